What follows belongs to an exercise in optimizing a design on an open flow for small area; a production flow would make more cautious choices. At most, simulation tests tie the RTL to the original design; equivalence was not proved. Runs are listed by start time; runs that overlapped did not see each other's results, and the first one shown may already differ from the original design. Some runs may be left out. An edit can pass the tests and still lose a function that they never use. Function not checked in runs 2 to 9, 18 and 19: the RTL went through the layout flow alone. The flow treats the clock pin as an ideal source, which a real chip does not have.

==> flow/design.v <==
module r_debug_mw #(
   parameter int ADDR_BYTES  = 4,
   parameter int MAX_WORDS   = 16,
   parameter int TIMEOUT_CYC = 4096
) (
   input  logic        clk,
   input  logic        reset,
   output logic [63:0] O_TDATA,
   output logic        O_TVALID,
   output logic        O_TLAST,
   input  logic        O_TREADY,
   input  logic [63:0] I_TDATA,
   input  logic        I_TVALID,
   input  logic        I_TLAST,
   output logic        I_TREADY,
   output logic [7:0]  tx_data,
   output logic        tx_has_data,
   input  logic        tx_data_consume,
   input  logic [7:0]  rx_data,
   output logic        rx_has_space,
   input  logic        rx_data_produce,
   output logic        busy,
   output logic        err_sticky
);
   localparam bit CSUM = 1'b0;
   localparam int WIDX = (MAX_WORDS > 1) ? $clog2(MAX_WORDS) : 1;
   localparam logic [7:0] MAXW8 = 8'(MAX_WORDS);
   localparam logic [7:0] OP_WR = 8'h01, OP_RD = 8'h02, OP_WRS = 8'h03, OP_PING = 8'h04, OP_FILL = 8'h05;
   typedef enum logic [3:0] {IDLE, CNT, ADDR, PAYLOAD, MREQ, MRESP, TXDATA, TXACK, ERR} state_t;
   state_t state;
   logic [7:0]  op, n, bi, reply, nbeats, csum, rcsum;
   logic [31:0] addr, tcnt;
   logic [1:0]  acnt;
   logic [10:0] pcnt, plen;
   logic [31:0] wbuf [MAX_WORDS];
   logic [63:0] sr;
   logic [3:0]  sr_cnt;
   logic [8:0]  wrem, hi_w, lo_w;
   logic [31:0] hi_d, lo_d;
   logic        first, tmo, drain, tx_ld, sent, rx_ok, last_pay;
   assign rx_ok        = rx_data_produce && rx_has_space;
   assign rx_has_space = (state == IDLE) || (state == CNT) || (state == ADDR) || (state == PAYLOAD);
   assign busy         = (state != IDLE);
   assign I_TREADY     = drain || (state == MRESP && (op != OP_RD || sr_cnt == 4'd0));
   assign plen         = (op == OP_FILL) ? 11'd4 : {1'b0, n, 2'b00};
   assign last_pay     = CSUM ? (pcnt == plen) : (pcnt == plen - 11'd1);
   assign nbeats       = 8'(({1'b0, n} + {8'd0, addr[2]} + 9'd1) >> 1);
   assign O_TLAST      = O_TVALID && ((op == OP_RD) ? (bi == 8'd0) : (bi == nbeats));
   always_comb begin
      hi_w = {bi, 1'b0} - 9'd1 - {8'd0, addr[2]};
      lo_w = hi_w - 9'd1;
      hi_d = wbuf[0];
      lo_d = wbuf[0];
      if (op != OP_FILL) begin
         hi_d = (hi_w < 9'(MAX_WORDS)) ? wbuf[WIDX'(hi_w)] : 32'd0;
         lo_d = (lo_w < 9'(MAX_WORDS)) ? wbuf[WIDX'(lo_w)] : 32'd0;
      end
      if (bi == 8'd1 && addr[2]) lo_d = 32'd0;
      if (bi == 8'd0)
         O_TDATA = {((op == OP_RD) ? 8'h02 : 8'h01), nbeats,
                    (addr[2] ? 8'hF0 : 8'hFF), ((addr[2] ^ ~n[0]) ? 8'hFF : 8'h0F),
                    addr & 32'hFFFF_FFF8};
      else
         O_TDATA = {hi_d, lo_d};
   end
   always_ff @(posedge clk)
      if (state == PAYLOAD && rx_ok && pcnt < plen)
         wbuf[WIDX'(pcnt >> 2)][8*pcnt[1:0] +: 8] <= rx_data;
   always_ff @(posedge clk) begin
      if (reset) begin
         state <= IDLE; op <= '0; n <= '0; bi <= '0; reply <= '0; addr <= '0; acnt <= '0;
         pcnt <= '0; sr <= '0; sr_cnt <= '0; wrem <= '0; first <= 1'b0; tmo <= 1'b0;
         drain <= 1'b0; tx_ld <= 1'b0; sent <= 1'b0; tcnt <= '0; csum <= '0; rcsum <= '0;
         O_TVALID <= 1'b0; tx_data <= '0; tx_has_data <= 1'b0; err_sticky <= 1'b0;
      end else begin
         tx_ld <= 1'b0;
         if (tx_ld) tx_has_data <= 1'b1;
         else if (tx_data_consume) tx_has_data <= 1'b0;
         if (sr_cnt != 4'd0 && !tx_ld && !tx_has_data) begin
            tx_data <= sr[7:0];
            tx_ld   <= 1'b1;
            sr      <= sr >> 8;
            sr_cnt  <= sr_cnt - 4'd1;
            rcsum   <= rcsum ^ sr[7:0];
         end
         if (rx_ok) csum <= (state == IDLE) ? rx_data : (csum ^ rx_data);
         if (drain && I_TVALID && I_TLAST) drain <= 1'b0;
         case (state)
            IDLE: begin
               addr <= '0; tmo <= 1'b0; rcsum <= '0;
               if (rx_ok) begin
                  op <= rx_data;
                  if (rx_data == OP_PING) begin reply <= 8'hA5; state <= TXACK; end
                  else if (rx_data == OP_WR || rx_data == OP_RD || rx_data == OP_WRS || rx_data == OP_FILL) state <= CNT;
                  else state <= ERR;
               end
            end
            CNT: if (rx_ok) begin
               n <= rx_data; acnt <= '0;
               state <= (rx_data == 8'd0 || rx_data > MAXW8) ? ERR : ADDR;
            end
            ADDR: if (rx_ok) begin
               addr[8*acnt +: 8] <= rx_data;
               acnt <= acnt + 2'd1;
               if (acnt == 2'(ADDR_BYTES - 1)) begin
                  pcnt <= '0; bi <= '0;
                  if (op == OP_RD) begin O_TVALID <= 1'b1; state <= MREQ; end
                  else state <= PAYLOAD;
               end
            end
            PAYLOAD: if (rx_ok) begin
               pcnt <= pcnt + 11'd1;
               if (last_pay) begin
                  if (CSUM && (csum ^ rx_data) != 8'd0) begin
                     reply <= 8'h55; err_sticky <= 1'b1; state <= TXACK;
                  end else begin
                     O_TVALID <= 1'b1; state <= MREQ;
                  end
               end
            end
            MREQ: if (O_TREADY) begin
               if (O_TLAST) begin
                  O_TVALID <= 1'b0; state <= MRESP; tcnt <= '0; first <= 1'b1; wrem <= {1'b0, n};
               end else bi <= bi + 8'd1;
            end
            MRESP: begin
               if (I_TVALID && I_TREADY && !drain) begin
                  tcnt <= '0;
                  if (op == OP_RD) begin
                     first <= 1'b0;
                     if (first && addr[2]) begin
                        sr <= {32'd0, I_TDATA[63:32]}; sr_cnt <= 4'd4; wrem <= wrem - 9'd1;
                     end else if (wrem >= 9'd2) begin
                        sr <= I_TDATA; sr_cnt <= 4'd8; wrem <= wrem - 9'd2;
                     end else if (wrem != 9'd0) begin
                        sr <= {32'd0, I_TDATA[31:0]}; sr_cnt <= 4'd4; wrem <= 9'd0;
                     end
                     if (I_TLAST) state <= TXDATA;
                  end else if (I_TLAST) begin
                     if (op == OP_WRS) begin reply <= 8'hAA; state <= TXACK; end
                     else state <= IDLE;
                  end
               end else if (TIMEOUT_CYC != 0 && !I_TVALID) begin
                  if (tcnt == 32'(TIMEOUT_CYC - 1)) begin
                     err_sticky <= 1'b1; drain <= 1'b1; tmo <= 1'b1;
                     if (op == OP_RD) state <= TXDATA;
                     else if (op == OP_WRS) begin reply <= 8'hEE; state <= TXACK; end
                     else state <= IDLE;
                  end else tcnt <= tcnt + 32'd1;
               end
            end
            TXDATA: if (sr_cnt == 4'd0 && !tx_ld && !tx_has_data) begin
               if (wrem != 9'd0) begin
                  sr <= '0; sr_cnt <= 4'd4; wrem <= wrem - 9'd1;
               end else if (tmo) begin reply <= 8'hEE; state <= TXACK; end
               else if (CSUM) begin reply <= rcsum; state <= TXACK; end
               else state <= IDLE;
            end
            TXACK, ERR: begin
               if (!sent && !tx_ld && !tx_has_data) begin
                  tx_data <= (state == ERR) ? 8'hEE : reply;
                  tx_ld   <= 1'b1;
                  sent    <= 1'b1;
                  if (state == ERR) err_sticky <= 1'b1;
               end else if (sent && !tx_ld && !tx_has_data) begin
                  sent <= 1'b0; state <= IDLE;
               end
            end
            default: state <= IDLE;
         endcase
      end
   end
endmodule
==> flow/run.sh <==
#!/bin/bash
# synth_recipe.tcl (not shown) runs the flow's synth.tcl, then flattens the netlist and writes it again
# the make line also repeats each setting of config.mk as NAME=value (left out here)
make -C /OpenROAD-flow-scripts/flow DESIGN_CONFIG=/design/flow/config.mk WORK_HOME=/design/flow/orfs CLKGATE_MAP_FILE= SYNTH_SCRIPT=/design/flow/synth_recipe.tcl finish
==> flow/config.mk <==
export PLATFORM = sky130hd
export DESIGN_NAME = r_debug_mw
export DESIGN_NICKNAME = r_debug_mw
export VERILOG_FILES = /design/flow/design.v
export SDC_FILE = /design/flow/constraint.sdc
export NUM_CORES = 4
export LEC_CHECK = 0
export CAP_MARGIN = 20
export CORE_MARGIN = 2
export CORE_UTILIZATION = 40
export SLEW_MARGIN = 20
==> flow/constraint.sdc <==
create_clock -name core_clock -period 6.0 [get_ports {clk}]
set_input_delay 1.2000 -clock core_clock [delete_from_list [all_inputs] [get_ports {clk}]]
set_output_delay 1.2000 -clock core_clock [all_outputs]
set_load 0.01 [all_outputs]
==> impl_results.rst, run 1 <==
.. list-table::
   :header-rows: 1

   * - Metric
     - Value
   * - Post-synth ARST share
     - 0%
   * - Synth Instances
     - roughly 2900
   * - Height of the chip
     - between 300 and 400 um
   * - Number of post-CTS setup repair buffers
     - 0
   * - Minimum setup slack in the final design
     - ~0.20 ns
   * - Kind of end point of the critical path
     - output pin
   * - Placed cell area
     - just under 40000 um^2
   * - Drt total wl
     - roughly 110 mm
   * - Dpl hpwl
     - 73.35 mm
   * - Setup crit start kind
     - flop
   * - Number of register bits inferred by synthesis
     - 713
   * - Cell variety after synth
     - 81
   * - Number of hold-repair buffers added at the cts stage
     - 0
   * - Top-Level Pins
     - roughly 160
   * - H-tree depth reported by CTS
     - 3
   * - Storage element area
     - between 15000 and 20000 um^2
   * - Maximum number of pins on one net before global-route repair
     - roughly 120
   * - Result of the run
     - finished clean
   * - Cell area after layout
     - between 40000 and 50000 um^2
   * - Standard cell with the maximum stage delay on the critical path
     - sky130_fd_sc_hd__ha_4
   * - Routed len/inst
     - around 27 um
   * - Critical Path, Cell by Cell
     - inv_1, ha_4, buf_6, mux4_2, mux4_2, a221oi_1, nor2_1, clkdlybuf4s50_1
   * - Setup TNS Final
     - 0 ns
   * - IO Port Bufs
     - around 160
   * - Area added between synthesis and finish
     - 15.34%
   * - Transition time of the tightest slew-check pin
     - around 1.2 ns
   * - Final Critical Period
     - about 5.8 ns
   * - Path category of the worst min-delay check
     - flop to flop
   * - Slew Limit Headroom
     - a little under a quarter
   * - Maximum buffer depth of the clock tree
     - 3
   * - Final Net Count
     - 3092
   * - Effective utilization at floorplan
     - 40.38%
   * - Per-instance average area after synthesis
     - about 12 um^2
   * - DR pass1 iterations
     - 6
   * - Post-route ant nets
     - 0
   * - RSZ-0062 raised after global routing
     - no
   * - Total congestion overflow
     - 0
   * - Share of post-route cells with drive strength above 1
     - around 18%
   * - Number of placement rows
     - 110
   * - Multi-input gate area in the final layout
     - between 15000 and 20000 um^2
   * - Endpoint required time on the critical path
     - between 4 and 5 ns
   * - Worst-case clock skew
     - 0.01742 ns
   * - Die boundary width
     - roughly 310 um
   * - Clock insertion delay at the later pin of the skew report
     - 0.65 ns
   * - Final cycle utilization of the critical path
     - just under 100%
   * - Clock sink total
     - ~710
   * - Max-slew violation count
     - 0
   * - Placer Congestion
     - roughly 0.9
   * - Via count of the first global-routing pass
     - 26286
   * - Worst slack, placed
     - roughly 0.69 ns
   * - TritonCTS clock tree
     - done
   * - Remaining design rule violation count
     - 0
   * - Crit path top cell by count
     - sky130_fd_sc_hd__mux4_2
   * - Number of antenna violations at the first check in global routing
     - 4
   * - Number of inserted filler cells in the final layout
     - 7902
   * - Arr. time, crit path
     - 4.60 ns
   * - Number of gates resized after CTS
     - 0
   * - Final design utilization
     - between 40% and 50%
   * - Wire length of the first global-routing pass
     - ~170 mm
   * - CP max FO
     - 42
   * - Average via count per standard cell
     - between 6 and 7
   * - Synthesized net count
     - between 3000 and 4000
   * - Portion of the post-synthesis area used by sequential elements
     - ~53%
   * - Largest stage delay, worst path
     - around 0.66 ns
   * - Die Area
     - about 93000 um^2
   * - Ys flop type
     - sky130_fd_sc_hd__edfxtp_1
   * - EDFF count, synth
     - ~510
   * - Total global routing track utilization
     - about a quarter
   * - Clock root buffer
     - sky130_fd_sc_hd__clkbuf_16
   * - Total of max-cap violations
     - 0
   * - Total setup violations reported at the end of the flow
     - 0
   * - Reg clk slew, reported paths
     - about 0.060 ns
   * - Floorplan Core Area
     - between 90000 and 100000 um^2
   * - Initial DRC Count
     - 3047
   * - Post-synthesis instance area
     - between 30000 and 40000 um^2
   * - Setup Crit Path Kind
     - flop to output pin
   * - Yosys synthesis warning count
     - 1
   * - Highest attainable clock frequency
     - roughly 0.17 GHz
   * - Final Hold Violating Endpoints
     - 0
   * - Number of buffers created by CTS
     - 77
   * - Total via count in the routed design
     - 26551
-- area by class of cell --
type                            count  area share [%]
Multi-Input combinational cell   1935           38.35
Timing Repair Buffer              221           5.176
Clock inverter                     44           1.295
Antenna cell                        3         0.01791
Clock buffer                       98           5.053
Inverter                           34          0.3045
Sequential cell                   713           46.29
Tap cell                         1176           3.510
-- through the flow --
| stage | cells | hold WS [ns] |
|---|---|---|
| 6_report | 4224 | 0.4515 |
| 5_1_grt | 4223 | 0.4739 |
| 4_1_cts | 4221 | 0.4517 |
| 3_5_place_dp | 4079 | 0.4423 |
| 3_3_place_gp | 4079 | 0.4345 |
| 2_1_floorplan | 2919 | 0.4223 |
-- cell families after synthesis --
| family | synth area share, % |
|---|---|
| fa+ha+maj | 1.067 |
| flops | 53.38 |
| compound gates | 8.786 |
| simple gates | 13.71 |
| buf+inv | 2.913 |
| xor+xnor | 0.9158 |
| mux | 19.24 |
-- placed cells by master (no fill, tap or decap), types with 42 or more instances in the layout --
cell type and count:
sky130_fd_sc_hd__and3_1 108, sky130_fd_sc_hd__nand2_1 412, sky130_fd_sc_hd__nor2_1 186, sky130_fd_sc_hd__o21ai_0 76, sky130_fd_sc_hd__clkbuf_16 79, sky130_fd_sc_hd__buf_4 54, sky130_fd_sc_hd__nand3_1 99, sky130_fd_sc_hd__a21oi_1 169
sky130_fd_sc_hd__dfxtp_1 199, sky130_fd_sc_hd__edfxtp_1 512, sky130_fd_sc_hd__a22oi_1 49, sky130_fd_sc_hd__mux4_2 288, sky130_fd_sc_hd__nor3_1 42, sky130_fd_sc_hd__clkdlybuf4s50_1 156
-- registers in the layout, indices dropped and copies added, names as in the netlist --
register,count
first,1
n,8
O_TVALID,1
acnt,2
err_sticky,1
sr,64
sr_cnt,4
sent,1
tx_data,8
tx_has_data,1
pcnt,11
addr,30
tx_ld,1
bi,8
state,4
tmo,1
tcnt,32
op,8
wrem,9
reply,5
drain,1
wbuf,512
-- critical path: cells and delay by family (launching register included) --
| family | cells | cell delay (ns) |
|---|---|---|
| AO/OA/AOI/OAI | 1 | 0.62 |
| flip-flops | 1 | 0.42 |
| AND/OR/NAND/NOR | 1 | 0.17 |
| adder cells (fa/ha/maj) | 1 | 0.66 |
| multiplexers | 2 | 0.86 |
| buffers and inverters | 3 | 1.18 |
-- synth_stat cells, types with 7 or more instances --
library cell,number,area [um^2]
sky130_fd_sc_hd__o22ai_1,7,43.79
sky130_fd_sc_hd__nor3_1,44,220.2
sky130_fd_sc_hd__buf_2,27,135.1
sky130_fd_sc_hd__a211oi_1,14,105.1
sky130_fd_sc_hd__nor2b_1,10,62.56
sky130_fd_sc_hd__and2_1,26,162.7
sky130_fd_sc_hd__o21a_1,7,52.55
sky130_fd_sc_hd__a21oi_1,169,845.8
sky130_fd_sc_hd__inv_1,32,120.1
sky130_fd_sc_hd__nand2_1,413,1550
sky130_fd_sc_hd__o211ai_1,19,142.6
sky130_fd_sc_hd__or3_1,18,112.6
sky130_fd_sc_hd__nand4_1,16,100.1
sky130_fd_sc_hd__a31oi_1,22,137.6
sky130_fd_sc_hd__a221oi_1,18,157.7
sky130_fd_sc_hd__mux2_2,19,214.0
sky130_fd_sc_hd__buf_1,16,60.06
sky130_fd_sc_hd__o21ai_0,77,385.4
sky130_fd_sc_hd__a22oi_1,49,367.9
sky130_fd_sc_hd__mux4_2,288,6486
sky130_fd_sc_hd__xor2_1,17,148.9
sky130_fd_sc_hd__nor3b_1,7,52.55
sky130_fd_sc_hd__nand3_1,99,495.5
sky130_fd_sc_hd__dfxtp_1,201,4024
sky130_fd_sc_hd__clkbuf_1,192,720.7
sky130_fd_sc_hd__mux2i_1,28,280.3
sky130_fd_sc_hd__nand2b_1,14,87.58
sky130_fd_sc_hd__a311oi_1,23,201.4
sky130_fd_sc_hd__a32oi_1,32,280.3
sky130_fd_sc_hd__nor4_1,21,131.4
sky130_fd_sc_hd__nor2_1,188,705.7
sky130_fd_sc_hd__nand3b_1,40,300.3
sky130_fd_sc_hd__a221o_1,8,80.08
sky130_fd_sc_hd__and3_1,108,675.7
sky130_fd_sc_hd__xnor2_1,21,183.9
sky130_fd_sc_hd__edfxtp_1,512,15370
sky130_fd_sc_hd__ha_1,31,387.9
-- path summary, 6_finish.rpt --
check,startpoint,to,slack (ns),cells past startpoint
worst min register to register,reply[5]$_SDFFE_PP0P_,reply[5]$_SDFFE_PP0P_,0.45,2
worst min-delay path,reply[5]$_SDFFE_PP0P_,reply[5]$_SDFFE_PP0P_,0.45,2
worst max register to register,op[7]$_SDFFE_PP0P_,wbuf[6][11]$_DFFE_PP_,1.13,13
worst max-delay path,bi[1]$_SDFFE_PP0P_,O_TDATA[56],0.20,8
-- per-layer routing --
layer	share of wire (%)	up-vias	global-route usage, %	wire length, um
met5	0.011	-	0	13
met2	48	1396	38.91	54080
met1	39	13388	30.62	43870
li1	-	11481	-	-
met3	9.0	284	4.895	10150
met4	4.6	2	11.14	5158
Power of run 1 is not shown: the default activity estimate is doubtful for this run.
==> inputs of run 2 (changes only) <==
==> flow/design.v (replaced) <==
module r_debug_mw #(
   parameter int ADDR_BYTES  = 4,
   parameter int MAX_WORDS   = 16,
   parameter int TIMEOUT_CYC = 4096
) (
   input  logic        clk,
   input  logic        reset,
   output logic [63:0] O_TDATA,
   output logic        O_TVALID,
   output logic        O_TLAST,
   input  logic        O_TREADY,
   input  logic [63:0] I_TDATA,
   input  logic        I_TVALID,
   input  logic        I_TLAST,
   output logic        I_TREADY,
   output logic [7:0]  tx_data,
   output logic        tx_has_data,
   input  logic        tx_data_consume,
   input  logic [7:0]  rx_data,
   output logic        rx_has_space,
   input  logic        rx_data_produce,
   output logic        busy,
   output logic        err_sticky
);
   localparam logic [3:0] IDLE = 4'd0, CNT = 4'd1, ADDR = 4'd2, PAYLOAD = 4'd3,
                          MREQ = 4'd4, MRESP = 4'd5, TXDATA = 4'd6, TXACK = 4'd7, TXWAIT = 4'd8;
   logic [3:0]   state;
   logic [511:0] sb;           
   logic [31:2]  addr;
   logic [4:0]   n;            
   logic [1:0]   opc;          
   logic [5:0]   c;            
   logic [11:0]  tcnt;
   logic [3:0]   p;            
   logic         swap, zero, tmo, drain, tx_ld;
   logic         rx_ok, is_rd, is_wrs, is_fill, a, last_pay, acc, wr_en, cap, tx_free;
   logic [4:0]   e;
   logic [63:0]  beat;
   assign a            = addr[2];
   assign is_rd        = (opc == 2'b11);
   assign is_wrs       = (opc == 2'b10);
   assign is_fill      = (opc == 2'b01);
   assign rx_has_space = (state[3:2] == 2'b00);
   assign busy         = (state != IDLE);
   assign O_TVALID     = (state == MREQ);
   assign rx_ok        = rx_data_produce && rx_has_space;
   assign e            = n + {4'd0, a} + 5'd1;           
   assign last_pay     = (c[1:0] == 2'd3) && (is_fill || c[5:2] == e[3:0]);
   assign O_TLAST      = is_rd || (c[3:0] == e[4:1]);
   assign I_TREADY     = drain || (state == MRESP && (!is_rd || p[3]));
   assign acc          = I_TVALID && I_TREADY && !drain;
   assign wr_en        = (state == PAYLOAD) && rx_data_produce;
   assign cap          = (state == MRESP) && is_rd && acc;
   assign tx_free      = !tx_ld && !tx_has_data;
   always_comb begin
      case (c[2:0])
         3'd0: beat = sb[0*64 +: 64];
         3'd1: beat = sb[1*64 +: 64];
         3'd2: beat = sb[2*64 +: 64];
         3'd3: beat = sb[3*64 +: 64];
         3'd4: beat = sb[4*64 +: 64];
         3'd5: beat = sb[5*64 +: 64];
         3'd6: beat = sb[6*64 +: 64];
         default: beat = sb[7*64 +: 64];
      endcase
      if (c[3:0] == 4'd0)
         O_TDATA = {{6'd0, is_rd, !is_rd}, {4'd0, e[4:1]}, {4'hF, {4{!a}}}, {{4{e[0]}}, 4'hF},
                    addr[31:3], 3'd0};
      else
         O_TDATA = beat;
   end
   always_ff @(posedge clk)
      for (int b = 0; b < 64; b++) begin
         if (b < 8 && cap)
            sb[8*b +: 8] <= I_TDATA[8*b +: 8];
         else if (wr_en && c[1:0] == 2'(b) && (is_fill || c[5:2] == 4'(b >> 2)))
            sb[8*b +: 8] <= rx_data;
      end
   always_ff @(posedge clk) begin
      if (state == MRESP && !acc) begin
         if (!I_TVALID) tcnt <= tcnt + 12'd1;
      end else tcnt <= '0;
   end
   always_ff @(posedge clk) begin
      if (reset) begin
         state <= IDLE; p <= 4'b1000; tx_ld <= 1'b0; tx_has_data <= 1'b0;
         err_sticky <= 1'b0; drain <= 1'b0;
      end else begin
         tx_ld <= 1'b0;
         if (tx_ld) tx_has_data <= 1'b1;
         else if (tx_data_consume) tx_has_data <= 1'b0;
         if (!p[3] && tx_free) begin
            tx_data <= zero ? 8'd0 : sb[8*{p[2] ^ swap, p[1:0]} +: 8];
            tx_ld   <= 1'b1;
            p       <= p + 4'd1;
         end
         if (drain && I_TVALID && I_TLAST) drain <= 1'b0;
         case (state)
            IDLE: begin
               tmo <= 1'b0;
               if (rx_ok) begin
                  opc <= {rx_data[1], rx_data[2] | !rx_data[0]};
                  if (rx_data == 8'h04) state <= TXACK;
                  else if (rx_data == 8'h01 || rx_data == 8'h02 || rx_data == 8'h03 || rx_data == 8'h05)
                     state <= CNT;
                  else begin tmo <= 1'b1; state <= TXACK; end
               end
            end
            CNT: if (rx_ok) begin
               n <= rx_data[4:0]; c <= '0;
               if (rx_data == 8'd0 || rx_data > 8'd16) begin tmo <= 1'b1; state <= TXACK; end
               else state <= ADDR;
            end
            ADDR: if (rx_ok) begin
               case (c[1:0])
                  2'd0: addr[7:2]   <= rx_data[7:2];
                  2'd1: addr[15:8]  <= rx_data;
                  2'd2: addr[23:16] <= rx_data;
                  default: addr[31:24] <= rx_data;
               endcase
               c <= c + 6'd1;
               if (c[1:0] == 2'd3) begin
                  if (is_rd) begin c <= '0; state <= MREQ; end
                  else begin c <= {3'b001, a, 2'b00}; state <= PAYLOAD; end
               end
            end
            PAYLOAD: if (rx_ok) begin
               c <= c + 6'd1;
               if (last_pay) begin c <= '0; state <= MREQ; end
            end
            MREQ: if (O_TREADY) begin
               if (O_TLAST) begin c <= {1'b0, n}; state <= MRESP; end
               else c <= c + 6'd1;
            end
            MRESP: begin
               if (acc) begin
                  if (is_rd) begin
                     zero <= 1'b0;
                     if (c == {1'b0, n} && a) begin
                        p <= 4'd4; swap <= 1'b0; c <= c - 6'd1;
                     end else if (c >= 6'd2) begin
                        p <= 4'd0; swap <= 1'b0; c <= c - 6'd2;
                     end else if (c != 6'd0) begin
                        p <= 4'd4; swap <= 1'b1; c <= '0;
                     end
                     if (I_TLAST) state <= TXDATA;
                  end else if (I_TLAST) begin
                     if (is_wrs) state <= TXACK;
                     else state <= IDLE;
                  end
               end else if (!I_TVALID && tcnt == 12'hFFF) begin
                  err_sticky <= 1'b1; drain <= 1'b1; tmo <= 1'b1;
                  if (is_rd) state <= TXDATA;
                  else if (is_wrs) state <= TXACK;
                  else state <= IDLE;
               end
            end
            TXDATA: if (p[3] && tx_free) begin
               if (c != 6'd0) begin
                  zero <= 1'b1; p <= 4'd4; c <= c - 6'd1;
               end else if (tmo) state <= TXACK;
               else state <= IDLE;
            end
            TXACK: if (tx_free) begin
               tx_data <= tmo ? 8'hEE : is_wrs ? 8'hAA : 8'hA5;
               tx_ld   <= 1'b1;
               if (tmo) err_sticky <= 1'b1;
               state   <= TXWAIT;
            end
            TXWAIT: if (tx_free) state <= IDLE;
            default: state <= IDLE;
         endcase
      end
   end
endmodule
==> impl_results.rst, run 2 <==
.. list-table::
   :header-rows: 1

   * - Metric
     - Value
   * - Result of the run
     - finished clean
   * - Synth Instances
     - 1712
   * - Final cycle utilization of the critical path
     - between 90% and 100%
   * - Die boundary width
     - approximately 250 um
   * - Post-synthesis instance area
     - ~25000 um^2
   * - Total global routing track utilization
     - around 24%
   * - Top-Level Pins
     - 158
   * - DR pass1 iterations
     - 10
   * - Height of the chip
     - ~250 um
   * - Total setup violations reported at the end of the flow
     - 0
   * - Clock insertion delay at the later pin of the skew report
     - 0.64 ns
   * - Final Critical Period
     - about 5.8 ns
   * - Post-route ant nets
     - 0
   * - Most area-hungry cell type in the Yosys netlist
     - sky130_fd_sc_hd__edfxtp_1
   * - Floorplan Core Area
     - roughly 62000 um^2
   * - Setup Crit Path Kind
     - flop to output pin
   * - Arr. time, crit path
     - approximately 4.6 ns
   * - Number of hold-repair buffers added at the cts stage
     - 0
   * - Clock sink total
     - 590
   * - Met3 wire len
     - roughly 8.4 mm
   * - Number of post-CTS setup repair buffers
     - 0
   * - Number of flip-flops under the largest register name
     - 512
   * - Met1 wire length
     - roughly 32 mm
   * - Share of post-route cells with drive strength above 1
     - 13.20%
   * - Total congestion overflow
     - 0
   * - Average via count per standard cell
     - 6.100
   * - Number of inserted diodes
     - 0
   * - Path category of the worst min-delay check
     - flop to flop
   * - Number of placement rows
     - 91
   * - Number of register bits inferred by synthesis
     - 590
   * - Ys flop type
     - sky130_fd_sc_hd__edfxtp_1
   * - TritonCTS clock tree
     - done
   * - Total length of routed met2 wires
     - ~37 mm
   * - Endpoint required time on the critical path
     - 4.80 ns
   * - IO Port Bufs
     - around 160
   * - Total via count in the routed design
     - approximately 17000
   * - Highest metal layer with signal wires
     - met4
   * - Drt total wl
     - around 80 mm
   * - Per-instance average area after synthesis
     - ~15 um^2
   * - CP max FO
     - 50
   * - Portion of the post-synthesis area used by sequential elements
     - a little over two thirds
   * - Top-count cell post-synth
     - sky130_fd_sc_hd__edfxtp_1
   * - Number of buffers created by CTS
     - ~60
   * - Total of max-cap violations
     - 0
   * - Max-slew violation count
     - 0
   * - Setup crit start kind
     - flop
   * - Dpl hpwl
     - between 50 and 60 mm
   * - Setup TNS Final
     - 0 ns
   * - EDFF count, synth
     - ~570
   * - Highest attainable clock frequency
     - around 0.17 GHz
   * - Post-synth top area share
     - roughly two thirds
   * - Yosys synthesis warning count
     - 57
   * - Count of placed standard cells including taps
     - around 2600
   * - Slew Limit Headroom
     - roughly a quarter
   * - Synthesized net count
     - around 1800
   * - Number of gates resized after CTS
     - 0
   * - Worst-case clock skew
     - roughly 0.028 ns
   * - Reg clk slew, reported paths
     - roughly 0.07 ns
   * - Wire length of the first global-routing pass
     - around 110 mm
   * - Cell variety after synth
     - between 70 and 80
   * - Remaining design rule violation count
     - 0
   * - Top post-synthesis cells by area
     - sky130_fd_sc_hd__edfxtp_1 68%, sky130_fd_sc_hd__mux2_2 3.7%, sky130_fd_sc_hd__a222oi_1 3.0%
   * - RSZ-0062 raised after global routing
     - no
   * - Leading cell types in the layout, fill and taps excluded
     - 566 x sky130_fd_sc_hd__edfxtp_1, 153 x sky130_fd_sc_hd__nor2_1, 149 x sky130_fd_sc_hd__clkdlybuf4s50_1
   * - Post-synth ARST share
     - 0%
   * - Die Area
     - around 64000 um^2
   * - Maximum buffer depth of the clock tree
     - 3
   * - Area added between synthesis and finish
     - 18.42%
   * - Routed len/inst
     - 29.24 um
   * - Clock root buffer
     - sky130_fd_sc_hd__clkbuf_16
   * - Number of antenna violations at the first check in global routing
     - 1
   * - H-tree depth reported by CTS
     - 2
   * - Final Net Count
     - a little under 2000
   * - Transition time of the tightest slew-check pin
     - between 1 and 1.5 ns
   * - Final design utilization
     - between 40 and 50%
   * - Final Hold Violating Endpoints
     - 0
   * - Initial DRC Count
     - ~2900
   * - Maximum number of pins on one net before global-route repair
     - ~130
   * - Fin cells
     - between 2000 and 3000
   * - Placer Congestion
     - 0.9132
   * - Effective utilization at floorplan
     - around two fifths
   * - Synth top cells by count
     - 566 x sky130_fd_sc_hd__edfxtp_1, 154 x sky130_fd_sc_hd__nor2_1, 100 x sky130_fd_sc_hd__nand2_1
   * - Most common cell after layout, fill and taps aside
     - sky130_fd_sc_hd__edfxtp_1
   * - Via count of the first global-routing pass
     - between 15000 and 20000
   * - Kind of end point of the critical path
     - output pin
## run 2: metrics by stage
step	cell area (um^2)	hold slack, ns	setup WS, ns
after floorplan	24910	0.4534	2.059
after global placement	27380	0.4670	1.029
after detailed placement	27410	0.4768	0.9413
after CTS	29490	0.4896	0.2809
after global routing	29490	0.5356	0.1196
final	29490	0.4894	0.2496
## run 2: cell families (layout without fill, tap and decap cells)
| logic type | Yosys count | count (layout) | synth area share, % |
|---|---|---|---|
| AO/OA/AOI/OAI | 456 | 456 | 13.43 |
| XOR/XNOR | 36 | 36 | 1.376 |
| adder cells (fa/ha/maj) | 13 | 13 | 0.6531 |
| buffers and inverters | 150 | 332 | 2.451 |
| flip-flops | 590 | 590 | 70.17 |
| multiplexers | 99 | 99 | 5.189 |
| AND/OR/NAND/NOR | 368 | 368 | 6.727 |
## run 2: per-layer routing
layer,track usage (%),up-vias
met5,0,-
met4,7.337,0
met3,5.162,124
met2,38.26,1018
met1,34.35,8462
li1,-,7055
## run 2: worst paths after layout
check | to | from | depth (start not counted) | slack [ns]
worst max register to register | sb[245]$_DFFE_PP_ | c[0]$_DFFE_PP_ | 5 | 1.67
worst min-delay path | drain$_SDFF_PP0_ | drain$_SDFF_PP0_ | 2 | 0.49
worst min register to register | drain$_SDFF_PP0_ | drain$_SDFF_PP0_ | 2 | 0.49
worst max-delay path | O_TDATA[57] | c[0]$_DFFE_PP_ | 9 | 0.25
## run 2: critical path, stage by stage, from the launching register on
cell and delay [ns]:
sky130_fd_sc_hd__edfxtp_1 0.66, sky130_fd_sc_hd__inv_1 0.28, sky130_fd_sc_hd__ha_4 0.45, sky130_fd_sc_hd__or4_2 1.08, sky130_fd_sc_hd__buf_12 0.31, sky130_fd_sc_hd__buf_12 0.18
sky130_fd_sc_hd__nand3_1 0.09, sky130_fd_sc_hd__o211ai_1 0.11, sky130_fd_sc_hd__o21ai_0 0.12, sky130_fd_sc_hd__clkdlybuf4s50_1 0.57
## run 2: layout make-up
type                       instances  area, um^2
clock buffer                      74        1585
clock inverter                    38       495.5
fill                            5304       32100
inverter                          21       78.83
multi-input combinational        972        6902
sequential                       590       17480
tap                              837        1047
timing repair buffer             199        1909
Power of run 2 is not shown: the default activity estimate is doubtful for this run.
==> inputs of run 3 (changes only) <==
--- a/flow/config.mk
+++ b/flow/config.mk
@@ -8,4 +8,7 @@
 export CAP_MARGIN = 20
 export CORE_MARGIN = 2
-export CORE_UTILIZATION = 40
+export CORE_UTILIZATION = 65
+export CTS_BUF_LIST = sky130_fd_sc_hd__clkbuf_8
+export CTS_CLUSTER_SIZE = 30
+export PLACE_DENSITY = 0.75
 export SLEW_MARGIN = 20
==> impl_results.rst, run 3 <==
.. list-table::
   :header-rows: 1

   * - Metric
     - Value
   * - RSZ-0062 raised after global routing
     - no
   * - Number of inserted filler cells in the final layout
     - between 2000 and 2500
   * - IO Port Bufs
     - roughly 160
   * - Launch instance of the worst register-to-register path
     - c[1]$_DFFE_PP_
   * - Number of hold-repair buffers added at the cts stage
     - 0
   * - Final Critical Period
     - ~5.6 ns
   * - Placer Congestion
     - roughly 0.93
   * - Post-synth ARST share
     - 0%
   * - Worst slack, placed
     - around 1.1 ns
   * - Post-synth top area share
     - roughly 68%
   * - Number of flip-flops under the largest register name
     - around 500
   * - Number of gates resized after CTS
     - 0
   * - Register-to-register path setup slack
     - between 2 and 2.5 ns
   * - Number of post-CTS setup repair buffers
     - 0
   * - Minimum setup slack in the final design
     - approximately 0.40 ns
   * - Worst-case clock skew
     - between 0.02 and 0.025 ns
   * - Number of antenna violations at the first check in global routing
     - 3
   * - Setup crit start kind
     - flop
   * - Number of placement rows
     - 71
   * - Effective utilization at floorplan
     - 66.12%
   * - Fraction of synthesized area in multiplexers
     - 5.189%
   * - Top post-synthesis cells by area
     - sky130_fd_sc_hd__edfxtp_1 68%, sky130_fd_sc_hd__mux2_2 3.7%, sky130_fd_sc_hd__a222oi_1 3.0%
   * - Fraction of the mapped netlist area in adder cells
     - less than 1%
   * - Clock root buffer
     - sky130_fd_sc_hd__clkbuf_8
   * - R2r worst-path depth
     - 5
   * - Yosys synthesis warning count
     - between 50 and 60
   * - Routed len/inst
     - between 20 and 30 um
   * - Most area-hungry cell type in the Yosys netlist
     - sky130_fd_sc_hd__edfxtp_1
   * - Floorplan Core Area
     - approximately 38000 um^2
   * - Count of placed standard cells including taps
     - about 2300
   * - Number of buffers created by CTS
     - between 80 and 90
   * - Total setup violations reported at the end of the flow
     - 0
   * - Cell area after layout
     - 28560 um^2
   * - Number of inserted diodes
     - 0
   * - Final Hold Violating Endpoints
     - 0
   * - Number of register bits inferred by synthesis
     - a little under 600
   * - Kind of end point of the critical path
     - output pin
   * - Post-route ant nets
     - 0
   * - Leading cell types in the layout, fill and taps excluded
     - 566 x sky130_fd_sc_hd__edfxtp_1, 153 x sky130_fd_sc_hd__nor2_1, 149 x sky130_fd_sc_hd__clkdlybuf4s50_1
   * - Path category of the worst min-delay check
     - flop to flop
   * - Slew Limit Headroom
     - 25.01%
   * - Parity-gate share of the synthesized area counting xor and xnor cells
     - 1.376%
   * - Via count of the first global-routing pass
     - between 15000 and 20000
   * - Most common cell after layout, fill and taps aside
     - sky130_fd_sc_hd__edfxtp_1
   * - Result of the run
     - finished clean
   * - Synthesized-area fraction occupied by and/or/nand/nor cells
     - under 10%
   * - Placed cell area
     - 26930 um^2
   * - Largest stage delay, worst path
     - around 1.1 ns
   * - Reg2reg end
     - sb[360]$_DFFE_PP_
   * - Maximum buffer depth of the clock tree
     - 3
   * - Total via count in the routed design
     - ~17000
   * - Synth top cells by count
     - 566 x sky130_fd_sc_hd__edfxtp_1, 154 x sky130_fd_sc_hd__nor2_1, 100 x sky130_fd_sc_hd__nand2_1
   * - Die boundary width
     - between 150 and 200 um
   * - TritonCTS clock tree
     - done
   * - Cell variety after synth
     - 72
   * - Drt total wl
     - 72.42 mm
   * - Arr. time, crit path
     - 4.40 ns
   * - Dpl hpwl
     - roughly 47 mm
   * - Total global routing track utilization
     - about 37%
   * - Highest attainable clock frequency
     - 0.1786 GHz
   * - DR pass1 iterations
     - 9
   * - Reg clk slew, reported paths
     - about 0.06 ns
   * - CP startpoint
     - c[1]$_DFFE_PP_
   * - Height of the chip
     - 199.8 um
   * - Post-synthesis instance area
     - 24910 um^2
   * - Clock sink total
     - 590
   * - Total of max-cap violations
     - 0
   * - Per-instance average area after synthesis
     - 14.55 um^2
   * - Transition time of the tightest slew-check pin
     - approximately 1.1 ns
   * - Clock insertion delay at the later pin of the skew report
     - roughly 0.66 ns
   * - Complex-gate fraction of the synthesized area
     - between 10% and 20%
   * - Critical Path, Cell by Cell
     - inv_1, ha_4, or4_2, buf_12, nand2_1, a221oi_1, a21oi_1, clkdlybuf4s50_1
   * - Synth Instances
     - ~1700
   * - Largest family of logic cells by synthesized area
     - compound AO/OA/AOI/OAI gates
   * - Setup Crit Path Kind
     - flop to output pin
   * - Portion of the post-synthesis area used by sequential elements
     - between 70% and 80%
   * - Standard cell with the maximum stage delay on the critical path
     - sky130_fd_sc_hd__or4_2
   * - Maximum number of pins on one net before global-route repair
     - 97
   * - Worst setup path end
     - O_TDATA[2]
   * - Average via count per standard cell
     - 6.922
   * - Share of post-route cells with drive strength above 1
     - about 14%
   * - Wire length of the first global-routing pass
     - 105.3 mm
   * - CP max FO
     - 37
   * - Top-count cell post-synth
     - sky130_fd_sc_hd__edfxtp_1
   * - Ys flop type
     - sky130_fd_sc_hd__edfxtp_1
   * - Final cycle utilization of the critical path
     - ~93%
   * - H-tree depth reported by CTS
     - 3
   * - Fin cells
     - 2454
   * - Max-slew violation count
     - 0
   * - Endpoint required time on the critical path
     - about 4.8 ns
   * - Initial DRC Count
     - approximately 2700
   * - Die Area
     - around 40000 um^2
   * - Total congestion overflow
     - 0
   * - Setup TNS Final
     - 0 ns
   * - Area added between synthesis and finish
     - 14.67%
   * - EDFF count, synth
     - 566
   * - Synthesized net count
     - about 1800
   * - Final Net Count
     - about 2000
   * - Remaining design rule violation count
     - 0
   * - Hold path startpoint
     - drain$_SDFF_PP0_
   * - Top-Level Pins
     - roughly 160
## run 3: cell counts after synthesis
Identical to the previous run, type by type.
## run 3: how the worst min path moves through the flow
stage / endpoint / slack, ns / cells past startpoint
finish: drain$_SDFF_PP0_ / 0.48 / 2
global route: drain$_SDFF_PP0_ / 0.51 / 2
CTS: drain$_SDFF_PP0_ / 0.48 / 2
detailed placement: tx_has_data$_SDFFE_PP0P_ / 0.47 / 2
global placement: tx_has_data$_SDFFE_PP0P_ / 0.46 / 2
floorplan: tx_has_data$_SDFFE_PP0P_ / 0.45 / 2
## run 3: kinds of logic (layout without fill, tap and decap cells)
kind of cell,count (synthesis),count (layout)
simple gates,368,368
compound gates,456,456
fa+ha+maj,13,13
mux,99,99
buf+inv,150,381
xor+xnor,36,36
flops,590,590
## run 3: layer usage
metal / track usage, % / routed length [um]
met2: 54.99 / 32590
met1: 52.55 / 26940
met3: 9.812 / 9985
met4: 14.90 / 2903
met5: 0 / 0
## run 3: area by class of cell
class                           count  area (um^2)  area share, %
Tap cell                          511        639.4          2.239
Inverter                           21        78.83         0.2760
Clock inverter                     71        339.1          1.187
Sequential cell                   590        17480          61.19
Multi-Input combinational cell    972         6897          24.15
Clock buffer                       93         1280          4.482
Timing Repair Buffer              196         1849          6.475
## run 3: critical path: cells and delay by family (launching register included)
family	cells	cell delay, ns
buffers and inverters	3	1.19
AOI/OAI and AO/OA	2	0.40
DFF	1	0.65
adders and majority gates	1	0.34
and+or+nand+nor	2	1.13
## run 3: metrics by stage
step | hold WS [ns] | utilization, %
6_report | 0.4825 | 75.82
4_1_cts | 0.4838 | 75.81
3_3_place_gp | 0.4625 | 71.51
3_5_place_dp | 0.4725 | 71.51
5_1_grt | 0.5107 | 75.82
2_1_floorplan | 0.4534 | -
Power of run 3 is not shown: the default activity estimate is doubtful for this run.
==> inputs of run 4 (changes only) <==
--- a/flow/config.mk
+++ b/flow/config.mk
@@ -6,9 +6,10 @@
 export NUM_CORES = 4
 export LEC_CHECK = 0
+export ABC_AREA = 1
 export CAP_MARGIN = 20
 export CORE_MARGIN = 2
 export CORE_UTILIZATION = 65
-export CTS_BUF_LIST = sky130_fd_sc_hd__clkbuf_8
-export CTS_CLUSTER_SIZE = 30
+export CTS_BUF_LIST = sky130_fd_sc_hd__clkbuf_4
+export CTS_CLUSTER_SIZE = 20
 export PLACE_DENSITY = 0.75
 export SLEW_MARGIN = 20
==> impl_results.rst, run 4 <==
.. list-table::
   :header-rows: 1

   * - Metric
     - Value
   * - Effective utilization at floorplan
     - 65.93%
   * - IO Port Bufs
     - 157
   * - Portion of the post-synthesis area used by sequential elements
     - a little over two thirds
   * - Number of register bits inferred by synthesis
     - ~600
   * - Remaining design rule violation count
     - 0
   * - Post-route ant nets
     - 0
   * - EDFF count, synth
     - 566
   * - Maximum buffer depth of the clock tree
     - 3
   * - Die boundary width
     - about 200 um
   * - Initial DRC Count
     - roughly 2200
   * - Number of inserted filler cells in the final layout
     - approximately 2500
   * - Clock insertion delay at the later pin of the skew report
     - about 0.85 ns
   * - Per-instance average area after synthesis
     - about 12 um^2
   * - Ys flop type
     - sky130_fd_sc_hd__edfxtp_1
   * - Share of post-route cells with drive strength above 1
     - between 10 and 15%
   * - Number of gates resized after CTS
     - 0
   * - Path category of the worst min-delay check
     - flop to flop
   * - Most common cell after layout, fill and taps aside
     - sky130_fd_sc_hd__nand2_1
   * - Maximum number of pins on one net before global-route repair
     - 67
   * - Worst Hold Margin
     - 0.4529 ns
   * - Drt total wl
     - 73.68 mm
   * - Max-slew violation count
     - 0
   * - Endpoint required time on the critical path
     - roughly 4.8 ns
   * - Most area-hungry cell type in the Yosys netlist
     - sky130_fd_sc_hd__edfxtp_1
   * - Worst-case clock skew
     - about 0.048 ns
   * - Total global routing track utilization
     - roughly two fifths
   * - Number of flip-flops under the largest register name
     - around 510
   * - Top-Level Pins
     - between 150 and 200
   * - Top-count cell post-synth
     - sky130_fd_sc_hd__nand2_1
   * - Post-synth ARST share
     - 0%
   * - Slew Limit Headroom
     - approximately a fifth
   * - Floorplan Core Area
     - 37670 um^2
   * - Clock sink total
     - between 500 and 600
   * - Via count of the first global-routing pass
     - between 15000 and 20000
   * - Average via count per standard cell
     - between 6 and 7
   * - Height of the chip
     - ~200 um
   * - Post-synth top area share
     - 68.44%
   * - Dpl hpwl
     - about 49 mm
   * - Final design utilization
     - between 70% and 80%
   * - Placer Congestion
     - between 0.9 and 1
   * - Total setup violations reported at the end of the flow
     - 0
   * - Area added between synthesis and finish
     - 15.32%
   * - Number of hold-repair buffers added at the cts stage
     - 0
   * - Routed len/inst
     - ~25 um
   * - H-tree depth reported by CTS
     - 4
   * - Post-synthesis instance area
     - 24830 um^2
   * - Number of post-CTS setup repair buffers
     - 0
   * - Minimum setup slack in the final design
     - about 0.24 ns
   * - Top post-synthesis cells by area
     - sky130_fd_sc_hd__edfxtp_1 68%, sky130_fd_sc_hd__nand2_1 8.7%, sky130_fd_sc_hd__a221oi_1 2.8%
   * - Setup Crit Path Kind
     - flop to output pin
   * - RSZ-0062 raised after global routing
     - no
   * - Synthesized net count
     - 2197
   * - Leading cell types in the layout, fill and taps excluded
     - 573 x sky130_fd_sc_hd__nand2_1, 566 x sky130_fd_sc_hd__edfxtp_1, 208 x sky130_fd_sc_hd__clkbuf_4
   * - Total congestion overflow
     - 0
   * - Arr. time, crit path
     - approximately 4.6 ns
   * - Final cycle utilization of the critical path
     - between 90% and 100%
   * - CP max FO
     - 34
   * - Kind of end point of the critical path
     - output pin
   * - Number of buffers created by CTS
     - about 150
   * - Die Area
     - 39790 um^2
   * - Transition time of the tightest slew-check pin
     - 1.179 ns
   * - Clock root buffer
     - sky130_fd_sc_hd__clkbuf_4
   * - Yosys synthesis warning count
     - 57
   * - Cell variety after synth
     - 50
   * - Register-to-register path setup slack
     - roughly 2.4 ns
   * - Synth Instances
     - ~2100
   * - Final Net Count
     - between 2000 and 2500
   * - Result of the run
     - finished clean
   * - Final Critical Period
     - 5.761 ns
   * - Reg clk slew, reported paths
     - roughly 0.070 ns
   * - Worst slack, placed
     - between 1 and 1.5 ns
   * - TritonCTS clock tree
     - done
   * - Setup crit start kind
     - flop
   * - DR pass1 iterations
     - 6
   * - Total of max-cap violations
     - 0
   * - Total via count in the routed design
     - about 18000
   * - Highest attainable clock frequency
     - roughly 0.17 GHz
   * - Number of antenna violations at the first check in global routing
     - 1
   * - Number of placement rows
     - between 70 and 80
   * - Final Hold Violating Endpoints
     - 0
   * - Synth top cells by count
     - 573 x sky130_fd_sc_hd__nand2_1, 566 x sky130_fd_sc_hd__edfxtp_1, 162 x sky130_fd_sc_hd__nor2_1
   * - Setup TNS Final
     - 0 ns
   * - Wire length of the first global-routing pass
     - about 110 mm
[run 4: path summary, 6_finish.rpt]
kind,cells past startpoint,from,end
worst min register to register,2,tx_ld$_SDFF_PP0_,tx_has_data$_SDFFE_PP0P_
worst min-delay path,2,tx_ld$_SDFF_PP0_,tx_has_data$_SDFFE_PP0P_
worst max-delay path,12,c[0]$_DFFE_PP_,O_TDATA[17]
worst max register to register,10,c[0]$_DFFE_PP_,c[3]$_DFFE_PP_
[run 4: worst max-delay path: stages, from the launching register on]
cell	delay, ns
sky130_fd_sc_hd__edfxtp_1	0.56
sky130_fd_sc_hd__inv_1	0.19
sky130_fd_sc_hd__ha_1	0.37
sky130_fd_sc_hd__nand2_4	0.31
sky130_fd_sc_hd__inv_2	0.36
sky130_fd_sc_hd__buf_4	0.34
sky130_fd_sc_hd__nand2_1	0.09
sky130_fd_sc_hd__nand3_1	0.07
sky130_fd_sc_hd__a221oi_1	0.59
sky130_fd_sc_hd__nand2_1	0.12
sky130_fd_sc_hd__o211ai_1	0.11
sky130_fd_sc_hd__nand2_1	0.08
sky130_fd_sc_hd__clkdlybuf4s50_1	0.49
[run 4: cells by family (layout without fill, tap and decap cells)]
| kind of cell | count (synthesis) | after routing | share of synthesized area [%] |
|---|---|---|---|
| AO/OA/AOI/OAI | 354 | 354 | 9.406 |
| XOR/XNOR | 16 | 16 | 0.5643 |
| adder cells (fa/ha/maj) | 13 | 13 | 0.6550 |
| buffers and inverters | 221 | 566 | 3.678 |
| flip-flops | 590 | 590 | 70.37 |
| other | 0 | 1 | 0 |
| AND/OR/NAND/NOR | 911 | 911 | 15.32 |
[run 4: final cells by class]
class / count / area (um^2) / share of cell area, %
Clock buffer: 208 / 1562 / 5.453
Timing Repair Buffer: 188 / 1777 / 6.204
Sequential cell: 590 / 17480 / 61.03
Tap cell: 511 / 639.4 / 2.233
Inverter: 121 / 456.7 / 1.595
Clock inverter: 49 / 275.3 / 0.9612
Multi-Input combinational cell: 1294 / 6449 / 22.52
Antenna cell: 1 / 2.502 / 0.008738
[run 4: per-stage QoR]
stage                     cell area (um^2)  cells
final                                28640   2962
after global routing                 28640   2962
after global placement               26800   2704
after floorplan                      24830   2105
after detailed placement             26800   2704
after CTS                            28630   2961
[run 4: per-layer routing]
metal  part of all wire (%)  wire length, um  up-vias  GRT usage [%]
met4                    5.7             4199        0          22.19
met2                     47            34430     1287          59.10
met5                      0                0        -              0
met3                     11             8465      203          8.928
li1                       -                -     8157              -
met1                     36            26580     8749          49.77
Power of run 4 is not shown: the default activity estimate is doubtful for this run.
==> inputs of run 5 (changes only) <==
--- a/flow/design.v
+++ b/flow/design.v
@@ -53,20 +53,14 @@
    assign cap          = (state == MRESP) && is_rd && acc;
    assign tx_free      = !tx_ld && !tx_has_data;
+   logic        hsel;
+   logic [7:0]  bsel;
+   logic [63:0] header;
+   assign hsel   = (c[3:0] == 4'd0);
+   assign header = {{6'd0, is_rd, !is_rd}, {4'd0, e[4:1]}, {4'hF, {4{!a}}}, {{4{e[0]}}, 4'hF},
+                    addr[31:3], 3'd0};
    always_comb begin
-      case (c[2:0])
-         3'd0: beat = sb[0*64 +: 64];
-         3'd1: beat = sb[1*64 +: 64];
-         3'd2: beat = sb[2*64 +: 64];
-         3'd3: beat = sb[3*64 +: 64];
-         3'd4: beat = sb[4*64 +: 64];
-         3'd5: beat = sb[5*64 +: 64];
-         3'd6: beat = sb[6*64 +: 64];
-         default: beat = sb[7*64 +: 64];
-      endcase
-      if (c[3:0] == 4'd0)
-         O_TDATA = {{6'd0, is_rd, !is_rd}, {4'd0, e[4:1]}, {4'hF, {4{!a}}}, {{4{e[0]}}, 4'hF},
-                    addr[31:3], 3'd0};
-      else
-         O_TDATA = beat;
+      for (int k = 0; k < 8; k++) bsel[k] = (c[2:0] == 3'(k)) && !hsel;
+      O_TDATA = {64{hsel}} & header;
+      for (int k = 0; k < 8; k++) O_TDATA = O_TDATA | ({64{bsel[k]}} & sb[64*k +: 64]);
    end
    always_ff @(posedge clk)
==> flow/flow/run.sh (new file) <==
#!/bin/bash
# Standard ORFS layout; port buffers use the smallest buffer and CTS skips dummy loads.
set -euo pipefail
export BUFFER_PORTS_ARGS="-buffer_cell sky130_fd_sc_hd__buf_1"
export CTS_ARGS="-sink_clustering_enable -repair_clock_nets -dont_use_dummy_load"
bash standard.sh > standard.log 2>&1
==> flow/standard.sh (new file) <==
#!/bin/bash
# synth_recipe.tcl (not shown) runs the flow's synth.tcl, then flattens the netlist and writes it again
# the make line also repeats each setting of config.mk as NAME=value (left out here)
make -C /OpenROAD-flow-scripts/flow DESIGN_CONFIG=/design/flow/config.mk WORK_HOME=/design/flow/orfs CLKGATE_MAP_FILE= SYNTH_SCRIPT=/design/flow/synth_recipe.tcl "${@:-finish}"
--- a/flow/config.mk
+++ b/flow/config.mk
@@ -6,10 +6,7 @@
 export NUM_CORES = 4
 export LEC_CHECK = 0
-export ABC_AREA = 1
 export CAP_MARGIN = 20
 export CORE_MARGIN = 2
 export CORE_UTILIZATION = 65
-export CTS_BUF_LIST = sky130_fd_sc_hd__clkbuf_4
-export CTS_CLUSTER_SIZE = 20
 export PLACE_DENSITY = 0.75
 export SLEW_MARGIN = 20
removed: flow/run.sh
==> impl_results.rst, run 5 <==
.. list-table::
   :header-rows: 1

   * - Metric
     - Value
   * - Setup TNS Final
     - 0 ns
   * - Top-count cell post-synth
     - sky130_fd_sc_hd__edfxtp_1
   * - Number of flip-flops under the largest register name
     - between 500 and 600
   * - Final cycle utilization of the critical path
     - a little over nine tenths
   * - Synthesized net count
     - approximately 1700
   * - Routed len/inst
     - 31.31 um
   * - Yosys synthesis warning count
     - 57
   * - Die boundary width
     - slightly below 200 um
   * - Number of inserted diodes
     - 0
   * - Number of register bits inferred by synthesis
     - 590
   * - Total of max-cap violations
     - 0
   * - Met3 Track Usage GR
     - under 10%
   * - RSZ-0062 raised after global routing
     - no
   * - Initial DRC Count
     - 2419
   * - Total congestion overflow
     - 0
   * - Top-Level Pins
     - 158
   * - Standard cell with the maximum stage delay on the critical path
     - sky130_fd_sc_hd__and3_2
   * - Cell variety after synth
     - 79
   * - Synth top cells by count
     - 566 x sky130_fd_sc_hd__edfxtp_1, 156 x sky130_fd_sc_hd__a22oi_1, 114 x sky130_fd_sc_hd__nor2_1
   * - Number of gates resized after CTS
     - 0
   * - Number of inserted filler cells in the final layout
     - 2319
   * - Die Area
     - between 30000 and 40000 um^2
   * - Remaining design rule violation count
     - 0
   * - Post-synth ARST share
     - 0%
   * - DR pass1 iterations
     - 7
   * - Slew Limit Headroom
     - ~14%
   * - Placer Congestion
     - a little over 0.9
   * - Most area-hungry cell type in the Yosys netlist
     - sky130_fd_sc_hd__edfxtp_1
   * - Setup crit start kind
     - flop
   * - Number of placement rows
     - 70
   * - Floorplan Core Area
     - approximately 37000 um^2
   * - R2r worst-path depth
     - 4
   * - Post-synthesis instance area
     - 24180 um^2
   * - Height of the chip
     - 196.9 um
   * - Worst-case clock skew
     - 0.04025 ns
   * - Max-slew violation count
     - 0
   * - Clock root buffer
     - sky130_fd_sc_hd__clkbuf_16
   * - Minimum setup slack in the final design
     - around 0.31 ns
   * - Endpoint required time on the critical path
     - between 4 and 5 ns
   * - Total global routing track utilization
     - around 36%
   * - Reg2reg end
     - sb[196]$_DFFE_PP_
   * - Per-instance average area after synthesis
     - between 15 and 20 um^2
   * - Synth Instances
     - 1589
   * - Launch instance of the worst register-to-register path
     - c[1]$_DFFE_PP_
   * - Number of hold-repair buffers added at the cts stage
     - 0
   * - Clock insertion delay at the later pin of the skew report
     - 0.62 ns
   * - Ys flop type
     - sky130_fd_sc_hd__edfxtp_1
   * - Arr. time, crit path
     - around 4.5 ns
   * - CP max FO
     - between 40 and 50
   * - Total setup violations reported at the end of the flow
     - 0
   * - Dpl hpwl
     - roughly 45 mm
   * - Largest stage delay, worst path
     - 1.06 ns
   * - Hold path startpoint
     - tcnt[11]$_SDFFE_PN0N_
   * - Highest attainable clock frequency
     - 0.1757 GHz
   * - TritonCTS clock tree
     - done
   * - Number of buffers created by CTS
     - 56
   * - Number of post-CTS setup repair buffers
     - 0
   * - Path category of the worst min-delay check
     - flop to flop
   * - Final design utilization
     - between 70 and 80%
   * - Share of post-route cells with drive strength above 1
     - roughly 8%
   * - Grt met2 use
     - a little over half
   * - Via count of the first global-routing pass
     - about 15000
   * - Hold endpoint
     - tcnt[11]$_SDFFE_PN0N_
   * - Final Hold Violating Endpoints
     - 0
   * - Storage element area
     - roughly 17000 um^2
   * - IO Port Bufs
     - 157
   * - Leading cell types in the layout, fill and taps excluded
     - 566 x sky130_fd_sc_hd__edfxtp_1, 156 x sky130_fd_sc_hd__a22oi_1, 149 x sky130_fd_sc_hd__buf_1
   * - Most Used Layer, Global Route
     - met2
   * - Register-to-register path setup slack
     - between 2 and 3 ns
   * - Wire length of the first global-routing pass
     - between 90 and 100 mm
   * - Kind of end point of the critical path
     - output pin
   * - Most common cell after layout, fill and taps aside
     - sky130_fd_sc_hd__edfxtp_1
   * - Average via count per standard cell
     - a little over 7
   * - Top post-synthesis cells by area
     - sky130_fd_sc_hd__edfxtp_1 70%, sky130_fd_sc_hd__a22oi_1 4.8%, sky130_fd_sc_hd__dfxtp_1 2.0%
   * - Multi-input gate area in the final layout
     - 6213 um^2
   * - Met1 Usage GRT
     - 52.14%
   * - Reg clk slew, reported paths
     - approximately 0.060 ns
   * - Clock sink total
     - between 500 and 600
   * - Setup Crit Path Kind
     - flop to output pin
   * - Portion of the post-synthesis area used by sequential elements
     - between 70% and 80%
   * - Total via count in the routed design
     - 15833
   * - Final Net Count
     - about 1800
   * - H-tree depth reported by CTS
     - 2
   * - Critical Path, Cell by Cell
     - inv_1, ha_1, and3_2, nor2b_4, buf_4, a22oi_1, nand4_1, buf_1
   * - Post-route ant nets
     - 0
   * - Worst slack, placed
     - around 1.0 ns
   * - Post-synth top area share
     - a little over two thirds
   * - Area added between synthesis and finish
     - 10.02%
   * - Worst hold path stage count
     - 2
   * - EDFF count, synth
     - 566
   * - Final Critical Period
     - ~5.7 ns
   * - Effective utilization at floorplan
     - between 60% and 70%
   * - Number of antenna violations at the first check in global routing
     - 2
   * - Result of the run
     - finished clean
   * - Maximum buffer depth of the clock tree
     - 3
   * - Maximum number of pins on one net before global-route repair
     - 67
   * - Transition time of the tightest slew-check pin
     - approximately 1.3 ns
   * - Drt total wl
     - around 69 mm
-- run 5: stage by stage --
stage,area (um^2),hold slack [ns],std cells
after floorplan,24180,0.4838,1589
final,26600,0.5200,2191
after global routing,26600,0.5471,2191
after global placement,25180,0.4999,2133
after CTS,26600,0.5248,2191
after detailed placement,25190,0.5068,2135
-- run 5: how the worst max path moves through the flow --
| stage | from | endpoint | slack [ns] |
|---|---|---|---|
| after detailed placement | c[1]$_DFFE_PP_ | O_TDATA[26] | 1.05 |
| after floorplan | c[0]$_DFFE_PP_ | O_TDATA[10] | 2.40 |
| after global routing | c[1]$_DFFE_PP_ | O_TDATA[57] | 0.14 |
| final | c[1]$_DFFE_PP_ | O_TDATA[4] | 0.31 |
| after global placement | c[1]$_DFFE_PP_ | O_TDATA[29] | 1.23 |
| after CTS | c[1]$_DFFE_PP_ | O_TDATA[4] | 0.41 |
-- run 5: metal layers --
| metal | up-vias | routed length, um |
|---|---|---|
| li1 | 6629 | - |
| met1 | 7860 | 25960 |
| met2 | 1198 | 31000 |
| met3 | 144 | 9120 |
| met4 | 2 | 2508 |
| met5 | - | 10 |
-- run 5: cell type report --
class / count / area share, %
repair buffers: 192 / 3.222
multi-input cells: 867 / 23.36
well taps: 468 / 2.201
inverters: 18 / 0.2540
clock buffers: 56 / 5.268
flip-flops and latches: 590 / 65.70
-- run 5: cells by family (layout without fill, tap and decap cells) --
group           after synthesis  after routing  share of synthesized area, %
xor+xnor                     37             37                         1.511
buf+inv                     132            266                         2.225
simple gates                317            317                         6.774
mux                          30             30                         2.111
fa+ha+maj                    15             15                        0.7762
compound gates              468            468                         14.32
flops                       590            590                         72.28
-- run 5: worst max-delay path, delay by kind of cell, from the launching register on --
family,cells,cell delay (ns)
flip-flops,1,0.54
AO/OA/AOI/OAI,1,0.28
AND/OR/NAND/NOR,3,1.58
buffers and inverters,3,0.78
adder cells (fa/ha/maj),1,0.68
Power of run 5 is not shown: the default activity estimate is doubtful for this run.
==> inputs of run 6 (changes only) <==
==> flow/flow/run.sh (replaced) <==
#!/bin/bash
# Standard ORFS layout; port buffers use the smallest buffer and CTS skips dummy loads.
set -euo pipefail
export BUFFER_PORTS_ARGS="-buffer_cell sky130_fd_sc_hd__buf_1"
export CTS_ARGS="-sink_clustering_enable -repair_clock_nets -dont_use_dummy_load -sink_clustering_size 30 -sink_clustering_max_diameter 100 -buf_list sky130_fd_sc_hd__clkbuf_16"
bash standard.sh > standard.log 2>&1
==> impl_results.rst, run 6 <==
.. list-table::
   :header-rows: 1

   * - Metric
     - Value
   * - Die Area
     - roughly 39000 um^2
   * - EDFF count, synth
     - approximately 570
   * - Path category of the worst min-delay check
     - flop to flop
   * - Highest attainable clock frequency
     - about 0.18 GHz
   * - Floorplan Core Area
     - between 30000 and 40000 um^2
   * - Slew Limit Headroom
     - between 10% and 20%
   * - Transition time of the tightest slew-check pin
     - ~1.3 ns
   * - R2r worst-path depth
     - 4
   * - Number of placement rows
     - 70
   * - Number of buffers created by CTS
     - 23
   * - Total of max-cap violations
     - 0
   * - Worst Hold Margin
     - 0.5363 ns
   * - Placed cell area
     - 25190 um^2
   * - Final Hold Violating Endpoints
     - 0
   * - Number of flip-flops under the largest register name
     - slightly above 500
   * - Reg clk slew, reported paths
     - about 0.11 ns
   * - Total setup violations reported at the end of the flow
     - 0
   * - TritonCTS clock tree
     - done
   * - Setup Crit Path Kind
     - flop to output pin
   * - Clock insertion delay at the later pin of the skew report
     - slightly below 0.6 ns
   * - Remaining design rule violation count
     - 0
   * - Wire length of the first global-routing pass
     - 97.64 mm
   * - Maximum number of pins on one net before global-route repair
     - 67
   * - Effective utilization at floorplan
     - 66.04%
   * - Final Net Count
     - 1786
   * - Initial DRC Count
     - 2505
   * - Setup TNS Final
     - 0 ns
   * - Number of gates resized after CTS
     - 0
   * - Number of register bits inferred by synthesis
     - ~600
   * - Average via count per standard cell
     - a little over 7
   * - Post-route ant nets
     - 0
   * - Worst setup path end
     - O_TDATA[56]
   * - Routed len/inst
     - about 31 um
   * - Leading cell types in the layout, fill and taps excluded
     - 566 x sky130_fd_sc_hd__edfxtp_1, 156 x sky130_fd_sc_hd__a22oi_1, 149 x sky130_fd_sc_hd__buf_1
   * - Number of antenna violations at the first check in global routing
     - 3
   * - CP startpoint
     - c[1]$_DFFE_PP_
   * - Kind of end point of the critical path
     - output pin
   * - CP max FO
     - 47
   * - Worst hold path stage count
     - 2
   * - Result of the run
     - finished clean
   * - Dpl hpwl
     - about 45 mm
   * - Clock root buffer
     - sky130_fd_sc_hd__clkbuf_16
   * - Drt total wl
     - 67.54 mm
   * - Yosys synthesis warning count
     - 57
   * - Total global routing track utilization
     - around a third
   * - Number of hold-repair buffers added at the cts stage
     - 0
   * - Most common cell after layout, fill and taps aside
     - sky130_fd_sc_hd__edfxtp_1
   * - H-tree depth reported by CTS
     - 1
   * - Maximum buffer depth of the clock tree
     - 3
   * - IO Port Bufs
     - roughly 160
   * - Arr. time, crit path
     - approximately 4.5 ns
   * - Hold path startpoint
     - tcnt[11]$_SDFFE_PN0N_
   * - Final Critical Period
     - around 5.7 ns
   * - Post-synth ARST share
     - 0%
   * - Post-synth top area share
     - 70.30%
   * - Launch instance of the worst register-to-register path
     - c[1]$_DFFE_PP_
   * - Die boundary width
     - roughly 200 um
   * - Number of post-CTS setup repair buffers
     - 0
   * - Placer Congestion
     - roughly 0.93
   * - Post-synthesis instance area
     - between 20000 and 25000 um^2
   * - Synth top cells by count
     - 566 x sky130_fd_sc_hd__edfxtp_1, 156 x sky130_fd_sc_hd__a22oi_1, 114 x sky130_fd_sc_hd__nor2_1
   * - Max-slew violation count
     - 0
   * - Reg2reg end
     - sb[197]$_DFFE_PP_
   * - Via count of the first global-routing pass
     - about 15000
   * - RSZ-0062 raised after global routing
     - no
   * - Total via count in the routed design
     - roughly 16000
   * - Portion of the post-synthesis area used by sequential elements
     - 72.28%
   * - DR pass1 iterations
     - 7
   * - Cell variety after synth
     - 79
   * - Setup crit start kind
     - flop
   * - Final cycle utilization of the critical path
     - 94.88%
   * - Share of post-route cells with drive strength above 1
     - under 10%
   * - Clock sink total
     - slightly below 600
   * - Top-Level Pins
     - ~160
   * - Area added between synthesis and finish
     - 6.619%
   * - Height of the chip
     - about 200 um
   * - Synthesized net count
     - 1683
   * - Endpoint required time on the critical path
     - around 4.8 ns
   * - Synth Instances
     - 1589
   * - Top-count cell post-synth
     - sky130_fd_sc_hd__edfxtp_1
   * - Top post-synthesis cells by area
     - sky130_fd_sc_hd__edfxtp_1 70%, sky130_fd_sc_hd__a22oi_1 4.8%, sky130_fd_sc_hd__dfxtp_1 2.0%
   * - Per-instance average area after synthesis
     - about 15 um^2
   * - Worst-case clock skew
     - ~0.033 ns
   * - Most area-hungry cell type in the Yosys netlist
     - sky130_fd_sc_hd__edfxtp_1
   * - Total congestion overflow
     - 0
   * - Register-to-register path setup slack
     - about 2.5 ns
   * - Cell area after layout
     - roughly 26000 um^2
   * - Ys flop type
     - sky130_fd_sc_hd__edfxtp_1
==> run 6: cell counts after synthesis <==
Identical to the previous run, type by type.
==> run 6: final cells by class <==
| type | instances | area (um^2) |
|---|---|---|
| Antenna cell | 1 | 2.502 |
| Clock buffer | 23 | 575.6 |
| Fill cell | 2446 | 10830 |
| Inverter | 18 | 67.56 |
| Multi-Input combinational cell | 867 | 6213 |
| Sequential cell | 590 | 17480 |
| Tap cell | 468 | 585.6 |
| Timing Repair Buffer | 192 | 857.1 |
==> run 6: logic make-up after synthesis <==
group | share of synthesized area [%]
flops | 72.28
compound gates | 14.32
simple gates | 6.774
buf+inv | 2.225
xor+xnor | 1.511
mux | 2.111
fa+ha+maj | 0.7762
==> run 6: through the flow <==
step / std cells / utilization, % / setup slack (ns)
finish: 2159 / 70.41 / 0.3071
CTS: 2158 / 70.39 / 0.4281
detailed placement: 2135 / 68.82 / 1.046
global route: 2158 / 70.41 / 0.1377
global placement: 2133 / 68.79 / 1.233
floorplan: 1589 / - / 2.397
==> run 6: routing by layer <==
metal  vias up  track usage, %  wire, um
li1       6554               -         -
met1      7854           52.26     25390
met2      1167           53.19     30880
met3       128           7.375      8992
met4         2           9.691      2268
met5         -               0        16
==> run 6: worst min-delay path by stage <==
stage,to
2_1_floorplan,tcnt[10]$_SDFFE_PN0N_
3_3_place_gp,tcnt[11]$_SDFFE_PN0N_
3_5_place_dp,tcnt[11]$_SDFFE_PN0N_
4_1_cts,tcnt[11]$_SDFFE_PN0N_
5_1_grt,tcnt[11]$_SDFFE_PN0N_
6_report,tcnt[11]$_SDFFE_PN0N_
==> run 6: critical path, cell delays in order, from the launching register on <==
cell and delay (ns):
sky130_fd_sc_hd__edfxtp_1 0.56, sky130_fd_sc_hd__inv_1 0.23, sky130_fd_sc_hd__ha_1 0.70, sky130_fd_sc_hd__and3_2 1.07, sky130_fd_sc_hd__nor2b_4 0.36, sky130_fd_sc_hd__buf_4 0.38, sky130_fd_sc_hd__a22oi_1 0.25, sky130_fd_sc_hd__nand4_1 0.16
sky130_fd_sc_hd__buf_1 0.17
Power of run 6 is not shown: the default activity estimate is doubtful for this run.
==> inputs of run 7 (changes only) <==
==> flow/flow/run.sh (replaced) <==
#!/bin/bash
# Standard ORFS layout; port buffers use the smallest buffer and CTS skips dummy loads.
set -euo pipefail
export BUFFER_PORTS_ARGS="-buffer_cell sky130_fd_sc_hd__buf_1"
export CTS_ARGS="-sink_clustering_enable -repair_clock_nets -dont_use_dummy_load -sink_clustering_size 16 -sink_clustering_max_diameter 60 -buf_list sky130_fd_sc_hd__clkbuf_8"
bash standard.sh > standard.log 2>&1
==> impl_results.rst, run 7 <==
.. list-table::
   :header-rows: 1

   * - Metric
     - Value
   * - Result of the run
     - finished clean
   * - Height of the chip
     - between 150 and 200 um
   * - Total via count in the routed design
     - between 15000 and 20000
   * - Maximum buffer depth of the clock tree
     - 3
   * - Routed len/inst
     - 31.21 um
   * - Arr. time, crit path
     - 4.49 ns
   * - RSZ-0062 raised after global routing
     - no
   * - Final Net Count
     - 1809
   * - Effective utilization at floorplan
     - 66.04%
   * - Clock insertion delay at the later pin of the skew report
     - around 0.67 ns
   * - Final Critical Period
     - approximately 5.7 ns
   * - Number of flip-flops under the largest register name
     - just over 500
   * - Setup crit start kind
     - flop
   * - Standard cell with the maximum stage delay on the critical path
     - sky130_fd_sc_hd__and3_2
   * - Synth top cells by count
     - 566 x sky130_fd_sc_hd__edfxtp_1, 156 x sky130_fd_sc_hd__a22oi_1, 114 x sky130_fd_sc_hd__nor2_1
   * - Reg2reg end
     - sb[194]$_DFFE_PP_
   * - Floorplan Core Area
     - between 30000 and 40000 um^2
   * - Kind of end point of the critical path
     - output pin
   * - Post-synth ARST share
     - 0%
   * - Cell variety after synth
     - around 80
   * - Total stage count of the critical path
     - 8
   * - Top-Level Pins
     - about 160
   * - Synthesized net count
     - ~1700
   * - EDFF count, synth
     - around 570
   * - Setup Crit Path Kind
     - flop to output pin
   * - Via count of the first global-routing pass
     - between 10000 and 15000
   * - Ys flop type
     - sky130_fd_sc_hd__edfxtp_1
   * - Post-synthesis instance area
     - ~24000 um^2
   * - Top post-synthesis cells by area
     - sky130_fd_sc_hd__edfxtp_1 70%, sky130_fd_sc_hd__a22oi_1 4.8%, sky130_fd_sc_hd__dfxtp_1 2.0%
   * - Average via count per standard cell
     - 7.204
   * - Largest stage delay, worst path
     - roughly 1.1 ns
   * - Worst hold path stage count
     - 2
   * - Slew Limit Headroom
     - 21.14%
   * - Final Hold Violating Endpoints
     - 0
   * - Total setup violations reported at the end of the flow
     - 0
   * - H-tree depth reported by CTS
     - 2
   * - Total global routing track utilization
     - a little over a third
   * - Per-instance average area after synthesis
     - 15.22 um^2
   * - Critical Path, Cell by Cell
     - inv_1, ha_1, and3_2, nor2b_4, buf_4, a22oi_1, nand4_1, buf_1
   * - Most common cell after layout, fill and taps aside
     - sky130_fd_sc_hd__edfxtp_1
   * - CP startpoint
     - c[1]$_DFFE_PP_
   * - Path category of the worst min-delay check
     - flop to flop
   * - Endpoint required time on the critical path
     - between 4 and 5 ns
   * - Initial DRC Count
     - 2245
   * - Final cycle utilization of the critical path
     - a little over nine tenths
   * - Most area-hungry cell type in the Yosys netlist
     - sky130_fd_sc_hd__edfxtp_1
   * - Register-to-register path setup slack
     - roughly 2.6 ns
   * - Share of post-route cells with drive strength above 1
     - under 10%
   * - Number of register bits inferred by synthesis
     - 590
   * - Number of hold-repair buffers added at the cts stage
     - 0
   * - Hold path startpoint
     - tcnt[11]$_SDFFE_PN0N_
   * - Top-count cell post-synth
     - sky130_fd_sc_hd__edfxtp_1
   * - Number of antenna violations at the first check in global routing
     - 1
   * - Die boundary width
     - between 150 and 200 um
   * - Area added between synthesis and finish
     - 6.846%
   * - Launch instance of the worst register-to-register path
     - c[1]$_DFFE_PP_
   * - Die Area
     - slightly below 40000 um^2
   * - Max-slew violation count
     - 0
   * - Buffering stage count on the worst path with inverters included
     - 3
   * - CP max FO
     - between 40 and 50
   * - Worst Hold Margin
     - 0.5227 ns
   * - Setup TNS Final
     - 0 ns
   * - Worst path top cell family by delay
     - simple AND/OR/NAND/NOR gates
   * - IO Port Bufs
     - 157
   * - Portion of the post-synthesis area used by sequential elements
     - approximately 72%
   * - TritonCTS clock tree
     - done
   * - Worst-case clock skew
     - 0.09026 ns
   * - Clock root buffer
     - sky130_fd_sc_hd__clkbuf_8
   * - Remaining design rule violation count
     - 0
   * - Number of post-CTS setup repair buffers
     - 0
   * - Total of max-cap violations
     - 0
   * - Total congestion overflow
     - 0
   * - Synth Instances
     - roughly 1600
   * - Post-synth top area share
     - between 70 and 80%
   * - Reg clk slew, reported paths
     - 0.09 ns
   * - Number of gates resized after CTS
     - 0
   * - Drt total wl
     - 68.07 mm
   * - DR pass1 iterations
     - 6
   * - Post-route ant nets
     - 0
   * - R2r worst-path depth
     - 4
   * - Placer Congestion
     - 0.9307
   * - Leading cell types in the layout, fill and taps excluded
     - 566 x sky130_fd_sc_hd__edfxtp_1, 156 x sky130_fd_sc_hd__a22oi_1, 149 x sky130_fd_sc_hd__buf_1
   * - Clock sink total
     - 590
   * - Worst setup path end
     - O_TDATA[26]
   * - Yosys synthesis warning count
     - 57
   * - Highest attainable clock frequency
     - 0.1756 GHz
   * - Number of buffers created by CTS
     - 46
   * - Number of inserted diodes
     - 0
   * - Dpl hpwl
     - ~45 mm
   * - Wire length of the first global-routing pass
     - ~98 mm
   * - Transition time of the tightest slew-check pin
     - between 1 and 1.5 ns
   * - Number of placement rows
     - 70
   * - Maximum number of pins on one net before global-route repair
     - 67
## run 7: cell counts after synthesis
Identical to the previous run, type by type.
## run 7: cell type report
| cell class | count | area (um^2) |
|---|---|---|
| multi-input cells | 867 | 6213 |
| clock buffers | 46 | 633.1 |
| repair buffers | 192 | 857.1 |
| flip-flops and latches | 590 | 17480 |
| inverters | 18 | 67.56 |
| fillers | 2450 | 10780 |
| well taps | 468 | 585.6 |
## run 7: cells by family (layout without fill, tap and decap cells)
group / count (synthesis) / count (layout) / share of synthesized area (%)
AO/OA/AOI/OAI: 468 / 468 / 14.32
buffers and inverters: 132 / 256 / 2.225
AND/OR/NAND/NOR: 317 / 317 / 6.774
flip-flops: 590 / 590 / 72.28
XOR/XNOR: 37 / 37 / 1.511
multiplexers: 30 / 30 / 2.111
adder cells (fa/ha/maj): 15 / 15 / 0.7762
## run 7: layer usage
metal  share of wire (%)  GRT usage, %
met1                  37         50.90
met2                  45         52.51
met3                  14         9.873
met4                 3.6         12.70
met5                   0             0
## run 7: worst min-delay path by stage
stage / slack, ns / endpoint
2_1_floorplan: 0.48 / tcnt[10]$_SDFFE_PN0N_
3_3_place_gp: 0.50 / tcnt[11]$_SDFFE_PN0N_
3_5_place_dp: 0.51 / tcnt[11]$_SDFFE_PN0N_
4_1_cts: 0.53 / tcnt[11]$_SDFFE_PN0N_
5_1_grt: 0.55 / tcnt[11]$_SDFFE_PN0N_
6_report: 0.52 / tcnt[11]$_SDFFE_PN0N_
## run 7: through the flow
stage | std cells | utilization (%) | instance area (um^2) | worst slack, ns
after floorplan | 1589 | - | 24180 | 2.397
after global placement | 2133 | 68.79 | 25180 | 1.233
after detailed placement | 2135 | 68.82 | 25190 | 1.046
after CTS | 2181 | 70.55 | 25830 | 0.3911
after global routing | 2181 | 70.56 | 25830 | 0.1210
final | 2181 | 70.56 | 25830 | 0.3056
## run 7: worst reg2reg max path, stage by stage (launching register included)
cell and delay, ns:
sky130_fd_sc_hd__edfxtp_1 0.55, sky130_fd_sc_hd__inv_1 0.24, sky130_fd_sc_hd__ha_1 0.70, sky130_fd_sc_hd__nand2_1 0.67, sky130_fd_sc_hd__nor2_1 0.94
Power of run 7 is not shown: the default activity estimate is doubtful for this run.
==> inputs of run 8 (changes only) <==
--- a/flow/design.v
+++ b/flow/design.v
@@ -64,14 +64,20 @@
       for (int k = 0; k < 8; k++) O_TDATA = O_TDATA | ({64{bsel[k]}} & sb[64*k +: 64]);
    end
+   logic [511:0] sb_in;
+   always_comb
+      for (int w = 0; w < 16; w++) sb_in[32*w +: 32] = {rx_data, sb[32*w+8 +: 24]};
    always_ff @(posedge clk)
-      for (int b = 0; b < 64; b++) begin
-         if (b < 8 && cap)
-            sb[8*b +: 8] <= I_TDATA[8*b +: 8];
-         else if (wr_en && c[1:0] == 2'(b) && (is_fill || c[5:2] == 4'(b >> 2)))
-            sb[8*b +: 8] <= rx_data;
+      for (int w = 0; w < 16; w++) begin
+         if (w < 2 && cap)
+            sb[32*w +: 32] <= I_TDATA[32*w +: 32];
+         else if (wr_en && (is_fill || c[5:2] == 4'(w)))
+            sb[32*w +: 32] <= sb_in[32*w +: 32];
       end
+   logic tz, tend;
+   assign tz   = (tcnt[10:0] == 11'd0);
+   assign tend = tz && tcnt[11];
    always_ff @(posedge clk) begin
       if (state == MRESP && !acc) begin
-         if (!I_TVALID) tcnt <= tcnt + 12'd1;
+         if (!I_TVALID) tcnt <= {tcnt[10:0], tcnt[11] ^ tcnt[7] ^ tcnt[1] ^ tcnt[0] ^ tz};
       end else tcnt <= '0;
    end
@@ -107,14 +113,9 @@
             end
             ADDR: if (rx_ok) begin
-               case (c[1:0])
-                  2'd0: addr[7:2]   <= rx_data[7:2];
-                  2'd1: addr[15:8]  <= rx_data;
-                  2'd2: addr[23:16] <= rx_data;
-                  default: addr[31:24] <= rx_data;
-               endcase
+               addr <= {rx_data, addr[31:10]};    
                c <= c + 6'd1;
                if (c[1:0] == 2'd3) begin
                   if (is_rd) begin c <= '0; state <= MREQ; end
-                  else begin c <= {3'b001, a, 2'b00}; state <= PAYLOAD; end
+                  else begin c <= {3'b001, addr[10], 2'b00}; state <= PAYLOAD; end
                end
             end
@@ -143,5 +144,5 @@
                      else state <= IDLE;
                   end
-               end else if (!I_TVALID && tcnt == 12'hFFF) begin
+               end else if (!I_TVALID && tend) begin
                   err_sticky <= 1'b1; drain <= 1'b1; tmo <= 1'b1;
                   if (is_rd) state <= TXDATA;
==> impl_results.rst, run 8 <==
.. list-table::
   :header-rows: 1

   * - Metric
     - Value
   * - Final Net Count
     - 1849
   * - Worst-case clock skew
     - ~0.065 ns
   * - CP startpoint
     - c[0]$_DFFE_PP_
   * - Number of gates resized after CTS
     - 0
   * - Path category of the worst min-delay check
     - flop to flop
   * - Drt total wl
     - a little over 60 mm
   * - Top post-synthesis cells by area
     - sky130_fd_sc_hd__edfxtp_1 71%, sky130_fd_sc_hd__a22oi_1 4.7%, sky130_fd_sc_hd__nand2_1 3.4%
   * - Critical Path, Cell by Cell
     - inv_1, ha_1, and2_2, nor2b_4, buf_4, a22oi_1, nand4_1, buf_1
   * - Final cycle utilization of the critical path
     - 91.08%
   * - Kind of end point of the critical path
     - output pin
   * - Setup Crit Path Kind
     - flop to output pin
   * - Cell variety after synth
     - 65
   * - Total setup violations reported at the end of the flow
     - 0
   * - Standard cell with the maximum stage delay on the critical path
     - sky130_fd_sc_hd__nor2b_4
   * - Post-synth ARST share
     - 0%
   * - Top-count cell post-synth
     - sky130_fd_sc_hd__edfxtp_1
   * - Total via count in the routed design
     - roughly 15000
   * - Arr. time, crit path
     - around 4.3 ns
   * - Number of placement rows
     - 70
   * - Area added between synthesis and finish
     - 8.265%
   * - Maximum number of pins on one net before global-route repair
     - 57
   * - Most common cell after layout, fill and taps aside
     - sky130_fd_sc_hd__edfxtp_1
   * - Number of hold-repair buffers added at the cts stage
     - 0
   * - Max-slew violation count
     - 0
   * - Die boundary width
     - between 150 and 200 um
   * - Reg clk slew, reported paths
     - 0.10 ns
   * - Post-synthesis instance area
     - around 24000 um^2
   * - Final Critical Period
     - 5.465 ns
   * - Total of max-cap violations
     - 0
   * - Number of flip-flops under the largest register name
     - about 500
   * - Synth Instances
     - about 1600
   * - Number of buffers created by CTS
     - 45
   * - Number of register bits inferred by synthesis
     - between 500 and 600
   * - Minimum setup slack in the final design
     - ~0.53 ns
   * - Portion of the post-synthesis area used by sequential elements
     - 73.16%
   * - EDFF count, synth
     - 566
   * - Maximum buffer depth of the clock tree
     - 3
   * - Initial DRC Count
     - 2100
   * - Post-synth top area share
     - 71.15%
   * - Setup crit start kind
     - flop
   * - Result of the run
     - finished clean
   * - Per-instance average area after synthesis
     - ~15 um^2
   * - Most area-hungry cell type in the Yosys netlist
     - sky130_fd_sc_hd__edfxtp_1
   * - CP max FO
     - 30
   * - Highest attainable clock frequency
     - between 0.15 and 0.2 GHz
   * - Share of post-route cells with drive strength above 1
     - ~8.5%
   * - Synth top cells by count
     - 566 x sky130_fd_sc_hd__edfxtp_1, 218 x sky130_fd_sc_hd__nand2_1, 148 x sky130_fd_sc_hd__a22oi_1
   * - DR pass1 iterations
     - 6
   * - Ys flop type
     - sky130_fd_sc_hd__edfxtp_1
   * - Worst slack, placed
     - 1.296 ns
   * - Storage element area
     - ~17000 um^2
   * - Clock sink total
     - 590
   * - Endpoint required time on the critical path
     - roughly 4.8 ns
   * - Post-route ant nets
     - 0
   * - R2r worst-path depth
     - 4
   * - Setup TNS Final
     - 0 ns
   * - Launch instance of the worst register-to-register path
     - state[2]$_SDFFE_PP0P_
   * - Final Hold Violating Endpoints
     - 0
   * - Dpl hpwl
     - 41.53 mm
   * - Die Area
     - 38300 um^2
   * - Via count of the first global-routing pass
     - between 10000 and 15000
   * - Transition time of the tightest slew-check pin
     - 1.045 ns
   * - Yosys synthesis warning count
     - 15
   * - Number of inserted filler cells in the final layout
     - 2447
   * - H-tree depth reported by CTS
     - 2
   * - Effective utilization at floorplan
     - approximately two thirds
   * - Remaining design rule violation count
     - 0
   * - Synthesized net count
     - ~1700
   * - TritonCTS clock tree
     - done
   * - Number of antenna violations at the first check in global routing
     - 0
   * - Routed len/inst
     - around 28 um
   * - Number of post-CTS setup repair buffers
     - 0
   * - Average via count per standard cell
     - ~6.9
   * - IO Port Bufs
     - 157
   * - RSZ-0062 raised after global routing
     - no
   * - Clock root buffer
     - sky130_fd_sc_hd__clkbuf_8
   * - Largest stage delay, worst path
     - around 0.80 ns
   * - Hold path startpoint
     - sb[364]$_DFFE_PP_
   * - Slew Limit Headroom
     - between 20% and 30%
   * - Placer Congestion
     - between 0.8 and 0.9
   * - Multi-input gate area in the final layout
     - roughly 6100 um^2
   * - Clock insertion delay at the later pin of the skew report
     - 0.66 ns
   * - Register-to-register path setup slack
     - between 3 and 4 ns
   * - Floorplan Core Area
     - roughly 36000 um^2
   * - Reg2reg end
     - sb[185]$_DFFE_PP_
   * - Total global routing track utilization
     - ~32%
   * - Top-Level Pins
     - 158
   * - Height of the chip
     - 195.7 um
   * - Leading cell types in the layout, fill and taps excluded
     - 566 x sky130_fd_sc_hd__edfxtp_1, 217 x sky130_fd_sc_hd__nand2_1, 157 x sky130_fd_sc_hd__buf_1
   * - Total congestion overflow
     - 0
   * - Number of inserted diodes
     - 0
   * - Worst setup path end
     - O_TDATA[6]
   * - Wire length of the first global-routing pass
     - 91.87 mm
==> run 8: cell count changes in the layout (fill, tap and decap cells not counted), moves of 13 or more <==
cell,delta
sky130_fd_sc_hd__and2_1,-13
sky130_fd_sc_hd__a21o_1,-61
sky130_fd_sc_hd__nand2_1,+186
sky130_fd_sc_hd__nand3_1,-14
sky130_fd_sc_hd__nor2_1,-67
==> run 8: critical path, delay by kind of cell, from the launching register on <==
kind	cells	cell delay (ns)
buf+inv	3	0.81
flops	1	0.59
fa+ha+maj	1	0.52
compound gates	1	0.15
simple gates	3	1.52
==> run 8: final cells by class <==
cell class,instances,area share (%)
Clock buffer,45,2.395
Inverter,25,0.3628
Multi-Input combinational cell,896,23.41
Sequential cell,590,67.57
Tap cell,468,2.264
Timing Repair Buffer,200,3.991
==> run 8: logic make-up after synthesis <==
family | Yosys count | synth area share, %
AO/OA/AOI/OAI | 403 | 12.59
XOR/XNOR | 32 | 1.205
adder cells (fa/ha/maj) | 12 | 0.6285
buffers and inverters | 131 | 2.216
flip-flops | 590 | 73.16
multiplexers | 37 | 2.425
AND/OR/NAND/NOR | 412 | 7.783
==> run 8: stage by stage <==
stage / area (um^2) / utilization (%) / hold WS (ns) / std cells
after global placement: 25080 / 68.83 / 0.4280 / 2173
final: 25860 / 70.99 / 0.4284 / 2224
after CTS: 25700 / 70.53 / 0.4207 / 2218
after global routing: 25860 / 70.99 / 0.4443 / 2224
after floorplan: 23890 / - / 0.4252 / 1617
after detailed placement: 25080 / 68.83 / 0.4326 / 2173
==> run 8: worst min-delay path by stage <==
stage / endpoint / slack [ns] / cells past startpoint
2_1_floorplan: sb[160]$_DFFE_PP_ / 0.43 / 0
3_3_place_gp: sb[199]$_DFFE_PP_ / 0.43 / 0
3_5_place_dp: sb[264]$_DFFE_PP_ / 0.43 / 0
4_1_cts: sb[432]$_DFFE_PP_ / 0.42 / 0
5_1_grt: sb[392]$_DFFE_PP_ / 0.44 / 0
6_report: sb[356]$_DFFE_PP_ / 0.43 / 0
==> run 8: layer usage <==
| layer | global-route usage, % | vias up | part of all wire (%) |
|---|---|---|---|
| met5 | 0 | - | 0 |
| met4 | 11.45 | 0 | 3.4 |
| met3 | 4.057 | 113 | 8.9 |
| met2 | 54.60 | 917 | 50 |
| met1 | 44.68 | 7581 | 38 |
| li1 | - | 6640 | - |
Power of run 8 is not shown: the default activity estimate is doubtful for this run.
==> inputs of run 9 (changes only) <==
==> flow/flow/run.sh (replaced) <==
#!/bin/bash
# Standard ORFS layout; port buffers use the smallest buffer and CTS skips dummy loads.
set -euo pipefail
export BUFFER_PORTS_ARGS="-buffer_cell sky130_fd_sc_hd__buf_1"
export CTS_ARGS="-sink_clustering_enable -repair_clock_nets -dont_use_dummy_load -sink_clustering_size 20 -sink_clustering_max_diameter 80 -buf_list sky130_fd_sc_hd__clkbuf_16"
bash standard.sh > standard.log 2>&1
==> impl_results.rst, run 9 <==
.. list-table::
   :header-rows: 1

   * - Metric
     - Value
   * - Hold endpoint
     - sb[263]$_DFFE_PP_
   * - Standard cell with the maximum stage delay on the critical path
     - sky130_fd_sc_hd__nor2b_4
   * - Initial DRC Count
     - a little over 2000
   * - DR pass1 iterations
     - 6
   * - Launch instance of the worst register-to-register path
     - state[2]$_SDFFE_PP0P_
   * - EDFF count, synth
     - 566
   * - Wire length of the first global-routing pass
     - just over 90 mm
   * - Clock sink total
     - 590
   * - Yosys synthesis warning count
     - 15
   * - Worst slack, placed
     - approximately 1.3 ns
   * - Setup TNS Final
     - 0 ns
   * - H-tree depth reported by CTS
     - 2
   * - Setup crit start kind
     - flop
   * - Highest attainable clock frequency
     - 0.1862 GHz
   * - Routed len/inst
     - approximately 28 um
   * - Effective utilization at floorplan
     - about two thirds
   * - Parity-gate share of the synthesized area counting xor and xnor cells
     - 1.205%
   * - Leading cell types in the layout, fill and taps excluded
     - 566 x sky130_fd_sc_hd__edfxtp_1, 217 x sky130_fd_sc_hd__nand2_1, 157 x sky130_fd_sc_hd__buf_1
   * - Kind of end point of the critical path
     - output pin
   * - Total global routing track utilization
     - roughly a third
   * - Average via count per standard cell
     - just under 7
   * - Portion of the post-synthesis area used by sequential elements
     - between 70% and 80%
   * - Complex-gate fraction of the synthesized area
     - between 10% and 20%
   * - Met1 wire length
     - approximately 23 mm
   * - Largest family of logic cells by synthesized area
     - compound AO/OA/AOI/OAI gates
   * - Slew Limit Headroom
     - 24.72%
   * - Area added between synthesis and finish
     - 9.286%
   * - Top-Level Pins
     - around 160
   * - Placed cell area
     - about 25000 um^2
   * - Fraction of the mapped netlist area in adder cells
     - less than 1%
   * - CP max FO
     - 30
   * - Post-synth ARST share
     - 0%
   * - Synthesized-area fraction occupied by and/or/nand/nor cells
     - 7.783%
   * - Register-to-register path setup slack
     - a little over 3 ns
   * - Setup Crit Path Kind
     - flop to output pin
   * - CP startpoint
     - c[0]$_DFFE_PP_
   * - Post-route ant nets
     - 0
   * - Synthesized net count
     - 1708
   * - Max-slew violation count
     - 0
   * - Number of gates resized after CTS
     - 0
   * - Total of max-cap violations
     - 0
   * - Endpoint required time on the critical path
     - 4.80 ns
   * - Height of the chip
     - 195.7 um
   * - Synth top cells by count
     - 566 x sky130_fd_sc_hd__edfxtp_1, 218 x sky130_fd_sc_hd__nand2_1, 148 x sky130_fd_sc_hd__a22oi_1
   * - Total congestion overflow
     - 0
   * - Number of placement rows
     - 70
   * - Die Area
     - approximately 38000 um^2
   * - Maximum number of pins on one net before global-route repair
     - between 50 and 60
   * - Path category of the worst min-delay check
     - flop to flop
   * - IO Port Bufs
     - 157
   * - Final Net Count
     - around 1800
   * - Number of inserted diodes
     - 0
   * - Total setup violations reported at the end of the flow
     - 0
   * - Number of buffers created by CTS
     - 35
   * - Highest metal layer with signal wires
     - met4
   * - TritonCTS clock tree
     - done
   * - Via count of the first global-routing pass
     - 14584
   * - Die boundary width
     - slightly below 200 um
   * - Top post-synthesis cells by area
     - sky130_fd_sc_hd__edfxtp_1 71%, sky130_fd_sc_hd__a22oi_1 4.7%, sky130_fd_sc_hd__nand2_1 3.4%
   * - Maximum buffer depth of the clock tree
     - 3
   * - Arr. time, crit path
     - around 4.2 ns
   * - Clock root buffer
     - sky130_fd_sc_hd__clkbuf_16
   * - Top-count cell post-synth
     - sky130_fd_sc_hd__edfxtp_1
   * - Total length of routed met2 wires
     - approximately 30 mm
   * - Number of hold-repair buffers added at the cts stage
     - 0
   * - Transition time of the tightest slew-check pin
     - 1.113 ns
   * - Synth Instances
     - between 1500 and 2000
   * - Most common cell after layout, fill and taps aside
     - sky130_fd_sc_hd__edfxtp_1
   * - Dpl hpwl
     - around 42 mm
   * - Share of post-route cells with drive strength above 1
     - roughly 8.0%
   * - Worst-case clock skew
     - 0.02809 ns
   * - Per-instance average area after synthesis
     - ~15 um^2
   * - Number of antenna violations at the first check in global routing
     - 0
   * - Number of flip-flops under the largest register name
     - between 500 and 600
   * - Hold path startpoint
     - sb[271]$_DFFE_PP_
   * - Remaining design rule violation count
     - 0
   * - Cell area after layout
     - around 26000 um^2
   * - Result of the run
     - finished clean
   * - Most area-hungry cell type in the Yosys netlist
     - sky130_fd_sc_hd__edfxtp_1
   * - Met3 wire len
     - about 5.9 mm
   * - Placer Congestion
     - about 0.9
   * - Final Hold Violating Endpoints
     - 0
   * - Cell variety after synth
     - 65
   * - Post-synthesis instance area
     - 23890 um^2
   * - Minimum setup slack in the final design
     - 0.6293 ns
   * - Worst hold path stage count
     - 0
   * - Final cycle utilization of the critical path
     - between 80% and 90%
   * - Reg clk slew, reported paths
     - 0.08 ns
   * - RSZ-0062 raised after global routing
     - no
   * - Clock insertion delay at the later pin of the skew report
     - ~0.57 ns
   * - Drt total wl
     - slightly above 60 mm
   * - Reg2reg end
     - sb[165]$_DFFE_PP_
   * - Final Critical Period
     - around 5.4 ns
   * - Floorplan Core Area
     - roughly 36000 um^2
   * - Fraction of synthesized area in multiplexers
     - under 10%
   * - Post-synth top area share
     - a little over 70%
   * - R2r worst-path depth
     - 4
   * - Critical Path, Cell by Cell
     - inv_1, ha_1, and2_2, nor2b_4, buf_4, a22oi_1, nand4_1, buf_1
   * - Largest stage delay, worst path
     - a little under 0.8 ns
   * - Ys flop type
     - sky130_fd_sc_hd__edfxtp_1
   * - Total via count in the routed design
     - around 15000
   * - Number of post-CTS setup repair buffers
     - 0
   * - Number of register bits inferred by synthesis
     - 590
-- run 9: worst max-delay path by stage --
stage	end	slack, ns	cells past startpoint
final	O_TDATA[31]	0.63	8
after global placement	O_TDATA[31]	1.40	8
after detailed placement	O_TDATA[24]	1.30	8
after floorplan	sb[32]$_DFFE_PP_	1.78	2
after global routing	O_TDATA[31]	0.46	8
after CTS	O_TDATA[31]	0.69	8
-- run 9: critical path: cells and delay by family (launching register included) --
family	cells	cell delay (ns)
DFF	1	0.58
and+or+nand+nor	3	1.49
adders and majority gates	1	0.53
AOI/OAI and AO/OA	1	0.16
buffers and inverters	3	0.82
-- run 9: through the flow --
stage          util, %  hold WS (ns)  cells
2_1_floorplan        -        0.4252   1617
3_3_place_gp     68.83        0.4280   2173
3_5_place_dp     68.83        0.4326   2173
4_1_cts          71.24        0.4341   2208
5_1_grt          71.66        0.4377   2214
6_report         71.66        0.4438   2214
-- run 9: kinds of logic after synthesis --
logic type                 Yosys count
and+or+nand+nor                    412
buffers and inverters              131
xor gates and xnor gates            32
muxes                               37
DFF                                590
adders and majority gates           12
AOI/OAI and AO/OA                  403
-- run 9: area by class of cell --
type | count | area (um^2)
fillers | 2413 | 10330
clock buffers | 35 | 875.8
well taps | 468 | 585.6
flip-flops and latches | 590 | 17480
multi-input cells | 896 | 6056
repair buffers | 200 | 1020
inverters | 25 | 93.84
-- run 9: layer usage --
| metal | vias up | GRT usage (%) |
|---|---|---|
| met3 | 140 | 6.206 |
| met1 | 7497 | 43.54 |
| met2 | 864 | 52.24 |
| li1 | 6633 | - |
| met5 | - | 0 |
| met4 | 0 | 15.29 |
Power of run 9 is not shown: the default activity estimate is doubtful for this run.
==> inputs of run 10 (changes only) <==
--- a/flow/design.v
+++ b/flow/design.v
@@ -34,5 +34,5 @@
    logic [3:0]   p;            
    logic         swap, zero, tmo, drain, tx_ld;
-   logic         rx_ok, is_rd, is_wrs, is_fill, a, last_pay, acc, wr_en, cap, tx_free;
+   logic         tx_sh, rx_ok, is_rd, is_wrs, is_fill, a, last_pay, acc, wr_en, cap, tx_free;
    logic [4:0]   e;
    logic [63:0]  beat;
@@ -53,4 +53,5 @@
    assign cap          = (state == MRESP) && is_rd && acc;
    assign tx_free      = !tx_ld && !tx_has_data;
+   assign tx_sh        = !p[3] && tx_free;
    logic        hsel;
    logic [7:0]  bsel;
@@ -66,10 +67,13 @@
    logic [511:0] sb_in;
    always_comb
+   begin
       for (int w = 0; w < 16; w++) sb_in[32*w +: 32] = {rx_data, sb[32*w+8 +: 24]};
+      if (is_rd) sb_in[31:24] = sb[39:32];
+   end
    always_ff @(posedge clk)
       for (int w = 0; w < 16; w++) begin
          if (w < 2 && cap)
             sb[32*w +: 32] <= I_TDATA[32*w +: 32];
-         else if (wr_en && (is_fill || c[5:2] == 4'(w)))
+         else if ((w < 2 && tx_sh) || (wr_en && (is_fill || c[5:2] == 4'(w))))
             sb[32*w +: 32] <= sb_in[32*w +: 32];
       end
@@ -91,5 +95,5 @@
          else if (tx_data_consume) tx_has_data <= 1'b0;
          if (!p[3] && tx_free) begin
-            tx_data <= zero ? 8'd0 : sb[8*{p[2] ^ swap, p[1:0]} +: 8];
+            tx_data <= zero ? 8'd0 : swap ? sb[39:32] : sb[7:0];
             tx_ld   <= 1'b1;
             p       <= p + 4'd1;
@@ -133,9 +137,9 @@
                      zero <= 1'b0;
                      if (c == {1'b0, n} && a) begin
-                        p <= 4'd4; swap <= 1'b0; c <= c - 6'd1;
+                        p <= 4'd4; swap <= 1'b1; c <= c - 6'd1;
                      end else if (c >= 6'd2) begin
                         p <= 4'd0; swap <= 1'b0; c <= c - 6'd2;
                      end else if (c != 6'd0) begin
-                        p <= 4'd4; swap <= 1'b1; c <= '0;
+                        p <= 4'd4; swap <= 1'b0; c <= '0;
                      end
                      if (I_TLAST) state <= TXDATA;
==> flow/flow/run.sh (replaced) <==
#!/bin/bash
# Standard ORFS layout; port buffers use the smallest buffer and CTS skips dummy loads.
set -euo pipefail
export BUFFER_PORTS_ARGS="-buffer_cell sky130_fd_sc_hd__buf_1"
export CTS_ARGS="-sink_clustering_enable -repair_clock_nets -dont_use_dummy_load -sink_clustering_size 16 -sink_clustering_max_diameter 60 -buf_list sky130_fd_sc_hd__clkbuf_8"
bash standard.sh > standard.log 2>&1
--- a/flow/config.mk
+++ b/flow/config.mk
@@ -6,7 +6,8 @@
 export NUM_CORES = 4
 export LEC_CHECK = 0
-export CAP_MARGIN = 20
+export CAP_MARGIN = 0
 export CORE_MARGIN = 2
 export CORE_UTILIZATION = 65
+export GPL_TIMING_DRIVEN = 0
 export PLACE_DENSITY = 0.75
-export SLEW_MARGIN = 20
+export SLEW_MARGIN = 0
==> impl_results.rst, run 10 <==
.. list-table::
   :header-rows: 1

   * - Metric
     - Value
   * - Result of the run
     - finished clean
   * - Area added between synthesis and finish
     - 9.501%
   * - H-tree depth reported by CTS
     - 2
   * - Top-count cell post-synth
     - sky130_fd_sc_hd__edfxtp_1
   * - Critical Path, Cell by Cell
     - inv_1, buf_2, ha_1, clkbuf_1, nor2b_1, clkbuf_2, clkbuf_1, a222oi_1, o211ai_1, buf_1
   * - Buffering stage count on the worst path with inverters included
     - 6
   * - Transition time of the tightest slew-check pin
     - 1.367 ns
   * - Largest stage delay, worst path
     - 0.63 ns
   * - Clock root buffer
     - sky130_fd_sc_hd__clkbuf_8
   * - Effective utilization at floorplan
     - 66.13%
   * - Initial DRC Count
     - around 2400
   * - Worst slack, placed
     - approximately 0.38 ns
   * - Wire length of the first global-routing pass
     - around 96 mm
   * - Most common cell after layout, fill and taps aside
     - sky130_fd_sc_hd__edfxtp_1
   * - Maximum number of pins on one net before global-route repair
     - 33
   * - Cell variety after synth
     - 65
   * - Leading cell types in the layout, fill and taps excluded
     - 566 x sky130_fd_sc_hd__edfxtp_1, 261 x sky130_fd_sc_hd__nand2_1, 168 x sky130_fd_sc_hd__buf_1
   * - Total global routing track utilization
     - roughly a third
   * - CP max FO
     - 11
   * - Share of post-route cells with drive strength above 1
     - between 5 and 6%
   * - Number of buffers created by CTS
     - 45
   * - Arr. time, crit path
     - approximately 4.6 ns
   * - Worst-case clock skew
     - 0.09523 ns
   * - Highest attainable clock frequency
     - about 0.17 GHz
   * - Drt total wl
     - roughly 66 mm
   * - Number of hold-repair buffers added at the cts stage
     - 0
   * - Final Hold Violating Endpoints
     - 0
   * - Maximum buffer depth of the clock tree
     - 3
   * - Height of the chip
     - 194.2 um
   * - Average via count per standard cell
     - just under 7
   * - EDFF count, synth
     - 566
   * - Yosys synthesis warning count
     - 15
   * - Setup Crit Path Kind
     - flop to output pin
   * - Per-instance average area after synthesis
     - 14.74 um^2
   * - Post-synthesis instance area
     - between 20000 and 25000 um^2
   * - Floorplan Core Area
     - about 36000 um^2
   * - Routed len/inst
     - between 20 and 30 um
   * - Clock insertion delay at the later pin of the skew report
     - around 0.66 ns
   * - Total of max-cap violations
     - 0
   * - Number of inserted filler cells in the final layout
     - roughly 2300
   * - Via count of the first global-routing pass
     - ~15000
   * - Die Area
     - around 38000 um^2
   * - Crit path top cell by count
     - sky130_fd_sc_hd__clkbuf_1
   * - Placer Congestion
     - roughly 0.95
   * - Post-synth ARST share
     - 0%
   * - Total setup violations reported at the end of the flow
     - 0
   * - Final Critical Period
     - around 5.8 ns
   * - IO Port Bufs
     - 156
   * - Post-synth top area share
     - slightly above 70%
   * - Portion of the post-synthesis area used by sequential elements
     - 74.30%
   * - Synth top cells by count
     - 566 x sky130_fd_sc_hd__edfxtp_1, 261 x sky130_fd_sc_hd__nand2_1, 87 x sky130_fd_sc_hd__clkbuf_1
   * - Remaining design rule violation count
     - 0
   * - Ys flop type
     - sky130_fd_sc_hd__edfxtp_1
   * - Minimum setup slack in the final design
     - 0.2113 ns
   * - Reg clk slew, reported paths
     - about 0.090 ns
   * - DR pass1 iterations
     - 6
   * - Kind of end point of the critical path
     - output pin
   * - Number of register bits inferred by synthesis
     - 590
   * - Number of post-CTS setup repair buffers
     - 0
   * - Setup crit start kind
     - flop
   * - Setup TNS Final
     - 0 ns
   * - Standard cell with the maximum stage delay on the critical path
     - sky130_fd_sc_hd__clkbuf_1
   * - Endpoint required time on the critical path
     - 4.80 ns
   * - Synth Instances
     - between 1500 and 2000
   * - Worst path top cell family by delay
     - buffers and inverters
   * - Number of antenna violations at the first check in global routing
     - 1
   * - Final cycle utilization of the critical path
     - between 90% and 100%
   * - TritonCTS clock tree
     - done
   * - Clock sink total
     - 590
   * - Slew Limit Headroom
     - under 10%
   * - Top post-synthesis cells by area
     - sky130_fd_sc_hd__edfxtp_1 72%, sky130_fd_sc_hd__nand2_1 4.2%, sky130_fd_sc_hd__a221oi_1 2.7%
   * - Total via count in the routed design
     - about 16000
   * - Dpl hpwl
     - ~47 mm
   * - Die boundary width
     - between 150 and 200 um
   * - Synthesized net count
     - around 1700
   * - Most area-hungry cell type in the Yosys netlist
     - sky130_fd_sc_hd__edfxtp_1
   * - Top-Level Pins
     - approximately 160
   * - Final Net Count
     - roughly 1900
   * - Number of flip-flops under the largest register name
     - between 500 and 600
   * - Max-slew violation count
     - 0
   * - RSZ-0062 raised after global routing
     - no
   * - Total congestion overflow
     - 0
   * - Path category of the worst min-delay check
     - flop to flop
   * - Post-route ant nets
     - 0
   * - Number of placement rows
     - just under 70
run 10: cell families (layout without fill, tap and decap cells):
group / count (synthesis) / in the layout / share of synthesized area [%]
DFF: 590 / 590 / 74.30
and+or+nand+nor: 475 / 475 / 9.043
AOI/OAI and AO/OA: 348 / 348 / 11.97
buffers and inverters: 123 / 343 / 2.000
xor gates and xnor gates: 27 / 27 / 1.154
muxes: 21 / 21 / 0.8937
adders and majority gates: 12 / 12 / 0.6383
other: 0 / 1 / 0
run 10: final timing paths:
path | from | end | slack, ns | cells after the start
min | sb[372]$_DFFE_PP_ | sb[364]$_DFFE_PP_ | 0.38 | 0
min reg2reg | sb[372]$_DFFE_PP_ | sb[364]$_DFFE_PP_ | 0.38 | 0
max | c[2]$_DFFE_PP_ | O_TDATA[50] | 0.21 | 10
max reg2reg | state[0]$_SDFFE_PP0P_ | sb[44]$_DFFE_PP_ | 2.22 | 10
run 10: layer usage:
| layer | vias to the layer above | global-route usage (%) | part of all wire [%] |
|---|---|---|---|
| met1 | 7668 | 51.85 | 38 |
| met2 | 1132 | 51.65 | 45 |
| li1 | 6717 | - | - |
| met5 | - | 0 | 0.020 |
| met4 | 2 | 15.91 | 4.5 |
| met3 | 151 | 5.897 | 13 |
run 10: area by class of cell:
class / count / area (um^2) / share of cell area [%]
diodes: 1 / 2.502 / 0.009716
plain buffers: 108 / 417.9 / 1.623
clock buffers: 45 / 619.3 / 2.405
inverters: 15 / 56.30 / 0.2186
multi-input cells: 883 / 5708 / 22.16
flip-flops and latches: 590 / 17480 / 67.86
well taps: 461 / 576.8 / 2.239
repair buffers: 175 / 898.4 / 3.488
run 10: per-stage QoR:
step                      hold slack, ns  instance area [um^2]  utilization [%]  cells
final                             0.3822                 25760            72.41   2278
after global routing              0.3875                 25750            72.40   2277
after CTS                         0.3841                 25740            72.38   2277
after detailed placement          0.4325                 25120            70.63   2232
after global placement            0.4278                 24680            69.40   2213
after floorplan                   0.4252                 23520                -   1596
run 10: what timing repair did:
action / CTS / global route
endpoints found under the hold margin: 0 / 0
setup endpoints to repair: 30 / 14
gates resized for setup: 1 / 5
Power of run 10 is not shown: the default activity estimate is doubtful for this run.
==> inputs of run 11 (changes only) <==
==> flow/flow/run.sh (replaced) <==
#!/bin/bash
# Standard ORFS layout; port buffers use the smallest buffer and CTS skips dummy loads.
set -euo pipefail
export BUFFER_PORTS_ARGS="-buffer_cell sky130_fd_sc_hd__buf_1"
export CTS_ARGS="-sink_clustering_enable -repair_clock_nets -dont_use_dummy_load -sink_clustering_size 10 -sink_clustering_max_diameter 40 -buf_list sky130_fd_sc_hd__clkbuf_4"
bash standard.sh > standard.log 2>&1
==> impl_results.rst, run 11 <==
.. list-table::
   :header-rows: 1

   * - Metric
     - Value
   * - Share of post-route cells with drive strength above 1
     - under 10%
   * - Synth Instances
     - approximately 1600
   * - Number of inserted filler cells in the final layout
     - 2380
   * - Number of buffers created by CTS
     - 76
   * - Maximum buffer depth of the clock tree
     - 3
   * - Clock insertion delay at the later pin of the skew report
     - ~0.8 ns
   * - Setup Crit Path Kind
     - flop to output pin
   * - Remaining design rule violation count
     - 0
   * - CP max FO
     - 10
   * - Complex-gate fraction of the synthesized area
     - a little under an eighth
   * - Fraction of synthesized area in multiplexers
     - less than 1%
   * - Final Net Count
     - approximately 1900
   * - Total global routing track utilization
     - 35.05%
   * - Storage element area
     - 17480 um^2
   * - Number of flip-flops under the largest register name
     - about 510
   * - Die Area
     - 37720 um^2
   * - Worst-case clock skew
     - between 0.07 and 0.08 ns
   * - Multi-input gate area in the final layout
     - about 5700 um^2
   * - Result of the run
     - finished clean
   * - Number of post-CTS setup repair buffers
     - 0
   * - Most common cell after layout, fill and taps aside
     - sky130_fd_sc_hd__edfxtp_1
   * - Post-synth top area share
     - between 70 and 80%
   * - Final cycle utilization of the critical path
     - a little over nine tenths
   * - RSZ-0062 raised after global routing
     - no
   * - Post-synth ARST share
     - 0%
   * - Effective utilization at floorplan
     - between 60% and 70%
   * - IO Port Bufs
     - 156
   * - Portion of the post-synthesis area used by sequential elements
     - roughly three quarters
   * - Final Critical Period
     - 5.823 ns
   * - Total setup violations reported at the end of the flow
     - 0
   * - Number of antenna violations at the first check in global routing
     - 1
   * - Launch instance of the worst register-to-register path
     - state[0]$_SDFFE_PP0P_
   * - H-tree depth reported by CTS
     - 3
   * - Clock root buffer
     - sky130_fd_sc_hd__clkbuf_4
   * - Total of max-cap violations
     - 0
   * - Top-Level Pins
     - approximately 160
   * - CP startpoint
     - c[0]$_DFFE_PP_
   * - Total congestion overflow
     - 0
   * - Drt total wl
     - between 60 and 70 mm
   * - Synth top cells by count
     - 566 x sky130_fd_sc_hd__edfxtp_1, 261 x sky130_fd_sc_hd__nand2_1, 87 x sky130_fd_sc_hd__clkbuf_1
   * - DR pass1 iterations
     - 6
   * - Reg clk slew, reported paths
     - 0.10 ns
   * - TritonCTS clock tree
     - done
   * - Floorplan Core Area
     - ~36000 um^2
   * - Height of the chip
     - 194.2 um
   * - EDFF count, synth
     - 566
   * - Slew Limit Headroom
     - between 10% and 20%
   * - Post-synthesis instance area
     - approximately 24000 um^2
   * - Via count of the first global-routing pass
     - between 15000 and 20000
   * - Path category of the worst min-delay check
     - flop to flop
   * - Kind of end point of the critical path
     - output pin
   * - Wire length of the first global-routing pass
     - 96.06 mm
   * - Die boundary width
     - 194.2 um
   * - Initial DRC Count
     - 2552
   * - Synthesized-area fraction occupied by and/or/nand/nor cells
     - a little under a tenth
   * - Post-route ant nets
     - 0
   * - Placer Congestion
     - around 0.95
   * - Number of register bits inferred by synthesis
     - just under 600
   * - Top post-synthesis cells by area
     - sky130_fd_sc_hd__edfxtp_1 72%, sky130_fd_sc_hd__nand2_1 4.2%, sky130_fd_sc_hd__a221oi_1 2.7%
   * - Average via count per standard cell
     - a little under 7
   * - Parity-gate share of the synthesized area counting xor and xnor cells
     - between 1 and 1.5%
   * - Area added between synthesis and finish
     - 9.304%
   * - Ys flop type
     - sky130_fd_sc_hd__edfxtp_1
   * - Number of placement rows
     - between 60 and 70
   * - Dpl hpwl
     - 47.04 mm
   * - Final Hold Violating Endpoints
     - 0
   * - Maximum number of pins on one net before global-route repair
     - 33
   * - Setup TNS Final
     - 0 ns
   * - Highest attainable clock frequency
     - approximately 0.17 GHz
   * - Cell variety after synth
     - 65
   * - Max-slew violation count
     - 0
   * - Setup crit start kind
     - flop
   * - Routed len/inst
     - between 20 and 30 um
   * - Endpoint required time on the critical path
     - roughly 4.8 ns
   * - Transition time of the tightest slew-check pin
     - around 1.3 ns
   * - Leading cell types in the layout, fill and taps excluded
     - 566 x sky130_fd_sc_hd__edfxtp_1, 261 x sky130_fd_sc_hd__nand2_1, 168 x sky130_fd_sc_hd__buf_1
   * - Hold path startpoint
     - sb[437]$_DFFE_PP_
   * - Per-instance average area after synthesis
     - between 10 and 15 um^2
   * - Arr. time, crit path
     - approximately 4.6 ns
   * - Yosys synthesis warning count
     - 15
   * - Most area-hungry cell type in the Yosys netlist
     - sky130_fd_sc_hd__edfxtp_1
   * - Top-count cell post-synth
     - sky130_fd_sc_hd__edfxtp_1
   * - Largest family of logic cells by synthesized area
     - compound AO/OA/AOI/OAI gates
   * - Synthesized net count
     - 1687
   * - Fraction of the mapped netlist area in adder cells
     - 0.6383%
   * - Clock sink total
     - ~600
   * - Total via count in the routed design
     - around 16000
[run 11: final timing paths]
check             cells after the start  slack [ns]                end
setup / recovery                     10        0.18        O_TDATA[50]
hold / removal                        0        0.39  sb[429]$_DFFE_PP_
setup reg to reg                     10        2.21   sb[44]$_DFFE_PP_
hold reg to reg                       0        0.39  sb[429]$_DFFE_PP_
[run 11: through the flow]
step | area, um^2 | instances | hold WS [ns] | utilization [%] | worst slack, ns
2_1_floorplan | 23520 | 1596 | 0.4252 | - | 2.445
3_3_place_gp | 24680 | 2213 | 0.4278 | 69.40 | 0.3706
3_5_place_dp | 25120 | 2232 | 0.4325 | 70.63 | 0.3778
4_1_cts | 25700 | 2308 | 0.3939 | 72.27 | 0.1514
5_1_grt | 25710 | 2309 | 0.4072 | 72.28 | 0.03493
6_report | 25710 | 2309 | 0.3943 | 72.28 | 0.1768
[run 11: layer usage]
metal / up-vias / track usage, % / wire (um)
met5: - / 0 / 0
met4: 0 / 15.66 / 2690
met3: 145 / 6.279 / 8497
met2: 1162 / 51.68 / 29540
met1: 7736 / 51.98 / 25070
li1: 6818 / - / -
[run 11: area by class of cell]
class / count / share of cell area (%)
repair buffers: 175 / 3.494
flip-flops and latches: 590 / 67.98
multi-input cells: 883 / 22.20
clock buffers: 76 / 2.219
plain buffers: 108 / 1.635
diodes: 1 / 0.009733
well taps: 461 / 2.244
inverters: 15 / 0.2190
[run 11: cell families after synthesis]
family / Yosys count
flops: 590
xor+xnor: 27
compound gates: 348
buf+inv: 123
simple gates: 475
fa+ha+maj: 12
mux: 21
[run 11: worst max-delay path, cell delays in order (launching register included)]
cell	delay [ns]
sky130_fd_sc_hd__edfxtp_1	0.46
sky130_fd_sc_hd__clkbuf_1	0.26
sky130_fd_sc_hd__inv_1	0.22
sky130_fd_sc_hd__ha_1	0.38
sky130_fd_sc_hd__nor3b_4	0.66
sky130_fd_sc_hd__nor2b_1	0.16
sky130_fd_sc_hd__clkbuf_2	0.32
sky130_fd_sc_hd__clkbuf_2	0.35
sky130_fd_sc_hd__a222oi_1	0.61
sky130_fd_sc_hd__o211ai_1	0.29
sky130_fd_sc_hd__buf_1	0.19
[run 11: what timing repair did]
item	in CTS	in global routing
endpoints found under the setup margin	40	10
hold buffers	0	0
resized for setup	5	2
gates cloned	0	0
Power of run 11 is not shown: the default activity estimate is doubtful for this run.
==> inputs of run 12 (changes only) <==
--- a/flow/config.mk
+++ b/flow/config.mk
@@ -8,6 +8,5 @@
 export CAP_MARGIN = 0
 export CORE_MARGIN = 2
-export CORE_UTILIZATION = 65
-export GPL_TIMING_DRIVEN = 0
-export PLACE_DENSITY = 0.75
+export CORE_UTILIZATION = 75
+export PLACE_DENSITY = 0.85
 export SLEW_MARGIN = 0
==> impl_results.rst, run 12 <==
.. list-table::
   :header-rows: 1

   * - Metric
     - Value
   * - Result of the run
     - finished clean
   * - Setup Crit Path Kind
     - flop to output pin
   * - Endpoint required time on the critical path
     - approximately 4.8 ns
   * - Height of the chip
     - between 150 and 200 um
   * - EDFF count, synth
     - 566
   * - Worst path top cell family by delay
     - buffers and inverters
   * - Most area-hungry cell type in the Yosys netlist
     - sky130_fd_sc_hd__edfxtp_1
   * - Synth Instances
     - between 1500 and 2000
   * - Wire length of the first global-routing pass
     - 93.63 mm
   * - Portion of the post-synthesis area used by sequential elements
     - between 70% and 80%
   * - Post-synth top area share
     - 72.26%
   * - Yosys synthesis warning count
     - 15
   * - Worst-case clock skew
     - roughly 0.12 ns
   * - Final cycle utilization of the critical path
     - 88.36%
   * - Buffering stage count on the worst path with inverters included
     - 3
   * - Number of placement rows
     - 64
   * - Clock insertion delay at the later pin of the skew report
     - 0.75 ns
   * - Top-Level Pins
     - ~160
   * - CP max FO
     - 30
   * - Fraction of synthesized area in multiplexers
     - less than 1%
   * - Most common cell after layout, fill and taps aside
     - sky130_fd_sc_hd__edfxtp_1
   * - Kind of end point of the critical path
     - output pin
   * - Maximum buffer depth of the clock tree
     - 3
   * - Effective utilization at floorplan
     - 76.49%
   * - Total congestion overflow
     - 0
   * - Cell variety after synth
     - 65
   * - Initial DRC Count
     - about 3200
   * - Total via count in the routed design
     - ~16000
   * - Die boundary width
     - 181.1 um
   * - TritonCTS clock tree
     - done
   * - Fin cells
     - 2152
   * - Total setup violations reported at the end of the flow
     - 0
   * - Largest stage delay, worst path
     - between 0.8 and 0.9 ns
   * - Number of inserted filler cells in the final layout
     - around 1600
   * - Synthesized-area fraction occupied by and/or/nand/nor cells
     - roughly 9%
   * - Leading cell types in the layout, fill and taps excluded
     - 566 x sky130_fd_sc_hd__edfxtp_1, 261 x sky130_fd_sc_hd__nand2_1, 157 x sky130_fd_sc_hd__buf_1
   * - Via count of the first global-routing pass
     - between 15000 and 20000
   * - Post-synth ARST share
     - 0%
   * - Path category of the worst min-delay check
     - flop to flop
   * - Floorplan Core Area
     - between 30000 and 40000 um^2
   * - Clock sink total
     - slightly below 600
   * - Number of gates resized after CTS
     - 0
   * - IO Port Bufs
     - between 150 and 200
   * - Arr. time, crit path
     - ~4 ns
   * - Complex-gate fraction of the synthesized area
     - 11.97%
   * - Share of post-route cells with drive strength above 1
     - between 8 and 9%
   * - RSZ-0062 raised after global routing
     - no
   * - Per-instance average area after synthesis
     - 14.74 um^2
   * - Clock root buffer
     - sky130_fd_sc_hd__clkbuf_4
   * - Placer Congestion
     - ~0.95
   * - Count of placed standard cells including taps
     - 2077
   * - Final Hold Violating Endpoints
     - 0
   * - Slew Limit Headroom
     - ~24%
   * - Maximum number of pins on one net before global-route repair
     - 75
   * - Parity-gate share of the synthesized area counting xor and xnor cells
     - under 10%
   * - Number of flip-flops under the largest register name
     - 512
   * - Number of register bits inferred by synthesis
     - slightly below 600
   * - Routed len/inst
     - 29.39 um
   * - Dpl hpwl
     - 41.88 mm
   * - Setup crit start kind
     - flop
   * - Total of max-cap violations
     - 0
   * - DR pass1 iterations
     - 9
   * - Remaining design rule violation count
     - 0
   * - Synthesized net count
     - around 1700
   * - Reg clk slew, reported paths
     - ~0.1 ns
   * - Post-route ant nets
     - 0
   * - Critical Path, Cell by Cell
     - inv_1, ha_1, nor2b_4, buf_4, a222oi_1, nand4_1, buf_1
   * - Die Area
     - about 33000 um^2
   * - Fraction of the mapped netlist area in adder cells
     - 0.6383%
   * - Number of antenna violations at the first check in global routing
     - 2
   * - Area added between synthesis and finish
     - 7.048%
   * - Ys flop type
     - sky130_fd_sc_hd__edfxtp_1
   * - Highest attainable clock frequency
     - roughly 0.19 GHz
   * - Number of post-CTS setup repair buffers
     - 0
   * - Top-count cell post-synth
     - sky130_fd_sc_hd__edfxtp_1
   * - Setup TNS Final
     - 0 ns
   * - Final Critical Period
     - roughly 5.3 ns
   * - Largest family of logic cells by synthesized area
     - compound AO/OA/AOI/OAI gates
   * - Top post-synthesis cells by area
     - sky130_fd_sc_hd__edfxtp_1 72%, sky130_fd_sc_hd__nand2_1 4.2%, sky130_fd_sc_hd__a221oi_1 2.7%
   * - Max-slew violation count
     - 0
   * - Standard cell with the maximum stage delay on the critical path
     - sky130_fd_sc_hd__nor2b_4
   * - Final Net Count
     - about 1800
   * - Drt total wl
     - around 63 mm
   * - Synth top cells by count
     - 566 x sky130_fd_sc_hd__edfxtp_1, 261 x sky130_fd_sc_hd__nand2_1, 87 x sky130_fd_sc_hd__clkbuf_1
   * - Number of hold-repair buffers added at the cts stage
     - 0
   * - Total global routing track utilization
     - 38.78%
   * - H-tree depth reported by CTS
     - 3
   * - Post-synthesis instance area
     - between 20000 and 25000 um^2
   * - Transition time of the tightest slew-check pin
     - between 1 and 1.5 ns
   * - Average via count per standard cell
     - 7.405
   * - Number of buffers created by CTS
     - 73
-- run 12: cell counts after synthesis --
Identical to the previous run, type by type.
-- run 12: final cells by class --
| cell class | instances | area [um^2] | area share (%) |
|---|---|---|---|
| Sequential cell | 590 | 17480 | 69.41 |
| Timing Repair Buffer | 193 | 884.6 | 3.513 |
| Inverter | 15 | 56.30 | 0.2236 |
| Tap cell | 396 | 495.5 | 1.968 |
| Multi-Input combinational cell | 883 | 5713 | 22.69 |
| Antenna cell | 2 | 5.005 | 0.01988 |
| Clock buffer | 73 | 548.0 | 2.177 |
-- run 12: stage by stage --
| step | instance area [um^2] | hold slack [ns] | setup slack [ns] | utilization (%) |
|---|---|---|---|---|
| final | 25180 | 0.4156 | 0.6983 | 81.88 |
| after global placement | 24630 | 0.4266 | 1.501 | 80.09 |
| after global routing | 25180 | 0.4099 | 0.6068 | 81.88 |
| after detailed placement | 24630 | 0.4340 | 1.461 | 80.09 |
| after floorplan | 23520 | 0.4252 | 2.445 | - |
| after CTS | 25170 | 0.4068 | 0.7449 | 81.87 |
-- run 12: kinds of logic after synthesis --
group | Yosys count
flip-flops | 590
AND/OR/NAND/NOR | 475
AO/OA/AOI/OAI | 348
buffers and inverters | 123
XOR/XNOR | 27
multiplexers | 21
adder cells (fa/ha/maj) | 12
-- run 12: final timing paths --
kind / slack (ns) / end / cells past startpoint / start
max: 0.70 / O_TDATA[55] / 7 / c[2]$_DFFE_PP_
min reg2reg: 0.42 / addr[15]$_DFFE_PP_ / 0 / addr[23]$_DFFE_PP_
max reg2reg: 2.00 / state[2]$_SDFFE_PP0P_ / 10 / c[1]$_DFFE_PP_
min: 0.42 / addr[15]$_DFFE_PP_ / 0 / addr[23]$_DFFE_PP_
-- run 12: layer usage --
layer,global-route usage (%),up-vias,share of wire (%)
met5,0,-,0
met4,14.73,0,4.2
met3,10.60,203,15
met2,56.49,1457,44
met1,57.29,7667,36
li1,-,6609,-
-- run 12: worst reg2reg max path: cells and delay by family, from the launching register on --
kind	cells	cell delay [ns]
buffers and inverters	3	0.98
flip-flops	1	0.52
AND/OR/NAND/NOR	3	1.60
adder cells (fa/ha/maj)	1	0.20
AO/OA/AOI/OAI	3	0.62
Power of run 12 is not shown: the default activity estimate is doubtful for this run.
==> inputs of run 13 (changes only) <==
--- a/flow/config.mk
+++ b/flow/config.mk
@@ -8,5 +8,5 @@
 export CAP_MARGIN = 0
 export CORE_MARGIN = 2
-export CORE_UTILIZATION = 75
-export PLACE_DENSITY = 0.85
+export CORE_UTILIZATION = 65
+export PLACE_DENSITY = 0.75
 export SLEW_MARGIN = 0
==> impl_results.rst, run 13 <==
.. list-table::
   :header-rows: 1

   * - Metric
     - Value
   * - Result of the run
     - finished clean
   * - Fraction of the mapped netlist area in adder cells
     - less than 1%
   * - Share of post-route cells with drive strength above 1
     - around 8.3%
   * - Cell area after layout
     - 25250 um^2
   * - Die Area
     - approximately 38000 um^2
   * - Setup TNS Final
     - 0 ns
   * - Routed len/inst
     - 27.44 um
   * - Top-count cell post-synth
     - sky130_fd_sc_hd__edfxtp_1
   * - Worst-case clock skew
     - 0.09989 ns
   * - Cell variety after synth
     - 65
   * - Post-synth top area share
     - between 70% and 80%
   * - Reg2reg end
     - state[2]$_SDFFE_PP0P_
   * - Setup crit start kind
     - flop
   * - H-tree depth reported by CTS
     - 3
   * - Minimum setup slack in the final design
     - between 0.2 and 0.3 ns
   * - Wire length of the first global-routing pass
     - around 90 mm
   * - Fin cells
     - roughly 2200
   * - Clock sink total
     - 590
   * - RSZ-0062 raised after global routing
     - no
   * - Placed cell area
     - 24680 um^2
   * - Register-to-register path setup slack
     - 2.01 ns
   * - Number of buffers created by CTS
     - 75
   * - Number of hold-repair buffers added at the cts stage
     - 0
   * - Highest attainable clock frequency
     - between 0.15 and 0.2 GHz
   * - Final Net Count
     - about 1800
   * - Effective utilization at floorplan
     - between 60% and 70%
   * - Setup Crit Path Kind
     - flop to output pin
   * - Placer Congestion
     - 0.9748
   * - Average via count per standard cell
     - just under 7
   * - Synth Instances
     - around 1600
   * - Fraction of synthesized area in multiplexers
     - less than 1%
   * - Remaining design rule violation count
     - 0
   * - Number of antenna violations at the first check in global routing
     - 2
   * - Largest family of logic cells by synthesized area
     - compound AO/OA/AOI/OAI gates
   * - Worst slack, placed
     - 1.149 ns
   * - Total setup violations reported at the end of the flow
     - 0
   * - Number of register bits inferred by synthesis
     - slightly below 600
   * - Parity-gate share of the synthesized area counting xor and xnor cells
     - 1.154%
   * - Post-route ant nets
     - 0
   * - R2r worst-path depth
     - 9
   * - Initial DRC Count
     - between 2000 and 2500
   * - TritonCTS clock tree
     - done
   * - Dpl hpwl
     - 39.68 mm
   * - Post-synth ARST share
     - 0%
   * - Floorplan Core Area
     - ~36000 um^2
   * - Most common cell after layout, fill and taps aside
     - sky130_fd_sc_hd__edfxtp_1
   * - Most area-hungry cell type in the Yosys netlist
     - sky130_fd_sc_hd__edfxtp_1
   * - Total global routing track utilization
     - 32.37%
   * - Total congestion overflow
     - 0
   * - Post-synthesis instance area
     - between 20000 and 25000 um^2
   * - CP startpoint
     - c[1]$_DFFE_PP_
   * - EDFF count, synth
     - ~570
   * - Per-instance average area after synthesis
     - 14.74 um^2
   * - CP max FO
     - 20
   * - Yosys synthesis warning count
     - 15
   * - Drt total wl
     - about 61 mm
   * - Number of post-CTS setup repair buffers
     - 0
   * - Final cycle utilization of the critical path
     - a little over nine tenths
   * - Via count of the first global-routing pass
     - between 10000 and 15000
   * - Complex-gate fraction of the synthesized area
     - about an eighth
   * - Endpoint required time on the critical path
     - 4.80 ns
   * - Total via count in the routed design
     - roughly 15000
   * - Maximum buffer depth of the clock tree
     - 3
   * - Leading cell types in the layout, fill and taps excluded
     - 566 x sky130_fd_sc_hd__edfxtp_1, 261 x sky130_fd_sc_hd__nand2_1, 157 x sky130_fd_sc_hd__buf_1
   * - Die boundary width
     - about 190 um
   * - Number of gates resized after CTS
     - 0
   * - Number of placement rows
     - 69
   * - Max-slew violation count
     - 0
   * - Clock insertion delay at the later pin of the skew report
     - between 0.7 and 0.8 ns
   * - Maximum number of pins on one net before global-route repair
     - 60
   * - Ys flop type
     - sky130_fd_sc_hd__edfxtp_1
   * - IO Port Bufs
     - between 150 and 200
   * - Final Critical Period
     - 5.708 ns
   * - Kind of end point of the critical path
     - output pin
   * - Path category of the worst min-delay check
     - flop to flop
   * - Portion of the post-synthesis area used by sequential elements
     - between 70% and 80%
   * - Arr. time, crit path
     - between 4 and 5 ns
   * - Count of placed standard cells including taps
     - 2140
   * - DR pass1 iterations
     - 9
   * - Slew Limit Headroom
     - between 20% and 30%
   * - Synthesized-area fraction occupied by and/or/nand/nor cells
     - a little under a tenth
   * - Total of max-cap violations
     - 0
   * - Transition time of the tightest slew-check pin
     - around 1.2 ns
   * - Reg clk slew, reported paths
     - about 0.11 ns
   * - Launch instance of the worst register-to-register path
     - c[1]$_DFFE_PP_
   * - Area added between synthesis and finish
     - 7.352%
   * - Synth top cells by count
     - 566 x sky130_fd_sc_hd__edfxtp_1, 261 x sky130_fd_sc_hd__nand2_1, 87 x sky130_fd_sc_hd__clkbuf_1
   * - Number of flip-flops under the largest register name
     - 512
   * - Top post-synthesis cells by area
     - sky130_fd_sc_hd__edfxtp_1 72%, sky130_fd_sc_hd__nand2_1 4.2%, sky130_fd_sc_hd__a221oi_1 2.7%
   * - Worst setup path end
     - O_TDATA[51]
   * - Synthesized net count
     - about 1700
   * - Top-Level Pins
     - about 160
   * - Clock root buffer
     - sky130_fd_sc_hd__clkbuf_4
   * - Height of the chip
     - between 150 and 200 um
   * - Final Hold Violating Endpoints
     - 0
-- run 13: cell counts after synthesis --
No cell type changed its count.
-- run 13: logic make-up after synthesis --
| logic type | count (synthesis) |
|---|---|
| flip-flops | 590 |
| AND/OR/NAND/NOR | 475 |
| AO/OA/AOI/OAI | 348 |
| buffers and inverters | 123 |
| XOR/XNOR | 27 |
| multiplexers | 21 |
| adder cells (fa/ha/maj) | 12 |
-- run 13: worst min path at each step --
stage,from,endpoint,slack [ns],depth (start not counted)
6_report,sb[255]$_DFFE_PP_,sb[247]$_DFFE_PP_,0.43,0
5_1_grt,sb[413]$_DFFE_PP_,sb[405]$_DFFE_PP_,0.44,0
4_1_cts,sb[333]$_DFFE_PP_,sb[325]$_DFFE_PP_,0.43,0
3_5_place_dp,sb[402]$_DFFE_PP_,sb[394]$_DFFE_PP_,0.43,0
3_3_place_gp,sb[441]$_DFFE_PP_,sb[433]$_DFFE_PP_,0.43,0
2_1_floorplan,addr[18]$_DFFE_PP_,addr[10]$_DFFE_PP_,0.43,0
-- run 13: critical path, cell delays in order, from the launching register on --
cell and delay [ns]:
sky130_fd_sc_hd__edfxtp_1 0.51, sky130_fd_sc_hd__inv_1 0.24, sky130_fd_sc_hd__ha_1 0.69, sky130_fd_sc_hd__nor3b_4 0.72
sky130_fd_sc_hd__nor2b_4 0.28, sky130_fd_sc_hd__buf_4 0.29, sky130_fd_sc_hd__a222oi_1 0.63, sky130_fd_sc_hd__nand3_1 0.23
sky130_fd_sc_hd__buf_1 0.19
-- run 13: cell type report --
| type | instances | area (um^2) |
|---|---|---|
| sequential | 590 | 17480 |
| fill | 2351 | 10320 |
| inverter | 15 | 56.30 |
| multi-input combinational | 883 | 5728 |
| clock buffer | 75 | 563.0 |
| timing repair buffer | 191 | 844.6 |
| tap | 461 | 576.8 |
| antenna | 2 | 5.005 |
-- run 13: layer usage --
layer / vias up / routed length (um) / global-route usage, %
met4: 0 / 2424 / 12.85
li1: 6630 / - / -
met5: - / 0 / 0
met2: 1098 / 25910 / 44.39
met3: 133 / 8017 / 8.384
met1: 7419 / 24470 / 50.06
-- run 13: metrics by stage --
step                      hold WS (ns)  util, %
after detailed placement        0.4325    69.39
after global placement          0.4283    69.39
after CTS                       0.4321    70.98
after floorplan                 0.4252        -
final                           0.4326    70.99
after global routing            0.4407    70.99
Power of run 13 is not shown: the default activity estimate is doubtful for this run.
==> inputs of run 14 (changes only) <==
--- a/flow/design.v
+++ b/flow/design.v
@@ -23,7 +23,7 @@
    output logic        err_sticky
 );
-   localparam logic [3:0] IDLE = 4'd0, CNT = 4'd1, ADDR = 4'd2, PAYLOAD = 4'd3,
-                          MREQ = 4'd4, MRESP = 4'd5, TXDATA = 4'd6, TXACK = 4'd7, TXWAIT = 4'd8;
-   logic [3:0]   state;
+   localparam logic [2:0] IDLE = 3'd0, CNT = 3'd1, ADDR = 3'd2, PAYLOAD = 3'd3,
+                          MREQ = 3'd4, MRESP = 3'd5, TXDATA = 3'd6, TXACK = 3'd7;
+   logic [2:0]   state;
    logic [511:0] sb;           
    logic [31:2]  addr;
@@ -41,5 +41,5 @@
    assign is_wrs       = (opc == 2'b10);
    assign is_fill      = (opc == 2'b01);
-   assign rx_has_space = (state[3:2] == 2'b00);
+   assign rx_has_space = !state[2];
    assign busy         = (state != IDLE);
    assign O_TVALID     = (state == MREQ);
@@ -102,5 +102,5 @@
          case (state)
             IDLE: begin
-               tmo <= 1'b0;
+               tmo <= 1'b0; c <= '0;
                if (rx_ok) begin
                   opc <= {rx_data[1], rx_data[2] | !rx_data[0]};
@@ -112,5 +112,5 @@
             end
             CNT: if (rx_ok) begin
-               n <= rx_data[4:0]; c <= '0;
+               n <= rx_data[4:0];
                if (rx_data == 8'd0 || rx_data > 8'd16) begin tmo <= 1'b1; state <= TXACK; end
                else state <= ADDR;
@@ -129,5 +129,5 @@
             end
             MREQ: if (O_TREADY) begin
-               if (O_TLAST) begin c <= {1'b0, n}; state <= MRESP; end
+               if (O_TLAST) state <= MRESP;
                else c <= c + 6'd1;
             end
@@ -135,11 +135,11 @@
                if (acc) begin
                   if (is_rd) begin
-                     zero <= 1'b0;
-                     if (c == {1'b0, n} && a) begin
-                        p <= 4'd4; swap <= 1'b1; c <= c - 6'd1;
-                     end else if (c >= 6'd2) begin
-                        p <= 4'd0; swap <= 1'b0; c <= c - 6'd2;
-                     end else if (c != 6'd0) begin
-                        p <= 4'd4; swap <= 1'b0; c <= '0;
+                     zero <= 1'b0; c <= 6'd1;
+                     if (c == 6'd0 && a) begin
+                        p <= 4'd4; swap <= 1'b1; n <= n - 5'd1;
+                     end else if (n >= 5'd2) begin
+                        p <= 4'd0; swap <= 1'b0; n <= n - 5'd2;
+                     end else if (n != 5'd0) begin
+                        p <= 4'd4; swap <= 1'b0; n <= '0;
                      end
                      if (I_TLAST) state <= TXDATA;
@@ -156,6 +156,6 @@
             end
             TXDATA: if (p[3] && tx_free) begin
-               if (c != 6'd0) begin
-                  zero <= 1'b1; p <= 4'd4; c <= c - 6'd1;
+               if (n != 5'd0) begin
+                  zero <= 1'b1; p <= 4'd4; n <= n - 5'd1;
                end else if (tmo) state <= TXACK;
                else state <= IDLE;
@@ -165,8 +165,8 @@
                tx_ld   <= 1'b1;
                if (tmo) err_sticky <= 1'b1;
-               state   <= TXWAIT;
+               tmo     <= 1'b0;
+               n       <= '0;
+               state   <= TXDATA;
             end
-            TXWAIT: if (tx_free) state <= IDLE;
-            default: state <= IDLE;
          endcase
       end
==> flow/flow/run.sh (replaced) <==
#!/bin/bash
# Standard ORFS layout with: an area-oriented ABC script for the final technology mapping,
# the smallest buffer for port buffering, and CTS without dummy loads.
set -euo pipefail
export FLOW_WORK=$(pwd)
export MY_ABC_SCRIPT=$FLOW_WORK/flow/area.script
export BUFFER_PORTS_ARGS="-buffer_cell sky130_fd_sc_hd__buf_1"
export CTS_ARGS="-sink_clustering_enable -repair_clock_nets -dont_use_dummy_load -sink_clustering_size 10 -sink_clustering_max_diameter 40 -buf_list sky130_fd_sc_hd__clkbuf_4"
bash standard.sh SYNTH_SCRIPT=$FLOW_WORK/flow/wrap.tcl finish > standard.log 2>&1
==> flow/flow/area.script (new file) <==
strash
dc2
dch -f
amap
topo
stime -c
==> flow/flow/wrap.tcl (new file) <==
# The standard synthesis script, with the final ABC mapping run from flow/area.script
# (an area-oriented script) instead of ORFS's delay-oriented one. Registers are mapped before
# this step, so they are the standard synthesis's registers.
proc abc {args} {
  set i [lsearch $args -script]
  if { $i >= 0 } { lset args [expr {$i + 1}] $::env(MY_ABC_SCRIPT) }
  yosys abc {*}$args
}
source $::env(FLOW_WORK)/synth_recipe.tcl
==> impl_results.rst, run 14 <==
.. list-table::
   :header-rows: 1

   * - Metric
     - Value
   * - Most area-hungry cell type in the Yosys netlist
     - sky130_fd_sc_hd__edfxtp_1
   * - Largest stage delay, worst path
     - ~0.55 ns
   * - Worst-case clock skew
     - between 0.1 and 0.15 ns
   * - Critical Path, Cell by Cell
     - clkinv_1, nand3_1, buf_4, clkinv_1, nor2b_4, buf_4, a222oi_1, nand2_1, a21oi_1, nand3_1, buf_1
   * - CP max FO
     - 28
   * - Maximum number of pins on one net before global-route repair
     - 61
   * - Average via count per standard cell
     - 7.003
   * - Launch instance of the worst register-to-register path
     - state[0]$_SDFFE_PP0P_
   * - Storage element area
     - around 17000 um^2
   * - Most common cell after layout, fill and taps aside
     - sky130_fd_sc_hd__edfxtp_1
   * - DR pass1 iterations
     - 9
   * - Total of max-cap violations
     - 0
   * - Die Area
     - about 36000 um^2
   * - Number of gates resized after CTS
     - 0
   * - Clock sink total
     - between 500 and 600
   * - Post-synthesis instance area
     - 22440 um^2
   * - Ys flop type
     - sky130_fd_sc_hd__edfxtp_1
   * - Post-route ant nets
     - 0
   * - Path category of the worst min-delay check
     - flop to flop
   * - Number of post-CTS setup repair buffers
     - 0
   * - Number of hold-repair buffers added at the cts stage
     - 0
   * - Total global routing track utilization
     - 32.76%
   * - Via count of the first global-routing pass
     - about 15000
   * - Synth top cells by count
     - 566 x sky130_fd_sc_hd__edfxtp_1, 132 x sky130_fd_sc_hd__nand2_1, 116 x sky130_fd_sc_hd__a222oi_1
   * - Height of the chip
     - 189.8 um
   * - Share of post-route cells with drive strength above 1
     - 7.933%
   * - Top post-synthesis cells by area
     - sky130_fd_sc_hd__edfxtp_1 76%, sky130_fd_sc_hd__a222oi_1 5.2%, sky130_fd_sc_hd__a22oi_1 2.3%
   * - Post-synth top area share
     - 75.74%
   * - Portion of the post-synthesis area used by sequential elements
     - around 80%
   * - Per-instance average area after synthesis
     - roughly 16 um^2
   * - Result of the run
     - finished clean
   * - Wire length of the first global-routing pass
     - a little under 90 mm
   * - Total via count in the routed design
     - approximately 15000
   * - Setup TNS Final
     - 0 ns
   * - Setup Crit Path Kind
     - flop to output pin
   * - Highest attainable clock frequency
     - ~0.20 GHz
   * - Worst path top cell family by delay
     - buffers and inverters
   * - Standard cell with the maximum stage delay on the critical path
     - sky130_fd_sc_hd__nor2b_4
   * - Buffering stage count on the worst path with inverters included
     - 5
   * - Leading cell types in the layout, fill and taps excluded
     - 566 x sky130_fd_sc_hd__edfxtp_1, 157 x sky130_fd_sc_hd__buf_1, 131 x sky130_fd_sc_hd__nand2_1
   * - Hold endpoint
     - sb[337]$_DFFE_PP_
   * - Cell variety after synth
     - 38
   * - Top-Level Pins
     - about 160
   * - CP startpoint
     - c[2]$_DFFE_PP_
   * - Total setup violations reported at the end of the flow
     - 0
   * - Worst hold path stage count
     - 0
   * - Floorplan Core Area
     - ~34000 um^2
   * - RSZ-0062 raised after global routing
     - no
   * - Multi-input gate area in the final layout
     - ~4900 um^2
   * - Register-to-register path setup slack
     - approximately 2.1 ns
   * - TritonCTS clock tree
     - done
   * - Initial DRC Count
     - 2755
   * - R2r worst-path depth
     - 13
   * - Number of placement rows
     - between 60 and 70
   * - Final Net Count
     - about 1800
   * - Arr. time, crit path
     - approximately 3.9 ns
   * - Total congestion overflow
     - 0
   * - Number of flip-flops under the largest register name
     - ~510
   * - Remaining design rule violation count
     - 0
   * - Maximum buffer depth of the clock tree
     - 3
   * - Endpoint required time on the critical path
     - about 4.8 ns
   * - Final Critical Period
     - approximately 5 ns
   * - Synth Instances
     - ~1400
   * - Synthesized net count
     - roughly 1500
   * - Clock root buffer
     - sky130_fd_sc_hd__clkbuf_4
   * - Placer Congestion
     - slightly above 0.9
   * - Dpl hpwl
     - 36.04 mm
   * - Slew Limit Headroom
     - between 15 and 20%
   * - Drt total wl
     - 58.89 mm
   * - Post-synth ARST share
     - 0%
   * - Final Hold Violating Endpoints
     - 0
   * - Hold path startpoint
     - sb[345]$_DFFE_PP_
   * - Routed len/inst
     - around 28 um
   * - IO Port Bufs
     - about 160
   * - Reg clk slew, reported paths
     - ~0.090 ns
   * - Yosys synthesis warning count
     - 15
   * - Number of buffers created by CTS
     - between 70 and 80
   * - Number of antenna violations at the first check in global routing
     - 2
   * - Clock insertion delay at the later pin of the skew report
     - 0.75 ns
   * - Kind of end point of the critical path
     - output pin
   * - H-tree depth reported by CTS
     - 3
   * - Effective utilization at floorplan
     - 65.45%
   * - Area added between synthesis and finish
     - 9.406%
   * - Transition time of the tightest slew-check pin
     - ~1.2 ns
   * - Die boundary width
     - between 150 and 200 um
   * - Top-count cell post-synth
     - sky130_fd_sc_hd__edfxtp_1
   * - Number of inserted filler cells in the final layout
     - approximately 2200
   * - Final cycle utilization of the critical path
     - between 80% and 90%
   * - Setup crit start kind
     - flop
   * - EDFF count, synth
     - ~570
   * - Max-slew violation count
     - 0
   * - Reg2reg end
     - state[2]$_SDFFE_PP0P_
   * - Number of register bits inferred by synthesis
     - 589
-- run 14: per-layer routing --
metal / GRT usage [%] / vias to the layer above / routed length [um]
li1: - / 6402 / -
met1: 47.21 / 7228 / 22420
met2: 50.14 / 1074 / 27120
met3: 6.438 / 150 / 7302
met4: 13.42 / 0 / 2043
met5: 0 / - / 0
-- run 14: how the worst max path moves through the flow --
stage | endpoint | slack [ns] | cells past startpoint
6_report | O_TDATA[38] | 0.95 | 11
5_1_grt | O_TDATA[38] | 0.79 | 11
3_5_place_dp | state[2]$_SDFFE_PP0P_ | 1.74 | 10
4_1_cts | O_TDATA[38] | 1.02 | 11
2_1_floorplan | sb[0]$_DFFE_PP_ | 0.004 | 9
3_3_place_gp | state[2]$_SDFFE_PP0P_ | 1.77 | 10
-- run 14: cell families (layout without fill, tap and decap cells) --
kind of cell	after synthesis	count (layout)	share of synthesized area, %
compound gates	382	382	13.46
flops	589	589	77.79
simple gates	345	345	6.730
fa+ha+maj	15	15	0.8363
buf+inv	71	333	1.188
other cells	0	2	0
-- run 14: cell type report --
cell class	count	area share [%]
inverter	71	1.091
tap	455	2.319
multi-input combinational	742	19.81
antenna	2	0.02038
sequential	589	71.10
timing repair buffer	186	3.338
clock buffer	76	2.324
-- run 14: per-stage QoR --
step | hold slack, ns | utilization [%] | worst slack (ns) | std cells | cell area [um^2]
3_3_place_gp | 0.4273 | 69.93 | 1.771 | 2043 | 23980
3_5_place_dp | 0.4312 | 69.93 | 1.740 | 2043 | 23980
6_report | 0.4001 | 71.61 | 0.9547 | 2121 | 24550
2_1_floorplan | 0.4180 | - | 0.004042 | 1402 | 22440
4_1_cts | 0.3918 | 71.59 | 1.016 | 2119 | 24550
5_1_grt | 0.3860 | 71.61 | 0.7911 | 2121 | 24550
Power of run 14 is not shown: the default activity estimate is doubtful for this run.
==> inputs of run 15 (changes only) <==
==> flow/flow/area.script (replaced) <==
strash
dc2
dch -f
amap
strash
dch -f
amap
topo
stime -c
==> impl_results.rst, run 15 <==
.. list-table::
   :header-rows: 1

   * - Metric
     - Value
   * - Result of the run
     - finished clean
   * - Number of post-CTS setup repair buffers
     - 0
   * - TritonCTS clock tree
     - done
   * - Post-synth ARST share
     - 0%
   * - Number of antenna violations at the first check in global routing
     - 3
   * - Area added between synthesis and finish
     - 9.416%
   * - Initial DRC Count
     - roughly 2300
   * - Total setup violations reported at the end of the flow
     - 0
   * - Setup crit start kind
     - flop
   * - Total global routing track utilization
     - 33.35%
   * - H-tree depth reported by CTS
     - 3
   * - CP max FO
     - 44
   * - Number of flip-flops under the largest register name
     - roughly 510
   * - Setup TNS Final
     - 0 ns
   * - Ys flop type
     - sky130_fd_sc_hd__edfxtp_1
   * - Buffering stage count on the worst path with inverters included
     - 5
   * - Transition time of the tightest slew-check pin
     - approximately 1.3 ns
   * - Die boundary width
     - 190.2 um
   * - Portion of the post-synthesis area used by sequential elements
     - between 70% and 80%
   * - Height of the chip
     - ~190 um
   * - Total of max-cap violations
     - 0
   * - Kind of end point of the critical path
     - output pin
   * - Clock insertion delay at the later pin of the skew report
     - ~0.76 ns
   * - Synth top cells by count
     - 566 x sky130_fd_sc_hd__edfxtp_1, 143 x sky130_fd_sc_hd__nor2_1, 123 x sky130_fd_sc_hd__nand2_1
   * - Effective utilization at floorplan
     - approximately two thirds
   * - Worst hold path stage count
     - 0
   * - EDFF count, synth
     - 566
   * - Most area-hungry cell type in the Yosys netlist
     - sky130_fd_sc_hd__edfxtp_1
   * - Yosys synthesis warning count
     - 15
   * - Clock sink total
     - just under 600
   * - Slew Limit Headroom
     - roughly 14%
   * - Number of buffers created by CTS
     - 74
   * - Top-count cell post-synth
     - sky130_fd_sc_hd__edfxtp_1
   * - Post-synthesis instance area
     - 22540 um^2
   * - Max-slew violation count
     - 0
   * - Most Used Layer, Global Route
     - met1
   * - IO Port Bufs
     - approximately 160
   * - Grt met2 use
     - about half
   * - Cell variety after synth
     - 38
   * - Setup Crit Path Kind
     - flop to output pin
   * - RSZ-0062 raised after global routing
     - no
   * - Drt total wl
     - 59.26 mm
   * - Total stage count of the critical path
     - 10
   * - Maximum number of pins on one net before global-route repair
     - 92
   * - Post-route ant nets
     - 0
   * - Maximum buffer depth of the clock tree
     - 3
   * - Critical Path, Cell by Cell
     - clkinv_1, nand2_1, nor2_4, clkinvlp_4, nand2_1, inv_2, buf_4, a22oi_1, nand4_1, buf_1
   * - Number of placement rows
     - 68
   * - Met3 Track Usage GR
     - under 10%
   * - Share of post-route cells with drive strength above 1
     - a little under 8%
   * - Arr. time, crit path
     - 4.43 ns
   * - Crit path top cell by count
     - sky130_fd_sc_hd__nand2_1
   * - Die Area
     - roughly 36000 um^2
   * - Highest attainable clock frequency
     - between 0.15 and 0.2 GHz
   * - Endpoint required time on the critical path
     - between 4 and 5 ns
   * - Per-instance average area after synthesis
     - about 16 um^2
   * - Path category of the worst min-delay check
     - flop to flop
   * - Number of gates resized after CTS
     - 0
   * - Final cycle utilization of the critical path
     - a little over nine tenths
   * - Clock root buffer
     - sky130_fd_sc_hd__clkbuf_4
   * - Total congestion overflow
     - 0
   * - Largest stage delay, worst path
     - between 0.8 and 0.9 ns
   * - Dpl hpwl
     - ~36 mm
   * - R2r worst-path depth
     - 11
   * - DR pass1 iterations
     - 7
   * - Standard cell with the maximum stage delay on the critical path
     - sky130_fd_sc_hd__inv_2
   * - Worst path top cell family by delay
     - buffers and inverters
   * - Placer Congestion
     - roughly 0.94
   * - Met1 Usage GRT
     - 50.83%
   * - Synthesized net count
     - about 1500
   * - Remaining design rule violation count
     - 0
   * - Number of register bits inferred by synthesis
     - 589
   * - Worst-case clock skew
     - 0.08134 ns
   * - Final Critical Period
     - 5.626 ns
   * - Final Net Count
     - around 1800
   * - Routed len/inst
     - about 27 um
   * - Synth Instances
     - 1441
   * - Average via count per standard cell
     - approximately 7.0
   * - Wire length of the first global-routing pass
     - between 80 and 90 mm
   * - Total via count in the routed design
     - roughly 15000
   * - Floorplan Core Area
     - ~34000 um^2
   * - Top post-synthesis cells by area
     - sky130_fd_sc_hd__edfxtp_1 75%, sky130_fd_sc_hd__a222oi_1 4.7%, sky130_fd_sc_hd__nor2_1 2.4%
   * - Reg clk slew, reported paths
     - 0.10 ns
   * - Post-synth top area share
     - about three quarters
   * - Most common cell after layout, fill and taps aside
     - sky130_fd_sc_hd__edfxtp_1
   * - Via count of the first global-routing pass
     - ~15000
   * - Number of hold-repair buffers added at the cts stage
     - 0
   * - Leading cell types in the layout, fill and taps excluded
     - 566 x sky130_fd_sc_hd__edfxtp_1, 157 x sky130_fd_sc_hd__buf_1, 125 x sky130_fd_sc_hd__nor2_1
   * - Final Hold Violating Endpoints
     - 0
   * - Top-Level Pins
     - about 160
-- run 15: changes by cell type in the layout (fill, tap and decap cells not counted), sizes merged, moves of 10 or more --
cell / delta
a22o: -43
nand4: -10
o22a: +39
a21oi: +33
a22oi: -17
nor2: +28
o21ai: -14
o2111ai: +12
clkinv: +19
a222oi: -10
-- run 15: path summary, 6_finish.rpt --
kind	slack, ns	start	endpoint
max	0.37	c[2]$_DFFE_PP_	O_TDATA[0]
min	0.43	sb[247]$_DFFE_PP_	sb[239]$_DFFE_PP_
max reg2reg	1.45	state[0]$_SDFFE_PP0P_	n[0]$_DFFE_PP_
min reg2reg	0.43	sb[247]$_DFFE_PP_	sb[239]$_DFFE_PP_
-- run 15: final cells by class --
type	count	area [um^2]
clock buffer	74	555.5
inverter	92	351.6
multi-input combinational	760	4902
sequential	589	17460
antenna	2	5.005
fill	2303	9716
tap	455	569.3
timing repair buffer	184	817.0
-- run 15: stage by stage --
stage          util, %  std cells  hold slack (ns)  setup WS [ns]  cell area (um^2)
2_1_floorplan        -       1441           0.4211        0.01449             22540
3_3_place_gp     70.09       2080           0.4268         0.9952             24090
3_5_place_dp     70.09       2080           0.4313         0.7529             24090
4_1_cts          71.71       2154           0.4186         0.2781             24650
5_1_grt          71.73       2156           0.4369         0.2067             24660
6_report         71.73       2156           0.4313         0.3736             24660
-- run 15: kinds of logic (layout without fill, tap and decap cells) --
| group | Yosys count | in the layout | synth area share, % |
|---|---|---|---|
| AO/OA/AOI/OAI | 391 | 391 | 13.38 |
| adder cells (fa/ha/maj) | 15 | 15 | 0.8328 |
| buffers and inverters | 92 | 350 | 1.532 |
| flip-flops | 589 | 589 | 77.46 |
| other | 0 | 2 | 0 |
| AND/OR/NAND/NOR | 354 | 354 | 6.790 |
-- run 15: per-layer routing --
layer  part of all wire (%)  vias to the layer above
li1                       -                     6476
met2                     45                     1076
met3                     12                      115
met1                     40                     7321
met4                    2.6                        2
met5                  0.022                        -
Power of run 15 is not shown: the default activity estimate is doubtful for this run.
==> inputs of run 16 (changes only) <==
--- a/flow/config.mk
+++ b/flow/config.mk
@@ -9,4 +9,5 @@
 export CORE_MARGIN = 2
 export CORE_UTILIZATION = 65
+export GPL_TIMING_DRIVEN = 0
 export PLACE_DENSITY = 0.75
 export SLEW_MARGIN = 0
==> impl_results.rst, run 16 <==
.. list-table::
   :header-rows: 1

   * - Metric
     - Value
   * - Placed cell area
     - 24600 um^2
   * - Highest attainable clock frequency
     - between 0.15 and 0.2 GHz
   * - CP max FO
     - 44
   * - Leading cell types in the layout, fill and taps excluded
     - 566 x sky130_fd_sc_hd__edfxtp_1, 157 x sky130_fd_sc_hd__buf_1, 125 x sky130_fd_sc_hd__nor2_1
   * - Wire length of the first global-routing pass
     - just under 90 mm
   * - Final cycle utilization of the critical path
     - 96.59%
   * - Number of buffers created by CTS
     - 75
   * - Top post-synthesis cells by area
     - sky130_fd_sc_hd__edfxtp_1 75%, sky130_fd_sc_hd__a222oi_1 4.7%, sky130_fd_sc_hd__nor2_1 2.4%
   * - Synth top cells by count
     - 566 x sky130_fd_sc_hd__edfxtp_1, 143 x sky130_fd_sc_hd__nor2_1, 123 x sky130_fd_sc_hd__nand2_1
   * - Fin cells
     - around 2200
   * - Slew Limit Headroom
     - ~15%
   * - Top-Level Pins
     - 158
   * - Total via count in the routed design
     - around 15000
   * - Initial DRC Count
     - roughly 2400
   * - Per-instance average area after synthesis
     - roughly 16 um^2
   * - Die Area
     - 36180 um^2
   * - Clock root buffer
     - sky130_fd_sc_hd__clkbuf_4
   * - Share of post-route cells with drive strength above 1
     - under 10%
   * - Endpoint required time on the critical path
     - about 4.8 ns
   * - Reg clk slew, reported paths
     - 0.11 ns
   * - Remaining design rule violation count
     - 0
   * - Setup crit start kind
     - flop
   * - Yosys synthesis warning count
     - 15
   * - Clock insertion delay at the later pin of the skew report
     - 0.79 ns
   * - Post-route ant nets
     - 0
   * - H-tree depth reported by CTS
     - 3
   * - Post-synth top area share
     - 75.42%
   * - Maximum buffer depth of the clock tree
     - 3
   * - Arr. time, crit path
     - 4.60 ns
   * - Height of the chip
     - 190.2 um
   * - Result of the run
     - finished clean
   * - EDFF count, synth
     - roughly 570
   * - Max-slew violation count
     - 0
   * - Number of flip-flops under the largest register name
     - ~510
   * - Worst-case clock skew
     - between 0.08 and 0.09 ns
   * - Routed len/inst
     - about 28 um
   * - Effective utilization at floorplan
     - ~66%
   * - Total global routing track utilization
     - approximately a third
   * - Total of max-cap violations
     - 0
   * - RSZ-0062 raised after global routing
     - no
   * - Most common cell after layout, fill and taps aside
     - sky130_fd_sc_hd__edfxtp_1
   * - Area added between synthesis and finish
     - 11.72%
   * - Average via count per standard cell
     - 7.025
   * - Maximum number of pins on one net before global-route repair
     - between 90 and 100
   * - Die boundary width
     - about 190 um
   * - Clock sink total
     - between 500 and 600
   * - Number of antenna violations at the first check in global routing
     - 2
   * - IO Port Bufs
     - approximately 160
   * - DR pass1 iterations
     - 8
   * - Number of register bits inferred by synthesis
     - around 600
   * - Total congestion overflow
     - 0
   * - Count of placed standard cells including taps
     - 2085
   * - Ys flop type
     - sky130_fd_sc_hd__edfxtp_1
   * - Floorplan Core Area
     - 34370 um^2
   * - Via count of the first global-routing pass
     - between 10000 and 15000
   * - Total setup violations reported at the end of the flow
     - 0
   * - Path category of the worst min-delay check
     - flop to flop
   * - Synth Instances
     - around 1400
   * - Placer Congestion
     - 0.8953
   * - TritonCTS clock tree
     - done
   * - Transition time of the tightest slew-check pin
     - 1.276 ns
   * - Kind of end point of the critical path
     - output pin
   * - Number of inserted filler cells in the final layout
     - 2235
   * - Post-synthesis instance area
     - around 23000 um^2
   * - Final Critical Period
     - about 5.8 ns
   * - Final Hold Violating Endpoints
     - 0
   * - Final design utilization
     - approximately three quarters
   * - Drt total wl
     - roughly 60 mm
   * - Setup Crit Path Kind
     - flop to output pin
   * - Worst Hold Margin
     - between 0.3 and 0.4 ns
   * - Cell area after layout
     - between 20000 and 30000 um^2
   * - Synthesized net count
     - 1535
   * - Most area-hungry cell type in the Yosys netlist
     - sky130_fd_sc_hd__edfxtp_1
   * - Portion of the post-synthesis area used by sequential elements
     - between 70% and 80%
   * - Final Net Count
     - 1802
   * - Cell variety after synth
     - 38
   * - Dpl hpwl
     - 38.44 mm
   * - Top-count cell post-synth
     - sky130_fd_sc_hd__edfxtp_1
   * - Number of placement rows
     - 68
   * - Post-synth ARST share
     - 0%
-- run 16: layout make-up --
cell class	count	area [um^2]	share of cell area, %
diodes	1	2.502	0.009940
clock buffers	75	563.0	2.236
inverters	92	361.6	1.436
multi-input cells	760	4902	19.47
flip-flops and latches	589	17460	69.34
well taps	455	569.3	2.261
repair buffers	190	1320	5.243
-- run 16: stage by stage --
step / setup TNS (ns) / worst slack (ns)
4_1_cts: 0 / 0.1065
3_3_place_gp: -946.32 / -5.841
5_1_grt: 0 / 0.06927
6_report: 0 / 0.2044
2_1_floorplan: 0 / 0.01449
3_5_place_dp: -0.08845 / -0.05078
-- run 16: routing by layer --
layer  vias to the layer above  share of wire (%)  track usage [%]  wire length [um]
li1                       6491                  -                -                 -
met1                      7391                 39            48.87             23560
met2                      1172                 45            49.49             26760
met3                       134                 12            7.028              7272
met4                         0                3.5            13.83              2086
met5                         -                  0                0                 0
-- run 16: logic make-up after synthesis --
kind of cell               count (synthesis)  synth area share (%)
DFF                                      589                 77.46
buffers and inverters                     92                 1.532
AOI/OAI and AO/OA                        391                 13.38
adders and majority gates                 15                0.8328
and+or+nand+nor                          354                 6.790
-- run 16: path summary, 6_finish.rpt --
path                startpoint                end  slack [ns]  cells past startpoint
max reg2reg   opc[1]$_DFFE_PP_    sb[8]$_DFFE_PP_        0.61                      8
min          sb[311]$_DFFE_PP_  sb[303]$_DFFE_PP_        0.36                      0
min reg2reg  sb[311]$_DFFE_PP_  sb[303]$_DFFE_PP_        0.36                      0
max             c[1]$_DFFE_PP_        O_TDATA[16]        0.20                     12
-- run 16: worst max-delay path, stage by stage, from the launching register on --
cell and delay [ns]:
sky130_fd_sc_hd__edfxtp_1 0.50, sky130_fd_sc_hd__clkinv_1 0.13, sky130_fd_sc_hd__ha_1 0.15, sky130_fd_sc_hd__clkinv_1 0.22, sky130_fd_sc_hd__nor2_4 0.20, sky130_fd_sc_hd__buf_12 0.23
sky130_fd_sc_hd__clkinv_2 0.42, sky130_fd_sc_hd__nand3_1 0.27, sky130_fd_sc_hd__clkinv_2 0.39, sky130_fd_sc_hd__buf_16 0.37, sky130_fd_sc_hd__a222oi_1 0.42, sky130_fd_sc_hd__o2111ai_1 0.30
sky130_fd_sc_hd__buf_1 0.21
-- run 16: repair_timing --
action	4_1_cts	5_1_grt
setup buffers	1	0
hold buffers	0	0
gates cloned	0	0
gates resized for setup	1	2
pin swaps	1	0
setup endpoints to repair	64	10
Power of run 16 is not shown: the default activity estimate is doubtful for this run.
==> inputs of run 17 (changes only) <==
--- a/flow/config.mk
+++ b/flow/config.mk
@@ -9,4 +9,5 @@
 export CORE_MARGIN = 2
 export CORE_UTILIZATION = 65
+export GPL_ROUTABILITY_DRIVEN = 0
 export GPL_TIMING_DRIVEN = 0
 export PLACE_DENSITY = 0.75
==> impl_results.rst, run 17 <==
.. list-table::
   :header-rows: 1

   * - Metric
     - Value
   * - Most area-hungry cell type in the Yosys netlist
     - sky130_fd_sc_hd__edfxtp_1
   * - Maximum buffer depth of the clock tree
     - 3
   * - Synth top cells by count
     - 566 x sky130_fd_sc_hd__edfxtp_1, 143 x sky130_fd_sc_hd__nor2_1, 123 x sky130_fd_sc_hd__nand2_1
   * - Maximum number of pins on one net before global-route repair
     - a little over 90
   * - Post-synth top area share
     - 75.42%
   * - Number of register bits inferred by synthesis
     - about 600
   * - CP max FO
     - 40
   * - Die boundary width
     - around 190 um
   * - Initial DRC Count
     - between 2000 and 3000
   * - Largest stage delay, worst path
     - ~0.54 ns
   * - Max-slew violation count
     - 0
   * - Number of flip-flops under the largest register name
     - between 500 and 600
   * - RSZ-0062 raised after global routing
     - no
   * - Dpl hpwl
     - about 37 mm
   * - Floorplan Core Area
     - ~34000 um^2
   * - Setup Crit Path Kind
     - flop to output pin
   * - Fin cells
     - roughly 2200
   * - Endpoint required time on the critical path
     - about 4.8 ns
   * - Top post-synthesis cells by area
     - sky130_fd_sc_hd__edfxtp_1 75%, sky130_fd_sc_hd__a222oi_1 4.7%, sky130_fd_sc_hd__nor2_1 2.4%
   * - Average via count per standard cell
     - 6.952
   * - Highest attainable clock frequency
     - approximately 0.17 GHz
   * - Ys flop type
     - sky130_fd_sc_hd__edfxtp_1
   * - Final design utilization
     - about 73%
   * - TritonCTS clock tree
     - done
   * - Count of placed standard cells including taps
     - roughly 2100
   * - Path category of the worst min-delay check
     - flop to flop
   * - Final cycle utilization of the critical path
     - between 90 and 100%
   * - Via count of the first global-routing pass
     - ~15000
   * - Reg clk slew, reported paths
     - approximately 0.11 ns
   * - Most common cell after layout, fill and taps aside
     - sky130_fd_sc_hd__edfxtp_1
   * - Synth Instances
     - around 1400
   * - Kind of end point of the critical path
     - output pin
   * - Synthesized net count
     - 1535
   * - Clock root buffer
     - sky130_fd_sc_hd__clkbuf_4
   * - Total global routing track utilization
     - 32.62%
   * - Total setup violations reported at the end of the flow
     - 0
   * - Top-count cell post-synth
     - sky130_fd_sc_hd__edfxtp_1
   * - Post-synth ARST share
     - 0%
   * - Remaining design rule violation count
     - 0
   * - Share of post-route cells with drive strength above 1
     - 8.094%
   * - Effective utilization at floorplan
     - 65.56%
   * - H-tree depth reported by CTS
     - 3
   * - Critical Path, Cell by Cell
     - clkinv_1, nand2_1, nor2_4, clkinv_2, nand3_1, clkinv_2, buf_12, a222oi_1, o2111ai_1, buf_1
   * - Final Hold Violating Endpoints
     - 0
   * - Number of placement rows
     - just under 70
   * - Area added between synthesis and finish
     - 11.42%
   * - Per-instance average area after synthesis
     - ~16 um^2
   * - Final Critical Period
     - 5.899 ns
   * - Portion of the post-synthesis area used by sequential elements
     - 77.46%
   * - Total congestion overflow
     - 0
   * - Total of max-cap violations
     - 0
   * - Setup crit start kind
     - flop
   * - Buffering stage count on the worst path with inverters included
     - 5
   * - DR pass1 iterations
     - 8
   * - Yosys synthesis warning count
     - 15
   * - Routed len/inst
     - 27.12 um
   * - Worst-case clock skew
     - between 0.06 and 0.07 ns
   * - Wire length of the first global-routing pass
     - slightly below 90 mm
   * - Standard cell with the maximum stage delay on the critical path
     - sky130_fd_sc_hd__edfxtp_1
   * - Result of the run
     - finished clean
   * - Number of hold-repair buffers added at the cts stage
     - 0
   * - Post-synthesis instance area
     - about 23000 um^2
   * - EDFF count, synth
     - about 570
   * - Worst path top cell family by delay
     - buffers and inverters
   * - Transition time of the tightest slew-check pin
     - 1.296 ns
   * - Final Net Count
     - 1801
   * - Clock sink total
     - roughly 590
   * - Height of the chip
     - 190.2 um
   * - Number of buffers created by CTS
     - 74
   * - Crit path top cell by count
     - sky130_fd_sc_hd__clkinv_2
   * - Arr. time, crit path
     - roughly 4.7 ns
   * - Clock insertion delay at the later pin of the skew report
     - 0.77 ns
   * - Die Area
     - 36180 um^2
   * - Total via count in the routed design
     - between 15000 and 20000
   * - IO Port Bufs
     - about 160
   * - Post-route ant nets
     - 0
   * - Cell variety after synth
     - 38
   * - Number of antenna violations at the first check in global routing
     - 1
   * - Leading cell types in the layout, fill and taps excluded
     - 566 x sky130_fd_sc_hd__edfxtp_1, 157 x sky130_fd_sc_hd__buf_1, 125 x sky130_fd_sc_hd__nor2_1
   * - Top-Level Pins
     - between 150 and 200
   * - Drt total wl
     - about 59 mm
   * - Slew Limit Headroom
     - a little over an eighth
-- run 17: logic make-up after synthesis --
logic type                 Yosys count  synth area share (%)
AOI/OAI and AO/OA                  391                 13.38
buffers and inverters               92                 1.532
and+or+nand+nor                    354                 6.790
adders and majority gates           15                0.8328
DFF                                589                 77.46
-- run 17: what timing repair did --
item / in CTS / in global routing
cloned: 1 / 0
pin swaps: 1 / 1
setup endpoints to repair: 64 / 2
setup buffers: 1 / 0
gates resized for setup: 1 / 2
-- run 17: routing by layer --
layer,global-route usage [%],vias up,wire length [um]
li1,-,6491,-
met1,48.26,7229,22920
met2,47.33,1160,25860
met3,7.139,144,7471
met4,14.67,0,2352
met5,0,-,0
-- run 17: final timing paths --
kind	slack, ns	start	endpoint	cells past startpoint
setup / recovery	0.10	c[2]$_DFFE_PP_	O_TDATA[16]	10
hold / removal	0.41	sb[169]$_DFFE_PP_	sb[161]$_DFFE_PP_	0
setup reg to reg	0.72	opc[1]$_DFFE_PP_	sb[0]$_DFFE_PP_	8
hold reg to reg	0.41	sb[169]$_DFFE_PP_	sb[161]$_DFFE_PP_	0
-- run 17: cell type report --
cell class	count	area, um^2
multi-input cells	761	4908
clock buffers	74	555.5
fillers	2124	9265
well taps	455	569.3
inverters	92	364.1
flip-flops and latches	589	17460
diodes	1	2.502
repair buffers	189	1251
-- run 17: stage by stage --
step	area (um^2)	worst slack, ns	TNS (ns)	hold slack, ns
final	25110	0.1012	0	0.4064
after global routing	25110	0.01938	0	0.4112
after CTS	25100	0.09122	0	0.4023
after detailed placement	24530	-0.02393	-0.02393	0.4317
after global placement	23690	-5.612	-906.01	0.4267
after floorplan	22540	0.01449	0	0.4211
Power of run 17 is not shown: the default activity estimate is doubtful for this run.
==> inputs of run 18 (changes only) <==
--- a/flow/design.v
+++ b/flow/design.v
@@ -31,5 +31,5 @@
    logic [1:0]   opc;          
    logic [5:0]   c;            
-   logic [11:0]  tcnt;
+   logic [11:0]  tcnt;         
    logic [3:0]   p;            
    logic         swap, zero, tmo, drain, tx_ld;
@@ -38,4 +38,6 @@
    logic [63:0]  beat;
    assign a            = addr[2];
+   assign tcnt         = addr[23:12];
+   assign tx_data      = addr[31:24];
    assign is_rd        = (opc == 2'b11);
    assign is_wrs       = (opc == 2'b10);
@@ -82,9 +84,4 @@
    assign tend = tz && tcnt[11];
    always_ff @(posedge clk) begin
-      if (state == MRESP && !acc) begin
-         if (!I_TVALID) tcnt <= {tcnt[10:0], tcnt[11] ^ tcnt[7] ^ tcnt[1] ^ tcnt[0] ^ tz};
-      end else tcnt <= '0;
-   end
-   always_ff @(posedge clk) begin
       if (reset) begin
          state <= IDLE; p <= 4'b1000; tx_ld <= 1'b0; tx_has_data <= 1'b0;
@@ -95,5 +92,5 @@
          else if (tx_data_consume) tx_has_data <= 1'b0;
          if (!p[3] && tx_free) begin
-            tx_data <= zero ? 8'd0 : swap ? sb[39:32] : sb[7:0];
+            addr[31:24] <= zero ? 8'd0 : swap ? sb[39:32] : sb[7:0];
             tx_ld   <= 1'b1;
             p       <= p + 4'd1;
@@ -129,8 +126,11 @@
             end
             MREQ: if (O_TREADY) begin
-               if (O_TLAST) state <= MRESP;
+               if (O_TLAST) begin addr[23:12] <= '0; state <= MRESP; end
                else c <= c + 6'd1;
             end
             MRESP: begin
+               if (acc) addr[23:12] <= '0;
+               else if (!I_TVALID)
+                  addr[23:12] <= {tcnt[10:0], tcnt[11] ^ tcnt[7] ^ tcnt[1] ^ tcnt[0] ^ tz};
                if (acc) begin
                   if (is_rd) begin
@@ -162,5 +162,5 @@
             end
             TXACK: if (tx_free) begin
-               tx_data <= tmo ? 8'hEE : is_wrs ? 8'hAA : 8'hA5;
+               addr[31:24] <= tmo ? 8'hEE : is_wrs ? 8'hAA : 8'hA5;
                tx_ld   <= 1'b1;
                if (tmo) err_sticky <= 1'b1;
--- a/flow/config.mk
+++ b/flow/config.mk
@@ -9,6 +9,4 @@
 export CORE_MARGIN = 2
 export CORE_UTILIZATION = 65
-export GPL_ROUTABILITY_DRIVEN = 0
-export GPL_TIMING_DRIVEN = 0
 export PLACE_DENSITY = 0.75
 export SLEW_MARGIN = 0
==> impl_results.rst, run 18 <==
.. list-table::
   :header-rows: 1

   * - Metric
     - Value
   * - H-tree depth reported by CTS
     - 3
   * - CP max FO
     - 25
   * - Number of register bits inferred by synthesis
     - 569
   * - Clock root buffer
     - sky130_fd_sc_hd__clkbuf_4
   * - Drt total wl
     - 61.63 mm
   * - Synth top cells by count
     - 558 x sky130_fd_sc_hd__edfxtp_1, 149 x sky130_fd_sc_hd__nor2_1, 135 x sky130_fd_sc_hd__a222oi_1
   * - Area added between synthesis and finish
     - 9.940%
   * - Post-synthesis instance area
     - ~22000 um^2
   * - Top post-synthesis cells by area
     - sky130_fd_sc_hd__edfxtp_1 76%, sky130_fd_sc_hd__a222oi_1 6.1%, sky130_fd_sc_hd__nor2_1 2.5%
   * - Final Hold Violating Endpoints
     - 0
   * - Height of the chip
     - between 150 and 200 um
   * - Initial DRC Count
     - ~2600
   * - Final design utilization
     - about 73%
   * - Total via count in the routed design
     - 15145
   * - Ys flop type
     - sky130_fd_sc_hd__edfxtp_1
   * - Total congestion overflow
     - 0
   * - EDFF count, synth
     - around 560
   * - Via count of the first global-routing pass
     - roughly 15000
   * - Setup crit start kind
     - flop
   * - Routed len/inst
     - ~29 um
   * - Floorplan Core Area
     - about 34000 um^2
   * - Die Area
     - 35640 um^2
   * - Number of antenna violations at the first check in global routing
     - 3
   * - Slew Limit Headroom
     - between 10% and 20%
   * - Highest attainable clock frequency
     - between 0.15 and 0.2 GHz
   * - Clock insertion delay at the later pin of the skew report
     - just under 0.8 ns
   * - Final cycle utilization of the critical path
     - 91.67%
   * - DR pass1 iterations
     - 6
   * - Reg clk slew, reported paths
     - approximately 0.10 ns
   * - Post-synth top area share
     - roughly 76%
   * - Number of hold-repair buffers added at the cts stage
     - 0
   * - Most area-hungry cell type in the Yosys netlist
     - sky130_fd_sc_hd__edfxtp_1
   * - Yosys synthesis warning count
     - 15
   * - Arr. time, crit path
     - between 4 and 5 ns
   * - Final Critical Period
     - 5.500 ns
   * - Effective utilization at floorplan
     - 66.02%
   * - Cell variety after synth
     - 46
   * - Result of the run
     - finished clean
   * - Maximum number of pins on one net before global-route repair
     - between 50 and 60
   * - Leading cell types in the layout, fill and taps excluded
     - 558 x sky130_fd_sc_hd__edfxtp_1, 157 x sky130_fd_sc_hd__buf_1, 135 x sky130_fd_sc_hd__a222oi_1
   * - Total of max-cap violations
     - 0
   * - Final Net Count
     - 1767
   * - Setup Crit Path Kind
     - flop to output pin
   * - Maximum buffer depth of the clock tree
     - 3
   * - Die boundary width
     - roughly 190 um
   * - Most common cell after layout, fill and taps aside
     - sky130_fd_sc_hd__edfxtp_1
   * - Dpl hpwl
     - a little under 40 mm
   * - RSZ-0062 raised after global routing
     - no
   * - Synthesized net count
     - roughly 1500
   * - Average via count per standard cell
     - a little over 7
   * - Max-slew violation count
     - 0
   * - Top-count cell post-synth
     - sky130_fd_sc_hd__edfxtp_1
   * - Total setup violations reported at the end of the flow
     - 0
   * - Portion of the post-synthesis area used by sequential elements
     - ~76%
   * - Number of gates resized after CTS
     - 0
   * - Wire length of the first global-routing pass
     - between 90 and 100 mm
   * - Placed cell area
     - about 24000 um^2
   * - Number of buffers created by CTS
     - between 70 and 80
   * - Path category of the worst min-delay check
     - flop to flop
   * - Number of flip-flops under the largest register name
     - ~510
   * - Synth Instances
     - roughly 1400
   * - Post-route ant nets
     - 0
   * - Kind of end point of the critical path
     - output pin
   * - IO Port Bufs
     - 157
   * - Cell area after layout
     - ~24000 um^2
   * - Remaining design rule violation count
     - 0
   * - Number of placement rows
     - 67
   * - Share of post-route cells with drive strength above 1
     - 8.573%
   * - Per-instance average area after synthesis
     - between 15 and 20 um^2
   * - Endpoint required time on the critical path
     - about 4.8 ns
   * - Transition time of the tightest slew-check pin
     - 1.289 ns
   * - TritonCTS clock tree
     - done
   * - Top-Level Pins
     - 158
   * - Number of post-CTS setup repair buffers
     - 0
   * - Clock sink total
     - 569
   * - Total global routing track utilization
     - between 30% and 40%
   * - Placer Congestion
     - 0.9990
   * - Number of inserted filler cells in the final layout
     - 2208
   * - Post-synth ARST share
     - 0%
   * - Setup TNS Final
     - 0 ns
   * - Worst-case clock skew
     - 0.07295 ns
## run 18: final timing paths
| path | from | to | slack (ns) | cells after the start |
|---|---|---|---|---|
| hold reg to reg | sb[105]$_DFFE_PP_ | sb[97]$_DFFE_PP_ | 0.39 | 0 |
| setup reg to reg | state[2]$_SDFFE_PP0P_ | sb[59]$_DFFE_PP_ | 1.51 | 10 |
| setup / recovery | c[2]$_DFFE_PP_ | O_TDATA[2] | 0.50 | 10 |
| hold / removal | sb[105]$_DFFE_PP_ | sb[97]$_DFFE_PP_ | 0.39 | 0 |
## run 18: stage by stage
step	setup WS, ns	hold WS (ns)	instances
3_5_place_dp	1.354	0.4326	2042
5_1_grt	0.3192	0.3896	2119
6_report	0.5000	0.3893	2120
3_3_place_gp	1.520	0.4262	2042
4_1_cts	0.5909	0.3930	2116
2_1_floorplan	0.7458	0.4190	1406
## run 18: logic make-up after synthesis
logic type / synth area share (%)
and+or+nand+nor: 6.309
xor gates and xnor gates: 0.03947
buffers and inverters: 1.725
adders and majority gates: 1.015
AOI/OAI and AO/OA: 14.42
DFF: 76.50
## run 18: layout make-up
| cell class | instances | area (um^2) | area share [%] |
|---|---|---|---|
| Tap cell | 448 | 560.5 | 2.297 |
| Multi-Input combinational cell | 743 | 5040 | 20.66 |
| Inverter | 86 | 324.1 | 1.328 |
| Antenna cell | 4 | 10.01 | 0.04103 |
| Sequential cell | 569 | 16980 | 69.58 |
| Clock buffer | 74 | 555.5 | 2.277 |
| Timing Repair Buffer | 196 | 932.1 | 3.821 |
## run 18: routing by layer
layer  share of wire, %  track usage [%]  up-vias
met5                  0                0        -
met4                3.8            13.55        0
met3                 15            10.43      166
met2                 44            50.45     1240
met1                 38            50.36     7285
li1                   -                -     6454
## run 18: worst max-delay path, stage by stage (launching register included)
cell and delay [ns]:
sky130_fd_sc_hd__edfxtp_1 0.52, sky130_fd_sc_hd__clkinv_1 0.33, sky130_fd_sc_hd__nand2_1 0.25, sky130_fd_sc_hd__nor2_4 0.14, sky130_fd_sc_hd__buf_4 0.42, sky130_fd_sc_hd__clkinv_1 0.26
sky130_fd_sc_hd__and3_2 0.47, sky130_fd_sc_hd__buf_4 0.35, sky130_fd_sc_hd__a222oi_1 0.36, sky130_fd_sc_hd__nand4_1 0.25, sky130_fd_sc_hd__buf_1 0.20
Power of run 18 is not shown: the default activity estimate is doubtful for this run.
==> inputs of run 19 (changes only) <==
--- a/flow/design.v
+++ b/flow/design.v
@@ -33,5 +33,6 @@
    logic [11:0]  tcnt;         
    logic [3:0]   p;            
-   logic         swap, zero, tmo, drain, tx_ld;
+   logic         swap, zero;   
+   logic         tmo, drain, tx_ld;
    logic         tx_sh, rx_ok, is_rd, is_wrs, is_fill, a, last_pay, acc, wr_en, cap, tx_free;
    logic [4:0]   e;
@@ -40,4 +41,7 @@
    assign tcnt         = addr[23:12];
    assign tx_data      = addr[31:24];
+   assign zero         = addr[8];
+   assign swap         = addr[7];
+   assign p            = addr[6:3];    
    assign is_rd        = (opc == 2'b11);
    assign is_wrs       = (opc == 2'b10);
@@ -55,5 +59,5 @@
    assign cap          = (state == MRESP) && is_rd && acc;
    assign tx_free      = !tx_ld && !tx_has_data;
-   assign tx_sh        = !p[3] && tx_free;
+   assign tx_sh        = !p[3] && tx_free && (state == MRESP || state == TXDATA);
    logic        hsel;
    logic [7:0]  bsel;
@@ -85,5 +89,5 @@
    always_ff @(posedge clk) begin
       if (reset) begin
-         state <= IDLE; p <= 4'b1000; tx_ld <= 1'b0; tx_has_data <= 1'b0;
+         state <= IDLE; tx_ld <= 1'b0; tx_has_data <= 1'b0;
          err_sticky <= 1'b0; drain <= 1'b0;
       end else begin
@@ -91,8 +95,8 @@
          if (tx_ld) tx_has_data <= 1'b1;
          else if (tx_data_consume) tx_has_data <= 1'b0;
-         if (!p[3] && tx_free) begin
+         if (tx_sh) begin
             addr[31:24] <= zero ? 8'd0 : swap ? sb[39:32] : sb[7:0];
             tx_ld   <= 1'b1;
-            p       <= p + 4'd1;
+            addr[6:3]       <= p + 4'd1;
          end
          if (drain && I_TVALID && I_TLAST) drain <= 1'b0;
@@ -126,5 +130,5 @@
             end
             MREQ: if (O_TREADY) begin
-               if (O_TLAST) begin addr[23:12] <= '0; state <= MRESP; end
+               if (O_TLAST) begin addr[23:12] <= '0; addr[6] <= 1'b1; state <= MRESP; end
                else c <= c + 6'd1;
             end
@@ -135,11 +139,11 @@
                if (acc) begin
                   if (is_rd) begin
-                     zero <= 1'b0; c <= 6'd1;
+                     addr[8] <= 1'b0; c <= 6'd1;
                      if (c == 6'd0 && a) begin
-                        p <= 4'd4; swap <= 1'b1; n <= n - 5'd1;
+                        addr[6:3] <= 4'd4; addr[7] <= 1'b1; n <= n - 5'd1;
                      end else if (n >= 5'd2) begin
-                        p <= 4'd0; swap <= 1'b0; n <= n - 5'd2;
+                        addr[6:3] <= 4'd0; addr[7] <= 1'b0; n <= n - 5'd2;
                      end else if (n != 5'd0) begin
-                        p <= 4'd4; swap <= 1'b0; n <= '0;
+                        addr[6:3] <= 4'd4; addr[7] <= 1'b0; n <= '0;
                      end
                      if (I_TLAST) state <= TXDATA;
@@ -157,5 +161,5 @@
             TXDATA: if (p[3] && tx_free) begin
                if (n != 5'd0) begin
-                  zero <= 1'b1; p <= 4'd4; n <= n - 5'd1;
+                  addr[8] <= 1'b1; addr[6:3] <= 4'd4; n <= n - 5'd1;
                end else if (tmo) state <= TXACK;
                else state <= IDLE;
@@ -167,4 +171,5 @@
                tmo     <= 1'b0;
                n       <= '0;
+               addr[6] <= 1'b1;    
                state   <= TXDATA;
             end
==> impl_results.rst, run 19 <==
.. list-table::
   :header-rows: 1

   * - Metric
     - Value
   * - RSZ-0062 raised after global routing
     - no
   * - Setup Crit Path Kind
     - flop to output pin
   * - Synth top cells by count
     - 556 x sky130_fd_sc_hd__edfxtp_1, 139 x sky130_fd_sc_hd__nor2_1, 132 x sky130_fd_sc_hd__a222oi_1
   * - Met1 Usage GRT
     - a little over half
   * - Cell area after layout
     - between 20000 and 25000 um^2
   * - Endpoint required time on the critical path
     - between 4 and 5 ns
   * - Area added between synthesis and finish
     - 9.904%
   * - Portion of the post-synthesis area used by sequential elements
     - between 70% and 80%
   * - Crit path top cell by count
     - sky130_fd_sc_hd__clkinv_1
   * - Final Critical Period
     - between 5 and 6 ns
   * - Synth Instances
     - between 1000 and 1500
   * - Top-count cell post-synth
     - sky130_fd_sc_hd__edfxtp_1
   * - Total via count in the routed design
     - around 15000
   * - Buffering stage count on the worst path with inverters included
     - 4
   * - Top-Level Pins
     - roughly 160
   * - Worst hold path stage count
     - 0
   * - Wire length of the first global-routing pass
     - approximately 90 mm
   * - Path category of the worst min-delay check
     - flop to flop
   * - Clock sink total
     - between 500 and 600
   * - Highest attainable clock frequency
     - 0.1829 GHz
   * - Number of flip-flops under the largest register name
     - about 510
   * - Placed cell area
     - between 20000 and 25000 um^2
   * - Post-route ant nets
     - 0
   * - Ys flop type
     - sky130_fd_sc_hd__edfxtp_1
   * - Arr. time, crit path
     - between 4 and 5 ns
   * - Most area-hungry cell type in the Yosys netlist
     - sky130_fd_sc_hd__edfxtp_1
   * - Number of antenna violations at the first check in global routing
     - 1
   * - Number of register bits inferred by synthesis
     - around 560
   * - Setup crit start kind
     - flop
   * - Fraction of the mapped netlist area in adder cells
     - about 1.1%
   * - Die Area
     - ~36000 um^2
   * - Initial DRC Count
     - between 3000 and 4000
   * - Remaining design rule violation count
     - 0
   * - Parity-gate share of the synthesized area counting xor and xnor cells
     - 0%
   * - Final Net Count
     - ~1800
   * - R2r worst-path depth
     - 10
   * - Die boundary width
     - ~190 um
   * - Most common cell after layout, fill and taps aside
     - sky130_fd_sc_hd__edfxtp_1
   * - Total congestion overflow
     - 0
   * - Per-instance average area after synthesis
     - roughly 16 um^2
   * - Worst-case clock skew
     - 0.06821 ns
   * - Standard cell with the maximum stage delay on the critical path
     - sky130_fd_sc_hd__and3_2
   * - Post-synth ARST share
     - 0%
   * - H-tree depth reported by CTS
     - 3
   * - Drt total wl
     - ~63 mm
   * - Placer Congestion
     - 0.9460
   * - Cell variety after synth
     - between 40 and 50
   * - DR pass1 iterations
     - 9
   * - Floorplan Core Area
     - ~34000 um^2
   * - Grt met2 use
     - around 53%
   * - Most Used Layer, Global Route
     - met1
   * - Final Hold Violating Endpoints
     - 0
   * - Via count of the first global-routing pass
     - about 15000
   * - Register-to-register path setup slack
     - slightly above 2 ns
   * - Reg clk slew, reported paths
     - ~0.1 ns
   * - Setup TNS Final
     - 0 ns
   * - Maximum number of pins on one net before global-route repair
     - between 60 and 70
   * - EDFF count, synth
     - roughly 560
   * - Kind of end point of the critical path
     - output pin
   * - Transition time of the tightest slew-check pin
     - ~1.2 ns
   * - Post-synth top area share
     - 75.39%
   * - Slew Limit Headroom
     - a little under a fifth
   * - Number of buffers created by CTS
     - 70
   * - Met3 Track Usage GR
     - under 10%
   * - Clock insertion delay at the later pin of the skew report
     - between 0.7 and 0.8 ns
   * - Worst path top cell family by delay
     - simple AND/OR/NAND/NOR gates
   * - Top post-synthesis cells by area
     - sky130_fd_sc_hd__edfxtp_1 75%, sky130_fd_sc_hd__a222oi_1 6.0%, sky130_fd_sc_hd__nor2_1 2.4%
   * - Complex-gate fraction of the synthesized area
     - around 14%
   * - Effective utilization at floorplan
     - about two thirds
   * - IO Port Bufs
     - 157
   * - Synthesized-area fraction occupied by and/or/nand/nor cells
     - around 6.6%
   * - Dpl hpwl
     - approximately 40 mm
   * - Total of max-cap violations
     - 0
   * - Total stage count of the critical path
     - 10
   * - Fraction of synthesized area in multiplexers
     - 0%
   * - Clock root buffer
     - sky130_fd_sc_hd__clkbuf_4
   * - Number of gates resized after CTS
     - 0
   * - Synthesized net count
     - ~1500
   * - Share of post-route cells with drive strength above 1
     - 8.205%
   * - Final cycle utilization of the critical path
     - 91.10%
   * - Number of inserted filler cells in the final layout
     - between 2000 and 2500
   * - Number of post-CTS setup repair buffers
     - 0
   * - Result of the run
     - finished clean
   * - Largest stage delay, worst path
     - 0.91 ns
   * - Number of hold-repair buffers added at the cts stage
     - 0
   * - Maximum buffer depth of the clock tree
     - 3
   * - Number of placement rows
     - 67
   * - Largest family of logic cells by synthesized area
     - compound AO/OA/AOI/OAI gates
   * - Total setup violations reported at the end of the flow
     - 0
   * - Average via count per standard cell
     - 7.170
   * - TritonCTS clock tree
     - done
   * - Height of the chip
     - about 190 um
   * - Total global routing track utilization
     - a little over a third
   * - Critical Path, Cell by Cell
     - clkinv_1, nand2_1, nor2_4, clkinv_1, and3_2, buf_4, a22o_1, a221oi_1, nand4_1, buf_1
   * - Routed len/inst
     - a little under 30 um
   * - Post-synthesis instance area
     - 22150 um^2
   * - Yosys synthesis warning count
     - 15
   * - CP max FO
     - 37
   * - Max-slew violation count
     - 0
   * - Leading cell types in the layout, fill and taps excluded
     - 556 x sky130_fd_sc_hd__edfxtp_1, 157 x sky130_fd_sc_hd__buf_1, 132 x sky130_fd_sc_hd__a222oi_1
[run 19: layout make-up]
type                            instances  area (um^2)  area share [%]
Clock buffer                           70        525.5           2.159
Timing Repair Buffer                  197        964.7           3.963
Antenna cell                            1        2.502         0.01028
Inverter                               99        372.9           1.532
Tap cell                              448        560.5           2.303
Multi-Input combinational cell        753         5077           20.86
Sequential cell                       563        16840           69.17
[run 19: cells by family after synthesis]
logic type | count (synthesis)
fa+ha+maj | 19
buf+inv | 107
compound gates | 400
simple gates | 334
flops | 563
[run 19: metrics by stage]
stage                     hold WS (ns)  utilization, %  std cells  worst slack (ns)
after floorplan                 0.4252               -       1423            0.7571
after global placement          0.4276           71.01       2060             1.539
after detailed placement        0.4326           71.01       2060             1.369
after CTS                       0.4121           72.58       2130            0.6207
after global routing            0.4158           72.59       2131            0.3949
final                           0.4262           72.59       2131            0.5338
[run 19: layer usage]
layer | routed length, um | part of all wire (%)
met2 | 28350 | 45
met1 | 24340 | 39
met5 | 0 | 0
met3 | 8390 | 13
met4 | 1649 | 2.6
[run 19: final timing paths]
kind / startpoint / to
setup reg to reg: c[2]$_DFFE_PP_ / n[0]$_DFFE_PP_
setup / recovery: c[2]$_DFFE_PP_ / O_TDATA[1]
hold / removal: sb[377]$_DFFE_PP_ / sb[369]$_DFFE_PP_
hold reg to reg: sb[377]$_DFFE_PP_ / sb[369]$_DFFE_PP_
Power of run 19 is not shown: the default activity estimate is doubtful for this run.
==> inputs of run 20 (changes only) <==
--- a/flow/design.v
+++ b/flow/design.v
@@ -34,5 +34,6 @@
    logic [3:0]   p;            
    logic         swap, zero;   
-   logic         tmo, drain, tx_ld;
+   logic         tmo;          
+   logic         drain, tx_ld;
    logic         tx_sh, rx_ok, is_rd, is_wrs, is_fill, a, last_pay, acc, wr_en, cap, tx_free;
    logic [4:0]   e;
@@ -41,4 +42,5 @@
    assign tcnt         = addr[23:12];
    assign tx_data      = addr[31:24];
+   assign tmo          = addr[9];
    assign zero         = addr[8];
    assign swap         = addr[7];
@@ -103,16 +105,17 @@
          case (state)
             IDLE: begin
-               tmo <= 1'b0; c <= '0;
+               c <= '0;
                if (rx_ok) begin
                   opc <= {rx_data[1], rx_data[2] | !rx_data[0]};
+                  addr[9] <= (rx_data != 8'h04);    
                   if (rx_data == 8'h04) state <= TXACK;
                   else if (rx_data == 8'h01 || rx_data == 8'h02 || rx_data == 8'h03 || rx_data == 8'h05)
                      state <= CNT;
-                  else begin tmo <= 1'b1; state <= TXACK; end
+                  else state <= TXACK;
                end
             end
             CNT: if (rx_ok) begin
                n <= rx_data[4:0];
-               if (rx_data == 8'd0 || rx_data > 8'd16) begin tmo <= 1'b1; state <= TXACK; end
+               if (rx_data == 8'd0 || rx_data > 8'd16) begin addr[9] <= 1'b1; state <= TXACK; end
                else state <= ADDR;
             end
@@ -130,5 +133,5 @@
             end
             MREQ: if (O_TREADY) begin
-               if (O_TLAST) begin addr[23:12] <= '0; addr[6] <= 1'b1; state <= MRESP; end
+               if (O_TLAST) begin addr[23:12] <= '0; addr[9] <= 1'b0; addr[6] <= 1'b1; state <= MRESP; end
                else c <= c + 6'd1;
             end
@@ -153,5 +156,5 @@
                   end
                end else if (!I_TVALID && tend) begin
-                  err_sticky <= 1'b1; drain <= 1'b1; tmo <= 1'b1;
+                  err_sticky <= 1'b1; drain <= 1'b1; addr[9] <= 1'b1;
                   if (is_rd) state <= TXDATA;
                   else if (is_wrs) state <= TXACK;
@@ -169,5 +172,5 @@
                tx_ld   <= 1'b1;
                if (tmo) err_sticky <= 1'b1;
-               tmo     <= 1'b0;
+               addr[9]     <= 1'b0;
                n       <= '0;
                addr[6] <= 1'b1;    
==> impl_results.rst, run 20 <==
.. list-table::
   :header-rows: 1

   * - Metric
     - Value
   * - Result of the run
     - finished clean
   * - Total via count in the routed design
     - 15164
   * - Transition time of the tightest slew-check pin
     - 1.247 ns
   * - Synth Instances
     - 1415
   * - TritonCTS clock tree
     - done
   * - Height of the chip
     - roughly 190 um
   * - Critical Path, Cell by Cell
     - clkinv_1, nand2_1, nor2_4, clkinv_1, o221ai_1, a21oi_1, nand4_1, buf_1
   * - Number of register bits inferred by synthesis
     - about 560
   * - Number of flip-flops under the largest register name
     - 512
   * - Top-Level Pins
     - roughly 160
   * - Average via count per standard cell
     - 7.173
   * - Number of hold-repair buffers added at the cts stage
     - 0
   * - Top post-synthesis cells by area
     - sky130_fd_sc_hd__edfxtp_1 76%, sky130_fd_sc_hd__a222oi_1 6.2%, sky130_fd_sc_hd__nor2_1 2.5%
   * - Per-instance average area after synthesis
     - 15.55 um^2
   * - Kind of end point of the critical path
     - output pin
   * - Portion of the post-synthesis area used by sequential elements
     - between 70% and 80%
   * - IO Port Bufs
     - about 160
   * - Arr. time, crit path
     - 4.19 ns
   * - Maximum number of pins on one net before global-route repair
     - between 50 and 60
   * - Ys flop type
     - sky130_fd_sc_hd__edfxtp_1
   * - Share of post-route cells with drive strength above 1
     - roughly 7.6%
   * - Drt total wl
     - between 60 and 70 mm
   * - Clock root buffer
     - sky130_fd_sc_hd__clkbuf_4
   * - Maximum buffer depth of the clock tree
     - 3
   * - Number of placement rows
     - 67
   * - Area added between synthesis and finish
     - 9.346%
   * - Number of post-CTS setup repair buffers
     - 0
   * - Total setup violations reported at the end of the flow
     - 0
   * - Synth top cells by count
     - 555 x sky130_fd_sc_hd__edfxtp_1, 144 x sky130_fd_sc_hd__nor2_1, 137 x sky130_fd_sc_hd__a222oi_1
   * - Number of gates resized after CTS
     - 0
   * - Remaining design rule violation count
     - 0
   * - Total of max-cap violations
     - 0
   * - DR pass1 iterations
     - 7
   * - Worst-case clock skew
     - roughly 0.074 ns
   * - Final cycle utilization of the critical path
     - about nine tenths
   * - Yosys synthesis warning count
     - 15
   * - Setup Crit Path Kind
     - flop to output pin
   * - Reg clk slew, reported paths
     - around 0.10 ns
   * - Initial DRC Count
     - 2985
   * - Total congestion overflow
     - 0
   * - Clock insertion delay at the later pin of the skew report
     - between 0.7 and 0.8 ns
   * - Highest attainable clock frequency
     - between 0.15 and 0.2 GHz
   * - Cell variety after synth
     - 37
   * - Number of buffers created by CTS
     - 69
   * - Placer Congestion
     - 0.9874
   * - Final Net Count
     - around 1800
   * - Post-synth top area share
     - 75.72%
   * - CP max FO
     - 24
   * - H-tree depth reported by CTS
     - 3
   * - Max-slew violation count
     - 0
   * - Wire length of the first global-routing pass
     - 91.49 mm
   * - Largest stage delay, worst path
     - 0.89 ns
   * - EDFF count, synth
     - about 560
   * - Final Hold Violating Endpoints
     - 0
   * - Effective utilization at floorplan
     - 65.80%
   * - Leading cell types in the layout, fill and taps excluded
     - 555 x sky130_fd_sc_hd__edfxtp_1, 157 x sky130_fd_sc_hd__buf_1, 137 x sky130_fd_sc_hd__a222oi_1
   * - Post-synth ARST share
     - 0%
   * - Standard cell with the maximum stage delay on the critical path
     - sky130_fd_sc_hd__clkinv_1
   * - Setup crit start kind
     - flop
   * - Synthesized net count
     - 1509
   * - Crit path top cell by count
     - sky130_fd_sc_hd__clkinv_1
   * - Slew Limit Headroom
     - ~17%
   * - Die Area
     - 35350 um^2
   * - RSZ-0062 raised after global routing
     - no
   * - Number of inserted filler cells in the final layout
     - 2202
   * - Dpl hpwl
     - roughly 39 mm
   * - Path category of the worst min-delay check
     - flop to flop
   * - Clock sink total
     - 562
   * - Top-count cell post-synth
     - sky130_fd_sc_hd__edfxtp_1
   * - Final Critical Period
     - ~5.4 ns
   * - Post-route ant nets
     - 0
   * - Endpoint required time on the critical path
     - about 4.8 ns
   * - Die boundary width
     - about 190 um
   * - Total global routing track utilization
     - about a third
   * - Via count of the first global-routing pass
     - between 10000 and 15000
   * - Number of antenna violations at the first check in global routing
     - 1
   * - Final design utilization
     - a little under three quarters
   * - Post-synthesis instance area
     - 22010 um^2
   * - Setup TNS Final
     - 0 ns
   * - Routed len/inst
     - 29.23 um
   * - Most common cell after layout, fill and taps aside
     - sky130_fd_sc_hd__edfxtp_1
   * - Floorplan Core Area
     - 33450 um^2
   * - Most area-hungry cell type in the Yosys netlist
     - sky130_fd_sc_hd__edfxtp_1
==> run 20: kinds of logic (layout without fill, tap and decap cells) <==
kind of cell / Yosys count / in the layout / share of synthesized area [%]
other cells: 0 / 2 / 0
fa+ha+maj: 15 / 15 / 0.8527
compound gates: 394 / 394 / 14.25
flops: 562 / 562 / 76.36
buf+inv: 113 / 362 / 2.064
simple gates: 331 / 331 / 6.481
==> run 20: critical path: cells and delay by family (launching register included) <==
| kind | cells | cell delay [ns] |
|---|---|---|
| AND/OR/NAND/NOR | 3 | 1.10 |
| AO/OA/AOI/OAI | 2 | 0.49 |
| buffers and inverters | 3 | 1.37 |
| flip-flops | 1 | 0.49 |
==> run 20: metrics by stage <==
stage | hold WS (ns) | worst slack [ns] | instances | area [um^2]
6_report | 0.4133 | 0.6129 | 2114 | 24070
5_1_grt | 0.4373 | 0.4330 | 2114 | 24070
4_1_cts | 0.4158 | 0.6841 | 2112 | 24060
2_1_floorplan | 0.4252 | 0.4038 | 1415 | 22010
3_5_place_dp | 0.4324 | 1.480 | 2043 | 23540
3_3_place_gp | 0.4278 | 1.558 | 2043 | 23540
==> run 20: layout make-up <==
type / instances / area, um^2 / area share, %
flip-flops and latches: 562 / 16810 / 69.83
well taps: 448 / 560.5 / 2.329
clock buffers: 69 / 518.0 / 2.152
repair buffers: 188 / 859.6 / 3.572
multi-input cells: 740 / 4922 / 20.45
diodes: 2 / 5.005 / 0.02080
inverters: 105 / 395.4 / 1.643
==> run 20: path summary, 6_finish.rpt <==
| path | from | endpoint | slack, ns | cells after the start |
|---|---|---|---|---|
| max | c[2]$_DFFE_PP_ | O_TDATA[21] | 0.61 | 8 |
| min | sb[180]$_DFFE_PP_ | sb[172]$_DFFE_PP_ | 0.41 | 0 |
| max reg2reg | state[2]$_SDFFE_PP0P_ | n[0]$_DFFE_PP_ | 1.41 | 10 |
| min reg2reg | sb[180]$_DFFE_PP_ | sb[172]$_DFFE_PP_ | 0.41 | 0 |
==> run 20: metal layers <==
metal,wire [um],vias to the layer above,track usage (%)
met5,0,-,0
met4,2503,0,14.69
met3,8363,160,6.719
met2,27900,1296,52.98
met1,23030,7298,51.86
li1,-,6410,-
Power of run 20 is not shown: the default activity estimate is doubtful for this run.
==> inputs of run 21 (changes only) <==
==> flow/flow/area.script (replaced) <==
strash
dc2
dch -f
amap -F 8 -A 16
strash
dch -f
amap -F 8 -A 16
topo
stime -c
==> impl_results.rst, run 21 <==
.. list-table::
   :header-rows: 1

   * - Metric
     - Value
   * - EDFF count, synth
     - about 560
   * - Post-synthesis instance area
     - 21900 um^2
   * - Portion of the post-synthesis area used by sequential elements
     - approximately 77%
   * - CP max FO
     - 35
   * - Post-synth top area share
     - ~76%
   * - Final cycle utilization of the critical path
     - roughly 92%
   * - Path category of the worst min-delay check
     - flop to flop
   * - Via count of the first global-routing pass
     - 14846
   * - Die Area
     - 35170 um^2
   * - Total global routing track utilization
     - between 30% and 40%
   * - Worst-case clock skew
     - about 0.096 ns
   * - Register-to-register path setup slack
     - roughly 2.0 ns
   * - Ys flop type
     - sky130_fd_sc_hd__edfxtp_1
   * - Slew Limit Headroom
     - ~16%
   * - Synth Instances
     - 1347
   * - Wire length of the first global-routing pass
     - 91.58 mm
   * - Height of the chip
     - ~190 um
   * - Transition time of the tightest slew-check pin
     - between 1 and 1.5 ns
   * - Per-instance average area after synthesis
     - 16.26 um^2
   * - Setup Crit Path Kind
     - flop to output pin
   * - Final Net Count
     - ~1700
   * - Number of antenna violations at the first check in global routing
     - 1
   * - Cell variety after synth
     - 40
   * - Clock insertion delay at the later pin of the skew report
     - ~0.8 ns
   * - Share of post-route cells with drive strength above 1
     - 8.696%
   * - Maximum buffer depth of the clock tree
     - 3
   * - Number of gates resized after CTS
     - 0
   * - Final Hold Violating Endpoints
     - 0
   * - Standard cell with the maximum stage delay on the critical path
     - sky130_fd_sc_hd__nor2b_4
   * - RSZ-0062 raised after global routing
     - no
   * - Number of placement rows
     - 67
   * - Most area-hungry cell type in the Yosys netlist
     - sky130_fd_sc_hd__edfxtp_1
   * - Hold endpoint
     - sb[67]$_DFFE_PP_
   * - Final Critical Period
     - ~5.5 ns
   * - Drt total wl
     - 62.25 mm
   * - Number of flip-flops under the largest register name
     - a little over 500
   * - Max-slew violation count
     - 0
   * - Buffering stage count on the worst path with inverters included
     - 3
   * - R2r worst-path depth
     - 9
   * - DR pass1 iterations
     - 9
   * - Synthesized net count
     - roughly 1400
   * - Number of inserted filler cells in the final layout
     - between 2000 and 2500
   * - Clock sink total
     - 562
   * - TritonCTS clock tree
     - done
   * - Total congestion overflow
     - 0
   * - Maximum number of pins on one net before global-route repair
     - between 50 and 60
   * - Number of post-CTS setup repair buffers
     - 0
   * - Worst hold path stage count
     - 0
   * - Die boundary width
     - between 150 and 200 um
   * - Clock root buffer
     - sky130_fd_sc_hd__clkbuf_4
   * - Top-Level Pins
     - ~160
   * - Top post-synthesis cells by area
     - sky130_fd_sc_hd__edfxtp_1 76%, sky130_fd_sc_hd__a222oi_1 6.5%, sky130_fd_sc_hd__o22a_1 2.2%
   * - Number of register bits inferred by synthesis
     - 562
   * - Arr. time, crit path
     - roughly 4.4 ns
   * - Largest stage delay, worst path
     - approximately 0.87 ns
   * - Post-route ant nets
     - 0
   * - Remaining design rule violation count
     - 0
   * - Result of the run
     - finished clean
   * - Setup crit start kind
     - flop
   * - Average via count per standard cell
     - between 7 and 8
   * - Dpl hpwl
     - 38.77 mm
   * - Routed len/inst
     - 30.24 um
   * - Floorplan Core Area
     - 33360 um^2
   * - Number of hold-repair buffers added at the cts stage
     - 0
   * - Setup TNS Final
     - 0 ns
   * - Hold path startpoint
     - sb[75]$_DFFE_PP_
   * - Worst path top cell family by delay
     - simple AND/OR/NAND/NOR gates
   * - Highest attainable clock frequency
     - 0.1803 GHz
   * - Area added between synthesis and finish
     - 9.896%
   * - Initial DRC Count
     - 2671
   * - IO Port Bufs
     - around 160
   * - Launch instance of the worst register-to-register path
     - state[2]$_SDFFE_PP0P_
   * - Kind of end point of the critical path
     - output pin
   * - Leading cell types in the layout, fill and taps excluded
     - 555 x sky130_fd_sc_hd__edfxtp_1, 157 x sky130_fd_sc_hd__buf_1, 143 x sky130_fd_sc_hd__a222oi_1
   * - Count of placed standard cells including taps
     - 1986
   * - Endpoint required time on the critical path
     - between 4 and 5 ns
   * - Synth top cells by count
     - 555 x sky130_fd_sc_hd__edfxtp_1, 143 x sky130_fd_sc_hd__a222oi_1, 91 x sky130_fd_sc_hd__nor2_1
   * - Total setup violations reported at the end of the flow
     - 0
   * - Top-count cell post-synth
     - sky130_fd_sc_hd__edfxtp_1
   * - Fin cells
     - between 2000 and 2500
   * - Placer Congestion
     - ~0.99
   * - Post-synth ARST share
     - 0%
   * - H-tree depth reported by CTS
     - 3
   * - Most common cell after layout, fill and taps aside
     - sky130_fd_sc_hd__edfxtp_1
   * - Effective utilization at floorplan
     - between 60% and 70%
   * - Reg2reg end
     - state[2]$_SDFFE_PP0P_
   * - Total via count in the routed design
     - around 15000
   * - Total of max-cap violations
     - 0
   * - Yosys synthesis warning count
     - 15
   * - Reg clk slew, reported paths
     - 0.10 ns
   * - Final design utilization
     - between 70% and 80%
   * - Critical Path, Cell by Cell
     - clkinv_1, nand2_1, nor2_4, nor2b_4, buf_12, a222oi_1, o2111ai_1, buf_1
   * - Number of buffers created by CTS
     - 72
## run 21: cell count changes after synthesis, moves of 8 or more
| cell | delta |
|---|---|
| sky130_fd_sc_hd__a21oi_1 | -18 |
| sky130_fd_sc_hd__a221oi_1 | -9 |
| sky130_fd_sc_hd__a22oi_1 | +23 |
| sky130_fd_sc_hd__a31oi_1 | +8 |
| sky130_fd_sc_hd__a32o_1 | +8 |
| sky130_fd_sc_hd__clkinv_1 | -29 |
| sky130_fd_sc_hd__nand2_1 | -13 |
| sky130_fd_sc_hd__nor2_1 | -53 |
| sky130_fd_sc_hd__o2111ai_1 | -9 |
| sky130_fd_sc_hd__o22a_1 | +12 |
| sky130_fd_sc_hd__o22ai_1 | -11 |
## run 21: cell families (layout without fill, tap and decap cells)
kind of cell / Yosys count / in the layout / share of synthesized area [%]
buffers and inverters: 84 / 347 / 1.577
adder cells (fa/ha/maj): 15 / 15 / 0.8571
AND/OR/NAND/NOR: 272 / 272 / 5.543
flip-flops: 562 / 562 / 76.75
AO/OA/AOI/OAI: 413 / 413 / 15.23
XOR/XNOR: 1 / 1 / 0.04001
other: 0 / 1 / 0
## run 21: per-layer routing
| metal | track usage, % | part of all wire, % | vias to the layer above |
|---|---|---|---|
| met5 | 0 | 0 | - |
| met4 | 13.60 | 3.1 | 0 |
| met3 | 7.281 | 13 | 132 |
| met2 | 54.26 | 46 | 1268 |
| met1 | 51.11 | 37 | 7268 |
| li1 | - | - | 6336 |
## run 21: metrics by stage
stage	setup slack, ns	hold WS (ns)	cell area (um^2)
2_1_floorplan	0.7085	0.4199	21910
3_3_place_gp	1.458	0.4272	23520
3_5_place_dp	1.255	0.4325	23520
4_1_cts	0.4781	0.4116	24060
5_1_grt	0.2841	0.4255	24060
6_report	0.4525	0.4244	24060
## run 21: cell type report
cell class                 instances  area, um^2  share of cell area (%)
sequential                       562       16810                   69.84
multi-input combinational        701        4940                   20.53
timing repair buffer             199       929.6                   3.863
tap                              448       560.5                   2.329
clock buffer                      72       540.5                   2.246
inverter                          76       285.3                   1.185
antenna                            1       2.502                 0.01040
## run 21: worst reg2reg max path, delay by kind of cell (launching register included)
| kind | cells | cell delay [ns] |
|---|---|---|
| buf+inv | 4 | 1.52 |
| simple gates | 2 | 1.30 |
| compound gates | 3 | 0.68 |
| flops | 1 | 0.39 |
## run 21: how the worst max path moves through the flow
stage,startpoint,endpoint,cells after the start
floorplan,c[2]$_DFFE_PP_,O_TDATA[58],6
global placement,c[2]$_DFFE_PP_,O_TDATA[24],8
detailed placement,c[2]$_DFFE_PP_,O_TDATA[24],8
CTS,c[2]$_DFFE_PP_,O_TDATA[24],8
global route,c[2]$_DFFE_PP_,O_TDATA[24],8
finish,c[2]$_DFFE_PP_,O_TDATA[24],8
Power of run 21 is not shown: the default activity estimate is doubtful for this run.
==> inputs of run 22 (changes only) <==
==> flow/flow/area.script (replaced) <==
strash
&get -n
&deepsyn -T 30
&put
dch -f
amap -F 8 -A 16
topo
stime -c
==> impl_results.rst, run 22 <==
.. list-table::
   :header-rows: 1

   * - Metric
     - Value
   * - Result of the run
     - finished clean
   * - Largest stage delay, worst path
     - approximately 0.81 ns
   * - Arr. time, crit path
     - roughly 4.4 ns
   * - Final Net Count
     - about 1700
   * - Height of the chip
     - 187.1 um
   * - Total congestion overflow
     - 0
   * - Effective utilization at floorplan
     - 65.48%
   * - Number of buffers created by CTS
     - 72
   * - Placer Congestion
     - roughly 0.96
   * - Hold endpoint
     - sb[234]$_DFFE_PP_
   * - Remaining design rule violation count
     - 0
   * - Drt total wl
     - 59.69 mm
   * - Most area-hungry cell type in the Yosys netlist
     - sky130_fd_sc_hd__edfxtp_1
   * - IO Port Bufs
     - 157
   * - Cell area after layout
     - between 20000 and 25000 um^2
   * - Storage element area
     - 16810 um^2
   * - Floorplan Core Area
     - roughly 33000 um^2
   * - Final design utilization
     - slightly above 70%
   * - Slew Limit Headroom
     - between 10% and 20%
   * - Synth top cells by count
     - 555 x sky130_fd_sc_hd__edfxtp_1, 146 x sky130_fd_sc_hd__a22oi_1, 104 x sky130_fd_sc_hd__clkinv_1
   * - Kind of end point of the critical path
     - output pin
   * - Share of post-route cells with drive strength above 1
     - between 8 and 9%
   * - Dpl hpwl
     - slightly below 40 mm
   * - Setup TNS Final
     - 0 ns
   * - Wire length of the first global-routing pass
     - roughly 89 mm
   * - Synth Instances
     - around 1300
   * - Total length of routed met2 wires
     - 27.65 mm
   * - Final Critical Period
     - approximately 5.6 ns
   * - Clock root buffer
     - sky130_fd_sc_hd__clkbuf_4
   * - Die Area
     - between 30000 and 40000 um^2
   * - Setup crit start kind
     - flop
   * - Cell variety after synth
     - 42
   * - Final cycle utilization of the critical path
     - 93.85%
   * - CP startpoint
     - c[0]$_DFFE_PP_
   * - Number of placement rows
     - between 60 and 70
   * - Number of register bits inferred by synthesis
     - approximately 560
   * - Post-synth top area share
     - between 70% and 80%
   * - Number of gates resized after CTS
     - 0
   * - Total of max-cap violations
     - 0
   * - Number of flip-flops under the largest register name
     - 512
   * - Register-to-register path setup slack
     - between 1.5 and 2 ns
   * - Total global routing track utilization
     - roughly a third
   * - Post-route ant nets
     - 0
   * - Final Hold Violating Endpoints
     - 0
   * - Transition time of the tightest slew-check pin
     - around 1.2 ns
   * - Total setup violations reported at the end of the flow
     - 0
   * - Top-count cell post-synth
     - sky130_fd_sc_hd__edfxtp_1
   * - Max-slew violation count
     - 0
   * - Top post-synthesis cells by area
     - sky130_fd_sc_hd__edfxtp_1 76%, sky130_fd_sc_hd__a22oi_1 5.0%, sky130_fd_sc_hd__a222oi_1 3.8%
   * - Initial DRC Count
     - 2635
   * - Worst path top cell family by delay
     - simple AND/OR/NAND/NOR gates
   * - Number of antenna violations at the first check in global routing
     - 1
   * - Clock sink total
     - approximately 560
   * - Path category of the worst min-delay check
     - flop to flop
   * - Maximum number of pins on one net before global-route repair
     - between 70 and 80
   * - Post-synth ARST share
     - 0%
   * - Synthesized net count
     - ~1400
   * - R2r worst-path depth
     - 14
   * - EDFF count, synth
     - 555
   * - Number of hold-repair buffers added at the cts stage
     - 0
   * - Multi-input gate area in the final layout
     - 4778 um^2
   * - Portion of the post-synthesis area used by sequential elements
     - a little under 80%
   * - Hold path startpoint
     - sb[242]$_DFFE_PP_
   * - Launch instance of the worst register-to-register path
     - addr[2]$_DFFE_PP_
   * - Placed cell area
     - 23480 um^2
   * - Maximum buffer depth of the clock tree
     - 3
   * - RSZ-0062 raised after global routing
     - no
   * - Buffering stage count on the worst path with inverters included
     - 5
   * - TritonCTS clock tree
     - done
   * - Per-instance average area after synthesis
     - roughly 16 um^2
   * - Reg clk slew, reported paths
     - 0.10 ns
   * - Met3 wire len
     - approximately 7 mm
   * - Most common cell after layout, fill and taps aside
     - sky130_fd_sc_hd__edfxtp_1
   * - DR pass1 iterations
     - 9
   * - Routed len/inst
     - around 29 um
   * - Critical Path, Cell by Cell
     - clkinv_1, ha_1, clkinv_1, nor2_1, nand2_1, inv_2, nor2b_4, buf_4, a22oi_1, o2111ai_1, buf_1
   * - Yosys synthesis warning count
     - 15
   * - Met1 wire length
     - between 20 and 25 mm
   * - Via count of the first global-routing pass
     - between 10000 and 15000
   * - Highest metal layer with signal wires
     - met4
   * - Crit path top cell by count
     - sky130_fd_sc_hd__clkinv_1
   * - Reg2reg end
     - addr[18]$_DFFE_PP_
   * - Ys flop type
     - sky130_fd_sc_hd__edfxtp_1
   * - Post-synthesis instance area
     - ~22000 um^2
   * - Die boundary width
     - between 150 and 200 um
   * - Total via count in the routed design
     - 14623
   * - Setup Crit Path Kind
     - flop to output pin
   * - Average via count per standard cell
     - 7.130
   * - H-tree depth reported by CTS
     - 3
   * - CP max FO
     - 32
   * - Endpoint required time on the critical path
     - between 4 and 5 ns
   * - Number of post-CTS setup repair buffers
     - 0
   * - Number of inserted filler cells in the final layout
     - around 2100
   * - Worst-case clock skew
     - ~0.11 ns
   * - Highest attainable clock frequency
     - around 0.18 GHz
   * - Worst Hold Margin
     - 0.4224 ns
   * - Worst hold path stage count
     - 0
   * - Standard cell with the maximum stage delay on the critical path
     - sky130_fd_sc_hd__nor2b_4
   * - Top-Level Pins
     - about 160
   * - Clock insertion delay at the later pin of the skew report
     - 0.80 ns
   * - Leading cell types in the layout, fill and taps excluded
     - 555 x sky130_fd_sc_hd__edfxtp_1, 157 x sky130_fd_sc_hd__buf_1, 146 x sky130_fd_sc_hd__a22oi_1
   * - Area added between synthesis and finish
     - 10.24%
==> run 22: cell count changes in the layout (fill, tap and decap cells not counted), moves of 16 or more <==
cell / delta
sky130_fd_sc_hd__o21ai_4: +16
sky130_fd_sc_hd__nor2_1: -19
sky130_fd_sc_hd__nand2_1: -23
sky130_fd_sc_hd__o22a_1: -54
sky130_fd_sc_hd__a22o_1: +37
sky130_fd_sc_hd__a22oi_1: +109
sky130_fd_sc_hd__a21oi_1: -28
sky130_fd_sc_hd__o21ai_0: +16
sky130_fd_sc_hd__clkinv_1: +26
sky130_fd_sc_hd__a222oi_1: -60
sky130_fd_sc_hd__nor2_4: -16
==> run 22: stage by stage <==
step / setup slack [ns] / cells
after floorplan: 0.3267 / 1337
after global placement: 1.349 / 1978
after detailed placement: 1.207 / 1978
after CTS: 0.3833 / 2050
after global routing: 0.1651 / 2051
final: 0.3692 / 2051
==> run 22: cell families (layout without fill, tap and decap cells) <==
logic type	count (synthesis)	after routing	synth area share (%)
other	0	1	0
adder cells (fa/ha/maj)	15	15	0.8612
AND/OR/NAND/NOR	202	202	4.341
flip-flops	562	562	77.12
AO/OA/AOI/OAI	446	446	15.61
buffers and inverters	112	377	2.067
==> run 22: cell type report <==
class,count,share of cell area (%)
diodes,1,0.01042
well taps,448,2.333
clock buffers,72,2.250
flip-flops and latches,562,69.96
inverters,104,1.625
multi-input cells,663,19.89
repair buffers,201,3.932
==> run 22: worst max-delay path by stage <==
stage / cells after the start / slack (ns) / to
2_1_floorplan: 9 / 0.33 / O_TDATA[18]
3_3_place_gp: 11 / 1.35 / O_TDATA[51]
3_5_place_dp: 11 / 1.21 / O_TDATA[51]
4_1_cts: 11 / 0.38 / O_TDATA[51]
5_1_grt: 11 / 0.17 / O_TDATA[12]
6_report: 11 / 0.37 / O_TDATA[51]
==> run 22: routing by layer <==
layer  track usage, %  vias to the layer above
met2            52.70                     1122
met1            49.59                     7134
met4            14.19                        0
met3            6.829                      156
met5                0                        -
li1                 -                     6211
Power of run 22 is not shown: the default activity estimate is doubtful for this run.
==> inputs of run 23 (changes only) <==
--- a/flow/design.v
+++ b/flow/design.v
@@ -38,5 +38,4 @@
    logic         tx_sh, rx_ok, is_rd, is_wrs, is_fill, a, last_pay, acc, wr_en, cap, tx_free;
    logic [4:0]   e;
-   logic [63:0]  beat;
    assign a            = addr[2];
    assign tcnt         = addr[23:12];
@@ -74,6 +73,5 @@
    end
    logic [511:0] sb_in;
-   always_comb
-   begin
+   always_comb begin
       for (int w = 0; w < 16; w++) sb_in[32*w +: 32] = {rx_data, sb[32*w+8 +: 24]};
       if (is_rd) sb_in[31:24] = sb[39:32];
@@ -99,6 +97,6 @@
          if (tx_sh) begin
             addr[31:24] <= zero ? 8'd0 : swap ? sb[39:32] : sb[7:0];
-            tx_ld   <= 1'b1;
-            addr[6:3]       <= p + 4'd1;
+            tx_ld       <= 1'b1;
+            addr[6:3]   <= p + 4'd1;
          end
          if (drain && I_TVALID && I_TLAST) drain <= 1'b0;
@@ -133,5 +131,7 @@
             end
             MREQ: if (O_TREADY) begin
-               if (O_TLAST) begin addr[23:12] <= '0; addr[9] <= 1'b0; addr[6] <= 1'b1; state <= MRESP; end
+               if (O_TLAST) begin
+                  addr[23:12] <= '0; addr[9] <= 1'b0; addr[6] <= 1'b1; state <= MRESP;
+               end
                else c <= c + 6'd1;
             end
@@ -170,10 +170,10 @@
             TXACK: if (tx_free) begin
                addr[31:24] <= tmo ? 8'hEE : is_wrs ? 8'hAA : 8'hA5;
-               tx_ld   <= 1'b1;
+               tx_ld       <= 1'b1;
                if (tmo) err_sticky <= 1'b1;
                addr[9]     <= 1'b0;
-               n       <= '0;
-               addr[6] <= 1'b1;    
-               state   <= TXDATA;
+               n           <= '0;
+               addr[6]     <= 1'b1;    
+               state       <= TXDATA;
             end
          endcase
==> flow/flow/area.script (replaced) <==
strash
&get -n
&deepsyn -T 30
&put
dc2
dch -f
amap -F 8 -A 16
topo
stime -c
==> impl_results.rst, run 23 <==
.. list-table::
   :header-rows: 1

   * - Metric
     - Value
   * - Number of gates resized after CTS
     - 0
   * - Remaining design rule violation count
     - 0
   * - Post-synth top area share
     - between 70% and 80%
   * - Portion of the post-synthesis area used by sequential elements
     - between 70 and 80%
   * - H-tree depth reported by CTS
     - 3
   * - Final design utilization
     - 73.17%
   * - Slew Limit Headroom
     - 15.29%
   * - Die Area
     - approximately 35000 um^2
   * - Total global routing track utilization
     - between 30% and 40%
   * - Max-slew violation count
     - 0
   * - Count of placed standard cells including taps
     - approximately 2000
   * - Path category of the worst min-delay check
     - flop to flop
   * - Number of buffers created by CTS
     - 71
   * - Worst-case clock skew
     - between 0.08 and 0.09 ns
   * - Standard cell with the maximum stage delay on the critical path
     - sky130_fd_sc_hd__nor2b_4
   * - RSZ-0062 raised after global routing
     - no
   * - Placer Congestion
     - 0.9840
   * - Post-synth ARST share
     - 0%
   * - Total congestion overflow
     - 0
   * - DR pass1 iterations
     - 6
   * - Die boundary width
     - roughly 190 um
   * - Multi-input gate area in the final layout
     - 4743 um^2
   * - Top-count cell post-synth
     - sky130_fd_sc_hd__edfxtp_1
   * - Share of post-route cells with drive strength above 1
     - 8.987%
   * - Number of inserted filler cells in the final layout
     - around 2100
   * - Final Critical Period
     - 5.477 ns
   * - Number of register bits inferred by synthesis
     - 562
   * - Drt total wl
     - between 60 and 70 mm
   * - Top post-synthesis cells by area
     - sky130_fd_sc_hd__edfxtp_1 77%, sky130_fd_sc_hd__a222oi_1 5.8%, sky130_fd_sc_hd__a22oi_1 2.1%
   * - Kind of end point of the critical path
     - output pin
   * - Total setup violations reported at the end of the flow
     - 0
   * - Reg clk slew, reported paths
     - 0.11 ns
   * - Number of placement rows
     - 66
   * - Synthesized net count
     - 1410
   * - Maximum number of pins on one net before global-route repair
     - 56
   * - Transition time of the tightest slew-check pin
     - about 1.3 ns
   * - Initial DRC Count
     - roughly 3000
   * - Per-instance average area after synthesis
     - about 16 um^2
   * - Hold endpoint
     - sb[431]$_DFFE_PP_
   * - Highest attainable clock frequency
     - about 0.18 GHz
   * - Largest stage delay, worst path
     - 0.88 ns
   * - Number of flip-flops under the largest register name
     - approximately 500
   * - Critical Path, Cell by Cell
     - clkinv_1, nand2_1, nor2_4, buf_4, nor2b_4, buf_12, a222oi_1, nand4_1, buf_1
   * - Most common cell after layout, fill and taps aside
     - sky130_fd_sc_hd__edfxtp_1
   * - Area added between synthesis and finish
     - 10.32%
   * - Height of the chip
     - about 190 um
   * - Floorplan Core Area
     - 32700 um^2
   * - Hold path startpoint
     - sb[439]$_DFFE_PP_
   * - Yosys synthesis warning count
     - 15
   * - EDFF count, synth
     - between 500 and 600
   * - Worst hold path stage count
     - 0
   * - Synth Instances
     - about 1300
   * - Worst Hold Margin
     - roughly 0.41 ns
   * - IO Port Bufs
     - 157
   * - Clock sink total
     - between 500 and 600
   * - Routed len/inst
     - 30.69 um
   * - Average via count per standard cell
     - between 7 and 8
   * - Result of the run
     - finished clean
   * - Final cycle utilization of the critical path
     - 91.28%
   * - Register-to-register path setup slack
     - 1.26 ns
   * - Total of max-cap violations
     - 0
   * - Wire length of the first global-routing pass
     - between 90 and 100 mm
   * - Reg2reg end
     - addr[4]$_DFFE_PN_
   * - Effective utilization at floorplan
     - about two thirds
   * - Synth top cells by count
     - 555 x sky130_fd_sc_hd__edfxtp_1, 125 x sky130_fd_sc_hd__a222oi_1, 88 x sky130_fd_sc_hd__clkinv_1
   * - Arr. time, crit path
     - between 4 and 5 ns
   * - Number of post-CTS setup repair buffers
     - 0
   * - R2r worst-path depth
     - 14
   * - Storage element area
     - about 17000 um^2
   * - TritonCTS clock tree
     - done
   * - Most area-hungry cell type in the Yosys netlist
     - sky130_fd_sc_hd__edfxtp_1
   * - CP max FO
     - 42
   * - Post-route ant nets
     - 0
   * - Ys flop type
     - sky130_fd_sc_hd__edfxtp_1
   * - Via count of the first global-routing pass
     - about 14000
   * - Launch instance of the worst register-to-register path
     - state[2]$_SDFFE_PP0P_
   * - Setup Crit Path Kind
     - flop to output pin
   * - Number of antenna violations at the first check in global routing
     - 3
   * - Top-Level Pins
     - 158
   * - Dpl hpwl
     - 39.34 mm
   * - Setup TNS Final
     - 0 ns
   * - Final Hold Violating Endpoints
     - 0
   * - Maximum buffer depth of the clock tree
     - 3
   * - Fin cells
     - roughly 2000
   * - Total via count in the routed design
     - 14653
   * - Setup crit start kind
     - flop
   * - Cell variety after synth
     - 39
   * - Post-synthesis instance area
     - 21690 um^2
   * - Clock root buffer
     - sky130_fd_sc_hd__clkbuf_4
   * - Clock insertion delay at the later pin of the skew report
     - slightly below 0.8 ns
   * - Endpoint required time on the critical path
     - 4.80 ns
   * - Final Net Count
     - 1676
   * - Number of hold-repair buffers added at the cts stage
     - 0
   * - Leading cell types in the layout, fill and taps excluded
     - 555 x sky130_fd_sc_hd__edfxtp_1, 157 x sky130_fd_sc_hd__buf_1, 125 x sky130_fd_sc_hd__a222oi_1
-- run 23: kinds of logic (layout without fill, tap and decap cells) --
logic type / Yosys count / count (layout) / synth area share, %
AO/OA/AOI/OAI: 401 / 401 / 14.75
adder cells (fa/ha/maj): 15 / 15 / 0.8653
buffers and inverters: 96 / 360 / 1.800
flip-flops: 562 / 562 / 77.48
other: 0 / 2 / 0
AND/OR/NAND/NOR: 242 / 242 / 5.100
-- run 23: per-layer routing --
metal	routed length (um)	share of wire, %	vias up	track usage (%)
li1	-	-	6166	-
met1	22510	36	7061	51.61
met2	28450	46	1288	54.22
met3	9100	15	136	8.971
met4	2008	3.2	2	13.40
met5	56	0.090	-	1.236
-- run 23: worst max-delay path by stage --
stage / start / slack [ns] / to / cells past startpoint
2_1_floorplan: c[2]$_DFFE_PP_ / 0.09 / O_TDATA[42] / 6
3_3_place_gp: state[2]$_SDFFE_PP0P_ / 1.46 / addr[4]$_DFFE_PN_ / 14
3_5_place_dp: c[2]$_DFFE_PP_ / 1.38 / O_TDATA[25] / 9
4_1_cts: c[2]$_DFFE_PP_ / 0.56 / O_TDATA[25] / 9
5_1_grt: c[2]$_DFFE_PP_ / 0.27 / O_TDATA[25] / 9
6_report: c[2]$_DFFE_PP_ / 0.52 / O_TDATA[25] / 9
-- run 23: final cells by class --
| type | count | area share (%) |
|---|---|---|
| antenna | 2 | 0.02092 |
| inverter | 88 | 1.380 |
| multi-input combinational | 658 | 19.82 |
| tap | 442 | 2.311 |
| timing repair buffer | 201 | 4.000 |
| sequential | 562 | 70.24 |
| clock buffer | 71 | 2.228 |
-- run 23: worst max-delay path: cells and delay by family, from the launching register on --
kind / cells / cell delay [ns]
AO/OA/AOI/OAI: 1 / 0.15
buffers and inverters: 4 / 1.28
AND/OR/NAND/NOR: 4 / 1.51
flip-flops: 1 / 0.59
-- run 23: through the flow --
step,worst slack [ns],instance area [um^2]
after floorplan,0.09176,21690
after global placement,1.463,23390
after detailed placement,1.376,23390
after CTS,0.5572,23920
after global routing,0.2730,23930
final,0.5233,23930
Power of run 23 is not shown: the default activity estimate is doubtful for this run.
==> inputs of run 24 (changes only) <==
--- a/flow/design.v
+++ b/flow/design.v
@@ -67,9 +67,7 @@
    assign header = {{6'd0, is_rd, !is_rd}, {4'd0, e[4:1]}, {4'hF, {4{!a}}}, {{4{e[0]}}, 4'hF},
                     addr[31:3], 3'd0};
-   always_comb begin
+   always_comb
       for (int k = 0; k < 8; k++) bsel[k] = (c[2:0] == 3'(k)) && !hsel;
-      O_TDATA = {64{hsel}} & header;
-      for (int k = 0; k < 8; k++) O_TDATA = O_TDATA | ({64{bsel[k]}} & sb[64*k +: 64]);
-   end
+   r_debug_mw_omux u_omux (.sel({hsel, bsel}), .h(header), .d(sb), .q(O_TDATA));
    logic [511:0] sb_in;
    always_comb begin
@@ -181,2 +179,13 @@
    end
 endmodule
+module r_debug_mw_omux (
+   input  logic [8:0]   sel,      
+   input  logic [63:0]  h,
+   input  logic [511:0] d,
+   output logic [63:0]  q
+);
+   always_comb begin
+      q = {64{sel[8]}} & h;
+      for (int k = 0; k < 8; k++) q = q | ({64{sel[k]}} & d[64*k +: 64]);
+   end
+endmodule
==> flow/flow/run.sh (replaced) <==
#!/bin/bash
# Standard ORFS layout with: an area-oriented ABC script for the final technology mapping,
# a hand-mapped netlist for the request beat selection, the smallest buffer for port
# buffering, and CTS without dummy loads.
set -euo pipefail
export FLOW_WORK=$(pwd)
export MY_ABC_SCRIPT=$FLOW_WORK/flow/area.script
export MY_OMUX=$FLOW_WORK/omux_gates.v
python3 flow/gen_omux.py > omux_gates.v
export BUFFER_PORTS_ARGS="-buffer_cell sky130_fd_sc_hd__buf_1"
export CTS_ARGS="-sink_clustering_enable -repair_clock_nets -dont_use_dummy_load -sink_clustering_size 10 -sink_clustering_max_diameter 40 -buf_list sky130_fd_sc_hd__clkbuf_4"
bash standard.sh SYNTH_SCRIPT=$FLOW_WORK/flow/wrap.tcl SYNTH_KEEP_MODULES=r_debug_mw_omux finish > standard.log 2>&1
==> flow/flow/gen_omux.py (new file) <==
#!/usr/bin/env python3
"""Writes a gate-level sky130hd netlist of r_debug_mw_omux (the request beat selection):
q[i] = OR over k of sel[k] & d[64k+i] (k = 0..7), OR sel[8] & h[i].
Each bit is three AND-OR-invert gates and a NAND3. Header bits that are constant in
r_debug_mw (0 or 1) are specialised: h[i] is not used there."""
ZERO = set(range(0, 3)) | set(range(52, 56)) | set(range(58, 64))
ONE = set(range(32, 36)) | set(range(44, 48))
P = "sky130_fd_sc_hd__"
out = ["module r_debug_mw_omux (sel, h, d, q);",
       "  input [8:0] sel;", "  input [63:0] h;", "  input [511:0] d;", "  output [63:0] q;"]
for i in range(64):
    out.append(f"  wire y0_{i}, y1_{i}, y2_{i};")
    dd = [f"d[{64 * k + i}]" for k in range(8)]
    out.append(f"  {P}a222oi_1 g0_{i} (.A1(sel[0]), .A2({dd[0]}), .B1(sel[1]), .B2({dd[1]}), "
               f".C1(sel[2]), .C2({dd[2]}), .Y(y0_{i}));")
    out.append(f"  {P}a222oi_1 g1_{i} (.A1(sel[3]), .A2({dd[3]}), .B1(sel[4]), .B2({dd[4]}), "
               f".C1(sel[5]), .C2({dd[5]}), .Y(y1_{i}));")
    if i in ZERO:
        out.append(f"  {P}a22oi_1 g2_{i} (.A1(sel[6]), .A2({dd[6]}), .B1(sel[7]), .B2({dd[7]}), "
                   f".Y(y2_{i}));")
    elif i in ONE:
        out.append(f"  {P}a221oi_1 g2_{i} (.A1(sel[6]), .A2({dd[6]}), .B1(sel[7]), .B2({dd[7]}), "
                   f".C1(sel[8]), .Y(y2_{i}));")
    else:
        out.append(f"  {P}a222oi_1 g2_{i} (.A1(sel[6]), .A2({dd[6]}), .B1(sel[7]), .B2({dd[7]}), "
                   f".C1(sel[8]), .C2(h[{i}]), .Y(y2_{i}));")
    out.append(f"  {P}nand3_1 g3_{i} (.A(y0_{i}), .B(y1_{i}), .C(y2_{i}), .Y(q[{i}]));")
out.append("endmodule")
print("\n".join(out))
==> flow/flow/wrap.tcl (replaced) <==
# The standard synthesis script (synth_recipe.tcl), with two changes that leave the
# registers as the standard synthesis makes them:
# - the final ABC mapping runs flow/area.script (area-oriented) instead of ORFS's
#   delay-oriented script;
# - r_debug_mw_omux, kept as its own module (SYNTH_KEEP_MODULES), is replaced by the
#   hand-mapped netlist flow/gen_omux.py writes, before the design is flattened.
proc synth {args} { yosys synth -nofsm -noshare {*}$args }
proc abc {args} {
  set i [lsearch $args -script]
  if { $i >= 0 } { lset args [expr {$i + 1}] $::env(MY_ABC_SCRIPT) }
  yosys abc {*}$args
}
source $::env(SCRIPTS_DIR)/synth.tcl
yosys delete r_debug_mw_omux
yosys read_verilog $::env(MY_OMUX)
yosys hierarchy -top $::env(DESIGN_NAME)
# left out here: clear keep_hierarchy, flatten, clean up, hide names made inside functions, write 1_2_yosys.v
==> impl_results.rst, run 24 <==
.. list-table::
   :header-rows: 1

   * - Metric
     - Value
   * - Post-synthesis instance area
     - approximately 22000 um^2
   * - Number of hold-repair buffers added at the cts stage
     - 0
   * - Final Net Count
     - ~1600
   * - Arr. time, crit path
     - between 3 and 4 ns
   * - Yosys synthesis warning count
     - 16
   * - Max-slew violation count
     - 0
   * - Dpl hpwl
     - around 36 mm
   * - Total stage count of the critical path
     - 10
   * - Number of gates resized after CTS
     - 0
   * - Die boundary width
     - around 190 um
   * - Drt total wl
     - between 50 and 60 mm
   * - Die Area
     - 34630 um^2
   * - Number of antenna violations at the first check in global routing
     - 2
   * - Height of the chip
     - about 190 um
   * - Post-route ant nets
     - 0
   * - Number of flip-flops under the largest register name
     - between 500 and 600
   * - Final Critical Period
     - 5.193 ns
   * - Total congestion overflow
     - 0
   * - Endpoint required time on the critical path
     - around 4.8 ns
   * - Wire length of the first global-routing pass
     - approximately 84 mm
   * - Floorplan Core Area
     - roughly 33000 um^2
   * - Top-Level Pins
     - 158
   * - Number of post-CTS setup repair buffers
     - 0
   * - Critical Path, Cell by Cell
     - clkinv_1, ha_1, clkinv_1, nor3_4, buf_4, nor2b_4, buf_4, a222oi_1, nand3_1, buf_1
   * - Share of post-route cells with drive strength above 1
     - under 10%
   * - Highest attainable clock frequency
     - approximately 0.19 GHz
   * - Transition time of the tightest slew-check pin
     - 1.346 ns
   * - Largest stage delay, worst path
     - around 0.67 ns
   * - Worst-case clock skew
     - roughly 0.076 ns
   * - Kind of end point of the critical path
     - output pin
   * - Final Hold Violating Endpoints
     - 0
   * - RSZ-0062 raised after global routing
     - no
   * - Clock root buffer
     - sky130_fd_sc_hd__clkbuf_4
   * - Per-instance average area after synthesis
     - 17.00 um^2
   * - Clock insertion delay at the later pin of the skew report
     - 0.73 ns
   * - TritonCTS clock tree
     - done
   * - Average via count per standard cell
     - roughly 7.3
   * - Total global routing track utilization
     - around a third
   * - Total via count in the routed design
     - 14331
   * - Total setup violations reported at the end of the flow
     - 0
   * - Slew Limit Headroom
     - 10.05%
   * - Placer Congestion
     - about 0.97
   * - Remaining design rule violation count
     - 0
   * - Maximum buffer depth of the clock tree
     - 3
   * - Worst hold path stage count
     - 0
   * - Clock sink total
     - 562
   * - Number of placement rows
     - between 60 and 70
   * - H-tree depth reported by CTS
     - 3
   * - Result of the run
     - finished clean
   * - Synth Instances
     - approximately 1300
   * - CP max FO
     - between 60 and 70
   * - Worst path top cell family by delay
     - buffers and inverters
   * - Leading cell types in the layout, fill and taps excluded
     - 555 x sky130_fd_sc_hd__edfxtp_1, 177 x sky130_fd_sc_hd__a222oi_1, 157 x sky130_fd_sc_hd__buf_1
   * - Maximum number of pins on one net before global-route repair
     - 65
   * - Setup TNS Final
     - 0 ns
   * - Total of max-cap violations
     - 0
   * - Number of buffers created by CTS
     - 69
   * - IO Port Bufs
     - between 150 and 200
   * - Routed len/inst
     - 29.38 um
   * - Synthesized net count
     - around 1400
   * - R2r worst-path depth
     - 11
   * - Effective utilization at floorplan
     - between 60% and 70%
   * - Reg clk slew, reported paths
     - 0.10 ns
   * - Initial DRC Count
     - a little under 3000
   * - Final cycle utilization of the critical path
     - around 87%
   * - Via count of the first global-routing pass
     - around 14000
   * - Buffering stage count on the worst path with inverters included
     - 5
   * - DR pass1 iterations
     - 11
   * - Setup crit start kind
     - flop
   * - Standard cell with the maximum stage delay on the critical path
     - sky130_fd_sc_hd__buf_4
   * - Setup Crit Path Kind
     - flop to output pin
   * - Area added between synthesis and finish
     - 9.927%
   * - Most common cell after layout, fill and taps aside
     - sky130_fd_sc_hd__edfxtp_1
   * - Path category of the worst min-delay check
     - flop to flop
==> run 24: layer usage <==
metal	track usage, %	vias up	wire length [um]
met5	0	-	13
met4	12.25	2	1801
met3	6.868	113	7483
met2	50.26	1142	26400
met1	49.51	7038	22070
li1	-	6036	-
==> run 24: worst paths after layout <==
kind | from | end | slack (ns)
max | c[0]$_DFFE_PP_ | O_TDATA[22] | 0.81
min | sb[426]$_DFFE_PP_ | sb[418]$_DFFE_PP_ | 0.40
max reg2reg | state[2]$_SDFFE_PP0P_ | sb[50]$_DFFE_PP_ | 1.37
min reg2reg | sb[426]$_DFFE_PP_ | sb[418]$_DFFE_PP_ | 0.40
==> run 24: final cells by class <==
type	instances	area (um^2)
antenna	1	2.502
tap	442	553.0
inverter	86	322.8
sequential	562	16810
clock buffer	69	518.0
timing repair buffer	194	879.6
fill	2122	8926
multi-input combinational	612	4611
==> run 24: worst reg2reg max path, delay by kind of cell (launching register included) <==
| kind | cells | cell delay [ns] |
|---|---|---|
| buffers and inverters | 5 | 1.93 |
| flip-flops | 1 | 0.38 |
| AO/OA/AOI/OAI | 1 | 0.24 |
| AND/OR/NAND/NOR | 5 | 1.75 |
==> run 24: metrics by stage <==
stage          area, um^2  instances  setup slack, ns  hold slack (ns)  utilization (%)
3_5_place_dp        23170       1896            1.480           0.4335            71.04
2_1_floorplan       21560       1268          0.01948           0.4117                -
3_3_place_gp        23170       1896            1.688           0.4207            71.04
4_1_cts             23690       1965           0.8437           0.4114            72.63
5_1_grt             23690       1966           0.6920           0.4148            72.64
6_report            23690       1966           0.8071           0.4026            72.64
Power of run 24 is not shown: the default activity estimate is doubtful for this run.
==> inputs of run 25 (changes only) <==
--- a/flow/flow/run.sh
+++ b/flow/flow/run.sh
@@ -9,4 +9,4 @@
 python3 flow/gen_omux.py > omux_gates.v
 export BUFFER_PORTS_ARGS="-buffer_cell sky130_fd_sc_hd__buf_1"
-export CTS_ARGS="-sink_clustering_enable -repair_clock_nets -dont_use_dummy_load -sink_clustering_size 10 -sink_clustering_max_diameter 40 -buf_list sky130_fd_sc_hd__clkbuf_4"
+export CTS_ARGS="-sink_clustering_enable -repair_clock_nets -dont_use_dummy_load -sink_clustering_size 10 -sink_clustering_max_diameter 40 -buf_list \"sky130_fd_sc_hd__clkbuf_4 sky130_fd_sc_hd__clkbuf_8\""
 bash standard.sh SYNTH_SCRIPT=$FLOW_WORK/flow/wrap.tcl SYNTH_KEEP_MODULES=r_debug_mw_omux finish > standard.log 2>&1
==> impl_results.rst, run 25 <==
.. list-table::
   :header-rows: 1

   * - Metric
     - Value
   * - Result of the run
     - finished clean
   * - H-tree depth reported by CTS
     - 3
   * - IO Port Bufs
     - roughly 160
   * - Most common cell after layout, fill and taps aside
     - sky130_fd_sc_hd__edfxtp_1
   * - Die Area
     - 34630 um^2
   * - Final Hold Violating Endpoints
     - 0
   * - Total length of routed met2 wires
     - about 26 mm
   * - Kind of end point of the critical path
     - output pin
   * - Average via count per standard cell
     - roughly 7.3
   * - Die boundary width
     - roughly 190 um
   * - Height of the chip
     - approximately 190 um
   * - Final Net Count
     - around 1600
   * - Area added between synthesis and finish
     - 11.92%
   * - Reg clk slew, reported paths
     - around 0.07 ns
   * - Effective utilization at floorplan
     - 66.08%
   * - Number of gates resized after CTS
     - 0
   * - Yosys synthesis warning count
     - 16
   * - Final cycle utilization of the critical path
     - 83.89%
   * - Number of buffers created by CTS
     - 69
   * - Routed len/inst
     - about 29 um
   * - Met1 wire length
     - roughly 22 mm
   * - Number of post-CTS setup repair buffers
     - 0
   * - Critical Path, Cell by Cell
     - clkinv_1, ha_1, clkinv_1, nor3_4, buf_4, nor2b_4, buf_4, a222oi_1, nand3_1, buf_1
   * - Worst slack, placed
     - roughly 1.5 ns
   * - Clock insertion delay at the later pin of the skew report
     - around 0.6 ns
   * - Top-Level Pins
     - between 150 and 200
   * - Maximum buffer depth of the clock tree
     - 3
   * - Highest attainable clock frequency
     - slightly below 0.2 GHz
   * - Floorplan Core Area
     - 32620 um^2
   * - Total global routing track utilization
     - between 30% and 40%
   * - Setup TNS Final
     - 0 ns
   * - Total setup violations reported at the end of the flow
     - 0
   * - DR pass1 iterations
     - 13
   * - Wire length of the first global-routing pass
     - around 84 mm
   * - Remaining design rule violation count
     - 0
   * - Share of post-route cells with drive strength above 1
     - under 10%
   * - Standard cell with the maximum stage delay on the critical path
     - sky130_fd_sc_hd__buf_4
   * - Arr. time, crit path
     - around 3.8 ns
   * - Met3 wire len
     - between 7 and 8 mm
   * - Total of max-cap violations
     - 0
   * - Post-synthesis instance area
     - roughly 22000 um^2
   * - Synth Instances
     - ~1300
   * - Synthesized net count
     - ~1400
   * - Per-instance average area after synthesis
     - about 17 um^2
   * - Number of antenna violations at the first check in global routing
     - 1
   * - Endpoint required time on the critical path
     - 4.80 ns
   * - Initial DRC Count
     - ~2800
   * - Total congestion overflow
     - 0
   * - Post-route ant nets
     - 0
   * - Transition time of the tightest slew-check pin
     - between 1 and 1.5 ns
   * - Dpl hpwl
     - between 30 and 40 mm
   * - Drt total wl
     - approximately 58 mm
   * - Maximum number of pins on one net before global-route repair
     - 65
   * - Number of inserted diodes
     - 0
   * - Worst-case clock skew
     - around 0.056 ns
   * - Total via count in the routed design
     - approximately 14000
   * - Setup Crit Path Kind
     - flop to output pin
   * - CP max FO
     - 64
   * - Path category of the worst min-delay check
     - flop to flop
   * - Clock root buffer
     - sky130_fd_sc_hd__clkbuf_8
   * - Minimum setup slack in the final design
     - about 0.97 ns
   * - TritonCTS clock tree
     - done
   * - Max-slew violation count
     - 0
   * - Number of hold-repair buffers added at the cts stage
     - 0
   * - Final Critical Period
     - 5.033 ns
   * - Clock sink total
     - ~560
   * - Via count of the first global-routing pass
     - 13788
   * - Highest metal layer with signal wires
     - met5
   * - Slew Limit Headroom
     - a little over 8%
   * - Placer Congestion
     - approximately 1
   * - Leading cell types in the layout, fill and taps excluded
     - 555 x sky130_fd_sc_hd__edfxtp_1, 177 x sky130_fd_sc_hd__a222oi_1, 157 x sky130_fd_sc_hd__buf_1
   * - RSZ-0062 raised after global routing
     - no
   * - Largest stage delay, worst path
     - roughly 0.67 ns
   * - Setup crit start kind
     - flop
   * - Number of placement rows
     - 66
   * - Number of flip-flops under the largest register name
     - 512
## run 25: path summary, 6_finish.rpt
kind	endpoint	start	slack, ns	depth (start not counted)
setup / recovery	O_TDATA[22]	c[0]$_DFFE_PP_	0.97	10
hold / removal	sb[304]$_DFFE_PP_	sb[312]$_DFFE_PP_	0.41	0
setup reg to reg	sb[50]$_DFFE_PP_	state[2]$_SDFFE_PP0P_	1.39	11
hold reg to reg	sb[304]$_DFFE_PP_	sb[312]$_DFFE_PP_	0.41	0
## run 25: through the flow
| stage | util (%) | std cells | hold WS, ns | instance area (um^2) |
|---|---|---|---|---|
| 2_1_floorplan | - | 1268 | 0.4117 | 21560 |
| 3_3_place_gp | 71.04 | 1896 | 0.4207 | 23170 |
| 3_5_place_dp | 71.04 | 1896 | 0.4335 | 23170 |
| 4_1_cts | 73.95 | 1965 | 0.4061 | 24120 |
| 5_1_grt | 73.95 | 1965 | 0.4126 | 24120 |
| 6_report | 73.95 | 1965 | 0.4075 | 24120 |
## run 25: final cells by class
| class | instances | area [um^2] |
|---|---|---|
| clock buffers | 69 | 949.7 |
| fillers | 2051 | 8497 |
| inverters | 86 | 322.8 |
| multi-input cells | 612 | 4611 |
| flip-flops and latches | 562 | 16810 |
| well taps | 442 | 553.0 |
| repair buffers | 194 | 879.6 |
## run 25: routing by layer
layer / global-route usage [%] / vias to the layer above
met5: 0 / -
met2: 50.28 / 1192
li1: - / 6003
met4: 11.87 / 2
met3: 7.102 / 114
met1: 49.48 / 7061
## run 25: worst max-delay path: cells and delay by family (launching register included)
kind                       cells  cell delay, ns
buffers and inverters          5            1.57
DFF                            1            0.49
and+or+nand+nor                3            0.49
AOI/OAI and AO/OA              1            0.49
adders and majority gates      1            0.16
Power of run 25 is not shown: the default activity estimate is doubtful for this run.
==> inputs of run 26 (changes only) <==
--- a/flow/design.v
+++ b/flow/design.v
@@ -75,11 +75,9 @@
       if (is_rd) sb_in[31:24] = sb[39:32];
    end
+   logic [15:0] sb_en;         
+   r_debug_mw_wen u_wen (.wr_en(wr_en), .fill(is_fill), .cs(c[5:2]), .xs(cap || tx_sh), .en(sb_en));
    always_ff @(posedge clk)
-      for (int w = 0; w < 16; w++) begin
-         if (w < 2 && cap)
-            sb[32*w +: 32] <= I_TDATA[32*w +: 32];
-         else if ((w < 2 && tx_sh) || (wr_en && (is_fill || c[5:2] == 4'(w))))
-            sb[32*w +: 32] <= sb_in[32*w +: 32];
-      end
+      for (int w = 0; w < 16; w++)
+         if (sb_en[w]) sb[32*w +: 32] <= (w < 2 && cap) ? I_TDATA[32*w +: 32] : sb_in[32*w +: 32];
    logic tz, tend;
    assign tz   = (tcnt[10:0] == 11'd0);
@@ -190,2 +188,12 @@
    end
 endmodule
+module r_debug_mw_wen (
+   input  logic        wr_en,
+   input  logic        fill,
+   input  logic [3:0]  cs,
+   input  logic        xs,
+   output logic [15:0] en
+);
+   always_comb
+      for (int w = 0; w < 16; w++) en[w] = (wr_en && (fill || cs == 4'(w))) || (w < 2 && xs);
+endmodule
==> flow/flow/run.sh (replaced) <==
#!/bin/bash
# Standard ORFS layout with: an area-oriented ABC script for the final technology mapping,
# hand-mapped netlists for the request beat selection and the word write enables, the
# smallest buffer for port buffering, and CTS without dummy loads.
set -euo pipefail
export FLOW_WORK=$(pwd)
export MY_ABC_SCRIPT=$FLOW_WORK/flow/area.script
export MY_OMUX=$FLOW_WORK/omux_gates.v
python3 flow/gen_omux.py > omux_gates.v
export BUFFER_PORTS_ARGS="-buffer_cell sky130_fd_sc_hd__buf_1"
export CTS_ARGS="-sink_clustering_enable -repair_clock_nets -dont_use_dummy_load -sink_clustering_size 10 -sink_clustering_max_diameter 40 -buf_list sky130_fd_sc_hd__clkbuf_4"
bash standard.sh SYNTH_SCRIPT=$FLOW_WORK/flow/wrap.tcl SYNTH_KEEP_MODULES="r_debug_mw_omux r_debug_mw_wen" finish > standard.log 2>&1
--- a/flow/flow/gen_omux.py
+++ b/flow/flow/gen_omux.py
@@ -1,4 +1,5 @@
 #!/usr/bin/env python3
-"""Writes a gate-level sky130hd netlist of r_debug_mw_omux (the request beat selection):
+"""Writes gate-level sky130hd netlists of r_debug_mw_omux (the request beat selection) and
+r_debug_mw_wen (the word write enables). r_debug_mw_omux:
 q[i] = OR over k of sel[k] & d[64k+i] (k = 0..7), OR sel[8] & h[i].
 Each bit is three AND-OR-invert gates and a NAND3. Header bits that are constant in
@@ -28,2 +29,26 @@
 out.append("endmodule")
 print("\n".join(out))
+
+# r_debug_mw_wen: en[w] = wr_en & (fill | cs == w) | (w < 2) & xs, with drivers sized for
+# the 32 enable pins each output feeds.
+w = ["module r_debug_mw_wen (wr_en, fill, cs, xs, en);",
+     "  input wr_en, fill, xs;", "  input [3:0] cs;", "  output [15:0] en;",
+     "  wire [3:0] csn, lo, hi;", "  wire wn, fw;"]
+for i in range(4):
+    w.append(f"  {P}inv_1 gi{i} (.A(cs[{i}]), .Y(csn[{i}]));")
+w.append(f"  {P}inv_1 giw (.A(wr_en), .Y(wn));")
+w.append(f"  {P}and2_1 gfw (.A(wr_en), .B(fill), .X(fw));")
+for j in range(4):
+    b0 = "csn[0]" if j & 1 else "cs[0]"
+    b1 = "csn[1]" if j & 2 else "cs[1]"
+    w.append(f"  {P}nor2_1 glo{j} (.A({b0}), .B({b1}), .Y(lo[{j}]));")
+    b2 = "csn[2]" if j & 1 else "cs[2]"
+    b3 = "csn[3]" if j & 2 else "cs[3]"
+    w.append(f"  {P}nor3_1 ghi{j} (.A(wn), .B({b2}), .C({b3}), .Y(hi[{j}]));")
+for k in range(16):
+    if k < 2:
+        w.append(f"  {P}a211o_2 ge{k} (.A1(hi[{k >> 2}]), .A2(lo[{k & 3}]), .B1(fw), .C1(xs), .X(en[{k}]));")
+    else:
+        w.append(f"  {P}a21o_2 ge{k} (.A1(hi[{k >> 2}]), .A2(lo[{k & 3}]), .B1(fw), .X(en[{k}]));")
+w.append("endmodule")
+print("\n".join(w))
--- a/flow/flow/wrap.tcl
+++ b/flow/flow/wrap.tcl
@@ -3,6 +3,7 @@
 # - the final ABC mapping runs flow/area.script (area-oriented) instead of ORFS's
 #   delay-oriented script;
-# - r_debug_mw_omux, kept as its own module (SYNTH_KEEP_MODULES), is replaced by the
-#   hand-mapped netlist flow/gen_omux.py writes, before the design is flattened.
+# - r_debug_mw_omux and r_debug_mw_wen (combinational only), kept as modules of their own
+#   (SYNTH_KEEP_MODULES), are replaced by the hand-mapped netlists flow/gen_omux.py writes,
+#   before the design is flattened.
 proc synth {args} { yosys synth -nofsm -noshare {*}$args }
 proc abc {args} {
@@ -12,5 +13,5 @@
 }
 source $::env(SCRIPTS_DIR)/synth.tcl
-yosys delete r_debug_mw_omux
+yosys delete r_debug_mw_omux r_debug_mw_wen
 yosys read_verilog $::env(MY_OMUX)
 yosys hierarchy -top $::env(DESIGN_NAME)
==> impl_results.rst, run 26 <==
.. list-table::
   :header-rows: 1

   * - Metric
     - Value
   * - Highest metal layer with signal wires
     - met4
   * - Clock insertion delay at the later pin of the skew report
     - 0.72 ns
   * - Worst setup path end
     - O_TDATA[47]
   * - Final Hold Violating Endpoints
     - 0
   * - Height of the chip
     - approximately 190 um
   * - IO Port Bufs
     - about 160
   * - Die Area
     - about 35000 um^2
   * - RSZ-0062 raised after global routing
     - no
   * - Number of flip-flops under the largest register name
     - 512
   * - Final Net Count
     - roughly 1600
   * - Post-route ant nets
     - 0
   * - Transition time of the tightest slew-check pin
     - 1.314 ns
   * - Kind of end point of the critical path
     - output pin
   * - Max-slew violation count
     - 0
   * - DR pass1 iterations
     - 12
   * - Area added between synthesis and finish
     - 8.742%
   * - Total of max-cap violations
     - 0
   * - Launch instance of the worst register-to-register path
     - state[2]$_SDFFE_PP0P_
   * - Minimum setup slack in the final design
     - 0.7614 ns
   * - Average via count per standard cell
     - between 7 and 8
   * - Number of buffers created by CTS
     - 69
   * - Share of post-route cells with drive strength above 1
     - under 10%
   * - Worst-case clock skew
     - 0.1079 ns
   * - Arr. time, crit path
     - a little over 4 ns
   * - Met1 wire length
     - around 23 mm
   * - Synth Instances
     - 1277
   * - TritonCTS clock tree
     - done
   * - CP max FO
     - between 60 and 70
   * - Yosys synthesis warning count
     - 17
   * - Met3 wire len
     - ~8 mm
   * - Initial DRC Count
     - ~2800
   * - Register-to-register path setup slack
     - about 1.2 ns
   * - Worst Hold Margin
     - 0.3510 ns
   * - Setup TNS Final
     - 0 ns
   * - Leading cell types in the layout, fill and taps excluded
     - 555 x sky130_fd_sc_hd__edfxtp_1, 175 x sky130_fd_sc_hd__a222oi_1, 157 x sky130_fd_sc_hd__buf_1
   * - Reg clk slew, reported paths
     - ~0.10 ns
   * - Total setup violations reported at the end of the flow
     - 0
   * - Total congestion overflow
     - 0
   * - Via count of the first global-routing pass
     - 13994
   * - Wire length of the first global-routing pass
     - around 90 mm
   * - H-tree depth reported by CTS
     - 3
   * - Synthesized net count
     - about 1400
   * - Clock sink total
     - about 560
   * - Remaining design rule violation count
     - 0
   * - Drt total wl
     - about 59 mm
   * - Reg2reg end
     - n[2]$_DFFE_PP_
   * - Storage element area
     - around 17000 um^2
   * - Floorplan Core Area
     - around 33000 um^2
   * - Worst slack, placed
     - 1.277 ns
   * - Final cycle utilization of the critical path
     - between 80 and 90%
   * - Per-instance average area after synthesis
     - about 17 um^2
   * - Maximum number of pins on one net before global-route repair
     - 65
   * - Path category of the worst min-delay check
     - flop to flop
   * - Number of gates resized after CTS
     - 0
   * - Placed cell area
     - around 23000 um^2
   * - Number of antenna violations at the first check in global routing
     - 1
   * - Cell area after layout
     - 23630 um^2
   * - Number of hold-repair buffers added at the cts stage
     - 0
   * - R2r worst-path depth
     - 12
   * - Result of the run
     - finished clean
   * - Maximum buffer depth of the clock tree
     - 3
   * - Die boundary width
     - 186.8 um
   * - Routed len/inst
     - 30.18 um
   * - Total global routing track utilization
     - around a third
   * - Number of placement rows
     - 66
   * - Number of inserted filler cells in the final layout
     - 2165
   * - Total length of routed met2 wires
     - ~27 mm
   * - Dpl hpwl
     - roughly 38 mm
   * - Top-Level Pins
     - ~160
   * - Setup Crit Path Kind
     - flop to output pin
   * - Placer Congestion
     - 0.9836
   * - Setup crit start kind
     - flop
   * - Multi-input gate area in the final layout
     - ~4600 um^2
   * - Clock root buffer
     - sky130_fd_sc_hd__clkbuf_4
   * - Highest attainable clock frequency
     - ~0.19 GHz
   * - Effective utilization at floorplan
     - 66.44%
   * - Slew Limit Headroom
     - around an eighth
   * - Final Critical Period
     - 5.239 ns
   * - Post-synthesis instance area
     - approximately 22000 um^2
   * - Endpoint required time on the critical path
     - around 4.8 ns
   * - Most common cell after layout, fill and taps aside
     - sky130_fd_sc_hd__edfxtp_1
   * - Number of post-CTS setup repair buffers
     - 0
   * - CP startpoint
     - c[0]$_DFFE_PP_
   * - Total via count in the routed design
     - around 14000
run 26: worst min-delay path by stage:
stage / startpoint / endpoint / slack [ns] / cells past startpoint
3_5_place_dp: sb[415]$_DFFE_PP_ / sb[407]$_DFFE_PP_ / 0.43 / 0
2_1_floorplan: tx_ld$_SDFF_PP0_ / tx_has_data$_SDFFE_PP0P_ / 0.42 / 2
6_report: sb[184]$_DFFE_PP_ / sb[176]$_DFFE_PP_ / 0.35 / 0
3_3_place_gp: sb[397]$_DFFE_PP_ / sb[389]$_DFFE_PP_ / 0.43 / 0
4_1_cts: sb[184]$_DFFE_PP_ / sb[176]$_DFFE_PP_ / 0.34 / 0
5_1_grt: sb[184]$_DFFE_PP_ / sb[176]$_DFFE_PP_ / 0.36 / 0
run 26: per-layer routing:
metal	up-vias	GRT usage, %
li1	6093	-
met1	7075	49.67
met2	1183	50.93
met3	111	9.099
met4	0	9.615
met5	-	0
run 26: worst max-delay path: stages, from the launching register on:
cell and delay, ns:
sky130_fd_sc_hd__edfxtp_1 0.47, sky130_fd_sc_hd__clkinv_1 0.13, sky130_fd_sc_hd__ha_1 0.16, sky130_fd_sc_hd__clkinv_1 0.21
sky130_fd_sc_hd__nor3_4 0.90, sky130_fd_sc_hd__nor2b_4 0.05, sky130_fd_sc_hd__buf_4 0.42, sky130_fd_sc_hd__a222oi_1 0.56
sky130_fd_sc_hd__nand3_1 0.20, sky130_fd_sc_hd__buf_1 0.17
run 26: final cells by class:
cell class	instances	share of cell area, %
flip-flops and latches	562	71.14
diodes	1	0.01059
multi-input cells	628	19.63
inverters	79	1.255
repair buffers	185	3.437
well taps	442	2.341
clock buffers	69	2.193
run 26: stage by stage:
step | instances | util (%)
2_1_floorplan | 1277 | -
3_3_place_gp | 1896 | 70.65
3_5_place_dp | 1896 | 70.65
4_1_cts | 1965 | 72.24
5_1_grt | 1966 | 72.25
6_report | 1966 | 72.25
Power of run 26 is not shown: the default activity estimate is doubtful for this run.

[what the ideal ports hide]
Ports are ideal in the flow. The routed layouts listed here were re-timed in OpenROAD. Step 1, drivers: a clkbuf_16 drives clk and a buf_2 each remaining input, both assumed. Step 2 times the ports against the registers' clock, not the clock port: input delays grow and output delays shrink by t, the midpoint of the rising clock arrivals with the driver on. Three values: ideal ports, drivers, drivers and shift; two values: the first two.
| run | shift t [ns] | setup WS [ns] | hold WS [ns] | pins driven straight from the clock port |
|---|---|---|---|---|
| run 1 | 0.708 | 0.202 / 0.131 / 0.839 | 0.451 / 0.451 / 0.451 | 1 |
| run 2 | 0.685 | 0.250 / 0.187 / 0.872 | 0.489 / 0.489 / 0.489 | 1 |
| run 3 | 0.702 | 0.399 / 0.348 / 1.051 | 0.482 / 0.482 / 0.482 | 1 |
| run 4 | 0.885 | 0.239 / 0.186 / 1.071 | 0.453 / 0.453 / 0.453 | 1 |
| run 5 | 0.655 | 0.307 / 0.253 / 0.908 | 0.520 / 0.520 / 0.520 | 1 |
| run 6 | 0.619 | 0.307 / 0.250 / 0.869 | 0.536 / 0.536 / 0.536 | 1 |
| run 7 | 0.678 | 0.306 / 0.253 / 0.931 | 0.523 / 0.523 / 0.523 | 1 |
| run 8 | 0.671 | 0.535 / 0.488 / 1.159 | 0.428 / 0.428 / 0.428 | 1 |
| run 9 | 0.609 | 0.629 / 0.577 / 1.186 | 0.444 / 0.444 / 0.444 | 1 |
| run 10 | 0.661 | 0.211 / 0.160 / 0.822 | 0.382 / 0.382 / 0.382 | 1 |
| run 11 | 0.791 | 0.177 / 0.125 / 0.916 | 0.394 / 0.394 / 0.394 | 1 |
| run 12 | 0.732 | 0.698 / 0.647 / 1.379 | 0.416 / 0.416 / 0.416 | 1 |
| run 13 | 0.788 | 0.292 / 0.245 / 1.034 | 0.433 / 0.433 / 0.433 | 1 |
| run 14 | 0.731 | 0.955 / 0.903 / 1.634 | 0.400 / 0.400 / 0.400 | 1 |
| run 15 | 0.764 | 0.374 / 0.324 / 0.722 | 0.431 / 0.431 / 0.431 | 1 |
| run 16 | 0.793 | 0.204 / 0.158 / 0.607 | 0.359 / 0.359 / 0.359 | 1 |
| run 17 | 0.770 | 0.101 / 0.059 / 0.719 | 0.406 / 0.406 / 0.406 | 1 |
| run 18 | 0.797 | 0.500 / 0.448 / 1.245 | 0.389 / 0.389 / 0.389 | 1 |
| run 19 | 0.756 | 0.534 / 0.484 / 1.241 | 0.426 / 0.426 / 0.426 | 1 |
| run 20 | 0.783 | 0.613 / 0.563 / 1.346 | 0.413 / 0.413 / 0.413 | 1 |
| run 21 | 0.779 | 0.452 / 0.405 / 1.184 | 0.424 / 0.424 / 0.424 | 1 |
| run 22 | 0.799 | 0.369 / 0.316 / 1.116 | 0.422 / 0.422 / 0.422 | 1 |
| run 23 | 0.782 | 0.523 / 0.474 / 1.256 | 0.414 / 0.414 / 0.414 | 1 |
| run 24 | 0.744 | 0.807 / 0.757 / 1.374 | 0.403 / 0.403 / 0.403 | 1 |
| run 25 | 0.619 | 0.967 / 0.916 / 1.391 | 0.407 / 0.407 / 0.407 | 1 |
| run 26 | 0.721 | 0.761 / 0.711 / 1.167 | 0.351 / 0.351 / 0.351 | 1 |
After both steps every run listed still meets setup and hold.
